This design comes from an exercise in tuning for small area and a short achievable clock period on the open sky130 flow, not from production work.
RTL that was checked went through simulation tests only; none was proved equivalent to the original.
The runs stand in the order in which they began. Some may have run side by side, so a run need not build on the results above it, and the first need not be the original design.
Some runs may be left out. An edit can pass the tests and still lose a function that they never use.
The RTL of runs 4, 5 and 7 to 11 was laid out without a check of its function.
Power is estimated from default activity; no workload was simulated.

### flow/run.sh
#!/bin/bash
# synth_recipe.tcl (not shown) runs the flow's synth.tcl, then flattens the netlist and writes it again
# the make line also repeats each setting of config.mk as NAME=value (left out here)
make -C /OpenROAD-flow-scripts/flow DESIGN_CONFIG=/design/flow/config.mk WORK_HOME=/design/flow/orfs CLKGATE_MAP_FILE= SYNTH_SCRIPT=/design/flow/synth_recipe.tcl finish
### flow/config.mk
export PLATFORM = sky130hd
export DESIGN_NAME = byte_ring_fifo_with_rewind_top
export DESIGN_NICKNAME = byte_ring_fifo_with_rewind_top
export VERILOG_FILES = /design/flow/design.v
export SDC_FILE = /design/flow/constraint.sdc
export NUM_CORES = 4
export LEC_CHECK = 0
export CAP_MARGIN = 20
export CORE_MARGIN = 2
export CORE_UTILIZATION = 40
export SLEW_MARGIN = 20
### flow/constraint.sdc
create_clock -name core_clock -period 6.3 [get_ports {clk}]
set_input_delay 1.2600 -clock core_clock [delete_from_list [all_inputs] [get_ports {clk}]]
set_output_delay 1.2600 -clock core_clock [all_outputs]
set_load 0.01 [all_outputs]
### flow/design.v
package brf_pkg;
  localparam int STORE_DEPTH_DEF = 256;
  localparam int CFG_W           = 11;
  localparam int CNT_W           = 11;
  localparam int DATA_W          = 8;
  localparam int CNT_MAX         = (2 ** CNT_W) - 1;
  localparam logic [CFG_W-1:0] DEPTH_RESET = CFG_W'(1024);
  typedef enum logic [1:0] {
    KIND_WRITE  = 2'd0,
    KIND_READ   = 2'd1,
    KIND_FLUSH  = 2'd2,
    KIND_REWIND = 2'd3
  } kind_t;
  typedef struct packed {
    kind_t              kind;
    logic [DATA_W-1:0]  data_in;
    logic [CNT_W-1:0]   rewind_count;
    logic               burst_last;
  } in_req_t;
  typedef struct packed {
    logic [DATA_W-1:0]  data_out;
    logic               accepted;
    logic [CNT_W-1:0]   fill_level;
    logic [CNT_W-1:0]   burst_moved;
    logic [CNT_W-1:0]   rewound;
  } out_rsp_t;
endpackage
import brf_pkg::*;
module brf_store #(
  parameter int STORE_DEPTH = brf_pkg::STORE_DEPTH_DEF
) (
  input  logic                              clk,
  input  logic                              rst_n,
  input  logic                              wr_en,
  input  logic [$clog2(STORE_DEPTH)-1:0]    wr_addr,
  input  logic [brf_pkg::DATA_W-1:0]        wr_data,
  input  logic                              rd_en,
  input  logic [$clog2(STORE_DEPTH)-1:0]    rd_addr,
  output logic [brf_pkg::DATA_W-1:0]        rd_data,
  output logic                              clearing
);
  localparam int PW = $clog2(STORE_DEPTH);
  logic [DATA_W-1:0] mem [STORE_DEPTH];
  logic [DATA_W-1:0] rd_data_r;
  logic              clr_active_r;
  logic [PW-1:0]     clr_addr_r;
  logic              we;
  logic [PW-1:0]     waddr;
  logic [DATA_W-1:0] wdata;
  always_ff @(posedge clk) begin
    if (!rst_n) begin
      clr_active_r <= 1'b1;
      clr_addr_r   <= '0;
    end else if (clr_active_r) begin
      clr_addr_r <= clr_addr_r + PW'(1);
      if (clr_addr_r == PW'(STORE_DEPTH - 1)) begin
        clr_active_r <= 1'b0;
      end
    end
  end
  assign we    = clr_active_r | wr_en;
  assign waddr = clr_active_r ? clr_addr_r : wr_addr;
  assign wdata = clr_active_r ? '0 : wr_data;
  always_ff @(posedge clk) begin
    if (we) begin
      mem[waddr] <= wdata;
    end
  end
  always_ff @(posedge clk) begin
    if (rd_en) begin
      rd_data_r <= mem[rd_addr];
    end
  end
  assign rd_data  = rd_data_r;
  assign clearing = clr_active_r;
endmodule
import brf_pkg::*;
module byte_ring_fifo_with_rewind_top #(
  parameter int STORE_DEPTH = brf_pkg::STORE_DEPTH_DEF
) (
  input  logic                       clk,
  input  logic                       rst_n,
  input  logic                       in_valid,
  output logic                       in_stall,
  input  logic [21:0]                in_req,
  output logic                       out_valid,
  input  logic                       out_stall,
  output logic [41:0]                out_rsp,
  input  logic                       cfg_valid,
  output logic                       cfg_ready,
  input  logic [10:0]                cfg_data
);
  localparam int PW   = $clog2(STORE_DEPTH);
  localparam int XW   = ((PW > CNT_W) ? PW : CNT_W) + 1;
  localparam int DMAX = (STORE_DEPTH > CNT_MAX) ? CNT_MAX : STORE_DEPTH;
  function automatic logic [CNT_W-1:0] ring_depth(input logic [CFG_W-1:0] v);
    logic [CNT_W-1:0] d;
    d = CNT_W'(v);
    if (d == '0) begin
      d = CNT_W'(1);
    end
    if (d > CNT_W'(DMAX)) begin
      d = CNT_W'(DMAX);
    end
    ring_depth = d;
  endfunction
  brf_pkg::in_req_t          req;
  logic [CNT_W-1:0] depth_r;
  logic [PW-1:0]    rp_r, rp_nxt;
  logic [PW-1:0]    wp_r, wp_nxt;
  logic [CNT_W-1:0] held_r, held_nxt;
  logic [CNT_W-1:0] bc_r, bc_nxt;
  logic             s1_valid_r;
  brf_pkg::out_rsp_t         s1_rsp_r;
  brf_pkg::out_rsp_t         s1_out;
  brf_pkg::out_rsp_t         rsp_nxt;
  logic             s1_rd_r;
  logic             out_valid_r;
  brf_pkg::out_rsp_t         out_rsp_r;
  logic             clearing;
  logic [DATA_W-1:0] rd_data;
  logic             in_acc, cfg_wr, s1_move;
  logic             wr_en, rd_en;
  logic [XW-1:0]    x_rp, x_wp, x_depth, x_rew;
  logic [XW-1:0]    rp_inc, wp_inc, rp_back;
  logic [CNT_W-1:0] free_cnt, rew;
  logic [CNT_W-1:0] bc_inc;
  logic             full, empty;
  assign req       = in_req;
  assign cfg_ready = 1'b1;
  assign cfg_wr    = cfg_valid & cfg_ready;
  assign s1_move   = s1_valid_r & (~out_valid_r | ~out_stall);
  assign in_stall  = clearing | (s1_valid_r & out_valid_r & out_stall);
  assign in_acc    = in_valid & ~in_stall;
  assign x_rp     = XW'(rp_r);
  assign x_wp     = XW'(wp_r);
  assign x_depth  = XW'(depth_r);
  assign rp_inc   = x_rp + XW'(1);
  assign wp_inc   = x_wp + XW'(1);
  assign full     = (held_r >= depth_r);
  assign empty    = (held_r == '0);
  assign free_cnt = depth_r - held_r;
  assign rew      = (req.rewind_count > free_cnt) ? free_cnt : req.rewind_count;
  assign x_rew    = XW'(rew);
  assign rp_back  = (x_rp >= x_rew) ? (x_rp - x_rew) : (x_rp + x_depth - x_rew);
  assign bc_inc   = (bc_r < CNT_W'(CNT_MAX)) ? (bc_r + CNT_W'(1)) : bc_r;
  always_comb begin
    rp_nxt   = rp_r;
    wp_nxt   = wp_r;
    held_nxt = held_r;
    bc_nxt   = bc_r;
    wr_en    = 1'b0;
    rd_en    = 1'b0;
    rsp_nxt  = '0;
    unique case (req.kind)
      KIND_WRITE: begin
        if (!full) begin
          wr_en            = in_acc;
          wp_nxt           = (wp_inc >= x_depth) ? '0 : PW'(wp_inc);
          held_nxt         = held_r + CNT_W'(1);
          bc_nxt           = bc_inc;
          rsp_nxt.accepted = 1'b1;
        end
        if (req.burst_last) begin
          rsp_nxt.burst_moved = bc_nxt;
          bc_nxt              = '0;
        end
      end
      KIND_READ: begin
        if (!empty) begin
          rd_en            = in_acc;
          rp_nxt           = (rp_inc >= x_depth) ? '0 : PW'(rp_inc);
          held_nxt         = held_r - CNT_W'(1);
          bc_nxt           = bc_inc;
          rsp_nxt.accepted = 1'b1;
        end
        if (req.burst_last) begin
          rsp_nxt.burst_moved = bc_nxt;
          bc_nxt              = '0;
        end
      end
      KIND_FLUSH: begin
        rp_nxt           = wp_r;
        held_nxt         = '0;
        rsp_nxt.accepted = 1'b1;
      end
      KIND_REWIND: begin
        rp_nxt           = PW'(rp_back);
        held_nxt         = held_r + rew;
        rsp_nxt.rewound  = rew;
        rsp_nxt.accepted = 1'b1;
      end
      default: begin
        rsp_nxt = '0;
      end
    endcase
    rsp_nxt.fill_level = held_nxt;
  end
  always_ff @(posedge clk) begin
    if (!rst_n) begin
      depth_r <= ring_depth(DEPTH_RESET);
      rp_r    <= '0;
      wp_r    <= '0;
      held_r  <= '0;
      bc_r    <= '0;
    end else if (cfg_wr) begin
      depth_r <= ring_depth(cfg_data);
      rp_r    <= '0;
      wp_r    <= '0;
      held_r  <= '0;
      bc_r    <= '0;
    end else if (in_acc) begin
      rp_r    <= rp_nxt;
      wp_r    <= wp_nxt;
      held_r  <= held_nxt;
      bc_r    <= bc_nxt;
    end
  end
  always_ff @(posedge clk) begin
    if (!rst_n) begin
      s1_valid_r  <= 1'b0;
      out_valid_r <= 1'b0;
    end else begin
      if (in_acc) begin
        s1_valid_r <= 1'b1;
      end else if (s1_move) begin
        s1_valid_r <= 1'b0;
      end
      if (s1_move) begin
        out_valid_r <= 1'b1;
      end else if (!out_stall) begin
        out_valid_r <= 1'b0;
      end
    end
  end
  always_comb begin
    s1_out          = s1_rsp_r;
    s1_out.data_out = s1_rd_r ? rd_data : '0;
  end
  always_ff @(posedge clk) begin
    if (in_acc) begin
      s1_rsp_r <= rsp_nxt;
      s1_rd_r  <= rd_en;
    end
    if (s1_move) begin
      out_rsp_r <= s1_out;
    end
  end
  assign out_valid = out_valid_r;
  assign out_rsp   = out_rsp_r;
  brf_store #(
    .STORE_DEPTH (STORE_DEPTH)
  ) u_store (
    .clk      (clk),
    .rst_n    (rst_n),
    .wr_en    (wr_en),
    .wr_addr  (wp_r),
    .wr_data  (req.data_in),
    .rd_en    (rd_en),
    .rd_addr  (rp_r),
    .rd_data  (rd_data),
    .clearing (clearing)
  );
endmodule
==> results of run 1 <==
[metal layers]
| metal | vias to the layer above | track usage, % |
|---|---|---|
| met5 | - | 0 |
| met4 | 2 | 4.80 |
| met3 | 250 | 2.94 |
| met2 | 1586 | 29.8 |
| met1 | 23332 | 27.5 |
| li1 | 18250 | - |
[cell type report]
class / instances / area share (%)
Sequential cell: 2193 / 65.4
Tap cell: 2871 / 3.60
Clock inverter: 143 / 1.42
Multi-Input combinational cell: 1815 / 21.8
Inverter: 66 / 0.248
Antenna cell: 4 / 0.0100
Timing Repair Buffer: 200 / 2.03
Clock buffer: 250 / 5.48
[stage by stage]
step / power, mW / instance area (um2) / hold WS, ns
3_5_place_dp: 16.5 / 92800 / 0.407
4_1_cts: 29.0 / 99700 / 0.417
2_1_floorplan: 16.3 / 88200 / 0.400
5_1_grt: 29.6 / 99800 / 0.425
3_3_place_gp: 16.5 / 92800 / 0.402
6_report: 28.8 / 99800 / 0.418
[report_power, final]
part | switching (mW) | internal, mW | leakage [nW]
combinational | 0.270 | 0.147 | 6.99
clock | 5.48 | 7.12 | 3.35
sequential | 0.00815 | 15.8 | 20.3
[flip-flops by register name (all words and copies together) (netlist names)]
register	cells
u_store.clr_addr_r	8
out_valid_r	1
wp_r	8
bc_r	11
out_rsp_r	42
s1_rsp_r	34
depth_r	11
rp_r	8
u_store.rd_data_r	8
u_store.clr_active_r	1
s1_rd_r	1
u_store.mem	2048
held_r	11
s1_valid_r	1
[final timing paths]
kind	slack, ns	endpoint	depth (start not counted)	from
worst max-delay path	0.38	rp_r[6]	24	held_r[1]
worst min-delay path	0.42	out_rsp_r[6]	0	s1_rsp_r[6]
worst max register to register	0.38	rp_r[6]	24	held_r[1]
worst min register to register	0.42	out_rsp_r[6]	0	s1_rsp_r[6]
[cells by family (layout without fill, tap and decap cells)]
family                     count (synthesis)  in the layout
and+or+nand+nor                          667            667
adders and majority gates                 81             81
DFF                                     2193           2193
buffers and inverters                    311            659
AOI/OAI and AO/OA                        356            356
other                                      1              5
xor gates and xnor gates                  53             53
muxes                                    657            657
[cell usage in the layout (no fill, tap or decap), types with 9 or more instances in the layout]
| cell type | synthesis | routed |
|---|---|---|
| edfxtp_1 | 2133 | 2133 |
| mux4_2 | 640 | 640 |
| nor2_1 | 337 | 336 |
| clkbuf_16 | 0 | 213 |
| nand2_1 | 135 | 135 |
| buf_4 | 10 | 94 |
| clkdlybuf4s50_1 | 0 | 81 |
| ha_1 | 71 | 71 |
| inv_1 | 64 | 63 |
| a21oi_1 | 64 | 63 |
| o21ai_0 | 61 | 59 |
| dfxtp_1 | 60 | 55 |
| clkinv_1 | 2 | 52 |
| nand3_1 | 47 | 47 |
| a22oi_1 | 44 | 44 |
| clkinv_2 | 0 | 40 |
| xnor2_1 | 38 | 38 |
| clkbuf_1 | 149 | 37 |
| nor3_1 | 29 | 29 |
| buf_12 | 0 | 24 |
| and2_1 | 23 | 23 |
| bufinv_16 | 0 | 22 |
| a221oi_1 | 19 | 19 |
| a21o_1 | 18 | 18 |
| a22o_1 | 18 | 18 |
| xor2_1 | 15 | 15 |
| nand4_1 | 15 | 15 |
| and3_1 | 13 | 13 |
| mux2i_1 | 14 | 13 |
| nor2b_1 | 22 | 12 |
| nand2b_1 | 11 | 11 |
| a31oi_1 | 10 | 10 |
| nor2b_4 | 0 | 10 |
| fa_1 | 10 | 10 |
| o211ai_1 | 9 | 9 |
| clkinvlp_4 | 0 | 9 |
==> impl_metrics.toml, run 1 <==
[drt]
ant_nets = 0
first_pass_iters = 7
wirelength_um = 212000
wl_met2_um = 102000
drcViolationCount = 0
via_per_inst = 5.76
dr.first_iter.drc_count = 4983
routed.top_layer = "met5"
wire_per_inst_um = 28.1
vias = 43420
wl_met3_um = 13700
drt-met1-wl_um = 91900

[global_route]
grt_max_degree = 200
antenna_found_initial = 4
grt_pass1_vias = 43529
overflow = 0
grt.total_usage_pct = 18.9
grt_pass1_wl_um = 309000

[critical_path]
critPathBufInv = 4
crit_type = "flop to flop"
critical_path.startpoint_type = "flop"
cp_slowest_cell = "fa_1"
slowest_delay_ns = 0.47
critPathRequiredTime_ns = 7.01
endpoint_kind = "flop"
crit_arrival_ns = 6.63
crit_path_max_fanout = 6
crit_family = "compound AO/OA/AOI/OAI gates"
cp_cell_sequence = "inv_1, fa_1, a21o_1, a221oi_4, a21oi_1, xor2_1, inv_1, ha_1, and4_1, nand4_1, a21o_1, a21oi_4, buf_4, mux2i_1, buf_4, fa_1, fa_1, a21o_1, a21oi_1, o21bai_1, a21oi_1, xor2_1, nor4_1, or3_1"

[cells_and_area]
fillers = 18238
seq_area_um2 = 65300
utilization_pct = 45.5
multi_input_area_um2 = 21800
area_growth_pct = 13.2
finalNonFillerCells = 7542
final_nets = 4607
drive_gt1_share_pct = 23.7

[cts]
cts_root_buffer = "clkbuf_16"
cts_tree = "built"
clock_latency_ns = 0.85
holdBufCountCts = 0
clockBufferDepth = 3
clk_pin_slew_worst_paths_ns = 0.06
cts_made_buffers = 212
cts_resized = 0
post_cts_buffers = 0
clock_sink_count = 2193
htree_levels = 4

[logic_synthesis]
netlist_area_um2 = 88200
synthMuxAreaShare_pct = 16.5
yosysMostFrequentCell = "edfxtp_1"
synthArstFlopShare_pct = 0
ys_top_cells_by_area = "edfxtp_1, mux4_2, nor2_1"
seq_area_frac_synth_pct = 74.0
synth_xor_area_share_pct = 0.526
synth_simple_gate_area_share_pct = 3.37
synth_seq_cells = 2193
ys_types = 77
synth-edff-count = 2133
synth_comb_area_leader = "multiplexers"
yosysWarnings = 2
yosysTopAreaCellShare_pct = 72.6
synthFlopType = "edfxtp_1"
synth_area_leader_cell = "edfxtp_1"
synth_compound_area_share_pct = 2.83
synth_top_cells_by_count = "edfxtp_1, mux4_2, nor2_1"
synth_adder_area_share_pct = 1.23
synth_area_per_cell_um2 = 20.4
postSynthCellCount = 4319

[die]
pin_count = 83
die_h_um = 474
die_width_um = 474
coreArea_um2 = 220000
initial_core_util_pct = 40.2
rows = 172
die_area_um2 = 224000

[timing]
fin_ws_ns = 0.380
setup_viol = 0
period_needed_ns = 5.92
fin_worst_skew_ns = 0.0281
tightest_slew_ns = 1.25
min_period_over_period_pct = 94.0
maxSlewViolCount = 0
hold_viol_final = 0
relSlewSlack_pct = 16.4
finalSetupTns_ns = 0
grt_setup_unrepaired = "no"
max_freq_mhz = 169

[place]
place.gp.congestion = 0.878
place_worst_setup_slack_ns = 0.190
dp_cells = 7144
hpwl_um = 128000
numPortBuffers = 81

[worst_hold_path]
hold_path_class = "flop to flop"

[run_status]
outcome = "no timing/DRC/antenna violations"

[pwr]
p_per_area_nw_per_um2 = 289
peakVddDrop_mv = 0.256
power.leakage_nw = 30.6

[job]
drv_cap = 0
==> run 2, diff against run 1 <==
==> flow/design.v (replaced) <==
package brf_pkg;
  localparam int STORE_DEPTH_DEF = 256;
  localparam int DATA_W          = 8;
  localparam int CNT_W           = 11;
  localparam int CNT_MAX         = (2 ** CNT_W) - 1;
  localparam logic [1:0] KIND_WRITE  = 2'd0;
  localparam logic [1:0] KIND_READ   = 2'd1;
  localparam logic [1:0] KIND_FLUSH  = 2'd2;
  localparam logic [1:0] KIND_REWIND = 2'd3;
endpackage
module brf_store (
  input  logic       clk,
  input  logic       wr_en,
  input  logic [7:0] wr_addr,
  input  logic [7:0] wr_data,
  input  logic [7:0] rd_addr,
  output logic [7:0] rd_data
);
  logic [7:0]   mem [256];
  logic [255:0] wsel;
  logic [255:0] rsel;
  logic [15:0]  rhi, rlo;
  always_comb begin
    for (int i = 0; i < 256; i++) begin
      wsel[i] = wr_en & (wr_addr == 8'(i));
    end
  end
  always_ff @(posedge clk) begin
    for (int i = 0; i < 256; i++) begin
      if (wsel[i]) begin
        mem[i] <= wr_data;
      end
    end
  end
  always_comb begin
    for (int i = 0; i < 16; i++) begin
      rhi[i] = (rd_addr[7:4] == 4'(i));
      rlo[i] = (rd_addr[3:0] == 4'(i));
    end
    for (int i = 0; i < 256; i++) begin
      rsel[i] = rhi[i / 16] & rlo[i % 16];
    end
  end
  always_comb begin
    rd_data = '0;
    for (int i = 0; i < 256; i++) begin
      rd_data = rd_data | (mem[i] & {8{rsel[i]}});
    end
  end
endmodule
import brf_pkg::*;
module byte_ring_fifo_with_rewind_top (
  input  logic        clk,
  input  logic        rst_n,
  input  logic        in_valid,
  output logic        in_stall,
  input  logic [21:0] in_req,
  output logic        out_valid,
  input  logic        out_stall,
  output logic [41:0] out_rsp,
  input  logic        cfg_valid,
  output logic        cfg_ready,
  input  logic [10:0] cfg_data
);
  logic [1:0]  kind;
  logic [7:0]  data_in;
  logic [10:0] rc;
  logic        last;
  assign kind    = in_req[21:20];
  assign data_in = in_req[19:12];
  assign rc      = in_req[11:1];
  assign last    = in_req[0];
  logic [8:0]  depth_r;
  logic [7:0]  rp_r, wp_r;
  logic [8:0]  held_r;
  logic [10:0] bc_r;
  logic        clr_r;
  logic [7:0]  clr_cnt_r;
  logic        s1_valid_r, out_valid_r;
  logic [7:0]  s1_data_r;
  logic        s1_acc_r;
  logic [8:0]  s1_fill_r;
  logic [10:0] s1_bm_r;
  logic [8:0]  s1_rew_r;
  logic [7:0]  o_data_r;
  logic        o_acc_r;
  logic [8:0]  o_fill_r;
  logic [10:0] o_bm_r;
  logic [8:0]  o_rew_r;
  logic        in_acc, s1_move;
  logic        is_w, is_r, is_f, is_rw;
  logic        full, empty;
  logic        w_ok, r_ok;
  logic [8:0]  free;
  logic [7:0]  rp_inc, wp_inc, rp_d;
  logic        rp_wrap, wp_wrap;
  logic        rc_big, rc_le_rp;
  logic [7:0]  rp_sub, rp_sub_d, rp_back;
  logic [8:0]  rew;
  logic [10:0] bc_inc, bc_mv;
  logic [7:0]  rd_data;
  logic        wr_en;
  logic [7:0]  rp_nxt, wp_nxt;
  logic [8:0]  held_nxt;
  logic [10:0] bc_nxt;
  logic [8:0]  depth_cfg;
  assign cfg_ready = 1'b1;
  assign in_stall  = clr_r | (s1_valid_r & out_valid_r & out_stall);
  assign in_acc    = in_valid & ~in_stall;
  assign s1_move   = s1_valid_r & (~out_valid_r | ~out_stall);
  assign is_w  = (kind == KIND_WRITE);
  assign is_r  = (kind == KIND_READ);
  assign is_f  = (kind == KIND_FLUSH);
  assign is_rw = (kind == KIND_REWIND);
  assign full    = (held_r == depth_r);
  assign empty   = (held_r == 9'd0);
  assign free    = depth_r - held_r;
  assign rp_wrap = ({1'b0, rp_r} == depth_r - 9'd1);
  assign wp_wrap = ({1'b0, wp_r} == depth_r - 9'd1);
  assign rp_inc  = rp_wrap ? 8'd0 : rp_r + 8'd1;
  assign wp_inc  = wp_wrap ? 8'd0 : wp_r + 8'd1;
  assign rp_d    = rp_r + depth_r[7:0];
  assign bc_inc  = (bc_r == 11'(CNT_MAX)) ? bc_r : bc_r + 11'd1;
  assign rc_big   = (rc > {2'b00, free});
  assign rc_le_rp = ({3'b000, rp_r} >= rc);
  assign rp_sub   = rp_r - rc[7:0];
  assign rp_sub_d = rp_d - rc[7:0];
  assign rp_back  = rc_big ? wp_r : (rc_le_rp ? rp_sub : rp_sub_d);
  assign rew      = rc_big ? free : rc[8:0];
  assign w_ok  = is_w & ~full;
  assign r_ok  = is_r & ~empty;
  assign wr_en = in_acc & w_ok;
  assign bc_mv = (w_ok | r_ok) ? bc_inc : bc_r;
  always_comb begin
    rp_nxt   = rp_r;
    wp_nxt   = wp_r;
    held_nxt = held_r;
    bc_nxt   = bc_r;
    case (kind)
      KIND_WRITE: begin
        if (!full) begin
          wp_nxt   = wp_inc;
          held_nxt = held_r + 9'd1;
        end
        bc_nxt = last ? 11'd0 : bc_mv;
      end
      KIND_READ: begin
        if (!empty) begin
          rp_nxt   = rp_inc;
          held_nxt = held_r - 9'd1;
        end
        bc_nxt = last ? 11'd0 : bc_mv;
      end
      KIND_FLUSH: begin
        rp_nxt   = wp_r;
        held_nxt = 9'd0;
      end
      default: begin
        rp_nxt   = rp_back;
        held_nxt = rc_big ? depth_r : held_r + rc[8:0];
      end
    endcase
  end
  assign depth_cfg = (cfg_data == 11'd0) ? 9'd1 :
                     (cfg_data > 11'd256) ? 9'd256 : cfg_data[8:0];
  always_ff @(posedge clk) begin
    if (!rst_n) begin
      depth_r <= 9'd256;
      rp_r    <= '0;
      wp_r    <= '0;
      held_r  <= '0;
      bc_r    <= '0;
    end else if (cfg_valid) begin
      depth_r <= depth_cfg;
      rp_r    <= '0;
      wp_r    <= '0;
      held_r  <= '0;
      bc_r    <= '0;
    end else if (in_acc) begin
      rp_r    <= rp_nxt;
      wp_r    <= wp_nxt;
      held_r  <= held_nxt;
      bc_r    <= bc_nxt;
    end
  end
  always_ff @(posedge clk) begin
    if (!rst_n) begin
      clr_r     <= 1'b1;
      clr_cnt_r <= '0;
    end else if (clr_r) begin
      clr_cnt_r <= clr_cnt_r + 8'd1;
      if (clr_cnt_r == 8'd255) begin
        clr_r <= 1'b0;
      end
    end
  end
  always_ff @(posedge clk) begin
    if (!rst_n) begin
      s1_valid_r  <= 1'b0;
      out_valid_r <= 1'b0;
    end else begin
      if (in_acc) begin
        s1_valid_r <= 1'b1;
      end else if (s1_move) begin
        s1_valid_r <= 1'b0;
      end
      if (s1_move) begin
        out_valid_r <= 1'b1;
      end else if (!out_stall) begin
        out_valid_r <= 1'b0;
      end
    end
  end
  always_ff @(posedge clk) begin
    if (in_acc) begin
      s1_data_r <= r_ok ? rd_data : 8'd0;
      s1_acc_r  <= w_ok | r_ok | is_f | is_rw;
      s1_fill_r <= held_nxt;
      s1_bm_r   <= ((is_w | is_r) & last) ? bc_mv : 11'd0;
      s1_rew_r  <= is_rw ? rew : 9'd0;
    end
    if (s1_move) begin
      o_data_r <= s1_data_r;
      o_acc_r  <= s1_acc_r;
      o_fill_r <= s1_fill_r;
      o_bm_r   <= s1_bm_r;
      o_rew_r  <= s1_rew_r;
    end
  end
  assign out_valid = out_valid_r;
  assign out_rsp   = {o_data_r, o_acc_r, 2'b00, o_fill_r, o_bm_r, 2'b00, o_rew_r};
  brf_store u_store (
    .clk     (clk),
    .wr_en   (clr_r | wr_en),
    .wr_addr (clr_r ? clr_cnt_r : wp_r),
    .wr_data (clr_r ? 8'd0 : data_in),
    .rd_addr (rp_r),
    .rd_data (rd_data)
  );
endmodule
==> run 2 against run 1 <==
The layout now fails its checks (capacitance limit, slew limit, setup timing). Wire length increased to 2.9 times the previous value. Design area grew 2.8%. First-iteration DRC count increased to 3.8 times the previous value. Synthesized area shrank 3.9%. Sequential share of layout area down 2.1 points. Global-route usage up 37 points. Clock-buffer cell count up 28. Die area fell by 3.8%. Critical path type unchanged. Critical endpoint is now s1_data_r[0]. Highest routed layer unchanged.
==> impl_metrics.toml, run 2 <==
[worst_hold_path]
hold_end = "o_rew_r[3]"
hp-start = "s1_rew_r[3]"
worstHoldPathCells = 0
hold_path_class = "flop to flop"

[cts]
cts_resized = 0
cts_tree = "built"
cts_made_buffers = 228
holdBufCountCts = 0
clock_sink_count = 2180
htree_levels = 4
post_cts_buffers = 0
cts_root_buffer = "clkbuf_16"
clk_pin_slew_worst_paths_ns = 0.06
clock_latency_ns = 0.93
clockBufferDepth = 3

[drt]
first_pass_iters = 12
via_per_inst = 8.00
ant_nets = 0
dr.first_iter.drc_count = 18828
drcViolationCount = 0
vias = 74170
wirelength_um = 622000
wire_per_inst_um = 67.1

[logic_synthesis]
postSynthCellCount = 5364
yosysMostFrequentCell = "edfxtp_1"
ys_types = 89
synth_area_leader_cell = "edfxtp_1"
synth_top_cells_by_count = "edfxtp_1, a22oi_1, nor2_1"
synth_area_per_cell_um2 = 15.8
synth_seq_cells = 2180
synth-edff-count = 2124
yosysWarnings = 3
seq_area_frac_synth_pct = 76.6
synthFlopType = "edfxtp_1"
ys_top_cells_by_area = "edfxtp_1, a22oi_1, nor2_1"
synthArstFlopShare_pct = 0
netlist_area_um2 = 84800
yosysTopAreaCellShare_pct = 75.3

[cells_and_area]
finalNonFillerCells = 9268
utilization_pct = 48.8
final_cell_mix = "edfxtp_1, buf_4, a22oi_1, nor2_1, clkbuf_16"
drive_gt1_share_pct = 20.4
final_nets = 6249
largest_reg_flops = 2048
layout_commonest_cell = "edfxtp_1"
top_register = "u_store.mem"
area_growth_pct = 21.0
fillers = 18039

[critical_path]
crit_family = "simple AND/OR/NAND/NOR gates"
crit_type = "flop to flop"
path_common_cell = "buf_4"
cp_slowest_cell = "a32oi_1"
r2r-end = "s1_data_r[0]"
critPathRequiredTime_ns = 6.98
r2r_start = "rp_r[1]"
path_depth = 13
endpoint_kind = "flop"
cp_cell_sequence = "inv_1, ha_1, nand3b_1, buf_4, nor2_1, a32oi_1, nand4_1, nor3_1, buf_4, and4_1, buf_4, a31oi_1, buf_4"
critPathBufInv = 5
crit_arrival_ns = 6.98
slowest_delay_ns = 1.19
crit_path_max_fanout = 9
reg2reg_setup_slack_ns = -0.0002
ff2ff_path_depth = 13
critical_path.startpoint_type = "flop"

[die]
die_area_um2 = 216000
coreArea_um2 = 210000
die_width_um = 464
die_h_um = 464
rows = 168
pin_count = 83
initial_core_util_pct = 40.3

[global_route]
grt_max_degree = 148
grtUsageMet2_pct = 72.9
grt_pass1_vias = 62203
overflow = 0
met3_usage_pct = 37.2
antenna_found_initial = 119
top_usage_layer = "met2"
grt_use_met1_pct = 59.9
grt_pass1_wl_um = 756000
grt.total_usage_pct = 56.3

[place]
dp_cells = 8698
numPortBuffers = 77
place.gp.congestion = 1.22
place_worst_setup_slack_ns = 0.811
hpwl_um = 445000

[timing]
setup_viol = 1
grt_setup_unrepaired = "no"
tightest_slew_ns = 1.57
relSlewSlack_pct = -4.78
fin_worst_skew_ns = 0.0540
hold_viol_final = 0
finalSetupTns_ns = -0.000187
period_needed_ns = 6.30
min_period_over_period_pct = 100
fin_ws_ns = -0.000187
maxSlewViolCount = 7
max_freq_mhz = 159

[run_status]
outcome = "complete, but fails checks"
violations = "capacitance limit, slew limit, setup timing"

[job]
drv_cap = 1
## run 2: cell count changes after synthesis, moves of 53 or more
cell	previous run	this run
a32oi_1	5	142
a22oi_1	44	633
a222oi_1	0	66
mux4_2	640	0
nand4_1	15	95
nor4_1	6	66
o22ai_1	8	155
nand2_1	135	194
nor2_1	337	542
a22o_1	18	71
## run 2: worst max path at each step
stage,end,start
after floorplan,u_store.mem[0][0],in_req[12]
final,s1_data_r[0],rp_r[1]
after global routing,s1_data_r[0],rp_r[1]
after global placement,u_store.mem[180][4],out_stall
after detailed placement,s1_data_r[7],rp_r[1]
after CTS,s1_data_r[7],rp_r[1]
## run 2: kinds of logic after synthesis
logic type	Yosys count	synth area share (%)
XOR/XNOR	67	0.692
multiplexers	15	0.180
adder cells (fa/ha/maj)	64	1.03
buffers and inverters	394	1.98
AND/OR/NAND/NOR	1211	6.83
AO/OA/AOI/OAI	1431	12.7
flip-flops	2180	76.6
other	2	0.00886
## run 2: final cells by class
class | instances | area (um2) | share of cell area [%]
flip-flops and latches | 2180 | 64900 | 63.3
well taps | 2805 | 3510 | 3.42
repair buffers | 871 | 7450 | 7.26
clock inverters | 143 | 1290 | 1.26
inverters | 73 | 274 | 0.267
multi-input cells | 2793 | 18900 | 18.4
diodes | 125 | 313 | 0.305
clock buffers | 278 | 5940 | 5.80
## run 2: per-layer routing
metal	wire length, um	part of all wire (%)	vias up
li1	-	-	23716
met3	115000	19	3017
met1	192000	31	37446
met2	233000	37	9943
met5	1350	0.22	-
met4	80500	13	48
## run 2: stage by stage
| stage | hold slack (ns) | area (um2) |
|---|---|---|
| 2_1_floorplan | 0.400 | 84800 |
| 3_3_place_gp | 0.401 | 94400 |
| 3_5_place_dp | 0.405 | 94600 |
| 4_1_cts | 0.419 | 102000 |
| 5_1_grt | 0.425 | 102000 |
| 6_report | 0.418 | 103000 |
Power of run 2 is not shown: the default activity estimate is doubtful for this run.
==> run 3, diff against run 2 <==
--- a/flow/config.mk
+++ b/flow/config.mk
@@ -5,7 +5,9 @@
 export SDC_FILE = /design/flow/constraint.sdc
 export NUM_CORES = 4
 export LEC_CHECK = 0
+export ABC_CLOCK_PERIOD_IN_PS = 3000
 export CAP_MARGIN = 20
 export CORE_MARGIN = 2
-export CORE_UTILIZATION = 40
+export CORE_UTILIZATION = 60
+export SETUP_SLACK_MARGIN = 3.2
 export SLEW_MARGIN = 20
==> run 3 against run 2 <==
The flow now stops in 5_1_grt. Synthesized area unchanged. Synthesized cell count unchanged.
==> impl_metrics.toml, run 3 <==
[logic_synthesis]
netlist_area_um2 = 84800
synthArstFlopShare_pct = 0
ys_types = 89
synth_area_per_cell_um2 = 15.8
yosysMostFrequentCell = "edfxtp_1"
ys_top_cells_by_area = "edfxtp_1, a22oi_1, nor2_1"
postSynthCellCount = 5364
synth-edff-count = 2124
synth_area_leader_cell = "edfxtp_1"
seq_area_frac_synth_pct = 76.6
yosysWarnings = 3
synth_seq_cells = 2180
synthFlopType = "edfxtp_1"
synth_top_cells_by_count = "edfxtp_1, a22oi_1, nor2_1"
yosysTopAreaCellShare_pct = 75.3

[global_route]
grt.total_usage_pct = 78.2
overflow = 8
grt_max_degree = 169

[run_status]
outcome = "stopped before the end"
stop_stage = "5_1_grt"
error_message = "[ERROR GRT-0232] Routing congestion too high. Check the congestion heatmap in the GUI."

[place]
place_area_um2 = 91500
hpwl_um = 349000
place.gp.congestion = 1.38
numPortBuffers = 77

[cts]
clockBufferDepth = 3
htree_levels = 4
cts_made_buffers = 209
cts_root_buffer = "clkbuf_16"
clock_sink_count = 2180

[die]
initial_core_util_pct = 60.6
pin_count = 83
rows = 137
die_width_um = 380
die_h_um = 380
## run 3: cell counts after synthesis
No cell type changed its count.
## run 3: how the worst max path moves through the flow
stage	startpoint	endpoint
4_1_cts	rp_r[1]	s1_data_r[0]
3_5_place_dp	rp_r[2]	s1_data_r[0]
3_3_place_gp	in_req[20]	u_store.mem[155][1]
2_1_floorplan	in_req[12]	u_store.mem[0][0]
## run 3: power groups by stage
| stage | registers [mW] | clock network, mW | logic (mW) |
|---|---|---|---|
| CTS | 15.7 | 13.0 | 0.438 |
| detailed placement | 16.0 | 0 | 0.324 |
| global placement | 16.0 | 0 | 0.319 |
| floorplan | 16.0 | 0 | 0.175 |
## run 3: metal layers
metal | overflow | track usage [%]
met4 | 3 | 73.9
met5 | 0 | 47.6
met1 | 0 | 79.7
met2 | 5 | 87.3
met3 | 0 | 71.0
## run 3: logic make-up after synthesis
family	count (synthesis)	synth area share, %
and+or+nand+nor	1211	6.83
other	2	0.00886
muxes	15	0.180
AOI/OAI and AO/OA	1431	12.7
xor gates and xnor gates	67	0.692
buffers and inverters	394	1.98
adders and majority gates	64	1.03
DFF	2180	76.6
## run 3: timing repair
| item | in CTS |
|---|---|
| pin swaps | 137 |
| resized for setup | 659 |
| hold buffers | 0 |
| gates cloned | 8 |
| setup buffers | 157 |
| endpoints found under the setup margin | 2115 |
## run 3: per-stage QoR
step / power, mW / setup slack [ns] / hold WS (ns) / instances
CTS: 29.1 / 2.29 / 0.418 / 8107
detailed placement: 16.3 / 0.650 / 0.405 / 7550
global placement: 16.3 / 0.498 / 0.403 / 7539
floorplan: 16.2 / 2.32 / 0.400 / 5367
==> run 4, diff against run 3 <==
--- a/flow/design.v
+++ b/flow/design.v
@@ -8,45 +8,11 @@
   localparam logic [1:0] KIND_FLUSH  = 2'd2;
   localparam logic [1:0] KIND_REWIND = 2'd3;
 endpackage
-module brf_store (
-  input  logic       clk,
-  input  logic       wr_en,
-  input  logic [7:0] wr_addr,
-  input  logic [7:0] wr_data,
-  input  logic [7:0] rd_addr,
-  output logic [7:0] rd_data
+module brf_aoi222 (
+  input  logic a0, s0, a1, s1, a2, s2,
+  output logic y_n
 );
-  logic [7:0]   mem [256];
-  logic [255:0] wsel;
-  logic [255:0] rsel;
-  logic [15:0]  rhi, rlo;
-  always_comb begin
-    for (int i = 0; i < 256; i++) begin
-      wsel[i] = wr_en & (wr_addr == 8'(i));
-    end
-  end
-  always_ff @(posedge clk) begin
-    for (int i = 0; i < 256; i++) begin
-      if (wsel[i]) begin
-        mem[i] <= wr_data;
-      end
-    end
-  end
-  always_comb begin
-    for (int i = 0; i < 16; i++) begin
-      rhi[i] = (rd_addr[7:4] == 4'(i));
-      rlo[i] = (rd_addr[3:0] == 4'(i));
-    end
-    for (int i = 0; i < 256; i++) begin
-      rsel[i] = rhi[i / 16] & rlo[i % 16];
-    end
-  end
-  always_comb begin
-    rd_data = '0;
-    for (int i = 0; i < 256; i++) begin
-      rd_data = rd_data | (mem[i] & {8{rsel[i]}});
-    end
-  end
+  assign y_n = ~((a0 & s0) | (a1 & s1) | (a2 & s2));
 endmodule
 import brf_pkg::*;
 module byte_ring_fifo_with_rewind_top (
@@ -80,13 +46,13 @@
   logic [7:0]  s1_data_r;
   logic        s1_acc_r;
   logic [8:0]  s1_fill_r;
-  logic [10:0] s1_bm_r;
-  logic [8:0]  s1_rew_r;
+  logic [10:0] s1_val_r;
+  logic        s1_rw_r;
   logic [7:0]  o_data_r;
   logic        o_acc_r;
   logic [8:0]  o_fill_r;
-  logic [10:0] o_bm_r;
-  logic [8:0]  o_rew_r;
+  logic [10:0] o_val_r;
+  logic        o_rw_r;
   logic        in_acc, s1_move;
   logic        is_w, is_r, is_f, is_rw;
   logic        full, empty;
@@ -99,7 +65,6 @@
   logic [8:0]  rew;
   logic [10:0] bc_inc, bc_mv;
   logic [7:0]  rd_data;
-  logic        wr_en;
   logic [7:0]  rp_nxt, wp_nxt;
   logic [8:0]  held_nxt;
   logic [10:0] bc_nxt;
@@ -129,7 +94,6 @@
   assign rew      = rc_big ? free : rc[8:0];
   assign w_ok  = is_w & ~full;
   assign r_ok  = is_r & ~empty;
-  assign wr_en = in_acc & w_ok;
   assign bc_mv = (w_ok | r_ok) ? bc_inc : bc_r;
   always_comb begin
     rp_nxt   = rp_r;
@@ -216,25 +180,96 @@
       s1_data_r <= r_ok ? rd_data : 8'd0;
       s1_acc_r  <= w_ok | r_ok | is_f | is_rw;
       s1_fill_r <= held_nxt;
-      s1_bm_r   <= ((is_w | is_r) & last) ? bc_mv : 11'd0;
-      s1_rew_r  <= is_rw ? rew : 9'd0;
+      s1_val_r  <= is_rw ? {2'b00, rew} : (((is_w | is_r) & last) ? bc_mv : 11'd0);
+      s1_rw_r   <= is_rw;
     end
     if (s1_move) begin
       o_data_r <= s1_data_r;
       o_acc_r  <= s1_acc_r;
       o_fill_r <= s1_fill_r;
-      o_bm_r   <= s1_bm_r;
-      o_rew_r  <= s1_rew_r;
+      o_val_r  <= s1_val_r;
+      o_rw_r   <= s1_rw_r;
     end
   end
   assign out_valid = out_valid_r;
-  assign out_rsp   = {o_data_r, o_acc_r, 2'b00, o_fill_r, o_bm_r, 2'b00, o_rew_r};
-  brf_store u_store (
-    .clk     (clk),
-    .wr_en   (clr_r | wr_en),
-    .wr_addr (clr_r ? clr_cnt_r : wp_r),
-    .wr_data (clr_r ? 8'd0 : data_in),
-    .rd_addr (rp_r),
-    .rd_data (rd_data)
-  );
+  assign out_rsp   = {o_data_r, o_acc_r, 2'b00, o_fill_r,
+                      o_rw_r ? 11'd0 : o_val_r,
+                      2'b00, o_rw_r ? o_val_r[8:0] : 9'd0};
+  logic [7:0]   mem [256];
+  logic         ph_r;
+  logic         st_we;
+  logic [7:0]   st_wa, st_wd;
+  assign st_we = clr_r | (in_acc & w_ok);
+  assign st_wa = clr_r ? clr_cnt_r : wp_r;
+  assign st_wd = clr_r ? 8'd0 : data_in;
+  logic         w1_valid_r;
+  logic [7:0]   w1_addr_r;
+  logic [7:0]   w1_data_r;
+  always_ff @(posedge clk) begin
+    if (!rst_n) ph_r <= 1'b0;
+    else        ph_r <= ~ph_r;
+  end
+  always_ff @(posedge clk) begin
+    w1_valid_r <= st_we;
+    w1_addr_r  <= st_wa;
+    w1_data_r  <= st_wd;
+  end
+  logic [2:0]   new_g, pend_g;
+  logic [6:0]   gaddr [3];
+  logic [7:0]   gdata [3];
+  logic [7:0]   z [3];
+  function automatic logic [1:0] grp(input logic [7:0] a);
+    grp = a[0] ? 2'd2 : ((a[7:1] == 7'd0) ? 2'd0 : 2'd1);
+  endfunction
+  always_comb begin
+    for (int g = 0; g < 3; g++) begin
+      new_g[g]  = st_we & (grp(st_wa) == 2'(g));
+      pend_g[g] = w1_valid_r & (grp(w1_addr_r) == 2'(g));
+      gaddr[g]  = pend_g[g] ? w1_addr_r[7:1] : st_wa[7:1];
+      gdata[g]  = new_g[g] ? st_wd : w1_data_r;
+      z[g]      = {8{new_g[g] | pend_g[g]}} & (gdata[g] ^ {8{ph_r}});
+    end
+  end
+  logic [255:0] wsel;
+  always_comb begin
+    for (int i = 0; i < 256; i++) begin
+      if (i == 0)          wsel[i] = 1'b1;
+      else if (i % 2 == 0) wsel[i] = (gaddr[1] == 7'(i / 2));
+      else                 wsel[i] = (gaddr[2] == 7'(i / 2));
+    end
+  end
+  for (genvar i = 0; i < 256; i++) begin : g_ent
+    localparam int G = (i == 0) ? 0 : ((i % 2 == 0) ? 1 : 2);
+    always_ff @(posedge clk) begin
+      mem[i] <= ~(mem[i] | ({8{wsel[i]}} & z[G]));
+    end
+  end
+  logic [257:0] rsel;
+  logic [7:0]   memx [258];
+  logic [15:0]  rhi, rlo;
+  logic [85:0]  grp_n [8];
+  logic [7:0]   rd_raw;
+  always_comb begin
+    for (int i = 0; i < 16; i++) begin
+      rhi[i] = (rp_r[7:4] == 4'(i));
+      rlo[i] = (rp_r[3:0] == 4'(i));
+    end
+    for (int i = 0; i < 258; i++) begin
+      rsel[i] = (i < 256) ? (rhi[i / 16] & rlo[i % 16]) : 1'b0;
+      memx[i] = (i < 256) ? mem[i] : 8'd0;
+    end
+  end
+  for (genvar b = 0; b < 8; b++) begin : g_bit
+    for (genvar g = 0; g < 86; g++) begin : g_grp
+      brf_aoi222 u_aoi (
+        .a0 (memx[3*g][b]),   .s0 (rsel[3*g]),
+        .a1 (memx[3*g+1][b]), .s1 (rsel[3*g+1]),
+        .a2 (memx[3*g+2][b]), .s2 (rsel[3*g+2]),
+        .y_n (grp_n[b][g])
+      );
+    end
+    assign rd_raw[b] = ~(&grp_n[b]);
+  end
+  assign rd_data = (w1_valid_r && (w1_addr_r == rp_r)) ? w1_data_r
+                                                        : (rd_raw ^ {8{ph_r}});
 endmodule
--- a/flow/config.mk
+++ b/flow/config.mk
@@ -8,6 +8,7 @@
 export ABC_CLOCK_PERIOD_IN_PS = 3000
 export CAP_MARGIN = 20
 export CORE_MARGIN = 2
-export CORE_UTILIZATION = 60
-export SETUP_SLACK_MARGIN = 3.2
+export CORE_UTILIZATION = 40
+export SETUP_SLACK_MARGIN = 3.0
 export SLEW_MARGIN = 20
+export SYNTH_HIERARCHICAL = 1
==> run 4 against run 3 <==
Now clean on timing, DRC and antenna. Synthesized area fell by 13%. Synthesized cell count grew 32%.
==> impl_metrics.toml, run 4 <==
[critical_path]
crit_family = "simple AND/OR/NAND/NOR gates"
crit_type = "flop to flop"
critical_path.startpoint_type = "flop"
critPathRequiredTime_ns = 6.91
ff2ff_path_depth = 16
critPathBufInv = 5
crit_path_max_fanout = 8
r2r-end = "s1_data_r[4]"
endpoint_kind = "flop"
reg2reg_setup_slack_ns = 2.09
r2r_start = "rp_r[1]"
slowest_delay_ns = 0.52
crit_arrival_ns = 4.82
cp_slowest_cell = "a222oi_1"
cp_cell_sequence = "buf_6, clkinvlp_4, ha_4, nand2_8, buf_16, buf_4, nor2_4, a222oi_1, nand4_1, nor4_4, nand4_1, nor4_2, buf_4, xnor2_2, mux2i_1, nor2_1"

[place]
place.gp.congestion = 0.941
place_worst_setup_slack_ns = 1.02
numPortBuffers = 77
hpwl_um = 177000
dp_cells = 9354

[timing]
max_freq_mhz = 238
tightest_slew_ns = 1.27
fin_ws_ns = 2.09
setup_viol = 0
fin_worst_skew_ns = 0.0829
period_needed_ns = 4.21
maxSlewViolCount = 0
relSlewSlack_pct = 14.8
min_period_over_period_pct = 66.8
hold_viol_final = 0
finalSetupTns_ns = 0
grt_setup_unrepaired = "yes"

[worst_hold_path]
hp-start = "s1_fill_r[2]"
hold_path_class = "flop to flop"
hold_end = "o_fill_r[2]"
worstHoldPathCells = 0

[logic_synthesis]
synth_area_per_cell_um2 = 10.4
ys_types = 80
synthFlopType = "dfxtp_1"
yosysWarnings = 18
netlist_area_um2 = 73400
synth_area_leader_cell = "dfxtp_1"
ys_top_cells_by_area = "dfxtp_1, a21oi_1, a222oi_1"
synth-edff-count = 60
synth_seq_cells = 2182
yosysTopAreaCellShare_pct = 57.9
synthArstFlopShare_pct = 0
postSynthCellCount = 7058
seq_area_frac_synth_pct = 60.3
synth_top_cells_by_count = "dfxtp_1, a21oi_1, a222oi_1"
yosysMostFrequentCell = "dfxtp_1"

[drt]
drcViolationCount = 0
wire_per_inst_um = 31.5
ant_nets = 0
first_pass_iters = 15
via_per_inst = 6.70
dr.first_iter.drc_count = 13146
vias = 66879
wirelength_um = 314000

[run_status]
outcome = "no timing/DRC/antenna violations"

[die]
die_h_um = 432
pin_count = 83
die_area_um2 = 187000
initial_core_util_pct = 40.2
die_width_um = 432
coreArea_um2 = 183000
rows = 157

[global_route]
grt_pass1_wl_um = 431000
antenna_found_initial = 13
grt_pass1_vias = 61351
overflow = 0
grt_max_degree = 72
grt.total_usage_pct = 31.0

[cells_and_area]
top_register = "mem"
layout_commonest_cell = "dfxtp_1"
largest_reg_flops = 2048
final_nets = 7511
drive_gt1_share_pct = 16.5
fillers = 16051
final_cell_mix = "dfxtp_1, a21oi_1, a222oi_1, nor2_1, clkbuf_16"
finalNonFillerCells = 9986
utilization_pct = 49.7
area_growth_pct = 23.7

[pwr]
peakVddDrop_mv = 0.287
fin_total_pwr_mw = 30.1
p_per_area_nw_per_um2 = 332
seq_power_share_pct = 48.7
power.switching_mw = 7.60
p_int_mw = 22.5
power.leakage_nw = 32.7
power_frac_clock_pct = 43.7
power.share.switching_pct = 25.2
p_comb_share_pct = 7.6

[cts]
htree_levels = 4
clk_pin_slew_worst_paths_ns = 0.06
clockBufferDepth = 3
cts_made_buffers = 209
holdBufCountCts = 0
clock_latency_ns = 0.91
clock_sink_count = 2182
cts_root_buffer = "clkbuf_16"
cts_tree = "built"

[job]
drv_cap = 0
## run 4: changes by cell type after synthesis, moves of 140 or more
| cell | delta |
|---|---|
| edfxtp_1 | -2064 |
| a21oi_1 | +2013 |
| a222oi_1 | +622 |
| o22ai_1 | -147 |
| a32oi_1 | -140 |
| dfxtp_1 | +2066 |
| a22oi_1 | -628 |
## run 4: cell families (layout without fill, tap and decap cells)
family	after synthesis	after routing	share of synthesized area [%]
simple gates	1236	1237	7.96
mux	38	38	0.523
xor+xnor	96	96	1.17
compound gates	3014	3017	25.9
other cells	2	51	0.0102
buf+inv	426	916	2.88
fa+ha+maj	64	64	1.19
flops	2182	2182	60.3
## run 4: power groups by stage
stage | clock network (mW) | registers [mW] | logic [mW]
6_report | 13.2 | 14.7 | 2.29
3_3_place_gp | 0 | 15.0 | 1.50
2_1_floorplan | 0 | 14.9 | 0.901
3_5_place_dp | 0 | 15.0 | 1.53
5_1_grt | 13.8 | 14.7 | 2.29
4_1_cts | 13.2 | 14.7 | 1.94
## run 4: layout make-up
type	instances	area [um2]	area share (%)
flip-flops and latches	2182	44400	48.9
diodes	14	35.0	0.0386
well taps	2385	2980	3.29
multi-input cells	4489	29800	32.8
repair buffers	453	6050	6.67
clock buffers	310	6190	6.82
inverters	74	295	0.325
clock inverters	79	1090	1.20
## run 4: worst max path at each step
stage                        end        from  slack [ns]  cells past startpoint
CTS                 s1_data_r[3]     rp_r[1]        2.40                     16
global placement    s1_data_r[2]     rp_r[2]        1.07                     14
floorplan                rp_r[5]   in_req[3]        2.97                     10
global route        s1_data_r[2]     rp_r[1]        2.18                     15
detailed placement   mem[234][4]  in_req[21]        1.02                     10
finish              s1_data_r[4]     rp_r[1]        2.09                     16
## run 4: metal layers
metal / global-route usage (%) / share of wire [%]
met1: 40.1 / 37
met2: 45.0 / 41
met3: 9.58 / 14
met4: 19.2 / 7.4
met5: 0 / 0.034
## run 4: worst register-to-register path, delay by kind of cell, from the launching register on
family                   cells  cell delay (ns)
buffers and inverters        5             0.93
multiplexers                 1             0.15
adder cells (fa/ha/maj)      1             0.30
AND/OR/NAND/NOR              7             1.70
XOR/XNOR                     1             0.07
AO/OA/AOI/OAI                1             0.52
flip-flops                   1             0.32
## run 4: modules after synthesis, one instance, submodules excluded
module / flops+latches / cells inside / cell area [um2] / times used
byte_ring_fifo_with_rewind_top: 2182 / 6370 / 66500 / 1
brf_aoi222: 0 / 1 / 10.0 / 688
## run 4: per-stage QoR
stage,hold WS [ns],area [um2]
after floorplan,0.388,73700
after global placement,0.396,77100
after detailed placement,0.399,77100
after CTS,0.406,88600
after global routing,0.414,90800
final,0.394,90800
## run 4: what timing repair did
action / in CTS / in global routing
gates resized for setup: 581 / 279
endpoints found under the hold margin: 0 / 0
setup endpoints to repair: 2122 / 2037
pin swaps: 172 / 102
gates cloned: 35 / 25
setup buffers: 118 / 50
==> run 5, diff against run 4 <==
--- a/flow/design.v
+++ b/flow/design.v
@@ -39,11 +39,13 @@
   logic [8:0]  depth_r;
   logic [7:0]  rp_r, wp_r;
   logic [8:0]  held_r;
+  logic [8:0]  free_r;
   logic [10:0] bc_r;
   logic        clr_r;
   logic [7:0]  clr_cnt_r;
   logic        s1_valid_r, out_valid_r;
-  logic [7:0]  s1_data_r;
+  logic        s1_rd_r;
+  logic [15:0] s1_rhi_r, s1_rlo_r;
   logic        s1_acc_r;
   logic [8:0]  s1_fill_r;
   logic [10:0] s1_val_r;
@@ -51,22 +53,22 @@
   logic [7:0]  o_data_r;
   logic        o_acc_r;
   logic [8:0]  o_fill_r;
-  logic [10:0] o_val_r;
-  logic        o_rw_r;
+  logic [10:0] o_bm_r;
+  logic [8:0]  o_rew_r;
   logic        in_acc, s1_move;
   logic        is_w, is_r, is_f, is_rw;
   logic        full, empty;
   logic        w_ok, r_ok;
-  logic [8:0]  free;
   logic [7:0]  rp_inc, wp_inc, rp_d;
   logic        rp_wrap, wp_wrap;
   logic        rc_big, rc_le_rp;
   logic [7:0]  rp_sub, rp_sub_d, rp_back;
   logic [8:0]  rew;
   logic [10:0] bc_inc, bc_mv;
-  logic [7:0]  rd_data;
+  logic [7:0]  rd_raw;
+  logic [15:0] rhi, rlo;
   logic [7:0]  rp_nxt, wp_nxt;
-  logic [8:0]  held_nxt;
+  logic [8:0]  held_nxt, free_nxt;
   logic [10:0] bc_nxt;
   logic [8:0]  depth_cfg;
   assign cfg_ready = 1'b1;
@@ -77,21 +79,20 @@
   assign is_r  = (kind == KIND_READ);
   assign is_f  = (kind == KIND_FLUSH);
   assign is_rw = (kind == KIND_REWIND);
-  assign full    = (held_r == depth_r);
+  assign full    = (free_r == 9'd0);
   assign empty   = (held_r == 9'd0);
-  assign free    = depth_r - held_r;
   assign rp_wrap = ({1'b0, rp_r} == depth_r - 9'd1);
   assign wp_wrap = ({1'b0, wp_r} == depth_r - 9'd1);
   assign rp_inc  = rp_wrap ? 8'd0 : rp_r + 8'd1;
   assign wp_inc  = wp_wrap ? 8'd0 : wp_r + 8'd1;
   assign rp_d    = rp_r + depth_r[7:0];
   assign bc_inc  = (bc_r == 11'(CNT_MAX)) ? bc_r : bc_r + 11'd1;
-  assign rc_big   = (rc > {2'b00, free});
+  assign rc_big   = (rc > {2'b00, free_r});
   assign rc_le_rp = ({3'b000, rp_r} >= rc);
   assign rp_sub   = rp_r - rc[7:0];
   assign rp_sub_d = rp_d - rc[7:0];
   assign rp_back  = rc_big ? wp_r : (rc_le_rp ? rp_sub : rp_sub_d);
-  assign rew      = rc_big ? free : rc[8:0];
+  assign rew      = rc_big ? free_r : rc[8:0];
   assign w_ok  = is_w & ~full;
   assign r_ok  = is_r & ~empty;
   assign bc_mv = (w_ok | r_ok) ? bc_inc : bc_r;
@@ -99,12 +100,14 @@
     rp_nxt   = rp_r;
     wp_nxt   = wp_r;
     held_nxt = held_r;
+    free_nxt = free_r;
     bc_nxt   = bc_r;
     case (kind)
       KIND_WRITE: begin
         if (!full) begin
           wp_nxt   = wp_inc;
           held_nxt = held_r + 9'd1;
+          free_nxt = free_r - 9'd1;
         end
         bc_nxt = last ? 11'd0 : bc_mv;
       end
@@ -112,16 +115,19 @@
         if (!empty) begin
           rp_nxt   = rp_inc;
           held_nxt = held_r - 9'd1;
+          free_nxt = free_r + 9'd1;
         end
         bc_nxt = last ? 11'd0 : bc_mv;
       end
       KIND_FLUSH: begin
         rp_nxt   = wp_r;
         held_nxt = 9'd0;
+        free_nxt = depth_r;
       end
       default: begin
         rp_nxt   = rp_back;
         held_nxt = rc_big ? depth_r : held_r + rc[8:0];
+        free_nxt = rc_big ? 9'd0 : free_r - rc[8:0];
       end
     endcase
   end
@@ -133,17 +139,20 @@
       rp_r    <= '0;
       wp_r    <= '0;
       held_r  <= '0;
+      free_r  <= 9'd256;
       bc_r    <= '0;
     end else if (cfg_valid) begin
       depth_r <= depth_cfg;
       rp_r    <= '0;
       wp_r    <= '0;
       held_r  <= '0;
+      free_r  <= depth_cfg;
       bc_r    <= '0;
     end else if (in_acc) begin
       rp_r    <= rp_nxt;
       wp_r    <= wp_nxt;
       held_r  <= held_nxt;
+      free_r  <= free_nxt;
       bc_r    <= bc_nxt;
     end
   end
@@ -177,24 +186,24 @@
   end
   always_ff @(posedge clk) begin
     if (in_acc) begin
-      s1_data_r <= r_ok ? rd_data : 8'd0;
+      s1_rd_r   <= r_ok;
+      s1_rhi_r  <= rhi;
+      s1_rlo_r  <= rlo;
       s1_acc_r  <= w_ok | r_ok | is_f | is_rw;
       s1_fill_r <= held_nxt;
       s1_val_r  <= is_rw ? {2'b00, rew} : (((is_w | is_r) & last) ? bc_mv : 11'd0);
       s1_rw_r   <= is_rw;
     end
     if (s1_move) begin
-      o_data_r <= s1_data_r;
+      o_data_r <= s1_rd_r ? (rd_raw ^ {8{ph_r}}) : 8'd0;
       o_acc_r  <= s1_acc_r;
       o_fill_r <= s1_fill_r;
-      o_val_r  <= s1_val_r;
-      o_rw_r   <= s1_rw_r;
+      o_bm_r   <= s1_rw_r ? 11'd0 : s1_val_r;
+      o_rew_r  <= s1_rw_r ? s1_val_r[8:0] : 9'd0;
     end
   end
   assign out_valid = out_valid_r;
-  assign out_rsp   = {o_data_r, o_acc_r, 2'b00, o_fill_r,
-                      o_rw_r ? 11'd0 : o_val_r,
-                      2'b00, o_rw_r ? o_val_r[8:0] : 9'd0};
+  assign out_rsp   = {o_data_r, o_acc_r, 2'b00, o_fill_r, o_bm_r, 2'b00, o_rew_r};
   logic [7:0]   mem [256];
   logic         ph_r;
   logic         st_we;
@@ -216,7 +225,6 @@
   end
   logic [2:0]   new_g, pend_g;
   logic [6:0]   gaddr [3];
-  logic [7:0]   gdata [3];
   logic [7:0]   z [3];
   function automatic logic [1:0] grp(input logic [7:0] a);
     grp = a[0] ? 2'd2 : ((a[7:1] == 7'd0) ? 2'd0 : 2'd1);
@@ -226,8 +234,8 @@
       new_g[g]  = st_we & (grp(st_wa) == 2'(g));
       pend_g[g] = w1_valid_r & (grp(w1_addr_r) == 2'(g));
       gaddr[g]  = pend_g[g] ? w1_addr_r[7:1] : st_wa[7:1];
-      gdata[g]  = new_g[g] ? st_wd : w1_data_r;
-      z[g]      = {8{new_g[g] | pend_g[g]}} & (gdata[g] ^ {8{ph_r}});
+      z[g]      = ({8{new_g[g]}} & (st_wd ^ {8{ph_r}}))
+                | ({8{pend_g[g]}} & (w1_data_r ^ {8{ph_r}}));
     end
   end
   logic [255:0] wsel;
@@ -246,16 +254,14 @@
   end
   logic [257:0] rsel;
   logic [7:0]   memx [258];
-  logic [15:0]  rhi, rlo;
   logic [85:0]  grp_n [8];
-  logic [7:0]   rd_raw;
   always_comb begin
     for (int i = 0; i < 16; i++) begin
       rhi[i] = (rp_r[7:4] == 4'(i));
       rlo[i] = (rp_r[3:0] == 4'(i));
     end
     for (int i = 0; i < 258; i++) begin
-      rsel[i] = (i < 256) ? (rhi[i / 16] & rlo[i % 16]) : 1'b0;
+      rsel[i] = (i < 256) ? (s1_rhi_r[i / 16] & s1_rlo_r[i % 16]) : 1'b0;
       memx[i] = (i < 256) ? mem[i] : 8'd0;
     end
   end
@@ -270,6 +276,4 @@
     end
     assign rd_raw[b] = ~(&grp_n[b]);
   end
-  assign rd_data = (w1_valid_r && (w1_addr_r == rp_r)) ? w1_data_r
-                                                        : (rd_raw ^ {8{ph_r}});
 endmodule
--- a/flow/config.mk
+++ b/flow/config.mk
@@ -8,7 +8,10 @@
 export ABC_CLOCK_PERIOD_IN_PS = 3000
 export CAP_MARGIN = 20
 export CORE_MARGIN = 2
-export CORE_UTILIZATION = 40
-export SETUP_SLACK_MARGIN = 3.0
+export CORE_UTILIZATION = 50
+export CTS_BUF_LIST = sky130_fd_sc_hd__clkbuf_8
+export CTS_CLUSTER_DIAMETER = 50
+export CTS_CLUSTER_SIZE = 16
+export SETUP_SLACK_MARGIN = 2.6
 export SLEW_MARGIN = 20
 export SYNTH_HIERARCHICAL = 1
==> run 5 against run 4 <==
Power decreased by 13%. Wire length decreased by 9.8%. Core utilization is 6.6 points higher. Largest cell class unchanged.
==> impl_metrics.toml, run 5 <==
[pwr]
p_comb_share_pct = 8.5
power.leakage_nw = 30.4
peakVddDrop_mv = 0.224
power.switching_mw = 6.98
power_frac_clock_pct = 34.4
p_int_mw = 19.2
seq_power_share_pct = 57.1
power.share.switching_pct = 26.7
p_per_area_nw_per_um2 = 309

[critical_path]
slowest_delay_ns = 0.64
critPathBufInv = 3
crit_type = "flop to flop"
endpoint_kind = "flop"
crit_arrival_ns = 4.40
crit_path_max_fanout = 8
crit_family = "simple AND/OR/NAND/NOR gates"
critPathRequiredTime_ns = 6.95
cp_cell_sequence = "buf_4, buf_12, and2_1, a222oi_1, nand4_1, nor4_4, nand4_1, buf_4, or3_1, and3_1"
cp_slowest_cell = "a222oi_1"
critical_path.startpoint_type = "flop"

[cts]
cts_made_buffers = 187
clockBufferDepth = 3
clock_latency_ns = 1.00
cts_root_buffer = "clkbuf_8"
htree_levels = 4
clock_sink_count = 2224
cts_tree = "built"
clk_pin_slew_worst_paths_ns = 0.10

[cells_and_area]
finalNonFillerCells = 9504
layout_commonest_cell = "dfxtp_1"
largest_registers = "mem x2048, s1_rhi_r x16, s1_rlo_r x16"
area_growth_pct = 11.5
fillers = 12989
top_register = "mem"
drive_gt1_share_pct = 10.2
final_cell_mix = "dfxtp_1, a21oi_1, a222oi_1, and2_1, nor2_1"
largest_reg_flops = 2048
final_nets = 7458

[die]
die_area_um2 = 155000
rows = 142
initial_core_util_pct = 50.5
die_h_um = 393
die_width_um = 393
pin_count = 83
coreArea_um2 = 150000

[place]
dp_cells = 9094
hpwl_um = 179000
numPortBuffers = 77
place.gp.congestion = 0.957

[logic_synthesis]
synth_top_cells_by_count = "dfxtp_1, a21oi_1, a222oi_1"
postSynthCellCount = 7197
synth_area_leader_cell = "dfxtp_1"
netlist_area_um2 = 75800
synthFlopType = "dfxtp_1"
ys_types = 89
yosysTopAreaCellShare_pct = 56.3
synth_area_per_cell_um2 = 10.5
synthArstFlopShare_pct = 0
seq_area_frac_synth_pct = 60.0
synth-edff-count = 93
ys_top_cells_by_area = "dfxtp_1, a21oi_1, a222oi_1"
yosysWarnings = 16
yosysMostFrequentCell = "dfxtp_1"
synth_seq_cells = 2224

[global_route]
antenna_found_initial = 27
grt_pass1_vias = 60425
overflow = 0
grt.total_usage_pct = 34.6
grt_pass1_wl_um = 405000
grt_max_degree = 110

[timing]
hold_viol_final = 0
maxSlewViolCount = 0
relSlewSlack_pct = 21.0
holdWs_ns = 0.411
grt_setup_unrepaired = "yes"
finalSetupTns_ns = 0
max_freq_mhz = 267
tightest_slew_ns = 1.18
setup_viol = 0
min_period_over_period_pct = 59.5
period_needed_ns = 3.75
fin_worst_skew_ns = 0.0939

[worst_hold_path]
hold_path_class = "flop to flop"

[drt]
dr.first_iter.drc_count = 10606
vias = 64713
wirelength_um = 283000
via_per_inst = 6.81
wire_per_inst_um = 29.8
first_pass_iters = 13
ant_nets = 0
drcViolationCount = 0

[run_status]
outcome = "no timing/DRC/antenna violations"

[job]
drv_cap = 0
run 5: cell types whose count changed after synthesis, moves of 18 or more:
cell,delta
buf_2,-86
nor2_2,+50
o221ai_1,+18
edfxtp_1,+33
nand2_1,-26
a21oi_1,+27
o21ai_0,+50
and2_1,+271
clkbuf_1,+76
nand3b_1,-21
and3_1,+27
nor2_1,-296
xnor2_1,-20
run 5: final cells by class:
class	count	area [um2]	area share, %
antenna	18	45.0	0.0533
clock buffer	203	2790	3.30
clock inverter	108	1250	1.48
inverter	84	324	0.383
multi-input combinational	4580	29400	34.8
sequential	2224	45500	53.8
tap	2016	2520	2.98
timing repair buffer	271	2750	3.25
run 5: kinds of logic (layout without fill, tap and decap cells):
| logic type | count (synthesis) | in the layout | synth area share (%) |
|---|---|---|---|
| XOR/XNOR | 69 | 69 | 0.797 |
| buffers and inverters | 438 | 666 | 2.71 |
| flip-flops | 2224 | 2224 | 60.0 |
| AND/OR/NAND/NOR | 1234 | 1244 | 8.70 |
| adder cells (fa/ha/maj) | 72 | 72 | 1.30 |
| other | 2 | 55 | 0.00991 |
| AO/OA/AOI/OAI | 3130 | 3130 | 26.2 |
| multiplexers | 28 | 28 | 0.375 |
run 5: final timing paths:
check / end / startpoint / cells after the start / slack, ns
max: o_data_r[2] / s1_rlo_r[9] / 10 / 2.55
min: mem[51][3] / mem[51][3] / 1 / 0.41
max reg2reg: o_data_r[2] / s1_rlo_r[9] / 10 / 2.55
min reg2reg: mem[51][3] / mem[51][3] / 1 / 0.41
run 5: repair_timing:
| action | CTS | global route |
|---|---|---|
| hold buffers | 0 | 0 |
| gates cloned | 5 | 5 |
| setup buffers | 46 | 25 |
| gates resized for setup | 98 | 114 |
| pin swaps | 22 | 40 |
| setup endpoints to repair | 1429 | 1590 |
run 5: power groups by stage:
stage                     clock network, mW  registers (mW)  logic, mW
after floorplan                           0            15.2       1.08
after global placement                    0            15.2       1.88
after detailed placement                  0            15.2       1.91
after CTS                              9.05            14.9       2.06
after global routing                   9.60            15.0       2.28
final                                  8.98            14.9       2.23
run 5: Yosys stat by module, one instance, submodules excluded:
module                          flops+latches  times used  area (um2)  cells inside
brf_aoi222                                  0         688        10.0             1
byte_ring_fifo_with_rewind_top           2224           1       68900          6509
run 5: stage by stage:
| step | cell area (um2) | setup WS [ns] | utilization [%] | total power [mW] |
|---|---|---|---|---|
| global placement | 78900 | 1.33 | 52.5 | 17.1 |
| floorplan | 76000 | 2.62 | - | 16.2 |
| CTS | 83900 | 2.52 | 55.9 | 26.0 |
| finish | 84600 | 2.55 | 56.3 | 26.1 |
| global route | 84500 | 2.54 | 56.3 | 26.9 |
| detailed placement | 78900 | 1.29 | 52.5 | 17.2 |
run 5: routing by layer:
layer	track usage (%)	vias up	part of all wire [%]
met3	8.34	823	12
li1	-	28195	-
met2	50.8	3958	42
met1	47.6	31725	40
met5	0	-	0.030
met4	17.1	12	5.5
==> run 6, diff against run 5 <==
--- a/flow/design.v
+++ b/flow/design.v
@@ -53,8 +53,8 @@
   logic [7:0]  o_data_r;
   logic        o_acc_r;
   logic [8:0]  o_fill_r;
-  logic [10:0] o_bm_r;
-  logic [8:0]  o_rew_r;
+  logic [10:0] o_val_r;
+  logic        o_rw_r;
   logic        in_acc, s1_move;
   logic        is_w, is_r, is_f, is_rw;
   logic        full, empty;
@@ -198,12 +198,14 @@
       o_data_r <= s1_rd_r ? (rd_raw ^ {8{ph_r}}) : 8'd0;
       o_acc_r  <= s1_acc_r;
       o_fill_r <= s1_fill_r;
-      o_bm_r   <= s1_rw_r ? 11'd0 : s1_val_r;
-      o_rew_r  <= s1_rw_r ? s1_val_r[8:0] : 9'd0;
+      o_val_r  <= s1_val_r;
+      o_rw_r   <= s1_rw_r;
     end
   end
   assign out_valid = out_valid_r;
-  assign out_rsp   = {o_data_r, o_acc_r, 2'b00, o_fill_r, o_bm_r, 2'b00, o_rew_r};
+  assign out_rsp   = {o_data_r, o_acc_r, 2'b00, o_fill_r,
+                      o_rw_r ? 11'd0 : o_val_r,
+                      2'b00, o_rw_r ? o_val_r[8:0] : 9'd0};
   logic [7:0]   mem [256];
   logic         ph_r;
   logic         st_we;
--- a/flow/config.mk
+++ b/flow/config.mk
@@ -12,6 +12,6 @@
 export CTS_BUF_LIST = sky130_fd_sc_hd__clkbuf_8
 export CTS_CLUSTER_DIAMETER = 50
 export CTS_CLUSTER_SIZE = 16
-export SETUP_SLACK_MARGIN = 2.6
+export SETUP_SLACK_MARGIN = 3.0
 export SLEW_MARGIN = 20
 export SYNTH_HIERARCHICAL = 1
==> run 6 against run 5 <==
Still clean on timing, DRC and antenna. Cell count up 1.0%. Hold slack worse by 0.0013 ns. Sequential power about the same. Critical path depth down 2. Via count up 2.7%. Global-route usage up 1.1 points. Non-clock buffer count up 33. Clock-buffer cell count unchanged. Largest cell class unchanged. Largest power group unchanged.
==> impl_metrics.toml, run 6 <==
[run_status]
outcome = "no timing/DRC/antenna violations"

[logic_synthesis]
synth_top_cells_by_count = "a21oi_1, dfxtp_1, a222oi_1"
yosysMostFrequentCell = "a21oi_1"
ys_top_cells_by_area = "dfxtp_1, a21oi_1, a222oi_1"
seq_area_frac_synth_pct = 59.3
synth-edff-count = 85
postSynthCellCount = 7264
ys_types = 94
synthArstFlopShare_pct = 0
synth_area_per_cell_um2 = 10.5
synth_area_leader_cell = "dfxtp_1"
netlist_area_um2 = 76200
synth_seq_cells = 2216
yosysTopAreaCellShare_pct = 56.0
synthFlopType = "dfxtp_1"
yosysWarnings = 16

[critical_path]
critical_path.startpoint_type = "flop"
crit_type = "flop to flop"
cp_slowest_cell = "nor4_4"
crit_arrival_ns = 4.41
crit_path_max_fanout = 7
cp_cell_sequence = "buf_12, and2_4, a222oi_1, nand4_1, nor4_4, nand4_1, or3_1, and3_4"
critPathRequiredTime_ns = 7.02
path_common_cell = "nand4_1"
endpoint_kind = "flop"
slowest_delay_ns = 0.74

[cells_and_area]
layout_commonest_cell = "a21oi_1"
drive_gt1_share_pct = 12.6
final_nets = 7529
largest_reg_flops = 2048
final_cell_mix = "a21oi_1, dfxtp_1, a222oi_1, and2_1, clkbuf_8"
utilization_pct = 56.9
area_growth_pct = 13.3
top_register = "mem"
finalNonFillerCells = 9601
final_cell_area_um2 = 86300
largest_registers = "mem x2048, s1_rhi_r x16, s1_rlo_r x16"

[die]
initial_core_util_pct = 50.2
die_width_um = 394
rows = 143
pin_count = 83
die_area_um2 = 156000
die_h_um = 394
coreArea_um2 = 152000

[timing]
maxSlewViolCount = 0
fin_worst_skew_ns = 0.0588
setup_viol = 0
min_period_over_period_pct = 58.5
max_freq_mhz = 271
grt_setup_unrepaired = "yes"
finalSetupTns_ns = 0
relSlewSlack_pct = 13.8
holdWs_ns = 0.410
tightest_slew_ns = 1.28
fin_ws_ns = 2.61
period_needed_ns = 3.69
hold_viol_final = 0

[global_route]
grt.total_usage_pct = 35.7
overflow = 0
grt_pass1_vias = 61153
grt_max_degree = 129
grt_pass1_wl_um = 418000
antenna_found_initial = 20

[pwr]
fin_total_pwr_mw = 26.2
peakVddDrop_mv = 0.193
power.leakage_nw = 31.2
p_per_area_nw_per_um2 = 304

[drt]
wire_per_inst_um = 30.8
vias = 66444
wirelength_um = 296000
drcViolationCount = 0
dr.first_iter.drc_count = 12227
ant_nets = 0
first_pass_iters = 12
via_per_inst = 6.92

[cts]
cts_made_buffers = 187
clock_sink_count = 2216
cts_tree = "built"
holdBufCountCts = 0
clockBufferDepth = 3
htree_levels = 4
cts_root_buffer = "clkbuf_8"
clock_latency_ns = 0.99
clk_pin_slew_worst_paths_ns = 0.10

[place]
dp_cells = 9130
place.gp.congestion = 0.929
numPortBuffers = 77
place_worst_setup_slack_ns = 1.49
place_area_um2 = 78900
hpwl_um = 178000

[worst_hold_path]
hold_path_class = "flop to flop"

[job]
drv_cap = 0
run 6: cell types whose count changed after synthesis, sizes merged, moves of 8 or more:
| cell | previous run | this run |
|---|---|---|
| mux2i | 25 | 17 |
| xnor2 | 46 | 38 |
| nand2b | 17 | 36 |
| a22oi | 9 | 1 |
| edfxtp | 93 | 85 |
| and3 | 37 | 29 |
| nand2 | 133 | 117 |
| clkbuf | 180 | 205 |
| or2 | 4 | 12 |
| nor3 | 33 | 106 |
| a31oi | 8 | 22 |
| nor2 | 360 | 303 |
run 6: cell families (layout without fill, tap and decap cells):
group | after synthesis | after routing | synth area share (%)
compound gates | 3152 | 3154 | 26.2
flops | 2216 | 2216 | 59.3
simple gates | 1267 | 1273 | 8.96
buf+inv | 469 | 695 | 3.18
fa+ha+maj | 72 | 72 | 1.29
xor+xnor | 60 | 60 | 0.690
mux | 26 | 26 | 0.356
other cells | 2 | 75 | 0.00986
run 6: where the power goes:
group,switching (mW),leakage (nW),internal [mW]
sequential,0.290,20.1,14.6
clock,5.06,2.01,3.70
combinational,1.81,9.06,0.740
total,7.16,31.2,19.1
run 6: area by class of cell:
cell class              instances  area [um2]
multi-input cells            4622       30900
repair buffers                304        3330
inverters                      88         352
diodes                         38        95.1
flip-flops and latches       2216       45200
well taps                    2030        2540
fillers                     13198       65400
clock inverters               100        1120
clock buffers                 203        2790
run 6: timing repair:
action | in CTS | in global routing
gates cloned | 10 | 9
endpoints found under the setup margin | 2080 | 1561
pin swaps | 126 | 57
setup buffers | 83 | 28
gates resized for setup | 379 | 193
run 6: per-layer routing:
| metal | track usage (%) | vias up | part of all wire [%] |
|---|---|---|---|
| li1 | - | 28535 | - |
| met1 | 49.4 | 32639 | 40 |
| met2 | 51.8 | 4407 | 42 |
| met3 | 8.25 | 859 | 12 |
| met4 | 18.7 | 4 | 5.8 |
| met5 | 0.431 | - | 0.036 |
run 6: path summary, 6_finish.rpt:
kind	end	slack [ns]	cells past startpoint	startpoint
worst min-delay path	mem[148][5]	0.41	1	mem[148][5]
worst min register to register	mem[148][5]	0.41	1	mem[148][5]
worst max register to register	o_data_r[0]	2.61	8	s1_rlo_r[11]
worst max-delay path	o_data_r[0]	2.61	8	s1_rlo_r[11]
run 6: modules after synthesis (local to each module, per instance):
module                          flip-flops and latches  cells  copies in the design  cell area (um2)
byte_ring_fifo_with_rewind_top                    2216   6576                     1            69300
brf_aoi222                                           0      1                   688             10.0
run 6: worst max-delay path: cells and delay by family, from the launching register on:
family	cells	cell delay, ns
buffers and inverters	1	0.20
DFF	1	0.52
AOI/OAI and AO/OA	1	0.56
and+or+nand+nor	6	2.16
==> run 7, diff against run 6 <==
--- a/flow/design.v
+++ b/flow/design.v
@@ -53,8 +53,8 @@
   logic [7:0]  o_data_r;
   logic        o_acc_r;
   logic [8:0]  o_fill_r;
-  logic [10:0] o_val_r;
-  logic        o_rw_r;
+  logic [10:0] o_bm_r;
+  logic [8:0]  o_rew_r;
   logic        in_acc, s1_move;
   logic        is_w, is_r, is_f, is_rw;
   logic        full, empty;
@@ -187,7 +187,7 @@
   always_ff @(posedge clk) begin
     if (in_acc) begin
       s1_rd_r   <= r_ok;
-      s1_rhi_r  <= rhi;
+      s1_rhi_r  <= r_ok ? rhi : 16'd0;
       s1_rlo_r  <= rlo;
       s1_acc_r  <= w_ok | r_ok | is_f | is_rw;
       s1_fill_r <= held_nxt;
@@ -195,17 +195,15 @@
       s1_rw_r   <= is_rw;
     end
     if (s1_move) begin
-      o_data_r <= s1_rd_r ? (rd_raw ^ {8{ph_r}}) : 8'd0;
+      o_data_r <= rd_raw ^ {8{ph_r & s1_rd_r}};
       o_acc_r  <= s1_acc_r;
       o_fill_r <= s1_fill_r;
-      o_val_r  <= s1_val_r;
-      o_rw_r   <= s1_rw_r;
+      o_bm_r   <= s1_rw_r ? 11'd0 : s1_val_r;
+      o_rew_r  <= s1_rw_r ? s1_val_r[8:0] : 9'd0;
     end
   end
   assign out_valid = out_valid_r;
-  assign out_rsp   = {o_data_r, o_acc_r, 2'b00, o_fill_r,
-                      o_rw_r ? 11'd0 : o_val_r,
-                      2'b00, o_rw_r ? o_val_r[8:0] : 9'd0};
+  assign out_rsp   = {o_data_r, o_acc_r, 2'b00, o_fill_r, o_bm_r, 2'b00, o_rew_r};
   logic [7:0]   mem [256];
   logic         ph_r;
   logic         st_we;
--- a/flow/config.mk
+++ b/flow/config.mk
@@ -8,10 +8,11 @@
 export ABC_CLOCK_PERIOD_IN_PS = 3000
 export CAP_MARGIN = 20
 export CORE_MARGIN = 2
-export CORE_UTILIZATION = 50
+export CORE_UTILIZATION = 60
 export CTS_BUF_LIST = sky130_fd_sc_hd__clkbuf_8
 export CTS_CLUSTER_DIAMETER = 50
 export CTS_CLUSTER_SIZE = 16
+export PLACE_DENSITY = 0.72
 export SETUP_SLACK_MARGIN = 3.0
 export SLEW_MARGIN = 20
 export SYNTH_HIERARCHICAL = 1
==> run 7 against run 6 <==
Critical path depth is 1 higher. Core utilization increased by 11 points. Worst setup slack got worse by 0.55 ns. Die area is 17% lower. Largest cell class unchanged. Synthesized area decreased by 0.79%. Largest power group unchanged. Global-route usage grew 5.3 points. Still clean. Cell count down 5.1%. Clock-buffer cell count decreased by 10. Maximum frequency decreased by 13%.
==> impl_metrics.toml, run 7 <==
[cells_and_area]
layout_commonest_cell = "dfxtp_1"
seq_area_um2 = 45500
utilization_pct = 67.8
final_cell_area_um2 = 84900
area_growth_pct = 12.3
top_register = "mem"
multi_input_area_um2 = 30100
final_nets = 7464
largest_reg_flops = 2048
fillers = 9571
largest_registers = "mem x2048, s1_rhi_r x16, s1_rlo_r x16"
final_cell_mix = "dfxtp_1, a21oi_1, a222oi_1, and2_1, clkbuf_8"
drive_gt1_share_pct = 12.6

[run_status]
outcome = "no timing/DRC/antenna violations"

[cts]
cts_made_buffers = 177
clk_pin_slew_worst_paths_ns = 0.09
holdBufCountCts = 0
cts_root_buffer = "clkbuf_8"
htree_levels = 4
clock_sink_count = 2224
clock_latency_ns = 0.97
clockBufferDepth = 3
cts_tree = "built"

[pwr]
p_per_area_nw_per_um2 = 300
seq_power_share_pct = 59.1
p_int_mw = 18.7
p_comb_share_pct = 9.2
power_frac_clock_pct = 31.8
power.leakage_nw = 30.9
power.share.switching_pct = 26.7
peakVddDrop_mv = 0.255
power.switching_mw = 6.81

[logic_synthesis]
synthFlopType = "dfxtp_1"
ys_top_cells_by_area = "dfxtp_1, a21oi_1, a222oi_1"
seq_area_frac_synth_pct = 60.1
postSynthCellCount = 7172
netlist_area_um2 = 75600
synth-edff-count = 93
yosysWarnings = 16
synth_top_cells_by_count = "dfxtp_1, a21oi_1, a222oi_1"
synth_area_per_cell_um2 = 10.5
yosysMostFrequentCell = "dfxtp_1"
synth_area_leader_cell = "dfxtp_1"
synthArstFlopShare_pct = 0
yosysTopAreaCellShare_pct = 56.4
ys_types = 80
synth_seq_cells = 2224

[place]
place.gp.congestion = 0.974
hpwl_um = 170000
place_area_um2 = 77900
numPortBuffers = 77
place_worst_setup_slack_ns = 1.33

[critical_path]
critical_path.startpoint_type = "flop"
r2r_start = "s1_rlo_r[6]"
crit_type = "flop to flop"
cp_slowest_cell = "a222oi_1"
cp_cell_sequence = "buf_6, buf_12, and2_4, a222oi_1, nand4_1, nor4_4, nand4_1, nor4_2, xor2_1"
critPathRequiredTime_ns = 7.05
crit_path_max_fanout = 5
cp-endpoint = "o_data_r[5]"
path_common_cell = "nand4_1"
slowest_delay_ns = 0.88
crit_family = "simple AND/OR/NAND/NOR gates"
ff2ff_path_depth = 9
endpoint_kind = "flop"
critPathBufInv = 2
startpoint = "s1_rlo_r[6]"
crit_arrival_ns = 4.99
path_depth = 9
r2r-end = "o_data_r[5]"
reg2reg_setup_slack_ns = 2.06

[global_route]
grt.total_usage_pct = 41.0
grt_pass1_vias = 61092
overflow = 0
grt_max_degree = 107
grt_pass1_wl_um = 400000
antenna_found_initial = 15

[timing]
hold_viol_final = 0
fin_ws_ns = 2.06
setup_viol = 0
max_freq_mhz = 236
relSlewSlack_pct = 22.0
period_needed_ns = 4.24
maxSlewViolCount = 0
fin_worst_skew_ns = 0.0678
finalSetupTns_ns = 0
tightest_slew_ns = 1.17
grt_setup_unrepaired = "yes"
holdWs_ns = 0.409
min_period_over_period_pct = 67.3

[drt]
dr.first_iter.drc_count = 12138
ant_nets = 0
via_per_inst = 7.24
vias = 65970
wirelength_um = 277000
first_pass_iters = 14
wire_per_inst_um = 30.4
drcViolationCount = 0

[die]
initial_core_util_pct = 60.4
coreArea_um2 = 125000
die_h_um = 359
die_area_um2 = 129000
die_width_um = 359
rows = 130
pin_count = 83

[worst_hold_path]
hold_path_class = "flop to flop"

[job]
drv_cap = 0
==> run 7: cell types whose count changed in the layout (fill, tap and decap cells not counted), moves of 17 or more <==
| cell | change |
|---|---|
| nand2_4 | +18 |
| and2_4 | +19 |
| nor2_4 | +25 |
| nor3_1 | -33 |
| nor3_2 | -25 |
| diode_2 | -22 |
| nor2_2 | +47 |
| nor3_4 | -29 |
| mux2i_1 | +17 |
| dlygate4sd2_1 | -19 |
==> run 7: cell type report <==
cell class / instances / share of cell area, %
inverter: 78 / 0.363
clock buffer: 193 / 3.13
clock inverter: 78 / 0.915
tap: 1650 / 2.43
timing repair buffer: 322 / 4.09
antenna: 16 / 0.0472
sequential: 2224 / 53.5
multi-input combinational: 4551 / 35.5
==> run 7: modules after synthesis, one instance, submodules excluded <==
| module | flops+latches | cells inside |
|---|---|---|
| byte_ring_fifo_with_rewind_top | 2224 | 6484 |
| brf_aoi222 | 0 | 1 |
==> run 7: how the worst min path moves through the flow <==
stage | end | cells after the start | startpoint
floorplan | mem[0][0] | 1 | mem[0][0]
global placement | mem[243][3] | 1 | mem[243][3]
detailed placement | mem[165][7] | 1 | mem[165][7]
CTS | mem[155][6] | 1 | mem[155][6]
global route | mem[57][5] | 1 | mem[57][5]
finish | mem[114][4] | 1 | mem[114][4]
==> run 7: cell families (layout without fill, tap and decap cells) <==
kind of cell	count (synthesis)	count (layout)	share of synthesized area, %
XOR/XNOR	81	81	1.01
flip-flops	2224	2224	60.1
AO/OA/AOI/OAI	3085	3085	25.8
multiplexers	43	43	0.579
other	2	53	0.00993
buffers and inverters	437	671	2.75
adder cells (fa/ha/maj)	72	72	1.30
AND/OR/NAND/NOR	1228	1233	8.46
==> run 7: worst register-to-register path: cells and delay by family (launching register included) <==
| kind | cells | cell delay, ns |
|---|---|---|
| flip-flops | 1 | 0.39 |
| XOR/XNOR | 1 | 0.32 |
| AO/OA/AOI/OAI | 1 | 0.89 |
| buffers and inverters | 2 | 0.30 |
| AND/OR/NAND/NOR | 5 | 2.16 |
==> run 7: timing repair <==
item                                   4_1_cts  5_1_grt
cloned                                      10        2
resized for setup                          506      102
endpoints found under the hold margin        0        0
setup buffers                              109       50
setup endpoints to repair                 2092     2043
pin swaps                                  122       28
==> run 7: routing by layer <==
metal / GRT usage [%] / part of all wire [%]
met4: 24.8 / 7.0
met1: 54.9 / 37
met3: 12.0 / 14
met5: 0 / 0.021
met2: 58.7 / 41
==> run 7: power groups by stage <==
stage          clock network [mW]  logic, mW  registers [mW]
2_1_floorplan                   0       1.14            15.3
3_3_place_gp                    0       1.89            15.3
3_5_place_dp                    0       1.95            15.3
4_1_cts                      8.09       2.14            15.0
5_1_grt                      8.62       2.37            15.1
6_report                     8.09       2.33            15.1
==> run 7: through the flow <==
step / power [mW] / instances
detailed placement: 17.3 / 8654
finish: 25.5 / 9112
CTS: 25.3 / 9044
floorplan: 16.4 / 7207
global route: 26.1 / 9099
global placement: 17.2 / 8650
==> run 8, diff against run 7 <==
--- a/flow/design.v
+++ b/flow/design.v
@@ -13,6 +13,13 @@
   output logic y_n
 );
   assign y_n = ~((a0 & s0) | (a1 & s1) | (a2 & s2));
+endmodule
+module brf_rowhit (
+  input  logic [5:0] y_n,
+  input  logic       row,
+  output logic       hit_n
+);
+  assign hit_n = ~(row & ~(&y_n));
 endmodule
 import brf_pkg::*;
 module byte_ring_fifo_with_rewind_top (
@@ -65,8 +72,6 @@
   logic [7:0]  rp_sub, rp_sub_d, rp_back;
   logic [8:0]  rew;
   logic [10:0] bc_inc, bc_mv;
-  logic [7:0]  rd_raw;
-  logic [15:0] rhi, rlo;
   logic [7:0]  rp_nxt, wp_nxt;
   logic [8:0]  held_nxt, free_nxt;
   logic [10:0] bc_nxt;
@@ -211,19 +216,14 @@
   assign st_we = clr_r | (in_acc & w_ok);
   assign st_wa = clr_r ? clr_cnt_r : wp_r;
   assign st_wd = clr_r ? 8'd0 : data_in;
-  logic         w1_valid_r;
+  logic [2:0]   pend_r;
   logic [7:0]   w1_addr_r;
-  logic [7:0]   w1_data_r;
+  logic [7:0]   w1_z_r;
   always_ff @(posedge clk) begin
     if (!rst_n) ph_r <= 1'b0;
     else        ph_r <= ~ph_r;
   end
-  always_ff @(posedge clk) begin
-    w1_valid_r <= st_we;
-    w1_addr_r  <= st_wa;
-    w1_data_r  <= st_wd;
-  end
-  logic [2:0]   new_g, pend_g;
+  logic [2:0]   new_g;
   logic [6:0]   gaddr [3];
   logic [7:0]   z [3];
   function automatic logic [1:0] grp(input logic [7:0] a);
@@ -232,11 +232,15 @@
   always_comb begin
     for (int g = 0; g < 3; g++) begin
       new_g[g]  = st_we & (grp(st_wa) == 2'(g));
-      pend_g[g] = w1_valid_r & (grp(w1_addr_r) == 2'(g));
-      gaddr[g]  = pend_g[g] ? w1_addr_r[7:1] : st_wa[7:1];
+      gaddr[g]  = pend_r[g] ? w1_addr_r[7:1] : st_wa[7:1];
       z[g]      = ({8{new_g[g]}} & (st_wd ^ {8{ph_r}}))
-                | ({8{pend_g[g]}} & (w1_data_r ^ {8{ph_r}}));
-    end
+                | ({8{pend_r[g]}} & w1_z_r);
+    end
+  end
+  always_ff @(posedge clk) begin
+    pend_r    <= new_g;
+    w1_addr_r <= st_wa;
+    w1_z_r    <= ~(st_wd ^ {8{ph_r}});
   end
   logic [255:0] wsel;
   always_comb begin
@@ -252,28 +256,29 @@
       mem[i] <= ~(mem[i] | ({8{wsel[i]}} & z[G]));
     end
   end
-  logic [257:0] rsel;
-  logic [7:0]   memx [258];
-  logic [85:0]  grp_n [8];
+  logic [7:0]   rd_raw;
+  logic [15:0]  rhi, rlo;
+  logic [15:0]  hit_n [8];
   always_comb begin
     for (int i = 0; i < 16; i++) begin
       rhi[i] = (rp_r[7:4] == 4'(i));
       rlo[i] = (rp_r[3:0] == 4'(i));
     end
-    for (int i = 0; i < 258; i++) begin
-      rsel[i] = (i < 256) ? (s1_rhi_r[i / 16] & s1_rlo_r[i % 16]) : 1'b0;
-      memx[i] = (i < 256) ? mem[i] : 8'd0;
-    end
   end
   for (genvar b = 0; b < 8; b++) begin : g_bit
-    for (genvar g = 0; g < 86; g++) begin : g_grp
-      brf_aoi222 u_aoi (
-        .a0 (memx[3*g][b]),   .s0 (rsel[3*g]),
-        .a1 (memx[3*g+1][b]), .s1 (rsel[3*g+1]),
-        .a2 (memx[3*g+2][b]), .s2 (rsel[3*g+2]),
-        .y_n (grp_n[b][g])
-      );
-    end
-    assign rd_raw[b] = ~(&grp_n[b]);
+    for (genvar r = 0; r < 16; r++) begin : g_row
+      logic [5:0] y_n;
+      for (genvar k = 0; k < 5; k++) begin : g_grp
+        brf_aoi222 u_aoi (
+          .a0 (mem[16*r+3*k][b]),   .s0 (s1_rlo_r[3*k]),
+          .a1 (mem[16*r+3*k+1][b]), .s1 (s1_rlo_r[3*k+1]),
+          .a2 (mem[16*r+3*k+2][b]), .s2 (s1_rlo_r[3*k+2]),
+          .y_n (y_n[k])
+        );
+      end
+      assign y_n[5] = ~(mem[16*r+15][b] & s1_rlo_r[15]);
+      brf_rowhit u_hit (.y_n(y_n), .row(s1_rhi_r[r]), .hit_n(hit_n[b][r]));
+    end
+    assign rd_raw[b] = ~(&hit_n[b]);
   end
 endmodule
--- a/flow/config.mk
+++ b/flow/config.mk
@@ -8,11 +8,10 @@
 export ABC_CLOCK_PERIOD_IN_PS = 3000
 export CAP_MARGIN = 20
 export CORE_MARGIN = 2
-export CORE_UTILIZATION = 60
+export CORE_UTILIZATION = 50
 export CTS_BUF_LIST = sky130_fd_sc_hd__clkbuf_8
 export CTS_CLUSTER_DIAMETER = 50
 export CTS_CLUSTER_SIZE = 16
-export PLACE_DENSITY = 0.72
 export SETUP_SLACK_MARGIN = 3.0
 export SLEW_MARGIN = 20
 export SYNTH_HIERARCHICAL = 1
==> run 8 against run 7 <==
Sequential share of layout area grew 0.14 points. Register-to-register slack gained 0.77 ns. First-iteration DRC count shrank 9.1%. Largest power group unchanged. Highest routed layer unchanged.
==> impl_metrics.toml, run 8 <==
[logic_synthesis]
postSynthCellCount = 7112
synthArstFlopShare_pct = 0
synth_area_per_cell_um2 = 10.5
yosysTopAreaCellShare_pct = 57.3
synth-edff-count = 93
yosysMostFrequentCell = "dfxtp_1"
ys_types = 85
synth_top_cells_by_count = "dfxtp_1, a21oi_1, a222oi_1"
synth_seq_cells = 2225
synth_area_leader_cell = "dfxtp_1"
synthFlopType = "dfxtp_1"
ys_top_cells_by_area = "dfxtp_1, a21oi_1, a222oi_1"
netlist_area_um2 = 74400
seq_area_frac_synth_pct = 61.1
yosysWarnings = 14

[critical_path]
cp_cell_sequence = "buf_6, buf_12, a222oi_1, nand4_1, o21ai_1, nand4_1, nor4_4, xor2_4"
critical_path.startpoint_type = "flop"
critPathRequiredTime_ns = 7.05
crit_path_max_fanout = 7
crit_arrival_ns = 4.23
endpoint_kind = "flop"
cp_slowest_cell = "edfxtp_1"
slowest_delay_ns = 0.55
crit_type = "flop to flop"
path_common_cell = "nand4_1"

[die]
die_h_um = 390
coreArea_um2 = 148000
initial_core_util_pct = 50.4
die_width_um = 390
die_area_um2 = 152000
pin_count = 83
rows = 141

[timing]
maxSlewViolCount = 0
min_period_over_period_pct = 55.1
hold_viol_final = 0
setup_viol = 0
tightest_slew_ns = 1.22
finalSetupTns_ns = 0
fin_worst_skew_ns = 0.0770
grt_setup_unrepaired = "yes"
max_freq_mhz = 288
relSlewSlack_pct = 18.2
period_needed_ns = 3.47

[pwr]
fin_total_pwr_mw = 25.2
p_per_area_nw_per_um2 = 297
p_int_mw = 18.7
power.switching_mw = 6.53
peakVddDrop_mv = 0.231
seq_power_share_pct = 57.4
p_comb_share_pct = 7.5
power.share.switching_pct = 25.9
power_frac_clock_pct = 35.1
power.leakage_nw = 31.3

[cells_and_area]
top_register = "mem"
final_cell_area_um2 = 84700
layout_commonest_cell = "dfxtp_1"
area_growth_pct = 13.8
largest_reg_flops = 2048
largest_registers = "mem x2048, s1_rhi_r x16, s1_rlo_r x16"
final_nets = 7431
final_cell_mix = "dfxtp_1, a21oi_1, a222oi_1, nand2_1, clkbuf_8"
drive_gt1_share_pct = 12.1

[run_status]
outcome = "no timing/DRC/antenna violations"

[global_route]
grt_pass1_vias = 60017
antenna_found_initial = 9
grt_max_degree = 129
grt_pass1_wl_um = 401000
grt.total_usage_pct = 34.9
overflow = 0

[cts]
clockBufferDepth = 3
htree_levels = 4
cts_root_buffer = "clkbuf_8"
clk_pin_slew_worst_paths_ns = 0.10
cts_tree = "built"
clock_sink_count = 2225
clock_latency_ns = 1.01
cts_made_buffers = 184

[drt]
ant_nets = 0
vias = 63550
drcViolationCount = 0
first_pass_iters = 14
wire_per_inst_um = 30.6
via_per_inst = 6.78
wirelength_um = 287000
dr.first_iter.drc_count = 11033

[worst_hold_path]
hold_path_class = "flop to flop"

[place]
place_area_um2 = 77800
hpwl_um = 168000
numPortBuffers = 77
place.gp.congestion = 0.928

[job]
drv_cap = 0
==> run 8: path summary, 6_finish.rpt <==
check,start,end,slack (ns),depth (start not counted)
worst max register to register,s1_rlo_r[12],o_data_r[4],2.83,8
worst max-delay path,s1_rlo_r[12],o_data_r[4],2.83,8
worst min register to register,mem[249][5],mem[249][5],0.41,1
worst min-delay path,mem[249][5],mem[249][5],0.41,1
==> run 8: area by class of cell <==
type / instances / area, um2
inverter: 87 / 377
timing repair buffer: 339 / 4270
sequential: 2225 / 45500
antenna: 7 / 17.5
clock inverter: 99 / 1140
tap: 1930 / 2410
fill: 12699 / 63100
clock buffer: 204 / 2810
multi-input combinational: 4484 / 28200
==> run 8: critical path: cells and delay by family, from the launching register on <==
kind / cells / cell delay, ns
xor+xnor: 1 / 0.32
compound gates: 2 / 0.90
buf+inv: 2 / 0.39
simple gates: 3 / 1.07
flops: 1 / 0.55
==> run 8: logic make-up after synthesis <==
| kind of cell | after synthesis | share of synthesized area, % |
|---|---|---|
| mux | 41 | 0.583 |
| fa+ha+maj | 72 | 1.32 |
| other cells | 2 | 0.0101 |
| xor+xnor | 91 | 1.11 |
| flops | 2225 | 61.1 |
| buf+inv | 406 | 2.64 |
| compound gates | 3106 | 26.0 |
| simple gates | 1169 | 7.24 |
==> run 8: repair_timing <==
action	in CTS	in global routing
cloned	5	21
resized for setup	264	142
endpoints found under the setup margin	2108	1530
setup buffers	46	50
hold buffers	0	0
pin swaps	38	50
==> run 8: power groups by stage <==
stage	Combinational (mW)	Clock (mW)	Sequential (mW)
after CTS	1.72	8.87	14.5
after global routing	1.92	9.42	14.5
final	1.89	8.85	14.5
after detailed placement	1.58	0	14.8
after floorplan	0.930	0	14.7
after global placement	1.56	0	14.8
==> run 8: through the flow <==
stage / worst slack [ns] / util (%) / hold slack [ns] / cells
floorplan: 2.89 / - / 0.388 / 7115
global placement: 1.27 / 52.6 / 0.396 / 8941
detailed placement: 1.14 / 52.6 / 0.399 / 8943
CTS: 2.79 / 56.3 / 0.411 / 9297
global route: 2.84 / 57.3 / 0.418 / 9372
finish: 2.83 / 57.3 / 0.409 / 9375
==> run 8: per-module statistics from Yosys, one instance, submodules excluded <==
module	times used	flip-flops and latches	area [um2]	cells
byte_ring_fifo_with_rewind_top	1	2225	66100	6088
brf_rowhit	128	0	15.0	3
brf_aoi222	640	0	10.0	1
==> run 8: per-layer routing <==
metal	global-route usage (%)	part of all wire, %	up-vias
met5	0	0.0070	-
met4	17.3	5.3	4
met3	7.79	12	757
met2	52.6	43	4018
met1	47.4	39	31057
li1	-	-	27714
==> run 9, diff against run 8 <==
--- a/flow/config.mk
+++ b/flow/config.mk
@@ -12,6 +12,6 @@
 export CTS_BUF_LIST = sky130_fd_sc_hd__clkbuf_8
 export CTS_CLUSTER_DIAMETER = 50
 export CTS_CLUSTER_SIZE = 16
-export SETUP_SLACK_MARGIN = 3.0
+export SETUP_SLACK_MARGIN = 2.6
 export SLEW_MARGIN = 20
 export SYNTH_HIERARCHICAL = 1
==> run 9 against run 8 <==
Still clean. First-iteration DRC count shrank 5.9%. Clock skew shrank 0.016 ns. Die area is the same. Non-clock buffer count shrank 127. Global-route usage shrank 0.31 points. Critical endpoint is now in_stall. Largest cell class unchanged. Largest power group unchanged. Highest routed layer is now met4.
==> impl_metrics.toml, run 9 <==
[drt]
wirelength_um = 276000
drcViolationCount = 0
via_per_inst = 6.77
vias = 62648
wire_per_inst_um = 29.8
first_pass_iters = 14
ant_nets = 0
dr.first_iter.drc_count = 10381

[cells_and_area]
area_growth_pct = 10.9
final_cell_mix = "dfxtp_1, a21oi_1, a222oi_1, nand2_1, clkbuf_8"
top_register = "mem"
largest_registers = "mem x2048, s1_rhi_r x16, s1_rlo_r x16"
layout_commonest_cell = "dfxtp_1"
drive_gt1_share_pct = 10.0
largest_reg_flops = 2048
final_nets = 7305

[logic_synthesis]
yosysMostFrequentCell = "dfxtp_1"
synth_seq_cells = 2225
yosysTopAreaCellShare_pct = 57.3
synth_area_per_cell_um2 = 10.5
ys_types = 85
netlist_area_um2 = 74400
seq_area_frac_synth_pct = 61.1
yosysWarnings = 14
synth-edff-count = 93
synthFlopType = "dfxtp_1"
postSynthCellCount = 7112
synth_top_cells_by_count = "dfxtp_1, a21oi_1, a222oi_1"
synth_area_leader_cell = "dfxtp_1"
ys_top_cells_by_area = "dfxtp_1, a21oi_1, a222oi_1"
synthArstFlopShare_pct = 0

[die]
coreArea_um2 = 148000
die_h_um = 390
die_area_um2 = 152000
die_width_um = 390
rows = 141
initial_core_util_pct = 50.4
pin_count = 83

[critical_path]
endpoint_kind = "output port"
crit_type = "input port to output port"
crit_arrival_ns = 2.68
critical_path.startpoint_type = "input port"
critPathRequiredTime_ns = 5.04
crit_path_max_fanout = 4

[global_route]
antenna_found_initial = 5
grt_max_degree = 111
overflow = 0
grt.total_usage_pct = 34.6
grt_pass1_wl_um = 396000
grt_pass1_vias = 59237

[cts]
cts_root_buffer = "clkbuf_8"
clockBufferDepth = 3
cts_tree = "built"
htree_levels = 4
clock_sink_count = 2225
cts_made_buffers = 185
holdBufCountCts = 0
clk_pin_slew_worst_paths_ns = 0.09
clock_latency_ns = 0.97

[pwr]
power.leakage_nw = 30.4
p_per_area_nw_per_um2 = 305
peakVddDrop_mv = 0.222
fin_total_pwr_mw = 25.2

[run_status]
outcome = "no timing/DRC/antenna violations"

[timing]
grt_setup_unrepaired = "yes"
fin_worst_skew_ns = 0.0610
setup_viol = 0
min_period_over_period_pct = 62.5
max_freq_mhz = 254
tightest_slew_ns = 1.31
maxSlewViolCount = 0
hold_viol_final = 0
relSlewSlack_pct = 12.2
finalSetupTns_ns = 0
period_needed_ns = 3.94

[place]
numPortBuffers = 77
place.gp.congestion = 0.911
hpwl_um = 165000

[job]
drv_cap = 0

[worst_hold_path]
hold_path_class = "flop to flop"
[run 9: cell types whose count changed in the layout (fill, tap and decap cells not counted), moves of 12 or more]
cell | previous run | this run
buf_12 | 63 | 51
buf_4 | 139 | 74
buf_6 | 21 | 2
clkbuf_16 | 18 | 3
nor2_1 | 178 | 166
nor2_2 | 183 | 196
o21ai_1 | 104 | 124
o21ai_2 | 22 | 7
[run 9: cell families after synthesis]
logic type	count (synthesis)	share of synthesized area [%]
simple gates	1169	7.24
fa+ha+maj	72	1.32
buf+inv	406	2.64
flops	2225	61.1
mux	41	0.583
compound gates	3106	26.0
xor+xnor	91	1.11
other cells	2	0.0101
[run 9: report_power, final]
group          switching, mW  internal [mW]
sequential             0.126           14.3
clock                   5.05           3.90
combinational           1.33          0.468
[run 9: Yosys stat by module, one instance, submodules excluded]
| module | cells inside | flops+latches | times used |
|---|---|---|---|
| brf_aoi222 | 1 | 0 | 640 |
| brf_rowhit | 3 | 0 | 128 |
| byte_ring_fifo_with_rewind_top | 6088 | 2225 | 1 |
[run 9: area by class of cell]
| cell class | instances | area, um2 |
|---|---|---|
| clock buffer | 204 | 2810 |
| inverter | 87 | 329 |
| antenna | 3 | 7.51 |
| timing repair buffer | 212 | 2590 |
| fill | 12867 | 65300 |
| sequential | 2225 | 45500 |
| clock inverter | 104 | 1200 |
| multi-input combinational | 4484 | 27700 |
| tap | 1930 | 2410 |
[run 9: critical path, stage by stage]
cell and delay [ns]:
clkdlybuf4s50_1 0.50, a31oi_1 0.35, inv_1 0.08, clkdlybuf4s50_1 0.49
[run 9: repair_timing]
action                                 in CTS  in global routing
setup endpoints to repair                 960               1346
setup buffers                              11                  6
endpoints found under the hold margin       0                  0
gates resized for setup                   110                129
gates cloned                                2                  3
pin swaps                                   2                  4
[run 9: layer usage]
metal / global-route usage [%] / vias up / share of wire (%)
met5: 0 / - / 0
li1: - / 27454 / -
met4: 15.2 / 0 / 4.4
met1: 48.1 / 30668 / 41
met2: 51.1 / 3909 / 43
met3: 8.52 / 617 / 12
[run 9: worst paths after layout]
path	from	end	slack (ns)	cells past startpoint
worst max register to register	clr_r	mem[139][4]	2.42	6
worst max-delay path	out_stall	in_stall	2.36	4
worst min register to register	mem[207][5]	mem[207][5]	0.41	1
worst min-delay path	mem[207][5]	mem[207][5]	0.41	1
[run 9: stage by stage]
| stage | hold slack (ns) | cells | utilization (%) | instance area (um2) | setup slack, ns |
|---|---|---|---|---|---|
| final | 0.409 | 9249 | 55.9 | 82600 | 2.36 |
| after global routing | 0.419 | 9249 | 55.9 | 82600 | 2.30 |
| after floorplan | 0.388 | 7115 | - | 74500 | 2.61 |
| after global placement | 0.396 | 8915 | 52.4 | 77500 | 1.39 |
| after CTS | 0.411 | 9237 | 55.5 | 82100 | 2.27 |
| after detailed placement | 0.399 | 8916 | 52.5 | 77600 | 1.31 |
==> run 10, diff against run 9 <==
--- a/flow/design.v
+++ b/flow/design.v
@@ -217,37 +217,43 @@
   assign st_wa = clr_r ? clr_cnt_r : wp_r;
   assign st_wd = clr_r ? 8'd0 : data_in;
   logic [2:0]   pend_r;
-  logic [7:0]   w1_addr_r;
   logic [7:0]   w1_z_r;
   always_ff @(posedge clk) begin
     if (!rst_n) ph_r <= 1'b0;
     else        ph_r <= ~ph_r;
   end
   logic [2:0]   new_g;
-  logic [6:0]   gaddr [3];
+  logic [6:0]   gaddr_r [1:2];
   logic [7:0]   z [3];
+  logic [7:0]   wp_d, cnt_d, wa_d;
+  logic         clr_d;
+  assign wp_d  = !rst_n ? 8'd0 : cfg_valid ? 8'd0 : in_acc ? wp_nxt : wp_r;
+  assign clr_d = !rst_n | (clr_r & (clr_cnt_r != 8'd255));
+  assign cnt_d = !rst_n ? 8'd0 : clr_r ? clr_cnt_r + 8'd1 : clr_cnt_r;
+  assign wa_d  = clr_d ? cnt_d : wp_d;
   function automatic logic [1:0] grp(input logic [7:0] a);
     grp = a[0] ? 2'd2 : ((a[7:1] == 7'd0) ? 2'd0 : 2'd1);
   endfunction
   always_comb begin
     for (int g = 0; g < 3; g++) begin
       new_g[g]  = st_we & (grp(st_wa) == 2'(g));
-      gaddr[g]  = pend_r[g] ? w1_addr_r[7:1] : st_wa[7:1];
       z[g]      = ({8{new_g[g]}} & (st_wd ^ {8{ph_r}}))
                 | ({8{pend_r[g]}} & w1_z_r);
     end
   end
   always_ff @(posedge clk) begin
     pend_r    <= new_g;
-    w1_addr_r <= st_wa;
     w1_z_r    <= ~(st_wd ^ {8{ph_r}});
+    for (int g = 1; g < 3; g++) begin
+      gaddr_r[g] <= new_g[g] ? st_wa[7:1] : wa_d[7:1];
+    end
   end
   logic [255:0] wsel;
   always_comb begin
     for (int i = 0; i < 256; i++) begin
       if (i == 0)          wsel[i] = 1'b1;
-      else if (i % 2 == 0) wsel[i] = (gaddr[1] == 7'(i / 2));
-      else                 wsel[i] = (gaddr[2] == 7'(i / 2));
+      else if (i % 2 == 0) wsel[i] = (gaddr_r[1] == 7'(i / 2));
+      else                 wsel[i] = (gaddr_r[2] == 7'(i / 2));
     end
   end
   for (genvar i = 0; i < 256; i++) begin : g_ent
--- a/flow/config.mk
+++ b/flow/config.mk
@@ -12,6 +12,6 @@
 export CTS_BUF_LIST = sky130_fd_sc_hd__clkbuf_8
 export CTS_CLUSTER_DIAMETER = 50
 export CTS_CLUSTER_SIZE = 16
-export SETUP_SLACK_MARGIN = 2.6
+export SETUP_SLACK_MARGIN = 3.0
 export SLEW_MARGIN = 20
 export SYNTH_HIERARCHICAL = 1
==> run 10 against run 9 <==
Still clean on timing, DRC and antenna. Non-clock buffer count grew 60. First-iteration DRC count grew 6.9%. Sequential power is essentially flat. Synthesized cell count increased by 0.44%. Design area rose by 1.4%. Register-to-register slack better by 0.33 ns. Die area barely moved. Clock skew is essentially flat. Via count increased by 3.3%. Clock power shrank 3.2%. Core utilization up 0.87 points. Power increased by 0.93%. Largest cell class unchanged.
==> impl_metrics.toml, run 10 <==
[drt]
wire_per_inst_um = 32.2
routed.top_layer = "met5"
drt-met1-wl_um = 115000
via_per_inst = 6.93
first_pass_iters = 14
wirelength_um = 301000
wl_met2_um = 128000
ant_nets = 0
dr.first_iter.drc_count = 11093
drcViolationCount = 0
vias = 64696
wl_met3_um = 39000

[logic_synthesis]
synthFlopType = "dfxtp_1"
synth_seq_cells = 2232
synth-edff-count = 93
yosysMostFrequentCell = "dfxtp_1"
synthArstFlopShare_pct = 0
ys_types = 84
yosysTopAreaCellShare_pct = 57.6
synth_area_per_cell_um2 = 10.4
synth_top_cells_by_count = "dfxtp_1, a21oi_1, a222oi_1"
postSynthCellCount = 7143
netlist_area_um2 = 74400
yosysWarnings = 14
synth_area_leader_cell = "dfxtp_1"
ys_top_cells_by_area = "dfxtp_1, a21oi_1, a222oi_1"
seq_area_frac_synth_pct = 61.3

[critical_path]
endpoint_kind = "flop"
cp_slowest_cell = "edfxtp_1"
r2r-end = "o_data_r[4]"
crit_arrival_ns = 4.31
critPathRequiredTime_ns = 7.06
ff2ff_path_depth = 8
critical_path.startpoint_type = "flop"
crit_path_max_fanout = 56
crit_family = "simple AND/OR/NAND/NOR gates"
slowest_delay_ns = 0.52
reg2reg_setup_slack_ns = 2.75
cp_cell_sequence = "buf_4, buf_12, a222oi_1, nand4_1, o21ai_2, nand4_1, nor4_2, xor2_1"
crit_type = "flop to flop"
path_common_cell = "nand4_1"
r2r_start = "s1_rlo_r[1]"
critPathBufInv = 2

[cells_and_area]
area_growth_pct = 12.6
final_nets = 7380
layout_commonest_cell = "dfxtp_1"
multi_input_area_um2 = 27800
fillers = 12785
largest_registers = "mem x2048, s1_rhi_r x16, s1_rlo_r x16"
drive_gt1_share_pct = 8.21
seq_area_um2 = 45600
top_register = "mem"
final_cell_mix = "dfxtp_1, a21oi_1, a222oi_1, nand2_1, nor2_1"
largest_reg_flops = 2048

[run_status]
outcome = "no timing/DRC/antenna violations"

[die]
rows = 141
die_width_um = 390
die_h_um = 390
die_area_um2 = 152000
pin_count = 83
coreArea_um2 = 148000
initial_core_util_pct = 50.4

[timing]
finalSetupTns_ns = 0
hold_viol_final = 0
period_needed_ns = 3.55
max_freq_mhz = 281
holdWs_ns = 0.409
maxSlewViolCount = 0
tightest_slew_ns = 1.39
min_period_over_period_pct = 56.4
grt_setup_unrepaired = "yes"
setup_viol = 0
relSlewSlack_pct = 7.38
fin_worst_skew_ns = 0.0606

[cts]
cts_root_buffer = "clkbuf_8"
holdBufCountCts = 0
clockBufferDepth = 3
clock_latency_ns = 1.00
clock_sink_count = 2232
clk_pin_slew_worst_paths_ns = 0.10
cts_tree = "built"
htree_levels = 4
cts_made_buffers = 184

[worst_hold_path]
hold_path_class = "flop to flop"
hp-start = "mem[5][3]"
worstHoldPathCells = 1
hold_end = "mem[5][3]"

[global_route]
overflow = 0
grt_pass1_vias = 59376
grt.total_usage_pct = 35.8
grt_max_degree = 129
grt_pass1_wl_um = 407000
antenna_found_initial = 12

[pwr]
peakVddDrop_mv = 0.221
power.leakage_nw = 31.0
p_per_area_nw_per_um2 = 304

[place]
hpwl_um = 163000
numPortBuffers = 77
place.gp.congestion = 0.929

[job]
drv_cap = 0
-- run 10: cell count changes in the layout (fill, tap and decap cells not counted), sizes merged, moves of 8 or more --
cell / before / now
buf: 131 / 170
nand2: 413 / 378
nand3: 31 / 52
clkbuf: 207 / 224
mux2: 19 / 4
nor2b: 32 / 45
diode: 3 / 12
nand3b: 1 / 10
nor2: 364 / 355
clkinv: 30 / 38
-- run 10: per-layer routing --
| metal | vias to the layer above | global-route usage [%] |
|---|---|---|
| met2 | 4494 | 54.4 |
| met4 | 8 | 16.3 |
| met5 | - | 0 |
| met3 | 908 | 8.72 |
| met1 | 31591 | 48.1 |
| li1 | 27695 | - |
-- run 10: cell type report --
class	instances	area share, %
Sequential cell	2232	54.5
Multi-Input combinational cell	4498	33.1
Timing Repair Buffer	272	4.52
Clock buffer	201	3.30
Tap cell	1930	2.88
Clock inverter	106	1.24
Inverter	82	0.411
Antenna cell	12	0.0358
-- run 10: metrics by stage --
step | area, um2 | setup WS, ns | power [mW] | std cells | util [%]
final | 83800 | 2.75 | 25.4 | 9333 | 56.7
after detailed placement | 77800 | 1.27 | 16.4 | 8919 | 52.7
after CTS | 82500 | 2.94 | 25.0 | 9259 | 55.9
after floorplan | 74700 | 2.90 | 15.7 | 7146 | -
after global placement | 77700 | 1.32 | 16.4 | 8917 | 52.6
after global routing | 83700 | 2.89 | 26.0 | 9323 | 56.7
-- run 10: cells by family after synthesis --
logic type | Yosys count | share of synthesized area [%]
AOI/OAI and AO/OA | 3120 | 26.1
DFF | 2232 | 61.3
and+or+nand+nor | 1178 | 7.39
buffers and inverters | 418 | 2.31
xor gates and xnor gates | 90 | 1.08
adders and majority gates | 72 | 1.32
muxes | 31 | 0.424
other | 2 | 0.0101
-- run 10: repair_timing --
action / CTS / global route
pin swaps: 26 / 44
gates cloned: 12 / 32
setup buffers: 21 / 28
resized for setup: 68 / 124
setup endpoints to repair: 2082 / 1820
-- run 10: worst max-delay path by stage --
stage / from / end / cells past startpoint
after global placement: in_req[3] / rp_r[5] / 10
after CTS: in_req[20] / mem[112][4] / 12
after floorplan: in_req[2] / rp_r[7] / 10
final: s1_rlo_r[1] / o_data_r[4] / 8
after global routing: s1_rlo_r[1] / o_data_r[4] / 8
after detailed placement: in_req[3] / rp_r[5] / 10
-- run 10: report_power, final --
group | switching, mW | leakage [nW] | total (mW) | internal, mW
clock network | 5.06 | 2.05 | 8.66 | 3.60
registers | 0.129 | 20.3 | 14.5 | 14.4
logic | 1.63 | 8.64 | 2.26 | 0.628
-- run 10: modules after synthesis, one instance, submodules excluded --
module,flip-flops and latches,cells,area (um2)
byte_ring_fifo_with_rewind_top,2232,6119,66000
brf_aoi222,0,1,10.0
brf_rowhit,0,3,15.0
==> run 11, diff against run 10 <==
--- a/flow/design.v
+++ b/flow/design.v
@@ -57,7 +57,8 @@
   logic [8:0]  s1_fill_r;
   logic [10:0] s1_val_r;
   logic        s1_rw_r;
-  logic [7:0]  o_data_r;
+  logic [7:0]  o_raw_r;
+  logic        o_inv_r;
   logic        o_acc_r;
   logic [8:0]  o_fill_r;
   logic [10:0] o_bm_r;
@@ -200,7 +201,8 @@
       s1_rw_r   <= is_rw;
     end
     if (s1_move) begin
-      o_data_r <= rd_raw ^ {8{ph_r & s1_rd_r}};
+      o_raw_r  <= rd_raw;
+      o_inv_r  <= ph_r & s1_rd_r;
       o_acc_r  <= s1_acc_r;
       o_fill_r <= s1_fill_r;
       o_bm_r   <= s1_rw_r ? 11'd0 : s1_val_r;
@@ -208,7 +210,8 @@
     end
   end
   assign out_valid = out_valid_r;
-  assign out_rsp   = {o_data_r, o_acc_r, 2'b00, o_fill_r, o_bm_r, 2'b00, o_rew_r};
+  assign out_rsp   = {o_raw_r ^ {8{o_inv_r}}, o_acc_r, 2'b00, o_fill_r, o_bm_r,
+                      2'b00, o_rew_r};
   logic [7:0]   mem [256];
   logic         ph_r;
   logic         st_we;
==> run 11 against run 10 <==
Non-clock buffer count grew 13. Critical endpoint is now o_raw_r[6]. Synthesized cell count is essentially flat. Wire length shrank 0.62%. Largest cell class unchanged. Clock power grew 0.9%. Die area grew 0.30%. Sequential power is essentially flat. Still clean. Worst setup slack gained 0.12 ns.
==> impl_metrics.toml, run 11 <==
[drt]
via_per_inst = 6.91
vias = 64497
ant_nets = 0
wirelength_um = 299000
first_pass_iters = 15
dr.first_iter.drc_count = 12384
wire_per_inst_um = 32.0
drcViolationCount = 0

[place]
numPortBuffers = 77
hpwl_um = 156000
place.gp.congestion = 0.915
place_worst_setup_slack_ns = 1.48

[die]
coreArea_um2 = 148000
rows = 141
die_h_um = 390
die_width_um = 390
pin_count = 83
die_area_um2 = 152000
initial_core_util_pct = 50.4

[cts]
holdBufCountCts = 0
clockBufferDepth = 3
clock_latency_ns = 1.00
cts_root_buffer = "clkbuf_8"
cts_tree = "built"
clock_sink_count = 2233
cts_made_buffers = 185
clk_pin_slew_worst_paths_ns = 0.10
htree_levels = 4

[timing]
tightest_slew_ns = 1.31
finalSetupTns_ns = 0
max_freq_mhz = 291
period_needed_ns = 3.44
min_period_over_period_pct = 54.5
maxSlewViolCount = 0
relSlewSlack_pct = 12.7
fin_ws_ns = 2.86
hold_viol_final = 0
fin_worst_skew_ns = 0.0650
grt_setup_unrepaired = "no"
holdWs_ns = 0.410
setup_viol = 0

[pwr]
p_comb_share_pct = 8.2
power.share.switching_pct = 26.6
power.switching_mw = 6.74
fin_total_pwr_mw = 25.4
peakVddDrop_mv = 0.209
p_per_area_nw_per_um2 = 304
power.leakage_nw = 31.1
seq_power_share_pct = 57.4
power_frac_clock_pct = 34.5
p_int_mw = 18.6

[cells_and_area]
layout_commonest_cell = "dfxtp_1"
final_cell_mix = "dfxtp_1, a21oi_1, a222oi_1, nand2_1, nor2_1"
area_growth_pct = 11.8
largest_reg_flops = 2048
largest_registers = "mem x2048, s1_rhi_r x16, s1_rlo_r x16"
final_nets = 7384
drive_gt1_share_pct = 8.64
top_register = "mem"

[logic_synthesis]
postSynthCellCount = 7139
ys_top_cells_by_area = "dfxtp_1, a21oi_1, a222oi_1"
synthArstFlopShare_pct = 0
yosysTopAreaCellShare_pct = 57.4
yosysMostFrequentCell = "dfxtp_1"
ys_types = 90
yosysWarnings = 14
synth_seq_cells = 2233
seq_area_frac_synth_pct = 61.2
synth_area_per_cell_um2 = 10.4
synth_top_cells_by_count = "dfxtp_1, a21oi_1, a222oi_1"
synth_area_leader_cell = "dfxtp_1"
synth-edff-count = 94
netlist_area_um2 = 74600
synthFlopType = "dfxtp_1"

[global_route]
grt.total_usage_pct = 34.9
grt_pass1_wl_um = 400000
antenna_found_initial = 28
overflow = 0
grt_pass1_vias = 58879
grt_max_degree = 129

[critical_path]
ff2ff_path_depth = 6
endpoint_kind = "flop"
reg2reg_setup_slack_ns = 2.86
critical_path.startpoint_type = "flop"
startpoint = "s1_rlo_r[9]"
critPathRequiredTime_ns = 7.02
r2r-end = "o_raw_r[6]"
crit_type = "flop to flop"
crit_path_max_fanout = 125
r2r_start = "s1_rlo_r[9]"
crit_arrival_ns = 4.16

[worst_hold_path]
worstHoldPathCells = 1
hp-start = "mem[255][7]"
hold_path_class = "flop to flop"
hold_end = "mem[255][7]"

[run_status]
outcome = "no timing/DRC/antenna violations"

[job]
drv_cap = 0
run 11: per-layer routing:
| metal | vias to the layer above | global-route usage [%] | part of all wire, % |
|---|---|---|---|
| li1 | 27698 | - | - |
| met1 | 31584 | 47.5 | 39 |
| met2 | 4376 | 51.9 | 43 |
| met3 | 812 | 9.07 | 13 |
| met4 | 27 | 16.5 | 5.5 |
| met5 | - | 0 | 0.082 |
run 11: kinds of logic after synthesis:
logic type	synth area share, %
AO/OA/AOI/OAI	26.2
XOR/XNOR	1.07
adder cells (fa/ha/maj)	1.32
buffers and inverters	2.50
flip-flops	61.2
multiplexers	0.451
other	0.0101
AND/OR/NAND/NOR	7.26
run 11: final cells by class:
| type | count | area [um2] |
|---|---|---|
| clock inverter | 96 | 960 |
| inverter | 88 | 347 |
| clock buffer | 213 | 2930 |
| multi-input combinational | 4481 | 27500 |
| tap | 1930 | 2410 |
| timing repair buffer | 285 | 3570 |
| antenna | 11 | 27.5 |
| fill | 12865 | 64600 |
| sequential | 2233 | 45700 |
run 11: critical path, cell delays in order, from the launching register on:
cell	delay, ns
edfxtp_1	0.53
buf_12	0.32
a222oi_1	0.45
nand2_1	0.09
o21ai_1	0.39
nand4_1	0.55
or4_1	0.69
run 11: timing repair:
action,CTS,global route
resized for setup,73,89
hold endpoints to repair,0,0
setup endpoints to repair,1960,1774
gates cloned,15,24
setup buffers,33,40
pin swaps,15,21
run 11: metrics by stage:
step / area, um2 / cells / util (%)
after detailed placement: 77700 / 8905 / 52.5
after global routing: 83400 / 9327 / 56.3
after CTS: 82500 / 9262 / 55.7
after floorplan: 74700 / 7142 / -
after global placement: 77700 / 8904 / 52.5
final: 83400 / 9337 / 56.3
run 11: worst max-delay path by stage:
stage	to	slack, ns
2_1_floorplan	free_r[7]	2.95
3_3_place_gp	gaddr_r[2][5]	1.54
3_5_place_dp	mem[49][7]	1.48
4_1_cts	in_stall	2.67
5_1_grt	o_raw_r[6]	2.99
6_report	o_raw_r[6]	2.86
run 11: power groups by stage:
stage               Clock (mW)  Sequential (mW)  Combinational [mW]
floorplan                    0             14.8               0.928
global placement             0             14.9                1.57
detailed placement           0             14.9                1.59
CTS                       8.76             14.5                1.85
global route              9.33             14.6                2.07
finish                    8.74             14.5                2.07
run 11: modules after synthesis (local to each module, per instance):
| module | flip-flops and latches | cells | area, um2 | times used |
|---|---|---|---|---|
| brf_aoi222 | 0 | 1 | 10.0 | 640 |
| byte_ring_fifo_with_rewind_top | 2233 | 6115 | 66300 | 1 |
| brf_rowhit | 0 | 3 | 15.0 | 128 |
==> run 12, diff against run 11 <==
--- a/flow/design.v
+++ b/flow/design.v
@@ -52,7 +52,8 @@
   logic [7:0]  clr_cnt_r;
   logic        s1_valid_r, out_valid_r;
   logic        s1_rd_r;
-  logic [15:0] s1_rhi_r, s1_rlo_r;
+  logic [7:0]  s1_rhi_r;
+  logic [15:0] s1_rlo_r [2];
   logic        s1_acc_r;
   logic [8:0]  s1_fill_r;
   logic [10:0] s1_val_r;
@@ -193,8 +194,9 @@
   always_ff @(posedge clk) begin
     if (in_acc) begin
       s1_rd_r   <= r_ok;
-      s1_rhi_r  <= r_ok ? rhi : 16'd0;
-      s1_rlo_r  <= rlo;
+      s1_rhi_r     <= rhi[7:0] | rhi[15:8];
+      s1_rlo_r[0]  <= (r_ok & ~rp_r[7]) ? rlo : 16'd0;
+      s1_rlo_r[1]  <= (r_ok & rp_r[7]) ? rlo : 16'd0;
       s1_acc_r  <= w_ok | r_ok | is_f | is_rw;
       s1_fill_r <= held_nxt;
       s1_val_r  <= is_rw ? {2'b00, rew} : (((is_w | is_r) & last) ? bc_mv : 11'd0);
@@ -279,14 +281,14 @@
       logic [5:0] y_n;
       for (genvar k = 0; k < 5; k++) begin : g_grp
         brf_aoi222 u_aoi (
-          .a0 (mem[16*r+3*k][b]),   .s0 (s1_rlo_r[3*k]),
-          .a1 (mem[16*r+3*k+1][b]), .s1 (s1_rlo_r[3*k+1]),
-          .a2 (mem[16*r+3*k+2][b]), .s2 (s1_rlo_r[3*k+2]),
+          .a0 (mem[16*r+3*k][b]),   .s0 (s1_rlo_r[r/8][3*k]),
+          .a1 (mem[16*r+3*k+1][b]), .s1 (s1_rlo_r[r/8][3*k+1]),
+          .a2 (mem[16*r+3*k+2][b]), .s2 (s1_rlo_r[r/8][3*k+2]),
           .y_n (y_n[k])
         );
       end
-      assign y_n[5] = ~(mem[16*r+15][b] & s1_rlo_r[15]);
-      brf_rowhit u_hit (.y_n(y_n), .row(s1_rhi_r[r]), .hit_n(hit_n[b][r]));
+      assign y_n[5] = ~(mem[16*r+15][b] & s1_rlo_r[r/8][15]);
+      brf_rowhit u_hit (.y_n(y_n), .row(s1_rhi_r[r%8]), .hit_n(hit_n[b][r]));
     end
     assign rd_raw[b] = ~(&hit_n[b]);
   end
--- a/flow/config.mk
+++ b/flow/config.mk
@@ -12,6 +12,6 @@
 export CTS_BUF_LIST = sky130_fd_sc_hd__clkbuf_8
 export CTS_CLUSTER_DIAMETER = 50
 export CTS_CLUSTER_SIZE = 16
-export SETUP_SLACK_MARGIN = 3.0
+export SETUP_SLACK_MARGIN = 3.4
 export SLEW_MARGIN = 20
 export SYNTH_HIERARCHICAL = 1
==> run 12 against run 11 <==
Still clean on timing, DRC and antenna. Global-route usage up 0.94 points. Non-clock buffer count is 79 higher. Die area grew 0.37%. Register-to-register slack improved by 0.22 ns. Clock-buffer cell count is 1 higher. Critical path type is now flop to output port. Largest power group unchanged.
==> impl_metrics.toml, run 12 <==
[run_status]
outcome = "no timing/DRC/antenna violations"

[critical_path]
endpoint_kind = "output port"
ff2ff_path_depth = 7
reg2reg_setup_slack_ns = 3.08
startpoint = "o_inv_r"
critical_path.startpoint_type = "flop"
crit_path_max_fanout = 5
slowest_delay_ns = 0.43
crit_type = "flop to output port"
cp-endpoint = "out_rsp[40]"
crit_arrival_ns = 2.11
r2r-end = "o_raw_r[1]"
cp_slowest_cell = "edfxtp_1"
critPathRequiredTime_ns = 5.04
r2r_start = "s1_rlo_r[0][14]"
cp_cell_sequence = "buf_12, buf_4, xor2_4, buf_6"

[place]
place.gp.congestion = 0.905
hpwl_um = 165000
place_area_um2 = 79600
numPortBuffers = 77
dp_cells = 8982
place_worst_setup_slack_ns = 1.19

[logic_synthesis]
synthFlopType = "dfxtp_1"
netlist_area_um2 = 74900
ys_types = 91
synth_seq_cells = 2241
synth_top_cells_by_count = "dfxtp_1, a21oi_1, a222oi_1"
yosysMostFrequentCell = "dfxtp_1"
yosysTopAreaCellShare_pct = 57.2
yosysWarnings = 16
ys_top_cells_by_area = "dfxtp_1, a21oi_1, a222oi_1"
synth_area_leader_cell = "dfxtp_1"
seq_area_frac_synth_pct = 61.3
synth-edff-count = 102
synth_area_per_cell_um2 = 10.5
postSynthCellCount = 7158
synthArstFlopShare_pct = 0

[drt]
dr.first_iter.drc_count = 10661
ant_nets = 0
wire_per_inst_um = 30.7
wirelength_um = 291000
via_per_inst = 6.80
drcViolationCount = 0
first_pass_iters = 14
vias = 64297

[cells_and_area]
final_cell_area_um2 = 87000
final_nets = 7487
utilization_pct = 58.3
area_growth_pct = 16.2
finalNonFillerCells = 9451
fillers = 12642
layout_commonest_cell = "dfxtp_1"
largest_registers = "mem x2048, s1_rlo_r x32, gaddr_r x14"
largest_reg_flops = 2048
top_register = "mem"
final_cell_mix = "dfxtp_1, a21oi_1, a222oi_1, nand2_1, nor2_1"
drive_gt1_share_pct = 15.6

[timing]
max_freq_mhz = 297
fin_ws_ns = 2.93
holdWs_ns = 0.410
finalSetupTns_ns = 0
tightest_slew_ns = 1.43
min_period_over_period_pct = 53.5
maxSlewViolCount = 0
grt_setup_unrepaired = "yes"
period_needed_ns = 3.37
setup_viol = 0
relSlewSlack_pct = 4.67
fin_worst_skew_ns = 0.0648
hold_viol_final = 0

[die]
initial_core_util_pct = 50.2
die_area_um2 = 153000
die_width_um = 391
rows = 142
coreArea_um2 = 149000
die_h_um = 391
pin_count = 83

[cts]
clock_sink_count = 2241
cts_tree = "built"
cts_root_buffer = "clkbuf_8"
clock_latency_ns = 0.98
clockBufferDepth = 3
cts_made_buffers = 188
clk_pin_slew_worst_paths_ns = 0.10
htree_levels = 4
holdBufCountCts = 0

[pwr]
peakVddDrop_mv = 0.281
power.share.switching_pct = 28.6
power_frac_clock_pct = 31.9
p_per_area_nw_per_um2 = 325
power.leakage_nw = 32.0
power.switching_mw = 8.10
fin_total_pwr_mw = 28.3
p_int_mw = 20.2
p_comb_share_pct = 12.5
seq_power_share_pct = 55.6

[job]
drv_cap = 0

[global_route]
grt_pass1_vias = 60470
grt_max_degree = 129
antenna_found_initial = 7
grt.total_usage_pct = 35.9
overflow = 0
grt_pass1_wl_um = 411000

[worst_hold_path]
hold_path_class = "flop to flop"
## run 12: cell count changes after synthesis, moves of 7 or more
cell,change
clkbuf_1,-20
edfxtp_1,+8
nand2_1,+22
nand3_1,-7
a31o_2,-7
or3_1,-9
buf_4,-18
nor2_1,+41
buf_2,+14
a21oi_1,-30
buf_1,+7
xnor2_1,+7
buf_6,+16
and3_1,-8
## run 12: power by group through the flow
stage	Clock, mW	Combinational, mW	Sequential (mW)
floorplan	0	1.90	15.9
global placement	0	3.02	16.0
global route	9.62	3.63	15.8
detailed placement	0	3.09	16.0
CTS	9.07	3.25	15.7
finish	9.01	3.55	15.7
## run 12: routing by layer
metal	vias up	wire length (um)	GRT usage (%)	share of wire, %
li1	27949	-	-	-
met1	31708	116000	49.4	40
met2	3898	125000	53.6	43
met3	728	34000	7.96	12
met4	14	15400	16.9	5.3
met5	-	237	0	0.082
## run 12: area by class of cell
cell class,instances,area [um2],area share [%]
Timing Repair Buffer,364,4930,5.66
Clock buffer,214,2950,3.38
Sequential cell,2241,45900,52.8
Tap cell,1944,2430,2.80
Inverter,83,362,0.416
Timing Repair inverter,1,5.00,0.00575
Antenna cell,5,12.5,0.0144
Multi-Input combinational cell,4498,29300,33.6
Clock inverter,101,1140,1.31
## run 12: cell families after synthesis
family                   Yosys count  synth area share, %
XOR/XNOR                          81                0.966
flip-flops                      2241                 61.3
AO/OA/AOI/OAI                   3116                 26.1
other                              2               0.0100
multiplexers                      33                0.451
buffers and inverters            422                 2.54
adder cells (fa/ha/maj)           72                 1.31
AND/OR/NAND/NOR                 1191                 7.38
## run 12: Yosys stat by module (local to each module, per instance)
module,times used,cells inside
brf_rowhit,128,3
byte_ring_fifo_with_rewind_top,1,6134
brf_aoi222,640,1
## run 12: how the worst min path moves through the flow
stage,start,endpoint,slack (ns),cells past startpoint
2_1_floorplan,mem[102][0],mem[102][0],0.39,1
3_3_place_gp,mem[107][0],mem[107][0],0.40,1
3_5_place_dp,mem[175][4],mem[175][4],0.40,1
4_1_cts,mem[12][0],mem[12][0],0.41,1
5_1_grt,mem[125][2],mem[125][2],0.42,1
6_report,mem[111][1],mem[111][1],0.41,1
## run 12: timing repair
item | in CTS | in global routing
endpoints found under the setup margin | 2167 | 1162
pin swaps | 89 | 65
cloned | 30 | 11
setup buffers | 70 | 34
gates resized for setup | 401 | 126
## run 12: critical path, delay by kind of cell (launching register included)
family | cells | cell delay, ns
buf+inv | 3 | 0.49
xor+xnor | 1 | 0.25
flops | 1 | 0.43
==> run 13, diff against run 12 <==
==> flow/flow/run.sh (new file) <==
#!/bin/bash
# Layout flow: the standard layout (standard.sh, ORFS from synthesis to
# the final layout), with the port buffers that ORFS inserts before global
# placement made plain buffers (buf_2) instead of the cell ORFS picks by
# default (a delay buffer). Everything else is the standard flow.
# make's full output goes to flow_make.log in the work folder.
set -euo pipefail
bash standard.sh "BUFFER_PORTS_ARGS=-buffer_cell sky130_fd_sc_hd__buf_2" finish > flow_make.log 2>&1
==> flow/standard.sh (new file) <==
#!/bin/bash
# synth_recipe.tcl (not shown) runs the flow's synth.tcl, then flattens the netlist and writes it again
# the make line also repeats each setting of config.mk as NAME=value (left out here)
make -C /OpenROAD-flow-scripts/flow DESIGN_CONFIG=/design/flow/config.mk WORK_HOME=/design/flow/orfs CLKGATE_MAP_FILE= SYNTH_SCRIPT=/design/flow/synth_recipe.tcl "${@:-finish}"
--- a/flow/config.mk
+++ b/flow/config.mk
@@ -12,6 +12,6 @@
 export CTS_BUF_LIST = sky130_fd_sc_hd__clkbuf_8
 export CTS_CLUSTER_DIAMETER = 50
 export CTS_CLUSTER_SIZE = 16
-export SETUP_SLACK_MARGIN = 3.4
+export SETUP_SLACK_MARGIN = 3.0
 export SLEW_MARGIN = 20
 export SYNTH_HIERARCHICAL = 1
removed: flow/run.sh
==> run 13 against run 12 <==
Critical endpoint is now o_raw_r[1]. Still clean on timing, DRC and antenna. First-iteration DRC count decreased by 2.2%. Design area fell by 4.9%. Maximum frequency down 0.27%. Largest power group unchanged.
==> impl_metrics.toml, run 13 <==
[cells_and_area]
fillers = 13099
multi_input_area_um2 = 27500
drive_gt1_share_pct = 8.40
final_cell_mix = "dfxtp_1, a21oi_1, a222oi_1, nand2_1, nor2_1"
layout_commonest_cell = "dfxtp_1"
seq_area_um2 = 45900
area_growth_pct = 10.5
top_register = "mem"
largest_reg_flops = 2048
final_nets = 7352
largest_registers = "mem x2048, s1_rlo_r x32, gaddr_r x14"

[logic_synthesis]
synth_simple_gate_area_share_pct = 7.38
synthFlopType = "dfxtp_1"
seq_area_frac_synth_pct = 61.3
synth_xor_area_share_pct = 0.966
synth-edff-count = 102
synth_area_per_cell_um2 = 10.5
synth_area_leader_cell = "dfxtp_1"
synth_compound_area_share_pct = 26.1
yosysMostFrequentCell = "dfxtp_1"
synth_comb_area_leader = "compound AO/OA/AOI/OAI gates"
netlist_area_um2 = 74900
ys_types = 91
yosysTopAreaCellShare_pct = 57.2
yosysWarnings = 16
synthMuxAreaShare_pct = 0.451
synth_adder_area_share_pct = 1.31
synth_top_cells_by_count = "dfxtp_1, a21oi_1, a222oi_1"
ys_top_cells_by_area = "dfxtp_1, a21oi_1, a222oi_1"
synthArstFlopShare_pct = 0
synth_seq_cells = 2241
postSynthCellCount = 7158

[global_route]
grt_max_degree = 109
grt_pass1_wl_um = 396000
overflow = 0
antenna_found_initial = 21
grt.total_usage_pct = 34.5
grt_pass1_vias = 59033

[cts]
clock_sink_count = 2241
cts_made_buffers = 188
cts_tree = "built"
cts_root_buffer = "clkbuf_8"
clockBufferDepth = 3
htree_levels = 4
clock_latency_ns = 1.00
clk_pin_slew_worst_paths_ns = 0.10

[run_status]
outcome = "no timing/DRC/antenna violations"

[critical_path]
slowest_delay_ns = 0.59
cp_slowest_cell = "or4_1"
critPathBufInv = 2
path_common_cell = "nand4_1"
critical_path.startpoint_type = "flop"
crit_arrival_ns = 4.09
endpoint_kind = "flop"
r2r_start = "s1_rlo_r[0][1]"
crit_path_max_fanout = 23
cp_cell_sequence = "buf_12, buf_16, a222oi_1, nand4_1, o21ai_2, nand4_1, or4_1"
startpoint = "s1_rlo_r[0][1]"
critPathRequiredTime_ns = 7.01
crit_type = "flop to flop"
crit_family = "simple AND/OR/NAND/NOR gates"

[die]
initial_core_util_pct = 50.2
die_width_um = 391
rows = 142
die_h_um = 391
pin_count = 83
die_area_um2 = 153000
coreArea_um2 = 149000

[timing]
period_needed_ns = 3.38
fin_ws_ns = 2.92
grt_setup_unrepaired = "yes"
relSlewSlack_pct = 17.0
maxSlewViolCount = 0
max_freq_mhz = 296
finalSetupTns_ns = 0
fin_worst_skew_ns = 0.0626
tightest_slew_ns = 1.24
hold_viol_final = 0
min_period_over_period_pct = 53.7
setup_viol = 0
holdWs_ns = 0.410

[drt]
first_pass_iters = 11
drcViolationCount = 0
vias = 63094
ant_nets = 0
dr.first_iter.drc_count = 10425
via_per_inst = 6.77
wirelength_um = 277000
wire_per_inst_um = 29.7

[worst_hold_path]
hp-start = "mem[242][6]"
hold_path_class = "flop to flop"

[place]
numPortBuffers = 77
place_worst_setup_slack_ns = 1.67
hpwl_um = 166000
place.gp.congestion = 0.925

[pwr]
power.leakage_nw = 30.6
peakVddDrop_mv = 0.225
p_per_area_nw_per_um2 = 338

[job]
drv_cap = 0
## run 13: cell counts after synthesis
Identical to the previous run, type by type.
## run 13: cells by family (layout without fill, tap and decap cells)
| logic type | count (synthesis) | in the layout |
|---|---|---|
| AOI/OAI and AO/OA | 3116 | 3118 |
| xor gates and xnor gates | 81 | 81 |
| adders and majority gates | 72 | 72 |
| buffers and inverters | 422 | 624 |
| DFF | 2241 | 2241 |
| muxes | 33 | 33 |
| other | 2 | 13 |
| and+or+nand+nor | 1191 | 1191 |
## run 13: per-stage QoR
stage	std cells	power (mW)	instance area, um2	utilization (%)
final	9317	27.9	82700	55.4
after global routing	9312	28.8	82700	55.4
after CTS	9280	27.8	82200	55.1
after detailed placement	8944	19.0	77400	51.8
after global placement	8943	18.9	77400	51.8
after floorplan	7161	17.6	75000	-
## run 13: worst register-to-register path: stages, from the launching register on
cell      delay, ns
edfxtp_1       0.45
buf_12         0.18
buf_16         0.21
a222oi_1       0.43
nand4_1        0.54
o21ai_2        0.34
nand4_1        0.38
or4_1          0.59
## run 13: report_power, final
| group | internal, mW | switching (mW) |
|---|---|---|
| clock | 3.94 | 5.12 |
| sequential | 15.2 | 0.538 |
| combinational | 0.904 | 2.24 |
## run 13: worst paths after layout
| path | cells after the start | slack [ns] | endpoint |
|---|---|---|---|
| hold reg to reg | 1 | 0.41 | mem[242][6] |
| setup reg to reg | 7 | 2.92 | o_raw_r[1] |
| setup / recovery | 7 | 2.92 | o_raw_r[1] |
| hold / removal | 1 | 0.41 | mem[242][6] |
## run 13: area by class of cell
type	instances	share of cell area (%)
Timing Repair Buffer	228	2.94
Clock inverter	105	1.51
Sequential cell	2241	55.5
Clock buffer	208	3.46
Multi-Input combinational cell	4500	33.3
Tap cell	1944	2.94
Inverter	83	0.380
Antenna cell	8	0.0242
## run 13: modules after synthesis (local to each module, per instance)
| module | copies in the design | flip-flops and latches | cell area, um2 |
|---|---|---|---|
| byte_ring_fifo_with_rewind_top | 1 | 2241 | 66500 |
| brf_rowhit | 128 | 0 | 15.0 |
| brf_aoi222 | 640 | 0 | 10.0 |
## run 13: what timing repair did
item	4_1_cts	5_1_grt
hold buffers	0	0
endpoints found under the setup margin	1886	201
pin swaps	13	29
setup buffers	15	18
resized for setup	64	45
cloned	8	10
## run 13: per-layer routing
| metal | share of wire (%) | wire (um) | vias to the layer above | GRT usage, % |
|---|---|---|---|---|
| met1 | 41 | 113000 | 30847 | 48.2 |
| met5 | 0.036 | 99 | - | 0 |
| met4 | 5.0 | 13700 | 14 | 16.4 |
| met2 | 43 | 118000 | 3981 | 51.1 |
| met3 | 11 | 31700 | 579 | 7.04 |
| li1 | - | - | 27673 | - |
==> run 14, diff against run 13 <==
--- a/flow/config.mk
+++ b/flow/config.mk
@@ -12,6 +12,6 @@
 export CTS_BUF_LIST = sky130_fd_sc_hd__clkbuf_8
 export CTS_CLUSTER_DIAMETER = 50
 export CTS_CLUSTER_SIZE = 16
-export SETUP_SLACK_MARGIN = 3.0
+export SETUP_SLACK_MARGIN = 3.2
 export SLEW_MARGIN = 20
 export SYNTH_HIERARCHICAL = 1
==> run 14 against run 13 <==
Hold slack worse by 0.0017 ns. Worst setup slack gained 0.094 ns. Sequential power about the same. Design area grew 0.37%. Clock-buffer cell count is 2 lower. Register-to-register slack better by 0.17 ns. Global-route usage shrank 0.22 points. Non-clock buffer count increased by 30. Critical endpoint is now out_rsp[40].
==> impl_metrics.toml, run 14 <==
[global_route]
grt_pass1_wl_um = 394000
grt_pass1_vias = 58757
grt.total_usage_pct = 34.3
antenna_found_initial = 5
grt_max_degree = 128
overflow = 0

[drt]
vias = 62713
dr.first_iter.drc_count = 9818
first_pass_iters = 13
via_per_inst = 6.71
wire_per_inst_um = 29.9
ant_nets = 0
wirelength_um = 279000
drcViolationCount = 0

[logic_synthesis]
synth_area_per_cell_um2 = 10.5
synth-edff-count = 102
synthArstFlopShare_pct = 0
synth_area_leader_cell = "dfxtp_1"
yosysMostFrequentCell = "dfxtp_1"
ys_types = 91
synth_top_cells_by_count = "dfxtp_1, a21oi_1, a222oi_1"
netlist_area_um2 = 74900
synthFlopType = "dfxtp_1"
yosysWarnings = 16
synth_seq_cells = 2241
postSynthCellCount = 7158
yosysTopAreaCellShare_pct = 57.2
seq_area_frac_synth_pct = 61.3
ys_top_cells_by_area = "dfxtp_1, a21oi_1, a222oi_1"

[cts]
clockBufferDepth = 3
clock_sink_count = 2241
holdBufCountCts = 0
cts_made_buffers = 189
htree_levels = 4
clk_pin_slew_worst_paths_ns = 0.10
cts_tree = "built"
cts_root_buffer = "clkbuf_8"
clock_latency_ns = 0.99

[die]
initial_core_util_pct = 50.2
coreArea_um2 = 149000
die_width_um = 391
rows = 142
die_h_um = 391
die_area_um2 = 153000
pin_count = 83

[critical_path]
endpoint_kind = "output port"
reg2reg_setup_slack_ns = 3.09
crit_family = "flip-flops"
crit_arrival_ns = 2.03
ff2ff_path_depth = 7
r2r-end = "o_raw_r[7]"
cp-endpoint = "out_rsp[40]"
critical_path.startpoint_type = "flop"
critPathRequiredTime_ns = 5.04
crit_type = "flop to output port"
r2r_start = "s1_rlo_r[0][12]"
critPathBufInv = 2
startpoint = "o_inv_r"
crit_path_max_fanout = 8
path_depth = 3
cp_cell_sequence = "buf_12, xor2_4, buf_6"
cp_slowest_cell = "edfxtp_1"
slowest_delay_ns = 0.43

[cells_and_area]
final_cell_mix = "dfxtp_1, a21oi_1, a222oi_1, nor2_1, nand2_1"
drive_gt1_share_pct = 9.33
largest_reg_flops = 2048
area_growth_pct = 10.9
layout_commonest_cell = "dfxtp_1"
top_register = "mem"
final_cell_area_um2 = 83000
largest_registers = "mem x2048, s1_rlo_r x32, gaddr_r x14"
fillers = 13002
final_nets = 7383

[timing]
holdWs_ns = 0.408
fin_ws_ns = 3.01
finalSetupTns_ns = 0
hold_viol_final = 0
tightest_slew_ns = 1.28
grt_setup_unrepaired = "yes"
relSlewSlack_pct = 14.5
maxSlewViolCount = 0
min_period_over_period_pct = 52.2
setup_viol = 0
fin_worst_skew_ns = 0.0686
period_needed_ns = 3.29
max_freq_mhz = 304

[place]
place.gp.congestion = 0.910
place_worst_setup_slack_ns = 1.65
hpwl_um = 163000
numPortBuffers = 77
place_area_um2 = 77500

[pwr]
power.leakage_nw = 30.7
fin_total_pwr_mw = 27.9
p_per_area_nw_per_um2 = 336
peakVddDrop_mv = 0.208

[run_status]
outcome = "no timing/DRC/antenna violations"

[job]
drv_cap = 0

[worst_hold_path]
hold_path_class = "flop to flop"
==> run 14: cell counts after synthesis <==
Identical to the previous run, type by type.
==> run 14: worst reg2reg max path, cell delays in order, from the launching register on <==
cell	delay, ns
edfxtp_1	0.47
clkbuf_16	0.21
buf_4	0.16
a222oi_1	0.60
nand4_1	0.31
o21ai_1	0.20
nand4_1	0.42
or4_1	0.61
==> run 14: final cells by class <==
type | count | area, um2 | area share (%)
inverters | 83 | 324 | 0.390
multi-input cells | 4500 | 27700 | 33.4
diodes | 3 | 7.51 | 0.00904
well taps | 1944 | 2430 | 2.93
clock inverters | 107 | 1270 | 1.52
clock buffers | 206 | 2840 | 3.41
flip-flops and latches | 2241 | 45900 | 55.3
repair buffers | 258 | 2570 | 3.10
==> run 14: per-stage QoR <==
stage	cells	utilization [%]
after floorplan	7161	-
after global placement	8948	51.9
after detailed placement	8948	51.9
after CTS	9281	55.1
after global routing	9340	55.6
final	9342	55.6
==> run 14: cells by family (layout without fill, tap and decap cells) <==
logic type | after synthesis | after routing | share of synthesized area [%]
compound gates | 3116 | 3118 | 26.1
flops | 2241 | 2241 | 61.3
simple gates | 1191 | 1191 | 7.38
buf+inv | 422 | 654 | 2.54
xor+xnor | 81 | 81 | 0.966
fa+ha+maj | 72 | 72 | 1.31
mux | 33 | 33 | 0.451
other cells | 2 | 8 | 0.0100
==> run 14: per-module statistics from Yosys, one instance, submodules excluded <==
module / times used / cell area (um2) / flops+latches / cells
brf_aoi222: 640 / 10.0 / 0 / 1
byte_ring_fifo_with_rewind_top: 1 / 66500 / 2241 / 6134
brf_rowhit: 128 / 15.0 / 0 / 3
==> run 14: how the worst min path moves through the flow <==
stage,cells past startpoint,end,start
after floorplan,1,mem[102][0],mem[102][0]
after global placement,1,mem[79][3],mem[79][3]
after detailed placement,1,mem[143][6],mem[143][6]
after CTS,1,mem[236][1],mem[236][1]
after global routing,1,mem[135][7],mem[135][7]
final,1,mem[239][3],mem[239][3]
==> run 14: layer usage <==
| layer | global-route usage, % | wire [um] | vias up | share of wire, % |
|---|---|---|---|---|
| met5 | 0 | 27 | - | 0.0097 |
| met4 | 15.4 | 14100 | 4 | 5.0 |
| met3 | 7.63 | 31900 | 685 | 11 |
| met2 | 52.8 | 122000 | 3678 | 44 |
| met1 | 46.1 | 111000 | 30629 | 40 |
| li1 | - | - | 27717 | - |
==> run 14: repair_timing <==
action	CTS	global route
pin swaps	25	38
resized for setup	57	84
gates cloned	3	14
setup endpoints to repair	1249	1060
setup buffers	17	40
==> run 14: report_power, final <==
part | switching, mW | leakage, nW | internal [mW]
registers | 0.512 | 20.4 | 15.2
clock network | 5.15 | 2.08 | 3.92
logic | 2.19 | 8.23 | 0.941

## port drivers added, routing unchanged
The results above use ideal ports. As a check the final layouts listed here were re-extracted and re-timed, cells and wires unchanged. Step 1, drivers: a clkbuf_16 drives clk and a buf_2 each remaining input, both assumed. Step 2 also shifts input and output timing later by t, the mid clock arrival at the registers, as if the neighbouring blocks saw the same clock. Slacks: ideal / step 1 / step 2; pairs: ideal / step 1.
run	shift t [ns]	setup WS [ns]	hold WS [ns]	worst register clock-pin slew, ns	cell pins on the clock port's net
run 1	0.931	0.380 / 0.380 / 0.380	0.418 / 0.418 / 0.418	0.07 / 0.07	1
run 2	1.000	0.000 / 0.000 / 0.000	0.418 / 0.418 / 0.418	0.07 / 0.07	1
run 4	0.960	2.092 / 2.092 / 1.845	0.394 / 0.394 / 0.394	0.07 / 0.07	1
run 5	1.034	2.553 / 2.553 / 1.598	0.411 / 0.411 / 0.411	0.11 / 0.11	1
run 6	1.034	2.614 / 2.614 / 1.965	0.410 / 0.410 / 0.410	0.11 / 0.11	1
run 7	1.014	2.061 / 2.061 / 2.061	0.409 / 0.409 / 0.409	0.11 / 0.11	1
run 8	1.048	2.827 / 2.827 / 2.025	0.409 / 0.409 / 0.409	0.11 / 0.11	1
run 9	1.016	2.359 / 2.333 / 1.684	0.409 / 0.409 / 0.409	0.11 / 0.11	1
run 10	1.043	2.745 / 2.745 / 1.973	0.409 / 0.409 / 0.409	0.11 / 0.11	1
run 11	1.046	2.863 / 2.863 / 2.179	0.410 / 0.410 / 0.410	0.11 / 0.11	1
run 12	1.028	2.928 / 2.848 / 2.345	0.410 / 0.410 / 0.410	0.11 / 0.11	1
run 13	1.046	2.919 / 2.919 / 2.089	0.410 / 0.410 / 0.410	0.11 / 0.11	1
run 14	1.033	3.014 / 2.933 / 2.247	0.408 / 0.408 / 0.408	0.11 / 0.11	1
The setup slack of run 5, which loses most, moves by 0.000 ns with the drivers and by -0.955 ns with both steps.
